What follows belongs to an exercise in optimizing a design on an open flow for small area and a short achievable clock period; a production flow would make more cautious choices.
Function was checked by simulation only, so behaviour that the tests miss may differ from the original.
The runs stand in the order in which they began. Some may have run side by side, so a run need not build on the results above it, and the first need not be the original design.
The series may have gaps, and a smaller design here may also do less where the tests do not look.
No activity file was given, so power comes from the tool's default toggle rates.

File: run.sh
#!/bin/bash
# synth_recipe.tcl (not shown) runs the flow's synth.tcl, then flattens the netlist and writes it again
# the make line also repeats each setting of config.mk as NAME=value (left out here)
make -C /OpenROAD-flow-scripts/flow DESIGN_CONFIG=/design/flow/config.mk WORK_HOME=/design/flow/orfs CLKGATE_MAP_FILE= SYNTH_SCRIPT=/design/flow/synth_recipe.tcl finish
File: config.mk
export PLATFORM = sky130hd
export DESIGN_NAME = pn_top
export DESIGN_NICKNAME = pn_top
export VERILOG_FILES = /design/flow/design.v
export SDC_FILE = /design/flow/constraint.sdc
export NUM_CORES = 4
export LEC_CHECK = 0
export CAP_MARGIN = 20
export CORE_MARGIN = 2
export CORE_UTILIZATION = 40
export SLEW_MARGIN = 20
File: constraint.sdc
create_clock -name core_clock -period 11.0 [get_ports {clk}]
set_input_delay 2.2000 -clock core_clock [delete_from_list [all_inputs] [get_ports {clk}]]
set_output_delay 2.2000 -clock core_clock [all_outputs]
set_load 0.01 [all_outputs]
File: design.v
package pn_pkg;
    localparam int TOK_DEPTH = 12;               
    typedef logic [2:0]         tok_field_t;     
    typedef logic signed [31:0] result_t;        
    typedef logic [3:0]         tok_idx_t;       
    typedef logic [1:0]         mode_t;
    typedef logic               prefix_t;        
    localparam mode_t MODE_PREFIX  = 2'd2;
    localparam mode_t MODE_POSTFIX = 2'd3;
    localparam tok_field_t OP_ADD     = 3'd0;
    localparam tok_field_t OP_SUB     = 3'd1;
    localparam tok_field_t OP_MUL     = 3'd2;
    localparam tok_field_t OP_ABS_SUM = 3'd3;
    typedef struct packed {
        tok_field_t value;
        logic       is_op;
        logic       first;   
        logic       last;    
    } token_t;
    typedef enum logic [1:0] {
        IDLE,
        RECEIVE,
        REPLAY,
        WAIT_RESULT
    } buf_state_t;
endpackage
`timescale 1ns/10ps
module pn_token_buffer (
    input  logic               clk,
    input  logic               rst_n,
    input  logic               in_valid,
    input  pn_pkg::mode_t      mode,
    input  logic               operator,
    input  pn_pkg::tok_field_t in,
    input  logic               result_done,
    output logic               tok_valid,
    output pn_pkg::token_t     tok,
    output pn_pkg::prefix_t    prefix
);
    pn_pkg::buf_state_t state;
    pn_pkg::buf_state_t state_d;
    pn_pkg::tok_field_t store_val [pn_pkg::TOK_DEPTH];
    logic               store_op  [pn_pkg::TOK_DEPTH];
    pn_pkg::tok_idx_t   cnt;         
    pn_pkg::tok_idx_t   rd_idx;      
    pn_pkg::tok_idx_t   wr_ptr;
    pn_pkg::mode_t      mode_q;
    logic mode_ok;
    logic capture;
    logic at_last;
    assign mode_ok = (mode_q == pn_pkg::MODE_PREFIX) || (mode_q == pn_pkg::MODE_POSTFIX);
    assign prefix  = pn_pkg::prefix_t'(mode_q == pn_pkg::MODE_PREFIX);
    assign capture = in_valid && (state == pn_pkg::IDLE || state == pn_pkg::RECEIVE);
    assign wr_ptr  = (state == pn_pkg::IDLE) ? '0 : cnt;
    assign at_last = prefix ? (rd_idx == '0)
                            : (rd_idx == pn_pkg::tok_idx_t'(cnt - 1'b1));
    assign tok_valid = (state == pn_pkg::REPLAY) ||
                       (state == pn_pkg::RECEIVE && !in_valid && mode_ok);
    always_comb begin
        state_d = state;
        case (state)
            pn_pkg::IDLE: begin
                if (in_valid)
                    state_d = pn_pkg::RECEIVE;
            end
            pn_pkg::RECEIVE: begin
                if (!in_valid) begin
                    if (!mode_ok)
                        state_d = pn_pkg::IDLE;          
                    else if (at_last)
                        state_d = pn_pkg::WAIT_RESULT;   
                    else
                        state_d = pn_pkg::REPLAY;
                end
            end
            pn_pkg::REPLAY: begin
                if (at_last)
                    state_d = pn_pkg::WAIT_RESULT;
            end
            pn_pkg::WAIT_RESULT: begin
                if (result_done)
                    state_d = pn_pkg::IDLE;
            end
            default: state_d = pn_pkg::IDLE;
        endcase
    end
    always_ff @(posedge clk or negedge rst_n) begin
        if (!rst_n) begin
            state <= pn_pkg::IDLE;
        end else begin
            state <= state_d;
        end
    end
    always_ff @(posedge clk) begin
        if (capture && wr_ptr < pn_pkg::TOK_DEPTH) begin
            store_val[wr_ptr] <= in;
            store_op[wr_ptr]  <= operator;
        end
    end
    always_ff @(posedge clk or negedge rst_n) begin
        if (!rst_n) begin
            cnt    <= '0;
            rd_idx <= '0;
            mode_q <= '0;
        end else if (state == pn_pkg::IDLE && in_valid) begin
            mode_q <= mode;
            cnt    <= pn_pkg::tok_idx_t'(1);
            rd_idx <= '0;
        end else if (state == pn_pkg::RECEIVE && in_valid) begin
            if (cnt < pn_pkg::TOK_DEPTH) begin
                cnt <= cnt + 1'b1;
                if (mode_q == pn_pkg::MODE_PREFIX)
                    rd_idx <= cnt;
            end
        end else if (tok_valid && !at_last) begin
            rd_idx <= prefix ? rd_idx - 1'b1 : rd_idx + 1'b1;
        end
    end
    always_comb begin
        tok.value = store_val[rd_idx];
        tok.is_op = store_op[rd_idx];
        tok.first = (state == pn_pkg::RECEIVE);
        tok.last  = at_last;
    end
endmodule
`timescale 1ns/10ps
module pn_stack_eval (
    input  logic            clk,
    input  logic            rst_n,
    input  logic            tok_valid,
    input  pn_pkg::token_t  tok,
    input  pn_pkg::prefix_t prefix,
    output logic            result_done,
    output logic            out_valid,
    output pn_pkg::result_t out
);
    pn_pkg::result_t  stack [pn_pkg::TOK_DEPTH];
    pn_pkg::tok_idx_t sp;                
    pn_pkg::tok_idx_t base;              
    pn_pkg::tok_idx_t nxt_sp;
    logic             can_pop;
    logic             can_push;
    pn_pkg::result_t  top_e;
    pn_pkg::result_t  nxt_e;
    pn_pkg::result_t  lhs;
    pn_pkg::result_t  rhs;
    pn_pkg::result_t  sum;
    pn_pkg::result_t  op_res;
    pn_pkg::result_t  operand;
    pn_pkg::result_t  new_bottom;        
    always_comb begin
        base     = tok.first ? '0 : sp;      
        can_pop  = tok.is_op && (base >= 2);
        can_push = !tok.is_op && (base < pn_pkg::TOK_DEPTH);
        operand  = pn_pkg::result_t'(tok.value);     
        top_e = '0;
        nxt_e = '0;
        if (base >= 2) begin
            top_e = stack[base - 1'b1];
            nxt_e = stack[base - 2'd2];
        end
        lhs = prefix ? top_e : nxt_e;
        rhs = prefix ? nxt_e : top_e;
        sum = lhs + rhs;
        case (tok.value)
            pn_pkg::OP_ADD:     op_res = sum;
            pn_pkg::OP_SUB:     op_res = lhs - rhs;
            pn_pkg::OP_MUL:     op_res = lhs * rhs;
            pn_pkg::OP_ABS_SUM: op_res = (sum < 0) ? -sum : sum;
            default:            op_res = '0;
        endcase
    end
    always_comb begin
        nxt_sp     = base;
        new_bottom = (base == '0) ? '0 : stack[0];
        if (can_push) begin
            nxt_sp = base + 1'b1;
            if (base == '0)
                new_bottom = operand;
        end else if (can_pop) begin
            nxt_sp = base - 1'b1;
            if (base == pn_pkg::tok_idx_t'(2))
                new_bottom = op_res;     
        end
    end
    always_ff @(posedge clk) begin
        if (tok_valid) begin
            if (can_push)
                stack[base] <= operand;
            else if (can_pop)
                stack[base - 2'd2] <= op_res;    
        end
    end
    always_ff @(posedge clk or negedge rst_n) begin
        if (!rst_n) begin
            sp        <= '0;
            out_valid <= 1'b0;
            out       <= '0;
        end else begin
            if (tok_valid)
                sp <= nxt_sp;
            out_valid <= tok_valid && tok.last;
            out       <= (tok_valid && tok.last) ? new_bottom : '0;   
        end
    end
    assign result_done = out_valid;    
endmodule
`timescale 1ns/10ps
module pn_top (
    input  logic               clk,
    input  logic               rst_n,
    input  logic               in_valid,
    input  pn_pkg::mode_t      mode,
    input  logic               operator,
    input  pn_pkg::tok_field_t in,
    output logic               out_valid,
    output pn_pkg::result_t    out
);
    logic            tok_valid;
    pn_pkg::token_t  tok;
    pn_pkg::prefix_t prefix;
    logic            result_done;    
    pn_token_buffer i_token_buffer (
        .clk         (clk),
        .rst_n       (rst_n),
        .in_valid    (in_valid),
        .mode        (mode),
        .operator    (operator),
        .in          (in),
        .result_done (result_done),
        .tok_valid   (tok_valid),
        .tok         (tok),
        .prefix      (prefix)
    );
    pn_stack_eval i_stack_eval (
        .clk         (clk),
        .rst_n       (rst_n),
        .tok_valid   (tok_valid),
        .tok         (tok),
        .prefix      (prefix),
        .result_done (result_done),
        .out_valid   (out_valid),
        .out         (out)
    );
endmodule
==> metrics.cfg, run 1 <==
[routing]
drt_iter0_markers=4401
route.detailed.drc=0
wire_per_inst_um=28.0
detail-route-antenna-nets=0
post_drt_via_cell_ratio=5.98
dr_total_vias=36600
routed_wl_mm=171
drt-pass1-iter-count=8

[global_routing]
track_usage_pct=29.8
grt_pass1_vias=36100
antenna_found_initial=4
grt_start_max_net_pins=70
grt_first_pass_wirelength_mm=247
grt_overflow=0

[yosys]
synth_fp_nets=5157
yosys.cell_count.top_type=nor2_1
synthCells=4520
synth_flop_cell=edfxtp_1
yosys-top-cells-count=nor2_1, inv_1, edfxtp_1
yosys.area.top_type=edfxtp_1
synth_edf_count=432
synth_warnings=2
async_flop_share_pct=10.2
postSynthAreaPerCell_um2=9.87
ys_seq_area_share_pct=31.8
yosysTopAreaCellShare_pct=29.1
synth_seq_cells=481
ys_types=108
synth_top_cells_by_area=edfxtp_1, fa_1, ha_1
syn_area_um2=44600

[timing]
hold_violations=0
worst_slew_margin_rel_pct=16.4
tightest_slew_ns=1.24
setup_violations=0
hold-worst-slack_ns=0.500
fin_crit_sh_pct=96.7
slew_viol_final=0
finalWorstPathRequiredPeriod_ns=10.64
max_freq_ghz=0.0940
skew_ns=0.0450

[worst_setup_path]
cp_data_required_time_ns=11.34
critical_path_class=reg2reg
rr_worst_depth=40
path_max_fanout=15
cp-start-kind=flip-flop
cpMostUsedCell=fa_1
crit_path_top_delay_cell=nor2_1
cp.arrival_ns=10.98
slowest_delay_ns=0.63
endpoint_kind=flip-flop
regToRegSetupSlack_ns=0.36

[run]
max-cap-violations=0

[floorplanning]
die_area_um2=114000
rows=122
die_w_um=338
ioPinCount=42
core_area_um2=111000
initial_core_util_pct=40.3
fp.dieH_um=338

[clocking]
cts-htree-levels=2
cts_made_buffers=53
cts_root_buffer=clkbuf_16
hold_buffers=0
clk_pin_slew_ns=0.06
clockBufferDepth=3
clk_latency_ns=0.69
clock_sinks=481
tritoncts=done

[outcome]
status=complete, no violations

[placed_design]
portBuffers=41
gp_congestion=1.00
dp_hpwl_mm=131

[worst_hold_path]
holdCritPathClass=reg2reg
hold_depth=1

[finish]
fin_nets=5224
area_delta_synth_final_pct=11.7
drive_above_1_share_pct=10.9

[cell usage in the layout (no fill, tap or decap), types with 22 or more instances in the layout]
cell             synthesis  routed
o211ai_1                27      27
a211oi_1                32      31
dfrtp_1                 49      46
a21o_1                  29      29
a2bb2oi_1               62      61
mux2_2                  35      35
nor2b_1                 39      33
mux2i_1                121     121
nand3_1                 76      76
o21ai_0                123     118
nor2_1                 561     545
fa_1                   411     411
o22ai_1                105     105
a31oi_1                 25      24
clkdlybuf4s50_1          0      40
xnor2_1                121     120
a21oi_1                211     205
mux2_1                  29      29
nor3_1                  64      60
inv_1                  548     544
xor2_1                  39      39
nand2_1                363     362
ha_1                   217     217
buf_4                   27     224
clkbuf_16                0      53
o221ai_1                74      74
nand2b_1                25      22
edfxtp_1               432     432
[repair_timing]
item	CTS	global route
endpoints found under the setup margin	0	122
gates resized for setup	0	38
setup buffers	0	4
[registers in the layout, summed over array words and instances, names as in the netlist, named ones only]
register                  flops
i_stack_eval.stack          384
i_token_buffer.store_val     36
i_stack_eval.out             32
i_token_buffer.store_op      12
i_stack_eval.sp               4
i_token_buffer.cnt            4
i_token_buffer.rd_idx         4
i_token_buffer.mode_q         2
i_stack_eval.out_valid        1
i_token_buffer.state          1
[cell type report]
type / instances / area [µm²]
Sequential cell: 481 / 14200
Fill cell: 10500 / 60900
Clock buffer: 68 / 1410
Timing Repair Buffer: 288 / 2540
Multi-Input combinational cell: 3197 / 27200
Antenna cell: 3 / 7.51
Clock inverter: 29 / 445
Inverter: 566 / 2130
Tap cell: 1488 / 1860
[metal layers]
metal | vias up | track usage [%] | wire, µm
met5 | - | 0 | 9
met4 | 2 | 15.1 | 9950
met3 | 482 | 6.65 | 16800
met2 | 2030 | 46.6 | 76500
met1 | 18300 | 38.9 | 67900
li1 | 15800 | - | -
[stage by stage]
stage          setup WS (ns)  util [%]  instances  setup TNS, ns  instance area [µm²]
6_report               0.363      45.0       6120              0                49800
5_1_grt            -0.000182      45.0       6117      -0.000182                49800
4_1_cts                0.207      44.8       6113              0                49600
3_5_place_dp           0.200      43.2       6016              0                47800
3_3_place_gp           0.277      43.2       6016              0                47800
2_1_floorplan           1.09         -       4520              0                44600
[kinds of logic (layout without fill, tap and decap cells)]
family                   count (synthesis)  in the layout  share of synthesized area (%)
flip-flops                             481            481                           31.8
XOR/XNOR                               168            168                           3.56
multiplexers                           199            199                           5.04
AND/OR/NAND/NOR                       1257           1257                           12.3
buffers and inverters                  842            951                           7.94
adder cells (fa/ha/maj)                628            628                           24.5
other                                    0              3                              0
AO/OA/AOI/OAI                          945            945                           14.8
[worst max-delay path: cells and delay by family, from the launching register on]
family,cells,cell delay (ns)
buf+inv,13,1.85
xor+xnor,1,0.15
compound gates,10,2.05
flops,1,0.60
simple gates,6,1.46
fa+ha+maj,10,4.11
[worst paths after layout]
path,from,to
max,i_stack_eval.sp[1],i_stack_eval.stack[4][23]
min,i_token_buffer.mode_q[0],i_token_buffer.mode_q[0]
max reg2reg,i_stack_eval.sp[1],i_stack_eval.stack[4][23]
min reg2reg,i_token_buffer.mode_q[0],i_token_buffer.mode_q[0]
max in group asynchronous,rst_n,i_stack_eval.sp[0]
min in group asynchronous,rst_n,i_stack_eval.out[21]
Power of run 1 is left out: the tool's default activity adds up to more than one toggle a clock period on the data nets, which glitch-free logic cannot reach.
==> run 2, diff against run 1 <==
==> design.v (replaced) <==
package pn_pkg;
    localparam int TOK_DEPTH = 12;               
    localparam logic [1:0] MODE_PREFIX  = 2'd2;
    localparam logic [1:0] MODE_POSTFIX = 2'd3;
    localparam logic [2:0] OP_ADD     = 3'd0;
    localparam logic [2:0] OP_SUB     = 3'd1;
    localparam logic [2:0] OP_MUL     = 3'd2;
    localparam logic [2:0] OP_ABS_SUM = 3'd3;
endpackage
`timescale 1ns/10ps
module pn_token_buffer (
    input  logic       clk,
    input  logic       in_valid,
    input  logic       operator,
    input  logic [2:0] in,
    output logic [3:0] head          
);
    logic [3:0] ent [pn_pkg::TOK_DEPTH];
    always_ff @(posedge clk) begin
        for (int i = 0; i < pn_pkg::TOK_DEPTH; i++) begin
            if (in_valid)
                ent[i] <= (i == 0) ? {operator, in} : ent[(i == 0) ? 0 : i - 1];
            else
                ent[i] <= (i == pn_pkg::TOK_DEPTH - 1) ? ent[i] : ent[(i == pn_pkg::TOK_DEPTH - 1) ? i : i + 1];
        end
    end
    assign head = ent[0];
endmodule
`timescale 1ns/10ps
module pn_stack_eval (
    input  logic        clk,
    input  logic        start,       
    input  logic        ev,          
    input  logic [3:0]  tok,         
    input  logic        prefix,      
    output logic [17:0] bottom       
);
    logic [2:0]  depth;              
    logic [17:0] tos;                
    logic [17:0] nos;                
    logic [15:0] ram0;               
    logic [9:0]  ram1;               
    logic [6:0]  ram2;               
    logic [2:0]  ram3;               
    logic        is_op;
    logic [2:0]  val;
    logic [17:0] sum;
    logic [17:0] dif;
    logic [17:0] prd;
    logic [17:0] mag;
    logic [17:0] res;
    logic [17:0] below;              
    assign is_op = tok[3];
    assign val   = tok[2:0];
    always_comb begin
        sum = tos + nos;
        dif = prefix ? tos - nos : nos - tos;
        prd = tos * nos;
        mag = sum[17] ? -sum : sum;
        case (val)
            pn_pkg::OP_ADD:     res = sum;
            pn_pkg::OP_SUB:     res = dif;
            pn_pkg::OP_MUL:     res = prd;
            pn_pkg::OP_ABS_SUM: res = mag;
            default:            res = '0;
        endcase
        case (depth)
            3'd3:    below = {{2{ram0[15]}}, ram0};
            3'd4:    below = {{8{ram1[9]}}, ram1};
            3'd5:    below = {{11{ram2[6]}}, ram2};
            default: below = {15'd0, ram3};
        endcase
        case (depth)
            3'd0:    bottom = '0;
            3'd1:    bottom = tos;
            3'd2:    bottom = nos;
            default: bottom = {{2{ram0[15]}}, ram0};
        endcase
    end
    always_ff @(posedge clk) begin
        if (start) begin
            depth <= '0;
        end else if (ev && depth != 3'd7) begin
            if (!is_op) begin
                depth <= depth + 1'b1;
                tos   <= {15'd0, val};
                nos   <= tos;
                case (depth)
                    3'd2: ram0 <= nos[15:0];
                    3'd3: ram1 <= nos[9:0];
                    3'd4: ram2 <= nos[6:0];
                    3'd5: ram3 <= nos[2:0];
                    default: ;
                endcase
            end else if (depth >= 3'd2) begin
                depth <= depth - 1'b1;
                tos   <= res;
                nos   <= below;
            end
        end
    end
endmodule
`timescale 1ns/10ps
module pn_top (
    input  logic        clk,
    input  logic        rst_n,
    input  logic        in_valid,
    input  logic [1:0]  mode,
    input  logic        operator,
    input  logic [2:0]  in,
    output logic        out_valid,
    output logic [31:0] out
);
    logic        recv;           
    logic [3:0]  cnt;
    logic        acc;            
    logic        prefix;
    logic        res_q;          
    logic [3:0]  head;
    logic [17:0] bottom;
    logic        start;
    logic        drain;
    logic        ev;
    assign start = in_valid && !recv;
    assign drain = recv ? !in_valid : (cnt != 4'd0);
    assign ev    = acc && (recv ? (!prefix || !in_valid) : (prefix && cnt != 4'd0));
    always_ff @(posedge clk or negedge rst_n) begin
        if (!rst_n) begin
            recv  <= 1'b0;
            cnt   <= '0;
            res_q <= 1'b0;
        end else begin
            res_q <= acc && drain && (cnt == 4'd1);
            if (start) begin
                recv <= 1'b1;
                cnt  <= 4'd1;
            end else if (recv && in_valid) begin
                cnt  <= cnt + 1'b1;
            end else if (drain) begin
                recv <= 1'b0;
                cnt  <= acc ? cnt - 1'b1 : 4'd0;
            end
        end
    end
    always_ff @(posedge clk) begin
        if (start) begin
            acc    <= mode[1];
            prefix <= !mode[0];
        end
    end
    pn_token_buffer i_token_buffer (
        .clk      (clk),
        .in_valid (in_valid),
        .operator (operator),
        .in       (in),
        .head     (head)
    );
    pn_stack_eval i_stack_eval (
        .clk    (clk),
        .start  (start),
        .ev     (ev),
        .tok    (head),
        .prefix (prefix),
        .bottom (bottom)
    );
    assign out_valid = res_q;
    assign out       = res_q ? {{14{bottom[17]}}, bottom} : 32'd0;
endmodule
==> run 2 against run 1 <==
Area after synthesis decreased by 70%. Cell area is 70% lower. Non-clock buffer count decreased by 236. Critical path type unchanged. Critical endpoint is now i_stack_eval.tos[17]. Still clean.
==> metrics.cfg, run 2 <==
[routing]
drt_iter0_markers=1108
dr_total_vias=10700
detail-route-antenna-nets=0
drt-pass1-iter-count=7
routed_wl_mm=40.4
route.detailed.drc=0
wire_per_inst_um=20.9
post_drt_via_cell_ratio=5.55

[placed_design]
dp_hpwl_mm=30.8
gp_congestion=0.924
place_ws_ns=4.50
portBuffers=41
dp.cells=1902

[floorplanning]
initial_core_util_pct=40.3
core_area_um2=33400
die_w_um=187
fp.dieH_um=187
rows=67
ioPinCount=42
die_area_um2=35100

[finish]
n_antenna_cell=0
area_delta_synth_final_pct=9.40
fin_cells=1934
reg.largest.list=i_token_buffer.ent: 48 flops, i_stack_eval.nos: 18 flops, i_stack_eval.tos: 18 flops
layout.cells.most_common_list=inv_1, nor2_1, ha_1, fa_1, nand2_1
drive_above_1_share_pct=7.94
regMostFlops=i_token_buffer.ent
largest_register_ffs=48
fin_nets=1709
final_common_cell=inv_1

[worst_hold_path]
holdCritPathClass=reg2reg
min_to=i_token_buffer.ent[11][1]
hold_depth=0
hold_start=i_token_buffer.ent[10][1]

[yosys]
synth_seq_cells=131
postSynthAreaPerCell_um2=9.10
yosys.cell_count.top_type=inv_1
yosysTopAreaCellShare_pct=17.4
synth_fp_nets=1716
ys_seq_area_share_pct=25.5
syn_area_um2=13500
synth_flop_cell=edfxtp_1
synth_edf_count=78
synth_top_cells_by_area=edfxtp_1, fa_1, ha_1
async_flop_share_pct=4.58
yosys.area.top_type=edfxtp_1
synthCells=1480
synth_warnings=4
ys_types=78
yosys-top-cells-count=inv_1, nor2_1, ha_1

[timing]
tns_ns=0
skew_ns=0.0145
grt_setup_unrepaired=false
hold_violations=0
tightest_slew_ns=1.01
max_freq_ghz=0.151
fin_crit_sh_pct=60.1
setup_violations=0
slew_viol_final=0
worst_slack_ns=4.39
finalWorstPathRequiredPeriod_ns=6.61
hold-worst-slack_ns=0.424
worst_slew_margin_rel_pct=32.7

[clocking]
clock_sinks=131
cts-htree-levels=4
hold_buffers=0
clockBufferDepth=2
ctsResizeCount=0
tritoncts=done
cts_root_buffer=clkbuf_16
clk_pin_slew_ns=0.06
postCtsSetupBuffers=0
clk_latency_ns=0.42
cts_made_buffers=17

[global_routing]
grt_pass1_vias=10800
grt_overflow=0
grt_first_pass_wirelength_mm=62.9
track_usage_pct=23.1
antenna_found_initial=0
grt_start_max_net_pins=61

[worst_setup_path]
path_max_fanout=15
endpoint_kind=flip-flop
cp-start-kind=flip-flop
critical_path_class=reg2reg
r2r-end=i_stack_eval.tos[17]
cp.arrival_ns=6.75
regToRegSetupSlack_ns=4.39
cp_data_required_time_ns=11.13
r2r-start=i_stack_eval.nos[1]
rr_worst_depth=21

[run]
max-cap-violations=0

[outcome]
status=complete, no violations

run 2: cell count changes after synthesis, moves of 77 or more:
cell,delta
clkbuf_1,-104
inv_1,-316
ha_1,-102
edfxtp_1,-354
o22ai_1,-77
a21oi_1,-145
o21ai_0,-84
nand2_1,-266
fa_1,-299
nor2_1,-391
mux2i_1,-108
run 2: how the worst max path moves through the flow:
stage	start	endpoint	slack, ns	cells after the start
2_1_floorplan	i_stack_eval.nos[3]	i_stack_eval.tos[17]	5.23	22
3_3_place_gp	i_stack_eval.nos[1]	i_stack_eval.tos[17]	4.63	21
3_5_place_dp	i_stack_eval.nos[1]	i_stack_eval.tos[17]	4.50	21
4_1_cts	i_stack_eval.nos[1]	i_stack_eval.tos[17]	4.45	21
5_1_grt	i_stack_eval.nos[1]	i_stack_eval.tos[17]	3.76	21
6_report	i_stack_eval.nos[1]	i_stack_eval.tos[17]	4.39	21
run 2: critical path, stage by stage (launching register included):
cell and delay (ns):
edfxtp_1 0.71, inv_1 0.46, nor2_1 0.25, fa_1 0.48
fa_1 0.48, ha_1 0.30, ha_1 0.28, inv_1 0.05
fa_1 0.49, inv_1 0.04, ha_1 0.21, fa_1 0.47
a21oi_1 0.21, o21bai_1 0.15, a2111oi_0 0.47, o41ai_1 0.18
a21o_1 0.21, a2111oi_0 0.41, nor3_1 0.15, xnor2_1 0.16
nand2_1 0.09, a31oi_1 0.08
run 2: through the flow:
step	util (%)	area, µm²
final	44.1	14700
after global routing	44.1	14700
after CTS	44.1	14700
after detailed placement	42.4	14200
after global placement	42.4	14200
after floorplan	-	13500
run 2: final cells by class:
class | count | area, µm²
Inverter | 243 | 912
Clock buffer | 22 | 497
Fill cell | 3259 | 18600
Sequential cell | 131 | 3430
Tap cell | 448 | 561
Multi-Input combinational cell | 1028 | 8770
Clock inverter | 10 | 68.8
Timing Repair Buffer | 52 | 488
run 2: cells by family after synthesis:
group / Yosys count / share of synthesized area, %
multiplexers: 64 / 5.23
AND/OR/NAND/NOR: 380 / 12.7
flip-flops: 131 / 25.5
buffers and inverters: 321 / 9.55
adder cells (fa/ha/maj): 227 / 27.3
AO/OA/AOI/OAI: 267 / 13.7
XOR/XNOR: 90 / 5.91
run 2: per-layer routing:
metal | share of wire, % | up-vias | track usage (%) | routed length (µm)
met3 | 7.9 | 87 | 4.11 | 3180
li1 | - | 4905 | - | -
met2 | 46 | 517 | 37.3 | 18400
met1 | 43 | 5232 | 30.8 | 17200
met4 | 3.9 | 0 | 9.39 | 1580
met5 | 0 | - | 0 | 0
Power of run 2 is not shown: the default activity estimate is doubtful for this run.
==> run 3, diff against run 2 <==
--- a/design.v
+++ b/design.v
@@ -36,43 +36,64 @@
     output logic [17:0] bottom       
 );
     logic [2:0]  depth;              
-    logic [17:0] tos;                
-    logic [17:0] nos;                
+    logic        topx;               
+    logic [17:0] x;
+    logic [9:0]  y;
+    logic [2:0]  xk;                 
+    logic [2:0]  yk;
     logic [15:0] ram0;               
     logic [9:0]  ram1;               
     logic [6:0]  ram2;               
     logic [2:0]  ram3;               
+    logic [2:0]  k0;                 
+    logic [1:0]  k1;                 
+    logic [1:0]  k2;                 
     logic        is_op;
     logic [2:0]  val;
+    logic [17:0] ys;
+    logic signed [17:0] x_s;
+    logic signed [9:0]  y_s;
+    logic        inv_x;
+    logic        inv_y;
     logic [17:0] sum;
-    logic [17:0] dif;
     logic [17:0] prd;
     logic [17:0] mag;
     logic [17:0] res;
+    logic [2:0]  rk;                 
     logic [17:0] below;              
+    logic [2:0]  bk;
+    logic [17:0] nos;                
+    logic [2:0]  nk;
     assign is_op = tok[3];
     assign val   = tok[2:0];
+    assign ys    = {{8{y[9]}}, y};
+    assign x_s   = x;
+    assign y_s   = y;
     always_comb begin
-        sum = tos + nos;
-        dif = prefix ? tos - nos : nos - tos;
-        prd = tos * nos;
+        inv_x = (val == pn_pkg::OP_SUB) && (topx ^ prefix);
+        inv_y = (val == pn_pkg::OP_SUB) && !(topx ^ prefix);
+        sum = (x ^ {18{inv_x}}) + (ys ^ {18{inv_y}}) + 18'(val == pn_pkg::OP_SUB);
+        prd = x_s * y_s;                 
         mag = sum[17] ? -sum : sum;
         case (val)
-            pn_pkg::OP_ADD:     res = sum;
-            pn_pkg::OP_SUB:     res = dif;
+            pn_pkg::OP_ADD,
+            pn_pkg::OP_SUB:     res = sum;
             pn_pkg::OP_MUL:     res = prd;
             pn_pkg::OP_ABS_SUM: res = mag;
             default:            res = '0;
         endcase
+        rk = xk + yk;
         case (depth)
-            3'd3:    below = {{2{ram0[15]}}, ram0};
-            3'd4:    below = {{8{ram1[9]}}, ram1};
-            3'd5:    below = {{11{ram2[6]}}, ram2};
-            default: below = {15'd0, ram3};
+            3'd3:    begin below = {{2{ram0[15]}}, ram0}; bk = k0; end
+            3'd4:    begin below = {{8{ram1[9]}}, ram1};  bk = {1'b0, k1}; end
+            3'd5:    begin below = {{11{ram2[6]}}, ram2}; bk = {1'b0, k2}; end
+            default: begin below = {15'd0, ram3};         bk = 3'd1; end
         endcase
+        nos = topx ? ys : x;
+        nk  = topx ? yk : xk;
         case (depth)
             3'd0:    bottom = '0;
-            3'd1:    bottom = tos;
+            3'd1:    bottom = topx ? x : ys;
             3'd2:    bottom = nos;
             default: bottom = {{2{ram0[15]}}, ram0};
         endcase
@@ -83,19 +104,33 @@
         end else if (ev && depth != 3'd7) begin
             if (!is_op) begin
                 depth <= depth + 1'b1;
-                tos   <= {15'd0, val};
-                nos   <= tos;
+                topx  <= 1'b0;
+                x     <= topx ? x : ys;
+                xk    <= topx ? xk : yk;
+                y     <= {7'd0, val};
+                yk    <= 3'd1;
                 case (depth)
-                    3'd2: ram0 <= nos[15:0];
-                    3'd3: ram1 <= nos[9:0];
-                    3'd4: ram2 <= nos[6:0];
-                    3'd5: ram3 <= nos[2:0];
+                    3'd2: begin ram0 <= nos[15:0]; k0 <= nk; end
+                    3'd3: begin ram1 <= nos[9:0];  k1 <= nk[1:0] | {2{nk[2]}}; end
+                    3'd4: begin ram2 <= nos[6:0];  k2 <= nk[1:0] | {2{nk[2]}}; end
+                    3'd5:       ram3 <= nos[2:0];
                     default: ;
                 endcase
             end else if (depth >= 3'd2) begin
                 depth <= depth - 1'b1;
-                tos   <= res;
-                nos   <= below;
+                if (rk >= 3'd4) begin
+                    topx <= 1'b1;
+                    x    <= res;
+                    xk   <= rk;
+                    y    <= below[9:0];
+                    yk   <= bk;
+                end else begin
+                    topx <= 1'b0;
+                    x    <= below;
+                    xk   <= bk;
+                    y    <= res[9:0];
+                    yk   <= rk;
+                end
             end
         end
     end
--- a/config.mk
+++ b/config.mk
@@ -8,4 +8,5 @@
 export CAP_MARGIN = 20
 export CORE_MARGIN = 2
 export CORE_UTILIZATION = 40
+export SETUP_SLACK_MARGIN = 5
 export SLEW_MARGIN = 20
==> run 3 against run 2 <==
Synthesized cell count fell by 9.3%. Final cell count fell by 9.2%. First-iteration DRC count decreased by 30%. Area after synthesis decreased by 6.2%. Register-to-register slack improved by 0.77 ns. Utilization grew 0.87 points. Global-route usage is 2.3 points lower. Worst hold slack better by 0.0044 ns. Via count decreased by 8.6%. Critical endpoint is now i_stack_eval.x[14].
==> metrics.cfg, run 3 <==
[clocking]
hold_buffers=0
clk_pin_slew_ns=0.06
cts_root_buffer=clkbuf_16
cts_made_buffers=17
cts-htree-levels=4
clk_latency_ns=0.42
clockBufferDepth=2
clock_sinks=137
tritoncts=done

[timing]
skew_ns=0.00548
fin_crit_sh_pct=53.1
grt_setup_unrepaired=true
hold-worst-slack_ns=0.428
worst_slew_margin_rel_pct=35.5
hold_violations=0
finalWorstPathRequiredPeriod_ns=5.85
max_freq_ghz=0.171
tns_ns=0
setup_violations=0
tightest_slew_ns=0.967
slew_viol_final=0

[routing]
routed_wl_mm=33.8
drt-pass1-iter-count=5
drt_iter0_markers=781
route.detailed.drc=0
wire_per_inst_um=19.2
detail-route-antenna-nets=0
post_drt_via_cell_ratio=5.59
dr_total_vias=9819

[yosys]
synth_warnings=4
ys_types=83
postSynthAreaPerCell_um2=9.41
yosys.cell_count.top_type=inv_1
synth_edf_count=84
synth_flop_cell=edfxtp_1
yosys-top-cells-count=inv_1, nand2_1, fa_1
synth_top_cells_by_area=edfxtp_1, fa_1, dfxtp_1
synth_fp_nets=1515
synth_seq_cells=137
syn_area_um2=12600
synthCells=1342
ys_seq_area_share_pct=28.6
yosysTopAreaCellShare_pct=20.0
async_flop_share_pct=4.38
yosys.area.top_type=edfxtp_1

[global_routing]
antenna_found_initial=0
met2_usage_pct=36.5
grt_util_met3_pct=2.91
grt_pass1_vias=9798
grt_first_pass_wirelength_mm=54.0
grt_start_max_net_pins=61
grt_overflow=0
grtUsageMet1_pct=27.2
busiest_layer=met2
track_usage_pct=20.8

[worst_setup_path]
r2r-start=i_stack_eval.y[1]
path_max_fanout=3
cp-startpoint=i_stack_eval.y[1]
cp_data_required_time_ns=11.18
path_delay_family=adder cells
cp-start-kind=flip-flop
crit_path_top_delay_cell=fa_1
cp.arrival_ns=6.02
crit_chain=nand2_2 > fa_1 > inv_1 > fa_1 > inv_1 > fa_1 > inv_1 > fa_1 > inv_1 > fa_1 > inv_1 > ha_4 > or2_2 > o311a_1 > a21oi_2 > nor2b_1 > o21a_1 > o41a_1 > xnor2_1 > o21ai_1 > o221a_2 > o21a_1
critical_path_class=reg2reg
endpoint_kind=flip-flop
critPathBufInv=5
slowest_delay_ns=0.54

[finish]
ff_latch_area_um2=3610
n_antenna_cell=0
largest_register_ffs=48
regMostFlops=i_token_buffer.ent
reg.largest.list=i_token_buffer.ent: 48 flops, i_stack_eval.x: 18 flops, i_stack_eval.ram0: 16 flops
final_common_cell=inv_1
drive_above_1_share_pct=13.6
area_delta_synth_final_pct=11.6
nFillCells=2938
multiInputGateArea_um2=8090
layout.cells.most_common_list=inv_1, nand2_1, fa_1, edfxtp_1, ha_1
fin_nets=1514

[floorplanning]
fp.dieH_um=182
rows=65
die_w_um=182
die_area_um2=33000
core_area_um2=31300
initial_core_util_pct=40.3
ioPinCount=42

[run]
max-cap-violations=0

[worst_hold_path]
holdCritPathClass=reg2reg
hold_start=i_token_buffer.ent[10][1]

[placed_design]
gp_congestion=0.905
dp_hpwl_mm=24.0
portBuffers=41

[outcome]
status=complete, no violations

[run 3: per-stage QoR]
| stage | cells | area [µm²] | util [%] | setup WS [ns] |
|---|---|---|---|---|
| 6_report | 1756 | 14100 | 45.0 | 5.15 |
| 4_1_cts | 1736 | 13800 | 44.2 | 4.98 |
| 2_1_floorplan | 1342 | 12600 | - | 5.18 |
| 3_5_place_dp | 1696 | 13200 | 42.1 | 4.61 |
| 3_3_place_gp | 1696 | 13200 | 42.1 | 4.65 |
| 5_1_grt | 1756 | 14100 | 45.0 | 4.96 |
[run 3: final timing paths]
check | end | slack (ns) | depth (start not counted)
max | i_stack_eval.x[14] | 5.15 | 22
min | i_token_buffer.ent[11][1] | 0.43 | 0
max reg2reg | i_stack_eval.x[14] | 5.15 | 22
min reg2reg | i_token_buffer.ent[11][1] | 0.43 | 0
max in group asynchronous | cnt[2] | 8.75 | 1
min in group asynchronous | recv | 2.03 | 1
[run 3: repair_timing]
action                     in CTS  in global routing
resized for setup               1                 14
pin swaps                       0                  4
setup endpoints to repair       8                 30
setup buffers                   8                 20
[run 3: metal layers]
layer / up-vias / part of all wire [%]
met5: - / 0
met4: 0 / 1.9
met3: 48 / 5.4
met2: 320 / 50
met1: 4838 / 43
li1: 4613 / -
[run 3: cell families after synthesis]
group / synth area share (%)
buffers and inverters: 8.02
and+or+nand+nor: 15.7
DFF: 28.6
adders and majority gates: 21.5
AOI/OAI and AO/OA: 14.6
xor gates and xnor gates: 5.27
muxes: 6.29
[run 3: area by class of cell]
cell class / instances / share of cell area (%)
multi-input combinational: 956 / 57.4
sequential: 137 / 25.6
timing repair buffer: 81 / 5.27
inverter: 148 / 3.94
tap: 402 / 3.57
clock buffer: 19 / 3.29
clock inverter: 13 / 0.897
Power of run 3 is not shown: the default activity estimate is doubtful for this run.
==> run 4, diff against run 3 <==
--- a/config.mk
+++ b/config.mk
@@ -8,5 +8,4 @@
 export CAP_MARGIN = 20
 export CORE_MARGIN = 2
 export CORE_UTILIZATION = 40
-export SETUP_SLACK_MARGIN = 5
 export SLEW_MARGIN = 20
==> run 4 against run 3 <==
Still clean on timing, DRC and antenna. Fmax is 9.2% lower. Die area unchanged. Clock skew about the same. Global-route usage down 0.40 points. Worst setup slack worse by 0.59 ns. Cell area is 2.3% lower. First-iteration DRC count fell by 13%. Utilization down 1.0 points. Count of clock-buffer cells in the layout unchanged. Non-clock buffer count is 28 lower. Largest cell class unchanged.
==> metrics.cfg, run 4 <==
[run]
max-cap-violations=0

[finish]
drive_above_1_share_pct=10.9
area_delta_synth_final_pct=9.03
regMostFlops=i_token_buffer.ent
layout.cells.most_common_list=inv_1, nand2_1, fa_1, edfxtp_1
largest_register_ffs=48
reg.largest.list=i_token_buffer.ent: 48 flops, i_stack_eval.x: 18 flops, i_stack_eval.ram0: 16 flops
final_common_cell=inv_1
ff_latch_area_um2=3610
fin_nets=1486
n_antenna_cell=0
multiInputGateArea_um2=8020
nFillCells=2980

[floorplanning]
fp.dieH_um=182
initial_core_util_pct=40.3
die_w_um=182
die_area_um2=33000
ioPinCount=42
core_area_um2=31300
rows=65

[routing]
routed_wl_mm=32.8
dr_total_vias=9708
detail-route-antenna-nets=0
wire_per_inst_um=19.0
drt-pass1-iter-count=5
route.detailed.drc=0
drt_iter0_markers=677
post_drt_via_cell_ratio=5.62

[yosys]
synth-xor-area-share_pct=5.27
yosys-top-cells-count=inv_1, nand2_1, fa_1
async_flop_share_pct=4.38
yosys.cell_count.top_type=inv_1
synth_warnings=4
synthCells=1342
synth-simple-area-share_pct=15.7
postSynthAreaPerCell_um2=9.41
synth_comb_area_leader=adder cells
synth_fp_nets=1515
ys_types=83
synth_top_cells_by_area=edfxtp_1, fa_1, dfxtp_1
yosys.area.top_type=edfxtp_1
synth_compound_area_share_pct=14.6
synth_seq_cells=137
ys_seq_area_share_pct=28.6
yosysTopAreaCellShare_pct=20.0
synth_edf_count=84
synth_flop_cell=edfxtp_1
syn_area_um2=12600
synth_fa_ha_area_share_pct=21.5
synth_mux_area_share_pct=6.29

[global_routing]
grt_overflow=0
grt_start_max_net_pins=61
track_usage_pct=20.4
grt_first_pass_wirelength_mm=53.1
antenna_found_initial=0
grt_pass1_vias=9755

[timing]
fin_crit_sh_pct=58.5
setup_violations=0
slew_viol_final=0
tns_ns=0
hold_violations=0
worst_slew_margin_rel_pct=33.8
finalWorstPathRequiredPeriod_ns=6.44
hold-worst-slack_ns=0.427
max_freq_ghz=0.155
tightest_slew_ns=0.993
worst_slack_ns=4.56
skew_ns=0.00581
grt_setup_unrepaired=false

[worst_setup_path]
endpoint=i_stack_eval.x[14]
endpoint_kind=flip-flop
regToRegSetupSlack_ns=4.56
critical_path_class=reg2reg
rr_worst_depth=22
path_max_fanout=22
cp.arrival_ns=6.61
cp-start-kind=flip-flop
r2r-end=i_stack_eval.x[14]
cp_data_required_time_ns=11.17
r2r-start=i_stack_eval.y[1]
cp-startpoint=i_stack_eval.y[1]

[clocking]
tritoncts=done
clk_pin_slew_ns=0.06
clockBufferDepth=2
postCtsSetupBuffers=0
cts_root_buffer=clkbuf_16
hold_buffers=0
cts-htree-levels=4
clock_sinks=137
cts_made_buffers=17
clk_latency_ns=0.42
ctsResizeCount=0

[placed_design]
gp_congestion=0.905
dp_hpwl_mm=24.0
portBuffers=41
place_ws_ns=4.61

[worst_hold_path]
holdCritPathClass=reg2reg

[outcome]
status=complete, no violations

-- run 4: cell counts after synthesis --
No cell type changed its count.
-- run 4: final cells by class --
cell class,instances,share of cell area [%]
well taps,402,3.65
repair buffers,53,3.60
multi-input cells,956,58.2
inverters,148,4.03
clock buffers,19,3.37
flip-flops and latches,137,26.2
clock inverters,13,0.918
-- run 4: how the worst min path moves through the flow --
stage                     slack (ns)                        end  cells past startpoint                       from
after global placement          0.41  i_token_buffer.ent[11][1]                      0  i_token_buffer.ent[10][1]
after CTS                       0.43  i_token_buffer.ent[11][1]                      0  i_token_buffer.ent[10][1]
after global routing            0.44  i_token_buffer.ent[11][1]                      0  i_token_buffer.ent[10][1]
final                           0.43  i_token_buffer.ent[11][1]                      0  i_token_buffer.ent[10][1]
after detailed placement        0.42  i_token_buffer.ent[11][3]                      0  i_token_buffer.ent[10][3]
after floorplan                 0.40  i_token_buffer.ent[11][0]                      0  i_token_buffer.ent[10][0]
-- run 4: logic make-up (layout without fill, tap and decap cells) --
kind of cell | Yosys count | in the layout
flip-flops | 137 | 137
AO/OA/AOI/OAI | 267 | 267
AND/OR/NAND/NOR | 378 | 378
buffers and inverters | 249 | 233
multiplexers | 71 | 71
adder cells (fa/ha/maj) | 164 | 164
XOR/XNOR | 76 | 76
-- run 4: worst max-delay path: stages, from the launching register on --
cell	delay [ns]
edfxtp_1	0.88
nand2_1	0.18
fa_1	0.57
inv_1	0.05
fa_1	0.50
inv_1	0.06
fa_1	0.52
inv_1	0.05
fa_1	0.48
inv_1	0.07
fa_1	0.54
inv_1	0.04
ha_1	0.32
or2_2	0.32
o311a_1	0.13
a21oi_1	0.22
nor2b_1	0.07
o21a_1	0.18
o41a_1	0.35
xnor2_1	0.15
o21ai_0	0.12
o221a_2	0.27
o21a_1	0.10
-- run 4: stage by stage --
stage	cells	instance area, µm²	util [%]
3_5_place_dp	1696	13200	42.1
3_3_place_gp	1696	13200	42.1
4_1_cts	1728	13800	44.0
2_1_floorplan	1342	12600	-
6_report	1728	13800	44.0
5_1_grt	1728	13800	44.0
-- run 4: routing by layer --
metal	share of wire, %	global-route usage [%]	up-vias	wire (µm)
met3	4.3	2.55	53	1420
met2	51	36.1	267	16600
met1	43	26.3	4829	14100
li1	-	-	4559	-
met4	2.0	5.72	0	656
met5	0	0	-	0
Power of run 4 is not shown: the default activity estimate is doubtful for this run.
==> run 5, diff against run 4 <==
--- a/design.v
+++ b/design.v
@@ -51,8 +51,6 @@
     logic        is_op;
     logic [2:0]  val;
     logic [17:0] ys;
-    logic signed [17:0] x_s;
-    logic signed [9:0]  y_s;
     logic        inv_x;
     logic        inv_y;
     logic [17:0] sum;
@@ -67,13 +65,31 @@
     assign is_op = tok[3];
     assign val   = tok[2:0];
     assign ys    = {{8{y[9]}}, y};
-    assign x_s   = x;
-    assign y_s   = y;
+    function automatic logic [17:0] booth_mul(input logic [17:0] a, input logic [9:0] b);
+        logic [10:0] bb;
+        logic [17:0] acc;
+        logic [17:0] row;
+        logic [18:0] a2;
+        logic        one, two, neg;
+        bb  = {b, 1'b0};
+        a2  = {a, 1'b0};
+        acc = '0;
+        for (int i = 0; i < 5; i++) begin
+            one = bb[2*i+1] ^ bb[2*i];
+            two = (bb[2*i+2] & !bb[2*i+1] & !bb[2*i]) | (!bb[2*i+2] & bb[2*i+1] & bb[2*i]);
+            neg = bb[2*i+2];
+            row = '0;
+            for (int j = 0; j < 18; j++)
+                row[j] = ((one & a[j]) | (two & a2[j])) ^ neg;
+            acc = acc + (row << (2*i)) + ({17'd0, neg} << (2*i));
+        end
+        booth_mul = acc;
+    endfunction
     always_comb begin
         inv_x = (val == pn_pkg::OP_SUB) && (topx ^ prefix);
         inv_y = (val == pn_pkg::OP_SUB) && !(topx ^ prefix);
         sum = (x ^ {18{inv_x}}) + (ys ^ {18{inv_y}}) + 18'(val == pn_pkg::OP_SUB);
-        prd = x_s * y_s;                 
+        prd = booth_mul(x, y);
         mag = sum[17] ? -sum : sum;
         case (val)
             pn_pkg::OP_ADD,
--- a/config.mk
+++ b/config.mk
@@ -8,4 +8,5 @@
 export CAP_MARGIN = 20
 export CORE_MARGIN = 2
 export CORE_UTILIZATION = 40
+export SETUP_SLACK_MARGIN = 5
 export SLEW_MARGIN = 20
==> run 5 against run 4 <==
Clock skew increased by 0.0056 ns. Worst setup slack better by 0.81 ns. Wire length rose by 11%. Critical path depth shrank 13. Final cell count grew 6.6%. Critical endpoint is now out[19]. Largest cell class unchanged.
==> metrics.cfg, run 5 <==
[routing]
route.detailed.drc=0
routed_wl_mm=36.3
wire_per_inst_um=19.7
drt_iter0_markers=1143
drt-pass1-iter-count=6
detail-route-antenna-nets=0
post_drt_via_cell_ratio=5.97
dr_total_vias=11000

[timing]
hold-worst-slack_ns=0.433
finalWorstPathRequiredPeriod_ns=5.62
hold_violations=0
skew_ns=0.0114
slew_viol_final=0
tns_ns=0
fin_crit_sh_pct=51.1
setup_violations=0
grt_setup_unrepaired=false
max_freq_ghz=0.178
tightest_slew_ns=1.06
worst_slew_margin_rel_pct=29.3

[global_routing]
track_usage_pct=22.0
grt_first_pass_wirelength_mm=56.9
grt_overflow=0
antenna_found_initial=1
grt_start_max_net_pins=61
grt_pass1_vias=10300

[finish]
drive_above_1_share_pct=11.9
regMostFlops=i_token_buffer.ent
nFillCells=3041
final_common_cell=nand2_1
layout.cells.most_common_list=nand2_1, a21oi_1, nor2_1, inv_1, edfxtp_1
area_delta_synth_final_pct=9.68
largest_register_ffs=48
reg.largest.list=i_token_buffer.ent: 48 flops, i_stack_eval.x: 18 flops, i_stack_eval.ram0: 16 flops
n_antenna_cell=0
fin_nets=1542

[yosys]
syn_area_um2=12500
postSynthAreaPerCell_um2=8.51
synth_flop_cell=edfxtp_1
ys_types=88
yosys.area.top_type=edfxtp_1
yosys-top-cells-count=nand2_1, a21oi_1, nor2_1
synth_warnings=4
yosysTopAreaCellShare_pct=20.1
synth_seq_cells=137
synth_fp_nets=1583
ys_seq_area_share_pct=28.8
yosys.cell_count.top_type=nand2_1
synthCells=1474
synth_edf_count=84
synth_top_cells_by_area=edfxtp_1, dfxtp_1, ha_1
async_flop_share_pct=4.38

[clocking]
cts_root_buffer=clkbuf_16
clk_pin_slew_ns=0.07
tritoncts=done
cts_made_buffers=17
clk_latency_ns=0.43
clock_sinks=137
cts-htree-levels=4
clockBufferDepth=2

[floorplanning]
die_area_um2=32800
ioPinCount=42
die_w_um=181
initial_core_util_pct=40.8
fp.dieH_um=181
core_area_um2=30700
rows=64

[worst_setup_path]
critical_path_class=reg2out
cp.arrival_ns=3.42
endpoint_kind=primary output
path_max_fanout=19
cp-start-kind=flip-flop
regToRegSetupSlack_ns=5.43
cp_data_required_time_ns=8.80

[placed_design]
gp_congestion=0.895
portBuffers=41
dp_hpwl_mm=25.7

[outcome]
status=complete, no violations

[worst_hold_path]
holdCritPathClass=reg2reg

[run]
max-cap-violations=0

[power]
ir_worst_vdd_v=0.000187
leakagePower_nw=5.18
p_per_area_nw_per_um2=297

==> run 5: cell count changes after synthesis, sizes merged, moves of 18 or more <==
cell    before  now
a21oi       76  109
and2        59   13
buf         26   44
clkbuf      75   95
fa          89   37
inv        146   85
nand2      117  148
nor2        60  108
o21ai       45   94
o22ai        9   36
==> run 5: worst paths after layout <==
check / startpoint / to / cells after the start
max in group asynchronous: rst_n / cnt[2] / 1
min in group asynchronous: rst_n / cnt[3] / 1
setup / recovery: i_stack_eval.depth[1] / out[19] / 9
hold reg to reg: i_token_buffer.ent[10][1] / i_token_buffer.ent[11][1] / 0
hold / removal: i_token_buffer.ent[10][1] / i_token_buffer.ent[11][1] / 0
setup reg to reg: i_stack_eval.y[1] / i_stack_eval.x[14] / 19
==> run 5: repair_timing <==
action / in CTS / in global routing
setup buffers: 1 / 10
gates resized for setup: 1 / 14
hold buffers: 0 / 0
endpoints found under the setup margin: 6 / 35
==> run 5: area by class of cell <==
cell class / count / area [µm²] / area share, %
inverter: 85 / 323 / 2.35
clock buffer: 18 / 429 / 3.12
sequential: 137 / 3610 / 26.3
clock inverter: 14 / 149 / 1.08
multi-input combinational: 1113 / 8050 / 58.5
timing repair buffer: 79 / 698 / 5.08
tap: 396 / 495 / 3.60
==> run 5: per-stage QoR <==
step / std cells / area (µm²) / worst slack [ns] / utilization, % / power [W]
floorplan: 1474 / 12500 / 5.32 / - / 0.00277
global placement: 1799 / 13100 / 4.81 / 42.5 / 0.00345
detailed placement: 1799 / 13100 / 4.70 / 42.5 / 0.00346
CTS: 1832 / 13600 / 5.02 / 44.4 / 0.00406
global route: 1842 / 13800 / 4.99 / 44.7 / 0.00441
finish: 1842 / 13800 / 5.38 / 44.7 / 0.00408
==> run 5: cell families (layout without fill, tap and decap cells) <==
logic type,Yosys count,count (layout),share of synthesized area [%]
xor+xnor,77,77,5.38
buf+inv,224,196,7.38
simple gates,417,417,15.8
flops,137,137,28.8
fa+ha+maj,115,115,13.4
mux,69,69,6.15
compound gates,435,435,23.1
==> run 5: report_power, final <==
part / total [W] / internal [W] / switching, W / leakage [nW]
clock network: 0.000569 / 0.000321 / 0.000248 / 0.279
registers: 0.000801 / 0.000679 / 0.000122 / 1.24
logic: 0.00271 / 0.00112 / 0.00160 / 3.66
total: 0.00408 / 0.00212 / 0.00197 / 5.18
==> run 5: worst max-delay path: stages, from the launching register on <==
cell	delay (ns)
dfxtp_1	0.38
inv_1	0.15
ha_1	0.25
nor2b_1	0.15
buf_4	0.26
and2_1	0.34
a211oi_1	0.09
a31o_2	0.25
a21oi_2	0.46
clkdlybuf4s50_1	0.65
==> run 5: routing by layer <==
| metal | track usage, % | vias to the layer above | wire length [µm] |
|---|---|---|---|
| li1 | - | 5242 | - |
| met1 | 28.7 | 5277 | 15400 |
| met2 | 36.3 | 419 | 17300 |
| met3 | 3.81 | 63 | 2480 |
| met4 | 8.33 | 2 | 1090 |
| met5 | 0 | - | 7 |
==> run 6, diff against run 5 <==
--- a/config.mk
+++ b/config.mk
@@ -7,6 +7,7 @@
 export LEC_CHECK = 0
 export CAP_MARGIN = 20
 export CORE_MARGIN = 2
-export CORE_UTILIZATION = 40
+export CORE_UTILIZATION = 65
+export PLACE_DENSITY = 0.75
 export SETUP_SLACK_MARGIN = 5
 export SLEW_MARGIN = 20
==> run 6 against run 5 <==
Critical endpoint is now i_stack_eval.x[14]. Utilization rose by 27 points. Combinational power about the same. Synthesized cell count did not move. Critical path depth grew 8. Count of clock-buffer cells in the layout is the same. Die area down 38%. Cell area shrank 1.8%. Area after synthesis unchanged.
==> metrics.cfg, run 6 <==
[worst_setup_path]
critical_path_class=reg2reg
cp-start-kind=flip-flop
cp_data_required_time_ns=11.15
cp.arrival_ns=5.94
endpoint_kind=flip-flop
path_max_fanout=41

[timing]
tns_ns=0
worst_slew_margin_rel_pct=28.1
fin_crit_sh_pct=52.7
grt_setup_unrepaired=true
max_freq_ghz=0.172
finalWorstPathRequiredPeriod_ns=5.80
hold-worst-slack_ns=0.436
setup_violations=0
skew_ns=0.00974
slew_viol_final=0
tightest_slew_ns=1.07
hold_violations=0

[power]
switching_share_pct=48.9
leakagePower_nw=5.14
p_int_w=0.00210
p_total_w=0.00412
ir_worst_vdd_v=0.000247
p_switching_w=0.00201
clkPwrFrac_pct=14.0
seqPwrFrac_pct=19.6
p_per_area_nw_per_um2=305
p_comb_share_pct=66.4

[run]
max-cap-violations=0

[floorplanning]
rows=50
ioPinCount=42
initial_core_util_pct=66.6
die_area_um2=20400
core_area_um2=18800
die_w_um=143
fp.dieH_um=143

[yosys]
yosys.area.top_type=edfxtp_1
yosys.cell_count.top_type=nand2_1
synth_flop_cell=edfxtp_1
synth_seq_cells=137
ys_types=88
yosys-top-cells-count=nand2_1, a21oi_1, nor2_1
synth_top_cells_by_area=edfxtp_1, dfxtp_1, ha_1
synth_warnings=4
postSynthAreaPerCell_um2=8.51
async_flop_share_pct=4.38
synthCells=1474
yosysTopAreaCellShare_pct=20.1
synth_fp_nets=1583
ys_seq_area_share_pct=28.8
syn_area_um2=12500
synth_edf_count=84

[clocking]
clock_sinks=137
clk_latency_ns=0.43
hold_buffers=0
cts-htree-levels=4
cts_made_buffers=17
cts_root_buffer=clkbuf_16
tritoncts=done
clk_pin_slew_ns=0.07
clockBufferDepth=2

[worst_hold_path]
holdCritPathClass=reg2reg

[global_routing]
grt_first_pass_wirelength_mm=54.9
grt_overflow=0
grt_pass1_vias=10400
track_usage_pct=34.7
grt_start_max_net_pins=59
antenna_found_initial=0

[finish]
multiInputGateArea_um2=8030
reg.largest.list=i_token_buffer.ent: 48 flops, i_stack_eval.x: 18 flops, i_stack_eval.ram0: 16 flops
area_delta_synth_final_pct=7.70
layout.cells.most_common_list=nand2_1, a21oi_1, nor2_1, inv_1, edfxtp_1
final_common_cell=nand2_1
ff_latch_area_um2=3610
n_antenna_cell=0
nFillCells=1473
fin_nets=1533
drive_above_1_share_pct=11.2
regMostFlops=i_token_buffer.ent
largest_register_ffs=48

[routing]
dr_total_vias=11400
detail-route-antenna-nets=0
post_drt_via_cell_ratio=6.70
drt_iter0_markers=1210
drt-pass1-iter-count=8
wire_per_inst_um=20.9
routed_wl_mm=35.4
route.detailed.drc=0

[placed_design]
portBuffers=41
gp_congestion=1.00
dp_hpwl_mm=25.1

[outcome]
status=complete, no violations

==> run 6: metal layers <==
layer | share of wire (%) | track usage [%] | vias up
met5 | 0 | 0 | -
met4 | 5.8 | 19.0 | 0
met3 | 8.9 | 6.91 | 140
met2 | 46 | 54.6 | 586
met1 | 39 | 45.1 | 5413
li1 | - | - | 5224
==> run 6: repair_timing <==
| item | CTS | global route |
|---|---|---|
| resized for setup | 1 | 10 |
| setup buffers | 1 | 5 |
| endpoints found under the setup margin | 3 | 35 |
==> run 6: critical path: stages, from the launching register on <==
cell      delay (ns)
edfxtp_1        0.85
buf_4           0.54
maj3_1          0.24
o22ai_1         0.07
a21oi_1         0.23
fa_1            0.49
fa_1            0.56
fa_1            0.50
ha_1            0.37
and3_1          0.16
a211oi_1        0.37
o21bai_1        0.10
a21oi_1         0.23
o21ai_0         0.19
xnor2_1         0.20
o22ai_1         0.10
a21oi_1         0.16
a22oi_1         0.10
==> run 6: cell families (layout without fill, tap and decap cells) <==
group           after synthesis  after routing  share of synthesized area (%)
compound gates              435            435                           23.1
simple gates                417            417                           15.8
buf+inv                     224            187                           7.38
flops                       137            137                           28.8
fa+ha+maj                   115            115                           13.4
xor+xnor                     77             77                           5.38
mux                          69             69                           6.15
==> run 6: stage by stage <==
stage / setup slack, ns / cell area, µm² / util [%] / cells
floorplan: 5.32 / 12500 / - / 1474
global placement: 4.94 / 12800 / 68.2 / 1658
detailed placement: 4.85 / 12800 / 68.2 / 1658
CTS: 5.02 / 13400 / 71.4 / 1691
global route: 4.99 / 13500 / 71.7 / 1697
finish: 5.20 / 13500 / 71.7 / 1697
==> run 6: cell type report <==
class	count	area share (%)
multi-input combinational	1113	59.5
timing repair buffer	70	4.62
tap	260	2.41
sequential	137	26.7
clock buffer	18	3.25
inverter	85	2.39
clock inverter	14	1.11
==> run 6: final timing paths <==
| kind | cells after the start | slack (ns) | endpoint | from |
|---|---|---|---|---|
| max | 17 | 5.20 | i_stack_eval.x[14] | i_stack_eval.y[3] |
| min | 0 | 0.44 | i_token_buffer.ent[11][3] | i_token_buffer.ent[10][3] |
| max reg2reg | 17 | 5.20 | i_stack_eval.x[14] | i_stack_eval.y[3] |
| min reg2reg | 0 | 0.44 | i_token_buffer.ent[11][3] | i_token_buffer.ent[10][3] |
| max in group asynchronous | 1 | 8.72 | cnt[3] | rst_n |
| min in group asynchronous | 1 | 2.04 | cnt[2] | rst_n |
==> run 6: power by group through the flow <==
stage                     clock network (W)  registers (W)  logic (W)
final                              0.000576       0.000808    0.00273
after global routing               0.000599       0.000822    0.00298
after CTS                          0.000579       0.000805    0.00266
after detailed placement                  0       0.000816    0.00263
after global placement                    0       0.000811    0.00260
after floorplan                           0       0.000735    0.00204
==> run 7, diff against run 6 <==
==> design.v (replaced) <==
package pn_pkg;
    localparam int TOK_DEPTH = 12;               
    localparam logic [1:0] MODE_PREFIX  = 2'd2;
    localparam logic [1:0] MODE_POSTFIX = 2'd3;
    localparam logic [2:0] OP_ADD     = 3'd0;
    localparam logic [2:0] OP_SUB     = 3'd1;
    localparam logic [2:0] OP_MUL     = 3'd2;
    localparam logic [2:0] OP_ABS_SUM = 3'd3;
endpackage
`timescale 1ns/10ps
module pn_token_buffer (
    input  logic       clk,
    input  logic       in_valid,
    input  logic       operator,
    input  logic [2:0] in,
    output logic [2:0] val,          
    output logic       is_op,        
    output logic       op_sub,       
    output logic       op_mul,       
    output logic       op_abs,       
    output logic       op_sum        
);
    logic [3:0] ent [pn_pkg::TOK_DEPTH];
    logic [3:0] nxt;                 
    assign nxt = in_valid ? {operator, in} : ent[1];
    always_ff @(posedge clk) begin
        for (int i = 0; i < pn_pkg::TOK_DEPTH; i++) begin
            if (in_valid)
                ent[i] <= (i == 0) ? {operator, in} : ent[(i == 0) ? 0 : i - 1];
            else
                ent[i] <= (i == pn_pkg::TOK_DEPTH - 1) ? ent[i] : ent[(i == pn_pkg::TOK_DEPTH - 1) ? i : i + 1];
        end
        op_sub <= nxt[3] && nxt[2:0] == pn_pkg::OP_SUB;
        op_mul <= nxt[3] && nxt[2:0] == pn_pkg::OP_MUL;
        op_abs <= nxt[3] && nxt[2:0] == pn_pkg::OP_ABS_SUM;
        op_sum <= nxt[3] && !nxt[2] && nxt[1:0] != 2'd2;
    end
    assign val   = ent[0][2:0];
    assign is_op = ent[0][3];
endmodule
`timescale 1ns/10ps
module pn_stack_eval (
    input  logic        clk,
    input  logic        rst_n,
    input  logic        start,       
    input  logic        ev,          
    input  logic        fin,         
    input  logic [2:0]  val,         
    input  logic        is_op,
    input  logic        op_sub,
    input  logic        op_mul,
    input  logic        op_abs,
    input  logic        op_sum,
    input  logic        prefix,      
    output logic [17:0] result       
);
    logic [2:0]  depth;              
    logic        topx;               
    logic [17:0] x;
    logic [9:0]  y;
    logic [2:0]  xk;                 
    logic [2:0]  yk;
    logic [15:0] ram0;               
    logic [9:0]  ram1;               
    logic [6:0]  ram2;               
    logic [2:0]  ram3;               
    logic [2:0]  k0;                 
    logic [1:0]  k1;                 
    logic [1:0]  k2;                 
    logic        sel_x;              
    logic        sel_y;
    logic        sel_r;
    logic [17:0] ys;
    logic        neg;
    logic [17:0] sum;
    logic [17:0] prd;
    logic [17:0] mag;
    logic [17:0] res;
    logic [2:0]  rk;                 
    logic        rbig;               
    logic [17:0] below;              
    logic [2:0]  bk;
    logic [17:0] nos;                
    logic [2:0]  nk;
    logic        push;
    logic        pop;
    logic [2:0]  nd;
    logic        ntopx;
    assign ys = {{8{y[9]}}, y};
    function automatic logic [17:0] booth_mul(input logic [17:0] a, input logic [9:0] b);
        logic [10:0] bb;
        logic [17:0] acc;
        logic [17:0] row;
        logic [18:0] a2;
        logic        one, two, ng;
        bb  = {b, 1'b0};
        a2  = {a, 1'b0};
        acc = '0;
        for (int i = 0; i < 5; i++) begin
            one = bb[2*i+1] ^ bb[2*i];
            two = (bb[2*i+2] & !bb[2*i+1] & !bb[2*i]) | (!bb[2*i+2] & bb[2*i+1] & bb[2*i]);
            ng  = bb[2*i+2];
            row = '0;
            for (int j = 0; j < 18; j++)
                row[j] = ((one & a[j]) | (two & a2[j])) ^ ng;
            acc = acc + (row << (2*i)) + ({17'd0, ng} << (2*i));
        end
        booth_mul = acc;
    endfunction
    always_comb begin
        sum = x + {{8{y[9] ^ op_sub}}, y ^ {10{op_sub}}} + {17'd0, op_sub};
        neg = op_sub ? (topx ^ prefix) : (op_abs && sum[17]);
        mag = neg ? -sum : sum;
        prd = booth_mul(x, y);
        res = ({18{op_mul}} & prd) | ({18{op_sum}} & mag);
        rk   = xk + yk;
        rbig = rk >= 3'd4;
        case (depth)
            3'd3:    begin below = {{2{ram0[15]}}, ram0}; bk = k0; end
            3'd4:    begin below = {{8{ram1[9]}}, ram1};  bk = {1'b0, k1}; end
            3'd5:    begin below = {{11{ram2[6]}}, ram2}; bk = {1'b0, k2}; end
            default: begin below = {15'd0, ram3};         bk = 3'd1; end
        endcase
        nos = topx ? ys : x;
        nk  = topx ? yk : xk;
        push  = ev && depth != 3'd7 && !is_op;
        pop   = ev && depth != 3'd7 && is_op && depth >= 3'd2;
        nd    = depth;
        ntopx = topx;
        if (start) begin
            nd = '0;
        end else if (push) begin
            nd    = depth + 1'b1;
            ntopx = 1'b0;
        end else if (pop) begin
            nd    = depth - 1'b1;
            ntopx = rbig;
        end
    end
    always_ff @(posedge clk) begin
        depth <= nd;
        topx  <= ntopx;
        if (push) begin
            x  <= topx ? x : ys;
            xk <= topx ? xk : yk;
            y  <= {7'd0, val};
            yk <= 3'd1;
            case (depth)
                3'd2: begin ram0 <= nos[15:0]; k0 <= nk; end
                3'd3: begin ram1 <= nos[9:0];  k1 <= nk[1:0] | {2{nk[2]}}; end
                3'd4: begin ram2 <= nos[6:0];  k2 <= nk[1:0] | {2{nk[2]}}; end
                3'd5:       ram3 <= nos[2:0];
                default: ;
            endcase
        end else if (pop) begin
            if (rbig) begin
                x  <= res;
                xk <= rk;
                y  <= below[9:0];
                yk <= bk;
            end else begin
                x  <= below;
                xk <= bk;
                y  <= res[9:0];
                yk <= rk;
            end
        end
    end
    always_ff @(posedge clk or negedge rst_n) begin
        if (!rst_n) begin
            sel_x <= 1'b0;
            sel_y <= 1'b0;
            sel_r <= 1'b0;
        end else begin
            sel_x <= fin && ((nd == 3'd1 && ntopx) || (nd == 3'd2 && !ntopx));
            sel_y <= fin && ((nd == 3'd1 && !ntopx) || (nd == 3'd2 && ntopx));
            sel_r <= fin && nd >= 3'd3;
        end
    end
    assign result = ({18{sel_x}} & x) | ({18{sel_y}} & ys) | ({18{sel_r}} & {{2{ram0[15]}}, ram0});
endmodule
`timescale 1ns/10ps
module pn_top (
    input  logic        clk,
    input  logic        rst_n,
    input  logic        in_valid,
    input  logic [1:0]  mode,
    input  logic        operator,
    input  logic [2:0]  in,
    output logic        out_valid,
    output logic [31:0] out
);
    logic        recv;           
    logic [3:0]  cnt;
    logic        acc;            
    logic        prefix;
    logic        res_q;          
    logic [2:0]  val;
    logic        is_op;
    logic        op_sub;
    logic        op_mul;
    logic        op_abs;
    logic        op_sum;
    logic [17:0] result;
    logic        start;
    logic        drain;
    logic        ev;
    logic        fin;
    assign start = in_valid && !recv;
    assign drain = recv ? !in_valid : (cnt != 4'd0);
    assign ev    = acc && (recv ? (!prefix || !in_valid) : (prefix && cnt != 4'd0));
    assign fin   = acc && drain && (cnt == 4'd1);
    always_ff @(posedge clk or negedge rst_n) begin
        if (!rst_n) begin
            recv  <= 1'b0;
            cnt   <= '0;
            res_q <= 1'b0;
        end else begin
            res_q <= fin;
            if (start) begin
                recv <= 1'b1;
                cnt  <= 4'd1;
            end else if (recv && in_valid) begin
                cnt  <= cnt + 1'b1;
            end else if (drain) begin
                recv <= 1'b0;
                cnt  <= acc ? cnt - 1'b1 : 4'd0;
            end
        end
    end
    always_ff @(posedge clk) begin
        if (start) begin
            acc    <= mode[1];
            prefix <= !mode[0];
        end
    end
    pn_token_buffer i_token_buffer (
        .clk      (clk),
        .in_valid (in_valid),
        .operator (operator),
        .in       (in),
        .val      (val),
        .is_op    (is_op),
        .op_sub   (op_sub),
        .op_mul   (op_mul),
        .op_abs   (op_abs),
        .op_sum   (op_sum)
    );
    pn_stack_eval i_stack_eval (
        .clk    (clk),
        .rst_n  (rst_n),
        .start  (start),
        .ev     (ev),
        .fin    (fin),
        .val    (val),
        .is_op  (is_op),
        .op_sub (op_sub),
        .op_mul (op_mul),
        .op_abs (op_abs),
        .op_sum (op_sum),
        .prefix (prefix),
        .result (result)
    );
    assign out_valid = res_q;
    assign out       = {{14{result[17]}}, result};
endmodule
--- a/config.mk
+++ b/config.mk
@@ -7,7 +7,6 @@
 export LEC_CHECK = 0
 export CAP_MARGIN = 20
 export CORE_MARGIN = 2
-export CORE_UTILIZATION = 65
-export PLACE_DENSITY = 0.75
+export CORE_UTILIZATION = 40
 export SETUP_SLACK_MARGIN = 5
 export SLEW_MARGIN = 20
==> run 7 against run 6 <==
Critical path depth grew 1. First-iteration DRC count is 24% lower. Die area grew 59%. Synthesized cell count barely moved. Area after synthesis fell by 1.2%. Non-clock buffer count down 6. Cell area rose by 0.21%. Global-route usage shrank 14 points. Wire length is 1.7% lower. Register-to-register slack improved by 0.28 ns.
==> metrics.cfg, run 7 <==
[yosys]
synth_flop_cell=edfxtp_1
yosys.cell_count.top_type=nand2_1
synth_edf_count=73
synth_seq_cells=144
yosys.area.top_type=edfxtp_1
synth_top_cells_by_area=edfxtp_1, dfxtp_1, ha_1
ys_types=76
async_flop_share_pct=6.25
postSynthAreaPerCell_um2=8.41
syn_area_um2=12400
synth_fp_nets=1580
synth_warnings=4
ys_seq_area_share_pct=29.5
yosys-top-cells-count=nand2_1, o21ai_0, nor2_1
synthCells=1473
yosysTopAreaCellShare_pct=17.7

[finish]
area_delta_synth_final_pct=9.26
drive_above_1_share_pct=9.65
final_common_cell=nand2_1
reg.largest.list=i_token_buffer.ent: 48 flops, i_stack_eval.x: 18 flops, i_stack_eval.ram0: 16 flops
n_antenna_cell=0
layout.cells.most_common_list=nand2_1, o21ai_0, nor2_1, a21oi_1, inv_1
regMostFlops=i_token_buffer.ent
fin_nets=1524
largest_register_ffs=48

[global_routing]
grt_start_max_net_pins=71
track_usage_pct=20.9
grt_pass1_vias=9858
antenna_found_initial=0
grt_first_pass_wirelength_mm=54.4
grt_overflow=0

[worst_hold_path]
hold_start=i_token_buffer.ent[10][2]
holdCritPathClass=reg2reg
hold_depth=0

[clocking]
cts_made_buffers=17
cts-htree-levels=4
clk_latency_ns=0.42
clockBufferDepth=2
clk_pin_slew_ns=0.06
tritoncts=done
cts_root_buffer=clkbuf_16
clock_sinks=144
hold_buffers=0

[worst_setup_path]
endpoint_kind=flip-flop
slowest_delay_ns=0.79
critical_path_class=reg2reg
cpMostUsedCell=fa_1
cp_data_required_time_ns=11.15
cp-startpoint=i_stack_eval.y[1]
cp.arrival_ns=5.67
cp-start-kind=flip-flop
critPathBufInv=2
path_delay_family=adder cells
crit_chain=nand2_1 > nand2_1 > a21oi_1 > nor2_1 > a221oi_1 > fa_1 > inv_1 > fa_1 > inv_1 > fa_1 > ha_1 > o21ai_0 > o211ai_1 > a311oi_1 > nor3b_1 > o21ai_0 > a31oi_1 > o221ai_1
crit_cells=18
crit_path_top_delay_cell=edfxtp_1
r2r-start=i_stack_eval.y[1]
rr_worst_depth=18
path_max_fanout=19

[floorplanning]
ioPinCount=42
die_area_um2=32400
rows=64
fp.dieH_um=180
die_w_um=180
core_area_um2=30500
initial_core_util_pct=40.6

[run]
max-cap-violations=0

[routing]
dr_total_vias=10700
wire_per_inst_um=19.1
detail-route-antenna-nets=0
drt_iter0_markers=915
route.detailed.drc=0
drt-pass1-iter-count=6
post_drt_via_cell_ratio=5.88
routed_wl_mm=34.8

[placed_design]
portBuffers=41
gp_congestion=0.959
dp_hpwl_mm=24.9

[timing]
hold_violations=0
skew_ns=0.00929
finalWorstPathRequiredPeriod_ns=5.52
max_freq_ghz=0.181
fin_crit_sh_pct=50.2
tightest_slew_ns=1.12
grt_setup_unrepaired=false
slew_viol_final=0
worst_slew_margin_rel_pct=25.4
tns_ns=0
setup_violations=0

[outcome]
status=complete, no violations

[run 7: cell types whose count changed after synthesis, sizes merged, moves of 10 or more]
cell	before	now
o21ai	94	121
nand2	148	174
xnor2	62	37
nor2b	29	8
mux2i	4	24
xor2	15	35
a221oi	34	19
a22o	1	16
dfxtp	47	62
a21oi	109	95
edfxtp	84	73
maj3	15	26
mux2	65	55
o21a	12	2
[run 7: worst paths after layout]
path / slack (ns) / end
hold / removal: 0.43 / i_token_buffer.ent[11][2]
max in group asynchronous: 8.57 / i_stack_eval.sel_y
min in group asynchronous: 2.11 / cnt[0]
setup / recovery: 5.48 / i_stack_eval.x[13]
setup reg to reg: 5.48 / i_stack_eval.x[13]
hold reg to reg: 0.43 / i_token_buffer.ent[11][2]
[run 7: kinds of logic (layout without fill, tap and decap cells)]
logic type | after synthesis | after routing | share of synthesized area, %
XOR/XNOR | 73 | 73 | 5.27
buffers and inverters | 226 | 183 | 7.45
flip-flops | 144 | 144 | 29.5
multiplexers | 79 | 79 | 6.97
adder cells (fa/ha/maj) | 124 | 124 | 14.2
AO/OA/AOI/OAI | 420 | 420 | 21.8
AND/OR/NAND/NOR | 407 | 407 | 14.7
[run 7: metal layers]
layer  share of wire [%]  wire length, µm  GRT usage, %
met2                  47            16200          34.6
met3                 6.3             2210          3.32
met5                   0                0             0
met4                 3.2             1120          7.45
met1                  44            15300          27.8
[run 7: cell type report]
class                   count  area, µm²
clock buffers              20        479
clock inverters            12        143
fillers                  2941      17000
inverters                  87        327
multi-input cells        1103       7850
flip-flops and latches    144       3660
well taps                 396        495
repair buffers             64        582
[run 7: repair_timing]
action	in CTS	in global routing
setup buffers	0	1
endpoints found under the setup margin	0	5
resized for setup	0	1
[run 7: worst reg2reg max path: cells and delay by family, from the launching register on]
family          cells  cell delay, ns
flops               1            0.79
compound gates      8            1.19
simple gates        4            1.28
fa+ha+maj           4            1.90
buf+inv             2            0.11
[run 7: stage by stage]
step / setup WS (ns) / utilization, % / cell area, µm² / std cells / hold slack (ns)
2_1_floorplan: 5.79 / - / 12400 / 1473 / 0.404
3_3_place_gp: 5.22 / 42.3 / 12900 / 1793 / 0.409
3_5_place_dp: 5.12 / 42.3 / 12900 / 1793 / 0.414
4_1_cts: 5.11 / 44.3 / 13500 / 1825 / 0.431
5_1_grt: 5.06 / 44.4 / 13500 / 1826 / 0.444
6_report: 5.48 / 44.4 / 13500 / 1826 / 0.426
Power of run 7 is not shown: the default activity estimate is doubtful for this run.
==> run 8, diff against run 7 <==
--- a/design.v
+++ b/design.v
@@ -87,31 +87,18 @@
     logic [2:0]  nd;
     logic        ntopx;
     assign ys = {{8{y[9]}}, y};
-    function automatic logic [17:0] booth_mul(input logic [17:0] a, input logic [9:0] b);
-        logic [10:0] bb;
+    function automatic logic [17:0] mul18x10(input logic [17:0] a, input logic [9:0] b);
         logic [17:0] acc;
-        logic [17:0] row;
-        logic [18:0] a2;
-        logic        one, two, ng;
-        bb  = {b, 1'b0};
-        a2  = {a, 1'b0};
         acc = '0;
-        for (int i = 0; i < 5; i++) begin
-            one = bb[2*i+1] ^ bb[2*i];
-            two = (bb[2*i+2] & !bb[2*i+1] & !bb[2*i]) | (!bb[2*i+2] & bb[2*i+1] & bb[2*i]);
-            ng  = bb[2*i+2];
-            row = '0;
-            for (int j = 0; j < 18; j++)
-                row[j] = ((one & a[j]) | (two & a2[j])) ^ ng;
-            acc = acc + (row << (2*i)) + ({17'd0, ng} << (2*i));
-        end
-        booth_mul = acc;
+        for (int i = 0; i < 9; i++)
+            acc = acc + ((a & {18{b[i]}}) << i);
+        mul18x10 = acc - ((a & {18{b[9]}}) << 9);
     endfunction
     always_comb begin
         sum = x + {{8{y[9] ^ op_sub}}, y ^ {10{op_sub}}} + {17'd0, op_sub};
         neg = op_sub ? (topx ^ prefix) : (op_abs && sum[17]);
         mag = neg ? -sum : sum;
-        prd = booth_mul(x, y);
+        prd = mul18x10(x, y);
         res = ({18{op_mul}} & prd) | ({18{op_sum}} & mag);
         rk   = xk + yk;
         rbig = rk >= 3'd4;
==> run 8 against run 7 <==
Worst hold slack improved by 0.012 ns. Final cell count fell by 10%. Synthesized cell count fell by 17%. Fmax fell by 3.5%. Via count fell by 17%. Utilization rose by 0.40 points. Critical path type unchanged. Highest routed layer unchanged.
==> metrics.cfg, run 8 <==
[yosys]
synthCells=1228
synth_seq_cells=144
yosys.cell_count.top_type=nand2_1
synth_warnings=4
postSynthAreaPerCell_um2=9.73
synth_top_cells_by_area=edfxtp_1, fa_1, dfxtp_1
synth_fp_nets=1390
synth_edf_count=73
yosysTopAreaCellShare_pct=18.3
syn_area_um2=12000
synth_flop_cell=edfxtp_1
yosys.area.top_type=edfxtp_1
ys_seq_area_share_pct=30.6
yosys-top-cells-count=nand2_1, inv_1, fa_1
async_flop_share_pct=6.25
ys_types=89

[routing]
drt_iter0_markers=613
topRoutingLayerUsed=met4
post_drt_via_cell_ratio=5.43
wire_per_inst_um=18.1
routed_wl_mm=29.8
route.detailed.drc=0
routed-wl-met3_mm=1.59
wl_met1_mm=12.4
met2_length_mm=14.8
detail-route-antenna-nets=0
drt-pass1-iter-count=5
dr_total_vias=8918

[worst_setup_path]
r2r-end=i_stack_eval.x[17]
rr_worst_depth=18
r2r-start=i_stack_eval.x[9]
cp.arrival_ns=5.90
cp-start-kind=flip-flop
endpoint_kind=flip-flop
endpoint=i_stack_eval.x[17]
cp_data_required_time_ns=11.18
cp-startpoint=i_stack_eval.x[9]
regToRegSetupSlack_ns=5.28
path_max_fanout=12
critical_path_class=reg2reg

[clocking]
tritoncts=done
cts_root_buffer=clkbuf_16
cts_made_buffers=17
cts-htree-levels=4
hold_buffers=0
clockBufferDepth=2
clock_sinks=144
clk_latency_ns=0.44
clk_pin_slew_ns=0.07

[floorplanning]
initial_core_util_pct=40.4
core_area_um2=29600
die_area_um2=31300
rows=63
fp.dieH_um=177
ioPinCount=42
die_w_um=177

[placed_design]
dpl_cell_area_um2=12400
gp_congestion=0.835
portBuffers=41
dp_hpwl_mm=21.7

[timing]
tns_ns=0
max_freq_ghz=0.175
tightest_slew_ns=1.06
setup_violations=0
finalWorstPathRequiredPeriod_ns=5.72
hold-worst-slack_ns=0.439
slew_viol_final=0
hold_violations=0
fin_crit_sh_pct=52.0
skew_ns=0.0248
worst_slew_margin_rel_pct=29.1
grt_setup_unrepaired=false

[finish]
fin_nets=1402
regMostFlops=i_token_buffer.ent
ff_latch_area_um2=3670
final_common_cell=nand2_1
post-route-util_pct=44.8
drive_above_1_share_pct=13.2
layout.cells.most_common_list=nand2_1, inv_1, fa_1, edfxtp_1, and2_1
area_delta_synth_final_pct=10.7
reg.largest.list=i_token_buffer.ent: 48 flops, i_stack_eval.x: 18 flops, i_stack_eval.ram0: 16 flops
design_area_um2=13200
n_antenna_cell=0
nFillCells=2864
multiInputGateArea_um2=7360
largest_register_ffs=48

[global_routing]
grt_first_pass_wirelength_mm=47.6
grt_start_max_net_pins=58
grt_pass1_vias=8802
grt_overflow=0
track_usage_pct=19.5
antenna_found_initial=0

[worst_hold_path]
holdCritPathClass=reg2reg

[outcome]
status=complete, no violations

[run]
max-cap-violations=0

run 8: kinds of logic after synthesis:
family          share of synthesized area (%)
compound gates                           13.5
xor+xnor                                 5.10
fa+ha+maj                                21.8
buf+inv                                  7.93
flops                                    30.6
mux                                      5.78
simple gates                             15.3
run 8: layout make-up:
type | instances | share of cell area (%)
repair buffers | 81 | 5.36
well taps | 390 | 3.69
clock buffers | 18 | 3.24
flip-flops and latches | 144 | 27.7
inverters | 123 | 3.49
clock inverters | 14 | 0.926
multi-input cells | 873 | 55.6
run 8: stage by stage:
step,instances,worst slack (ns)
after floorplan,1228,5.45
after global placement,1580,5.20
after detailed placement,1580,5.11
after CTS,1612,5.08
after global routing,1643,5.00
final,1643,5.28
run 8: per-layer routing:
layer  up-vias  GRT usage [%]
li1       4222              -
met1      4361           24.9
met2       272           33.3
met3        63           2.21
met4         0           8.23
met5         -              0
run 8: timing repair:
item,in CTS,in global routing
setup buffers,0,31
gates resized for setup,0,7
endpoints found under the setup margin,0,3
run 8: worst min path at each step:
| stage | cells past startpoint | slack, ns | end | from |
|---|---|---|---|---|
| after floorplan | 0 | 0.40 | i_token_buffer.ent[11][0] | i_token_buffer.ent[10][0] |
| after global placement | 0 | 0.41 | i_token_buffer.ent[11][0] | i_token_buffer.ent[10][0] |
| after detailed placement | 0 | 0.42 | i_token_buffer.ent[11][1] | i_token_buffer.ent[10][1] |
| after CTS | 0 | 0.44 | i_token_buffer.ent[11][3] | i_token_buffer.ent[10][3] |
| after global routing | 0 | 0.46 | i_token_buffer.ent[11][1] | i_token_buffer.ent[10][1] |
| final | 0 | 0.44 | i_token_buffer.ent[11][1] | i_token_buffer.ent[10][1] |
run 8: worst max-delay path: stages (launching register included):
cell,delay (ns)
edfxtp_1,0.64
and2_1,0.30
fa_1,0.56
fa_1,0.43
fa_1,0.48
fa_1,0.49
inv_1,0.05
fa_1,0.53
inv_1,0.04
ha_1,0.32
or2_2,0.28
a21oi_1,0.18
a21oi_1,0.08
a211oi_1,0.36
o21bai_1,0.10
a21oi_1,0.19
xnor2_1,0.08
a221oi_1,0.28
nor2_1,0.07
Power of run 8 is not shown: the default activity estimate is doubtful for this run.
==> run 9, diff against run 8 <==
==> flow/run.sh (new file) <==
#!/bin/bash
set -e
export SETUP_SLACK_MARGIN=7
bash standard.sh > standard.log 2>&1
==> standard.sh (new file) <==
#!/bin/bash
# synth_recipe.tcl (not shown) runs the flow's synth.tcl, then flattens the netlist and writes it again
# the make line also repeats each setting of config.mk as NAME=value (left out here)
make -C /OpenROAD-flow-scripts/flow DESIGN_CONFIG=/design/flow/config.mk WORK_HOME=/design/flow/orfs CLKGATE_MAP_FILE= SYNTH_SCRIPT=/design/flow/synth_recipe.tcl "${@:-finish}"
--- a/config.mk
+++ b/config.mk
@@ -8,5 +8,4 @@
 export CAP_MARGIN = 20
 export CORE_MARGIN = 2
 export CORE_UTILIZATION = 40
-export SETUP_SLACK_MARGIN = 5
 export SLEW_MARGIN = 20
removed: run.sh
==> run 9 against run 8 <==
Non-clock buffer count up 79. Still clean on timing, DRC and antenna. Critical path type unchanged. Sequential share of layout area down 2.3 points. Global-route usage up 2.2 points. Via count up 5.3%. Worst hold slack worse by 0.012 ns. Clock skew down 0.011 ns. Count of clock-buffer cells in the layout up 2.
==> metrics.cfg, run 9 <==
[outcome]
status=complete, no violations

[routing]
routed_wl_mm=33.7
drt-pass1-iter-count=6
post_drt_via_cell_ratio=5.45
drt_iter0_markers=693
dr_total_vias=9390
route.detailed.drc=0
detail-route-antenna-nets=0
wire_per_inst_um=19.6

[yosys]
ys_types=89
synth_top_cells_by_area=edfxtp_1, fa_1, dfxtp_1
synth_seq_cells=144
postSynthAreaPerCell_um2=9.73
yosys.area.top_type=edfxtp_1
synth_warnings=4
async_flop_share_pct=6.25
syn_area_um2=12000
yosys-top-cells-count=nand2_1, inv_1, fa_1
ys_seq_area_share_pct=30.6
synthCells=1228
yosysTopAreaCellShare_pct=18.3
yosys.cell_count.top_type=nand2_1
synth_fp_nets=1390
synth_flop_cell=edfxtp_1
synth_edf_count=73

[global_routing]
antenna_found_initial=0
track_usage_pct=21.6
grt_pass1_vias=9260
grt_start_max_net_pins=58
grt_overflow=0
grt_first_pass_wirelength_mm=51.7

[worst_setup_path]
cp-start-kind=flip-flop
cpMostUsedCell=fa_1
slowest_delay_ns=0.57
crit_chain=buf_4 > and2_1 > fa_1 > fa_1 > fa_1 > fa_1 > inv_1 > fa_1 > inv_1 > ha_4 > nor3_4 > a21oi_4 > a211oi_4 > buf_4 > xnor2_2 > a21oi_1 > o21ai_1 > nor3b_2 > nor2_1
crit_path_top_delay_cell=fa_1
critical_path_class=reg2reg
r2r-start=i_stack_eval.x[10]
cp_data_required_time_ns=11.17
path_max_fanout=4
cp-startpoint=i_stack_eval.x[10]
endpoint_kind=flip-flop
cp.arrival_ns=5.35

[floorplanning]
initial_core_util_pct=40.4
fp.dieH_um=177
die_w_um=177
core_area_um2=29600
die_area_um2=31300
rows=63
ioPinCount=42

[finish]
layout.cells.most_common_list=nand2_1, inv_1, fa_1, buf_4, edfxtp_1
area_delta_synth_final_pct=21.7
regMostFlops=i_token_buffer.ent
drive_above_1_share_pct=26.8
fin_nets=1483
ff_latch_area_um2=3690
largest_register_ffs=48
nFillCells=2690
reg.largest.list=i_token_buffer.ent: 48 flops, i_stack_eval.x: 18 flops, i_stack_eval.ram0: 16 flops
final_common_cell=nand2_1
n_antenna_cell=0
multiInputGateArea_um2=7860

[timing]
setup_violations=0
worst_slew_margin_rel_pct=44.1
finalWorstPathRequiredPeriod_ns=5.18
tns_ns=0
skew_ns=0.0133
fin_crit_sh_pct=47.1
slew_viol_final=0
hold_violations=0
max_freq_ghz=0.193
grt_setup_unrepaired=true
tightest_slew_ns=0.829

[clocking]
cts_made_buffers=17
clk_pin_slew_ns=0.07
hold_buffers=0
tritoncts=done
cts-htree-levels=4
clockBufferDepth=2
clock_sinks=144
clk_latency_ns=0.43
cts_root_buffer=clkbuf_16

[placed_design]
portBuffers=41
gp_congestion=0.824
dp_hpwl_mm=22.2

[run]
max-cap-violations=0

[worst_hold_path]
hold_start=i_token_buffer.ent[10][2]
holdCritPathClass=reg2reg

run 9: layout make-up:
cell class / instances / area share [%]
clock buffers: 20 / 3.22
multi-input cells: 875 / 54.0
inverters: 123 / 3.17
repair buffers: 160 / 10.1
flip-flops and latches: 144 / 25.4
clock inverters: 12 / 0.783
well taps: 390 / 3.35
run 9: final timing paths:
path                                                   to  slack (ns)  depth (start not counted)
max in group asynchronous              i_stack_eval.sel_x        8.55                          1
worst max-delay path                   i_stack_eval.x[15]        5.82                         19
worst max register to register         i_stack_eval.x[15]        5.82                         19
worst min-delay path            i_token_buffer.ent[11][2]        0.43                          0
min in group asynchronous                           res_q        2.09                          1
worst min register to register  i_token_buffer.ent[11][2]        0.43                          0
run 9: logic make-up (layout without fill, tap and decap cells):
group | Yosys count | after routing | share of synthesized area (%)
AOI/OAI and AO/OA | 232 | 233 | 13.5
xor gates and xnor gates | 67 | 67 | 5.10
adders and majority gates | 153 | 153 | 21.8
buffers and inverters | 211 | 315 | 7.93
DFF | 144 | 144 | 30.6
muxes | 61 | 61 | 5.78
and+or+nand+nor | 360 | 361 | 15.3
run 9: layer usage:
metal  vias up  wire [µm]  GRT usage, %
li1       4394          -             -
met1      4660      13700          27.1
met2       274      17000          37.3
met3        62       1720          3.46
met4         0       1340          8.64
met5         -          0             0
run 9: timing repair:
action,in CTS,in global routing
pin swaps,59,36
cloned,4,3
endpoints found under the setup margin,137,73
gates resized for setup,131,94
setup buffers,71,35
run 9: through the flow:
stage / instances / area [µm²] / hold slack [ns] / util (%) / setup WS, ns
after global placement: 1579 / 12600 / 0.413 / 42.5 / 5.50
after global routing: 1724 / 14500 / 0.445 / 49.2 / 5.63
final: 1724 / 14500 / 0.427 / 49.2 / 5.82
after CTS: 1686 / 14100 / 0.431 / 47.6 / 5.78
after floorplan: 1228 / 12300 / 0.404 / - / 5.93
after detailed placement: 1579 / 12600 / 0.415 / 42.5 / 5.40
run 9: worst max-delay path, delay by kind of cell, from the launching register on:
family | cells | cell delay [ns]
and+or+nand+nor | 4 | 0.65
buffers and inverters | 4 | 0.48
AOI/OAI and AO/OA | 4 | 0.54
xor gates and xnor gates | 1 | 0.08
DFF | 1 | 0.53
adders and majority gates | 6 | 2.63
Power of run 9 is not shown: default switching activity piles up to over one toggle a cycle in this logic, so the estimate is an artifact.
==> run 10, diff against run 9 <==
--- a/design.v
+++ b/design.v
@@ -87,18 +87,31 @@
     logic [2:0]  nd;
     logic        ntopx;
     assign ys = {{8{y[9]}}, y};
-    function automatic logic [17:0] mul18x10(input logic [17:0] a, input logic [9:0] b);
+    function automatic logic [17:0] booth_mul(input logic [17:0] a, input logic [9:0] b);
+        logic [10:0] bb;
         logic [17:0] acc;
+        logic [17:0] row;
+        logic [18:0] a2;
+        logic        one, two, ng;
+        bb  = {b, 1'b0};
+        a2  = {a, 1'b0};
         acc = '0;
-        for (int i = 0; i < 9; i++)
-            acc = acc + ((a & {18{b[i]}}) << i);
-        mul18x10 = acc - ((a & {18{b[9]}}) << 9);
+        for (int i = 0; i < 5; i++) begin
+            one = bb[2*i+1] ^ bb[2*i];
+            two = (bb[2*i+2] & !bb[2*i+1] & !bb[2*i]) | (!bb[2*i+2] & bb[2*i+1] & bb[2*i]);
+            ng  = bb[2*i+2];
+            row = '0;
+            for (int j = 0; j < 18; j++)
+                row[j] = ((one & a[j]) | (two & a2[j])) ^ ng;
+            acc = acc + (row << (2*i)) + ({17'd0, ng} << (2*i));
+        end
+        booth_mul = acc;
     endfunction
     always_comb begin
         sum = x + {{8{y[9] ^ op_sub}}, y ^ {10{op_sub}}} + {17'd0, op_sub};
         neg = op_sub ? (topx ^ prefix) : (op_abs && sum[17]);
         mag = neg ? -sum : sum;
-        prd = mul18x10(x, y);
+        prd = booth_mul(x, y);
         res = ({18{op_mul}} & prd) | ({18{op_sum}} & mag);
         rk   = xk + yk;
         rbig = rk >= 3'd4;
==> run.sh (new file) <==
#!/bin/bash
# synth_recipe.tcl (not shown) runs the flow's synth.tcl, then flattens the netlist and writes it again
# the make line also repeats each setting of config.mk as NAME=value (left out here)
make -C /OpenROAD-flow-scripts/flow DESIGN_CONFIG=/design/flow/config.mk WORK_HOME=/design/flow/orfs CLKGATE_MAP_FILE= SYNTH_SCRIPT=/design/flow/synth_recipe.tcl finish
--- a/config.mk
+++ b/config.mk
@@ -8,4 +8,8 @@
 export CAP_MARGIN = 20
 export CORE_MARGIN = 2
 export CORE_UTILIZATION = 40
+export CTS_BUF_LIST = sky130_fd_sc_hd__clkbuf_4 sky130_fd_sc_hd__clkbuf_8
+export CTS_CLUSTER_DIAMETER = 60
+export CTS_CLUSTER_SIZE = 20
+export SETUP_SLACK_MARGIN = 5
 export SLEW_MARGIN = 20
removed: flow/run.sh
removed: standard.sh
==> run 10 against run 9 <==
Critical path type unchanged. Wire length is 3.1% higher. Highest routed layer unchanged. Sequential cell count did not move. Non-clock buffer count is 96 lower. Global-route usage decreased by 0.75 points. Fmax is 7.1% lower. Area after synthesis rose by 3.7%. Die area is 3.6% higher. Critical path depth fell by 1. Worst hold slack better by 0.0048 ns. Cell area is 8.1% lower. Sequential share of layout area increased by 2.1 points. Still clean on timing, DRC and antenna. Critical endpoint is now i_stack_eval.x[13]. Utilization decreased by 5.4 points.
==> metrics.cfg, run 10 <==
[outcome]
status=complete, no violations

[clocking]
cts_made_buffers=17
tritoncts=done
clk_pin_slew_ns=0.09
clk_latency_ns=0.44
cts_root_buffer=clkbuf_8
hold_buffers=0
cts-htree-levels=4
clockBufferDepth=2
clock_sinks=144

[floorplanning]
core_area_um2=30500
rows=64
fp.dieH_um=180
die_area_um2=32400
initial_core_util_pct=40.6
ioPinCount=42
die_w_um=180

[worst_hold_path]
hold_start=i_token_buffer.ent[10][2]
min_to=i_token_buffer.ent[11][2]
hold_depth=0
holdCritPathClass=reg2reg

[timing]
grt_setup_unrepaired=false
finalWorstPathRequiredPeriod_ns=5.58
worst_slew_margin_rel_pct=25.6
max_freq_ghz=0.179
hold_violations=0
tns_ns=0
fin_crit_sh_pct=50.7
setup_violations=0
tightest_slew_ns=1.11
slew_viol_final=0
skew_ns=0.0113

[yosys]
yosys-top-cells-count=nand2_1, o21ai_0, nor2_1
syn_area_um2=12400
synth_top_cells_by_area=edfxtp_1, dfxtp_1, ha_1
synthCells=1473
synth_fp_nets=1580
ys_types=76
synth-simple-area-share_pct=14.7
yosys.cell_count.top_type=nand2_1
postSynthAreaPerCell_um2=8.41
synth_fa_ha_area_share_pct=14.2
synth_seq_cells=144
synth_mux_area_share_pct=6.97
async_flop_share_pct=6.25
synth_edf_count=73
synth_comb_area_leader=compound AO/OA/AOI/OAI gates
synth-xor-area-share_pct=5.27
synth_flop_cell=edfxtp_1
synth_warnings=4
yosys.area.top_type=edfxtp_1
yosysTopAreaCellShare_pct=17.7
synth_compound_area_share_pct=21.8
ys_seq_area_share_pct=29.5

[worst_setup_path]
cpMostUsedCell=fa_1
r2r-end=i_stack_eval.x[13]
critPathBufInv=2
critical_path_class=reg2reg
crit_path_top_delay_cell=edfxtp_1
cp_data_required_time_ns=11.18
path_max_fanout=19
rr_worst_depth=18
slowest_delay_ns=0.80
regToRegSetupSlack_ns=5.42
cp.arrival_ns=5.75
cp-start-kind=flip-flop
endpoint_kind=flip-flop
r2r-start=i_stack_eval.y[1]
path_delay_family=adder cells
crit_chain=nand2_1 > nand2_1 > a21oi_1 > nor2_1 > a221oi_1 > fa_1 > inv_1 > fa_1 > inv_1 > fa_1 > ha_1 > o21ai_0 > o211ai_1 > a311oi_1 > nor3b_1 > o21ai_0 > a31oi_1 > o221ai_1

[routing]
detail-route-antenna-nets=0
post_drt_via_cell_ratio=5.87
drt_iter0_markers=930
routed_wl_mm=34.8
wire_per_inst_um=19.1
dr_total_vias=10700
drt-pass1-iter-count=6
route.detailed.drc=0

[global_routing]
antenna_found_initial=0
grt_first_pass_wirelength_mm=54.4
track_usage_pct=20.9
grt_pass1_vias=9832
grt_start_max_net_pins=71
grt_overflow=0

[finish]
layout.cells.most_common_list=nand2_1, o21ai_0, nor2_1, a21oi_1, inv_1
fin_nets=1524
final_common_cell=nand2_1
regMostFlops=i_token_buffer.ent
drive_above_1_share_pct=9.72
area_delta_synth_final_pct=7.83
largest_register_ffs=48
nFillCells=2964
n_antenna_cell=0
reg.largest.list=i_token_buffer.ent: 48 flops, i_stack_eval.x: 18 flops, i_stack_eval.ram0: 16 flops

[run]
max-cap-violations=0

[placed_design]
gp_congestion=0.959
portBuffers=41
dp_hpwl_mm=24.9

## run 10: kinds of logic (layout without fill, tap and decap cells)
| logic type | after synthesis | after routing |
|---|---|---|
| AO/OA/AOI/OAI | 420 | 420 |
| AND/OR/NAND/NOR | 407 | 407 |
| buffers and inverters | 226 | 183 |
| flip-flops | 144 | 144 |
| adder cells (fa/ha/maj) | 124 | 124 |
| multiplexers | 79 | 79 |
| XOR/XNOR | 73 | 73 |
## run 10: final cells by class
cell class,instances,area (µm²),area share [%]
repair buffers,64,582,4.35
clock inverters,14,203,1.52
inverters,87,327,2.44
clock buffers,18,241,1.81
well taps,396,495,3.71
flip-flops and latches,144,3660,27.4
multi-input cells,1103,7850,58.7
## run 10: how the worst max path moves through the flow
stage / cells after the start / endpoint / startpoint / slack, ns
final: 18 / i_stack_eval.x[13] / i_stack_eval.y[1] / 5.42
after global routing: 18 / i_stack_eval.x[16] / i_stack_eval.y[1] / 5.05
after CTS: 18 / i_stack_eval.x[16] / i_stack_eval.y[1] / 5.11
after detailed placement: 18 / i_stack_eval.x[17] / i_stack_eval.y[1] / 5.12
after global placement: 18 / i_stack_eval.x[16] / i_stack_eval.y[1] / 5.22
after floorplan: 5 / i_stack_eval.x[0] / in_valid / 5.79
## run 10: repair_timing
item,in CTS,in global routing
setup buffers,0,1
gates resized for setup,0,1
endpoints found under the setup margin,0,5
## run 10: worst register-to-register path, stage by stage (launching register included)
cell	delay, ns
edfxtp_1	0.80
nand2_1	0.59
nand2_1	0.20
a21oi_1	0.08
nor2_1	0.09
a221oi_1	0.07
fa_1	0.54
inv_1	0.06
fa_1	0.52
inv_1	0.05
fa_1	0.48
ha_1	0.36
o21ai_0	0.13
o211ai_1	0.25
a311oi_1	0.13
nor3b_1	0.44
o21ai_0	0.16
a31oi_1	0.23
o221ai_1	0.13
## run 10: layer usage
metal	share of wire (%)	track usage [%]
met1	44	27.7
met2	47	35.0
met3	6.1	3.24
met4	2.7	6.63
met5	0	0
## run 10: per-stage QoR
stage | cell area (µm²) | cells | hold WS (ns) | utilization [%] | worst slack [ns]
floorplan | 12400 | 1473 | 0.404 | - | 5.79
global placement | 12900 | 1793 | 0.409 | 42.3 | 5.22
detailed placement | 12900 | 1793 | 0.414 | 42.3 | 5.12
CTS | 13300 | 1825 | 0.437 | 43.7 | 5.11
global route | 13400 | 1826 | 0.451 | 43.8 | 5.05
finish | 13400 | 1826 | 0.432 | 43.8 | 5.42
Power of run 10 is not shown: the default activity estimate is doubtful for this run.
==> run 11, diff against run 10 <==
--- a/config.mk
+++ b/config.mk
@@ -8,8 +8,8 @@
 export CAP_MARGIN = 20
 export CORE_MARGIN = 2
 export CORE_UTILIZATION = 40
-export CTS_BUF_LIST = sky130_fd_sc_hd__clkbuf_4 sky130_fd_sc_hd__clkbuf_8
-export CTS_CLUSTER_DIAMETER = 60
-export CTS_CLUSTER_SIZE = 20
+export CTS_BUF_LIST = sky130_fd_sc_hd__clkbuf_8
+export CTS_CLUSTER_DIAMETER = 100
+export CTS_CLUSTER_SIZE = 30
 export SETUP_SLACK_MARGIN = 5
 export SLEW_MARGIN = 20
==> run 11 against run 10 <==
Via count shrank 0.15%. Die area unchanged. Synthesized cell count did not move. Cell area about the same. Clock skew decreased by 0.0010 ns. Wire length up 0.19%. Largest cell class unchanged. Area after synthesis stayed put. Count of clock-buffer cells in the layout down 1. Sequential share of layout area about the same. Critical path depth unchanged. Sequential cell count did not move. Highest routed layer unchanged. Critical endpoint unchanged.
==> metrics.cfg, run 11 <==
[outcome]
status=complete, no violations

[routing]
dr_total_vias=10700
route.detailed.drc=0
drt-pass1-iter-count=6
post_drt_via_cell_ratio=5.86
wire_per_inst_um=19.1
routed_wl_mm=34.9
drt_iter0_markers=930
detail-route-antenna-nets=0

[global_routing]
grt_start_max_net_pins=71
grt_overflow=0
grt_first_pass_wirelength_mm=54.4
antenna_found_initial=0
track_usage_pct=20.9
grt_pass1_vias=9832

[yosys]
yosys.cell_count.top_type=nand2_1
postSynthAreaPerCell_um2=8.41
synth_warnings=4
synth_fp_nets=1580
synth_seq_cells=144
synth_edf_count=73
ys_seq_area_share_pct=29.5
syn_area_um2=12400
synthCells=1473
ys_types=76
yosys.area.top_type=edfxtp_1
yosys-top-cells-count=nand2_1, o21ai_0, nor2_1
synth_top_cells_by_area=edfxtp_1, dfxtp_1, ha_1
synth_flop_cell=edfxtp_1
async_flop_share_pct=6.25
yosysTopAreaCellShare_pct=17.7

[floorplanning]
ioPinCount=42
initial_core_util_pct=40.6
rows=64
die_w_um=180
core_area_um2=30500
die_area_um2=32400
fp.dieH_um=180

[worst_setup_path]
cp_data_required_time_ns=11.18
cp.arrival_ns=5.74
endpoint_kind=flip-flop
cp-start-kind=flip-flop
path_max_fanout=19
critical_path_class=reg2reg

[timing]
skew_ns=0.0103
hold_violations=0
tightest_slew_ns=1.11
hold-worst-slack_ns=0.432
max_freq_ghz=0.180
tns_ns=0
worst_slew_margin_rel_pct=25.7
slew_viol_final=0
fin_crit_sh_pct=50.6
setup_violations=0
finalWorstPathRequiredPeriod_ns=5.56
grt_setup_unrepaired=false

[finish]
drive_above_1_share_pct=9.65
largest_register_ffs=48
n_antenna_cell=0
regMostFlops=i_token_buffer.ent
final_common_cell=nand2_1
fin_nets=1524
reg.largest.list=i_token_buffer.ent: 48 flops, i_stack_eval.x: 18 flops, i_stack_eval.ram0: 16 flops
nFillCells=2966
layout.cells.most_common_list=nand2_1, o21ai_0, nor2_1, a21oi_1, inv_1
area_delta_synth_final_pct=7.80

[clocking]
cts_made_buffers=17
cts_root_buffer=clkbuf_8
clk_pin_slew_ns=0.09
clock_sinks=144
cts-htree-levels=4
hold_buffers=0
clockBufferDepth=2
clk_latency_ns=0.44
tritoncts=done

[placed_design]
dp_hpwl_mm=24.9
portBuffers=41
gp_congestion=0.959

[run]
max-cap-violations=0

[worst_hold_path]
holdCritPathClass=reg2reg

## run 11: repair_timing
item                       CTS  global route
setup buffers                0             1
hold endpoints to repair     0             0
setup endpoints to repair    0             5
resized for setup            0             1
## run 11: final timing paths
check,cells past startpoint,slack [ns],from,to
min in group asynchronous,1,2.09,rst_n,i_stack_eval.sel_r
hold reg to reg,0,0.43,i_token_buffer.ent[10][2],i_token_buffer.ent[11][2]
setup reg to reg,18,5.44,i_stack_eval.y[1],i_stack_eval.x[13]
hold / removal,0,0.43,i_token_buffer.ent[10][2],i_token_buffer.ent[11][2]
setup / recovery,18,5.44,i_stack_eval.y[1],i_stack_eval.x[13]
max in group asynchronous,1,8.59,rst_n,cnt[1]
## run 11: layout make-up
type                    count  area [µm²]  share of cell area [%]
well taps                 396         495                    3.71
repair buffers             64         582                    4.36
inverters                  87         327                    2.44
flip-flops and latches    144        3660                    27.4
clock inverters            15         206                    1.55
clock buffers              17         234                    1.75
multi-input cells        1103        7850                    58.8
## run 11: cell families (layout without fill, tap and decap cells)
group	after synthesis	count (layout)	share of synthesized area [%]
and+or+nand+nor	407	407	14.7
adders and majority gates	124	124	14.2
xor gates and xnor gates	73	73	5.27
DFF	144	144	29.5
muxes	79	79	6.97
AOI/OAI and AO/OA	420	420	21.8
buffers and inverters	226	183	7.45
## run 11: worst max-delay path, cell delays in order (launching register included)
cell and delay, ns:
edfxtp_1 0.80, nand2_1 0.56, nand2_1 0.19, a21oi_1 0.08, nor2_1 0.09, a221oi_1 0.07
fa_1 0.54, inv_1 0.06, fa_1 0.52, inv_1 0.05, fa_1 0.48, ha_1 0.36
o21ai_0 0.13, o211ai_1 0.25, a311oi_1 0.13, nor3b_1 0.44, o21ai_0 0.16, a31oi_1 0.24
o221ai_1 0.13
## run 11: per-stage QoR
step	setup WS, ns	area [µm²]	instances	util (%)
2_1_floorplan	5.79	12400	1473	-
3_3_place_gp	5.22	12900	1793	42.3
3_5_place_dp	5.12	12900	1793	42.3
4_1_cts	5.11	13300	1825	43.7
5_1_grt	5.05	13400	1826	43.8
6_report	5.44	13400	1826	43.8
## run 11: per-layer routing
metal | global-route usage (%) | share of wire (%)
met5 | 0 | 0
met2 | 35.0 | 47
met3 | 3.24 | 6.3
met1 | 27.7 | 44
met4 | 6.63 | 2.5
Power of run 11 is not shown: the default activity estimate is doubtful for this run.
==> run 12, diff against run 11 <==
--- a/design.v
+++ b/design.v
@@ -58,15 +58,15 @@
     logic        topx;               
     logic [17:0] x;
     logic [9:0]  y;
-    logic [2:0]  xk;                 
-    logic [2:0]  yk;
+    logic [1:0]  xk;                 
+    logic [1:0]  yk;                 
     logic [15:0] ram0;               
     logic [9:0]  ram1;               
     logic [6:0]  ram2;               
     logic [2:0]  ram3;               
-    logic [2:0]  k0;                 
+    logic [1:0]  k0;                 
     logic [1:0]  k1;                 
-    logic [1:0]  k2;                 
+    logic        k2;                 
     logic        sel_x;              
     logic        sel_y;
     logic        sel_r;
@@ -76,12 +76,13 @@
     logic [17:0] prd;
     logic [17:0] mag;
     logic [17:0] res;
-    logic [2:0]  rk;                 
+    logic [2:0]  ksum;
+    logic [1:0]  rk;                 
     logic        rbig;               
     logic [17:0] below;              
-    logic [2:0]  bk;
+    logic [1:0]  bk;
     logic [17:0] nos;                
-    logic [2:0]  nk;
+    logic [1:0]  nk;
     logic        push;
     logic        pop;
     logic [2:0]  nd;
@@ -113,13 +114,14 @@
         mag = neg ? -sum : sum;
         prd = booth_mul(x, y);
         res = ({18{op_mul}} & prd) | ({18{op_sum}} & mag);
-        rk   = xk + yk;
-        rbig = rk >= 3'd4;
+        ksum = {1'b0, xk} + {1'b0, yk} + 3'd1;
+        rk   = ksum[2] ? 2'd3 : ksum[1:0];
+        rbig = ksum >= 3'd3;
         case (depth)
             3'd3:    begin below = {{2{ram0[15]}}, ram0}; bk = k0; end
-            3'd4:    begin below = {{8{ram1[9]}}, ram1};  bk = {1'b0, k1}; end
+            3'd4:    begin below = {{8{ram1[9]}}, ram1};  bk = k1; end
             3'd5:    begin below = {{11{ram2[6]}}, ram2}; bk = {1'b0, k2}; end
-            default: begin below = {15'd0, ram3};         bk = 3'd1; end
+            default: begin below = {15'd0, ram3};         bk = 2'd0; end
         endcase
         nos = topx ? ys : x;
         nk  = topx ? yk : xk;
@@ -144,11 +146,11 @@
             x  <= topx ? x : ys;
             xk <= topx ? xk : yk;
             y  <= {7'd0, val};
-            yk <= 3'd1;
+            yk <= 2'd0;
             case (depth)
                 3'd2: begin ram0 <= nos[15:0]; k0 <= nk; end
-                3'd3: begin ram1 <= nos[9:0];  k1 <= nk[1:0] | {2{nk[2]}}; end
-                3'd4: begin ram2 <= nos[6:0];  k2 <= nk[1:0] | {2{nk[2]}}; end
+                3'd3: begin ram1 <= nos[9:0];  k1 <= nk; end
+                3'd4: begin ram2 <= nos[6:0];  k2 <= nk != 2'd0; end
                 3'd5:       ram3 <= nos[2:0];
                 default: ;
             endcase
==> run 12 against run 11 <==
First-iteration DRC count rose by 13%. Clock skew increased by 0.0076 ns. Register-to-register slack improved by 0.10 ns.
==> metrics.cfg, run 12 <==
[outcome]
status=complete, no violations

[timing]
skew_ns=0.0179
slew_viol_final=0
max_freq_ghz=0.183
worst_slack_ns=5.54
fin_crit_sh_pct=49.7
setup_violations=0
finalWorstPathRequiredPeriod_ns=5.46
hold_violations=0
grt_setup_unrepaired=false
hold-worst-slack_ns=0.438
tns_ns=0
worst_slew_margin_rel_pct=27.1
tightest_slew_ns=1.09

[routing]
routed-wl-met3_mm=2.13
topRoutingLayerUsed=met4
wl_met1_mm=15.3
drt_iter0_markers=1049
routed_wl_mm=33.5
route.detailed.drc=0
met2_length_mm=15.6
drt-pass1-iter-count=6
wire_per_inst_um=18.4
dr_total_vias=10700
detail-route-antenna-nets=0
post_drt_via_cell_ratio=5.89

[global_routing]
antenna_found_initial=0
grt_overflow=0
grt_start_max_net_pins=69
track_usage_pct=21.5
grt_first_pass_wirelength_mm=53.6
grt_pass1_vias=9688

[yosys]
yosysTopAreaCellShare_pct=17.3
synth_fp_nets=1580
synth_flop_cell=edfxtp_1
syn_area_um2=12200
yosys-top-cells-count=nand2_1, a21oi_1, o21ai_0
synthCells=1473
synth_top_cells_by_area=edfxtp_1, dfxtp_1, ha_1
ys_types=68
postSynthAreaPerCell_um2=8.27
yosys.cell_count.top_type=nand2_1
synth_warnings=4
ys_seq_area_share_pct=29.1
async_flop_share_pct=6.43
yosys.area.top_type=edfxtp_1
synth_edf_count=70
synth_seq_cells=140

[worst_setup_path]
cp-start-kind=flip-flop
rr_worst_depth=19
crit_chain=buf_4 > xor2_1 > and2_2 > a221oi_1 > fa_1 > inv_1 > fa_1 > inv_1 > fa_1 > ha_1 > o21ai_0 > o21ai_0 > nand3_1 > a21o_1 > a21oi_1 > a31oi_1 > xnor2_1 > nand2_1 > o2111ai_1
cp.arrival_ns=5.66
endpoint_kind=flip-flop
crit_path_top_delay_cell=edfxtp_1
slowest_delay_ns=0.58
regToRegSetupSlack_ns=5.54
endpoint=i_stack_eval.x[17]
critical_path_class=reg2reg
r2r-end=i_stack_eval.x[17]
cp_data_required_time_ns=11.20
cpMostUsedCell=fa_1
r2r-start=i_stack_eval.y[1]
cp-startpoint=i_stack_eval.y[1]
path_max_fanout=37

[floorplanning]
ioPinCount=42
fp.dieH_um=179
initial_core_util_pct=40.9
rows=63
die_area_um2=31900
core_area_um2=29800
die_w_um=179

[clocking]
tritoncts=done
cts-htree-levels=4
clockBufferDepth=2
clock_sinks=140
clk_pin_slew_ns=0.09
cts_root_buffer=clkbuf_8
cts_made_buffers=17
postCtsSetupBuffers=0
clk_latency_ns=0.46

[finish]
final_common_cell=nand2_1
multiInputGateArea_um2=7730
n_antenna_cell=0
drive_above_1_share_pct=8.14
ff_latch_area_um2=3550
regMostFlops=i_token_buffer.ent
largest_register_ffs=48
area_delta_synth_final_pct=7.04
nFillCells=2969
reg.largest.list=i_token_buffer.ent: 48 flops, i_stack_eval.x: 18 flops, i_stack_eval.ram0: 16 flops
fin_nets=1519
layout.cells.most_common_list=nand2_1, a21oi_1, o21ai_0, nor2_1, inv_1

[placed_design]
place_ws_ns=5.22
gp_congestion=0.912
portBuffers=41
dp_hpwl_mm=24.2

[run]
max-cap-violations=0

[worst_hold_path]
holdCritPathClass=reg2reg

[run 12: logic make-up (layout without fill, tap and decap cells)]
group                    Yosys count  count (layout)  synth area share (%)
AO/OA/AOI/OAI                    448             448                  23.0
flip-flops                       140             140                  29.1
adder cells (fa/ha/maj)          124             124                  14.5
AND/OR/NAND/NOR                  388             388                  14.5
XOR/XNOR                          84              84                  6.04
buffers and inverters            233             185                  7.70
multiplexers                      56              56                  5.15
[run 12: routing by layer]
layer	global-route usage, %	vias up
li1	-	5135
met1	30.4	5165
met2	34.9	355
met3	3.09	32
met4	4.30	0
met5	0	-
[run 12: worst min path at each step]
stage | slack [ns] | from | cells after the start | endpoint
after global routing | 0.46 | i_token_buffer.ent[10][1] | 0 | i_token_buffer.ent[11][1]
after global placement | 0.41 | i_token_buffer.ent[10][1] | 0 | i_token_buffer.ent[11][1]
final | 0.44 | i_token_buffer.ent[10][1] | 0 | i_token_buffer.ent[11][1]
after floorplan | 0.40 | i_token_buffer.ent[10][0] | 0 | i_token_buffer.ent[11][0]
after detailed placement | 0.42 | i_token_buffer.ent[10][3] | 0 | i_token_buffer.ent[11][3]
after CTS | 0.45 | i_token_buffer.ent[10][0] | 0 | i_token_buffer.ent[11][0]
[run 12: timing repair]
item,4_1_cts,5_1_grt
setup endpoints to repair,0,4
endpoints found under the hold margin,0,0
hold buffers,0,0
resized for setup,0,3
[run 12: stage by stage]
step | instances | instance area [µm²] | util, %
2_1_floorplan | 1473 | 12200 | -
3_3_place_gp | 1783 | 12600 | 42.4
3_5_place_dp | 1783 | 12600 | 42.4
4_1_cts | 1815 | 13000 | 43.7
5_1_grt | 1815 | 13000 | 43.8
6_report | 1815 | 13000 | 43.8
[run 12: worst max-delay path, delay by kind of cell (launching register included)]
kind / cells / cell delay [ns]
fa+ha+maj: 4 / 1.89
simple gates: 3 / 0.58
flops: 1 / 0.58
compound gates: 7 / 1.12
xor+xnor: 2 / 0.44
buf+inv: 3 / 0.60
[run 12: layout make-up]
cell class | count | area share [%]
Sequential cell | 140 | 27.3
Inverter | 95 | 2.74
Timing Repair Buffer | 58 | 4.09
Clock buffer | 17 | 1.79
Tap cell | 390 | 3.74
Clock inverter | 15 | 1.10
Multi-Input combinational cell | 1100 | 59.3
Power of run 12 is left out: the tool's default activity adds up to more than one toggle a clock period on the data nets, which glitch-free logic cannot reach.
==> run 13, diff against run 12 <==
==> flow/run.sh (new file) <==
#!/bin/bash
# the standard layout; the buffers that global placement puts on the ports
# are the smallest buffer cell instead of the one buffer_ports picks
set -e
export BUFFER_PORTS_ARGS="-buffer_cell sky130_fd_sc_hd__buf_1"
bash standard.sh > standard.log 2>&1
==> standard.sh (new file) <==
#!/bin/bash
# synth_recipe.tcl (not shown) runs the flow's synth.tcl, then flattens the netlist and writes it again
# the make line also repeats each setting of config.mk as NAME=value (left out here)
make -C /OpenROAD-flow-scripts/flow DESIGN_CONFIG=/design/flow/config.mk WORK_HOME=/design/flow/orfs CLKGATE_MAP_FILE= SYNTH_SCRIPT=/design/flow/synth_recipe.tcl "${@:-finish}"
removed: run.sh
==> run 13 against run 12 <==
Still clean on timing, DRC and antenna. Cell area shrank 1.6%. Worst hold slack got worse by 0.0025 ns. Critical path depth down 1. Synthesized cell count is the same. Register-to-register slack better by 0.08 ns. First-iteration DRC count grew 32%. Critical endpoint unchanged. Largest cell class unchanged.
==> metrics.cfg, run 13 <==
[yosys]
synthCells=1473
synth-simple-area-share_pct=14.5
synth-xor-area-share_pct=6.04
postSynthAreaPerCell_um2=8.27
yosys.area.top_type=edfxtp_1
synth_mux_area_share_pct=5.15
synth_compound_area_share_pct=23.0
ys_seq_area_share_pct=29.1
yosys-top-cells-count=nand2_1, a21oi_1, o21ai_0
synth_edf_count=70
synth_fp_nets=1580
synth_warnings=4
async_flop_share_pct=6.43
synth_flop_cell=edfxtp_1
yosysTopAreaCellShare_pct=17.3
yosys.cell_count.top_type=nand2_1
synth_top_cells_by_area=edfxtp_1, dfxtp_1, ha_1
synth_fa_ha_area_share_pct=14.5
synth_comb_area_leader=compound AO/OA/AOI/OAI gates
syn_area_um2=12200
synth_seq_cells=140
ys_types=68

[timing]
finalWorstPathRequiredPeriod_ns=5.38
worst_slew_margin_rel_pct=29.4
worst_slack_ns=5.62
tns_ns=0
max_freq_ghz=0.186
skew_ns=0.0309
fin_crit_sh_pct=48.9
setup_violations=0
hold_violations=0
slew_viol_final=0
tightest_slew_ns=1.06
grt_setup_unrepaired=false

[worst_setup_path]
endpoint_kind=flip-flop
path_max_fanout=14
critical_path_class=reg2reg
cp.arrival_ns=5.58
cp_data_required_time_ns=11.19
cp-start-kind=flip-flop

[placed_design]
dpl_cell_area_um2=12400
portBuffers=41
gp_congestion=0.905
dp_hpwl_mm=24.3
place_ws_ns=5.45

[routing]
route.detailed.drc=0
dr_total_vias=10800
post_drt_via_cell_ratio=5.93
wire_per_inst_um=19.1
drt-pass1-iter-count=6
routed_wl_mm=34.7
detail-route-antenna-nets=0
drt_iter0_markers=1381

[finish]
final_common_cell=nand2_1
post-route-util_pct=43.1
n_antenna_cell=0
nFillCells=3029
area_delta_synth_final_pct=5.36
ff_latch_area_um2=3550
fin_nets=1521
largest_register_ffs=48
regMostFlops=i_token_buffer.ent
layout.cells.most_common_list=nand2_1, a21oi_1, o21ai_0, nor2_1, inv_1
multiInputGateArea_um2=7720
drive_above_1_share_pct=8.20
reg.largest.list=i_token_buffer.ent: 48 flops, i_stack_eval.x: 18 flops, i_stack_eval.ram0: 16 flops
design_area_um2=12800

[clocking]
clockBufferDepth=2
cts_root_buffer=clkbuf_8
clock_sinks=140
clk_latency_ns=0.48
cts_made_buffers=17
cts-htree-levels=4
clk_pin_slew_ns=0.09
postCtsSetupBuffers=0
tritoncts=done
hold_buffers=0

[floorplanning]
die_w_um=179
initial_core_util_pct=40.9
fp.dieH_um=179
die_area_um2=31900
ioPinCount=42
rows=63
core_area_um2=29800

[global_routing]
grt_start_max_net_pins=68
grt_first_pass_wirelength_mm=55.8
antenna_found_initial=0
track_usage_pct=22.3
grt_pass1_vias=10100
grt_overflow=0

[run]
max-cap-violations=0

[worst_hold_path]
holdCritPathClass=reg2reg

[outcome]
status=complete, no violations

-- run 13: cell counts after synthesis --
No cell type changed its count.
-- run 13: cell families (layout without fill, tap and decap cells) --
kind of cell,Yosys count,after routing
and+or+nand+nor,388,388
buffers and inverters,233,187
xor gates and xnor gates,84,84
AOI/OAI and AO/OA,448,448
muxes,56,56
DFF,140,140
adders and majority gates,124,124
-- run 13: cell type report --
| class | instances | area share (%) |
|---|---|---|
| sequential | 140 | 27.7 |
| timing repair buffer | 60 | 2.32 |
| tap | 390 | 3.80 |
| inverter | 95 | 2.78 |
| multi-input combinational | 1100 | 60.1 |
| clock inverter | 15 | 1.44 |
| clock buffer | 17 | 1.82 |
-- run 13: worst paths after layout --
| path | start | slack [ns] | to | depth (start not counted) |
|---|---|---|---|---|
| hold reg to reg | i_token_buffer.ent[10][0] | 0.44 | i_token_buffer.ent[11][0] | 0 |
| min in group asynchronous | rst_n | 1.66 | res_q | 1 |
| setup / recovery | i_stack_eval.y[2] | 5.62 | i_stack_eval.x[17] | 18 |
| setup reg to reg | i_stack_eval.y[2] | 5.62 | i_stack_eval.x[17] | 18 |
| hold / removal | i_token_buffer.ent[10][0] | 0.44 | i_token_buffer.ent[11][0] | 0 |
| max in group asynchronous | rst_n | 8.95 | i_stack_eval.sel_y | 1 |
-- run 13: critical path: stages (launching register included) --
cell       delay [ns]
edfxtp_1         0.57
xor2_1           0.44
and2_1           0.61
a221oi_1         0.20
fa_1             0.53
inv_1            0.06
fa_1             0.53
inv_1            0.05
fa_1             0.47
ha_1             0.34
o21ai_0          0.09
o21ai_0          0.23
nand3_1          0.11
a21o_1           0.19
a21oi_1          0.20
a31oi_1          0.14
xnor2_1          0.15
nand2_1          0.09
o2111ai_1        0.11
-- run 13: layer usage --
| metal | up-vias | part of all wire, % | GRT usage, % |
|---|---|---|---|
| met5 | - | 0 | 0 |
| met4 | 0 | 2.1 | 6.54 |
| met3 | 53 | 8.6 | 4.58 |
| met2 | 448 | 45 | 34.6 |
| met1 | 5129 | 44 | 31.3 |
| li1 | 5150 | - | - |
-- run 13: timing repair --
item / in CTS / in global routing
hold endpoints to repair: 0 / 0
gates resized for setup: 0 / 1
endpoints found under the setup margin: 0 / 2
-- run 13: metrics by stage --
step,cells,hold slack (ns)
floorplan,1473,0.404
global placement,1785,0.411
detailed placement,1785,0.419
CTS,1817,0.441
global route,1817,0.445
finish,1817,0.436
Power of run 13 is left out for the same reason.
==> run 14, diff against run 13 <==
--- a/config.mk
+++ b/config.mk
@@ -9,7 +9,7 @@
 export CORE_MARGIN = 2
 export CORE_UTILIZATION = 40
 export CTS_BUF_LIST = sky130_fd_sc_hd__clkbuf_8
-export CTS_CLUSTER_DIAMETER = 100
-export CTS_CLUSTER_SIZE = 30
+export CTS_CLUSTER_DIAMETER = 50
+export CTS_CLUSTER_SIZE = 20
 export SETUP_SLACK_MARGIN = 5
 export SLEW_MARGIN = 20
==> run 14 against run 13 <==
Global-route usage unchanged. Worst setup slack is the same. Via count is the same. Clock skew did not move. Wire length unchanged. Still clean on timing, DRC and antenna. First-iteration DRC count is the same. Non-clock buffer count unchanged. Fmax did not move. Largest cell class unchanged.
==> metrics.cfg, run 14 <==
[outcome]
status=complete, no violations

[global_routing]
grtUsageMet1_pct=31.3
grt_pass1_vias=10100
grt_overflow=0
grt_util_met3_pct=4.58
busiest_layer=met2
met2_usage_pct=34.6
track_usage_pct=22.3
grt_start_max_net_pins=68
antenna_found_initial=0
grt_first_pass_wirelength_mm=55.8

[routing]
dr_total_vias=10800
wire_per_inst_um=19.1
detail-route-antenna-nets=0
route.detailed.drc=0
drt_iter0_markers=1381
post_drt_via_cell_ratio=5.93
drt-pass1-iter-count=6
routed_wl_mm=34.7

[timing]
tns_ns=0
slew_viol_final=0
max_freq_ghz=0.186
fin_crit_sh_pct=48.9
worst_slew_margin_rel_pct=29.4
setup_violations=0
skew_ns=0.0309
tightest_slew_ns=1.06
grt_setup_unrepaired=false
finalWorstPathRequiredPeriod_ns=5.38
hold_violations=0

[worst_setup_path]
cp_data_required_time_ns=11.19
cp.arrival_ns=5.58
r2r-end=i_stack_eval.x[17]
cp-start-kind=flip-flop
rr_worst_depth=18
endpoint_kind=flip-flop
regToRegSetupSlack_ns=5.62
critical_path_class=reg2reg
path_max_fanout=14
r2r-start=i_stack_eval.y[2]

[floorplanning]
core_area_um2=29800
ioPinCount=42
die_w_um=179
die_area_um2=31900
rows=63
fp.dieH_um=179
initial_core_util_pct=40.9

[yosys]
yosys-top-cells-count=nand2_1, a21oi_1, o21ai_0
synth_top_cells_by_area=edfxtp_1, dfxtp_1, ha_1
ys_types=68
yosys.cell_count.top_type=nand2_1
synth_warnings=4
async_flop_share_pct=6.43
synth_fp_nets=1580
synth_seq_cells=140
synth_edf_count=70
synth_flop_cell=edfxtp_1
synthCells=1473
yosys.area.top_type=edfxtp_1
ys_seq_area_share_pct=29.1
postSynthAreaPerCell_um2=8.27
syn_area_um2=12200
yosysTopAreaCellShare_pct=17.3

[worst_hold_path]
holdCritPathClass=reg2reg
hold_depth=0
min_to=i_token_buffer.ent[11][0]
hold_start=i_token_buffer.ent[10][0]

[clocking]
postCtsSetupBuffers=0
clockBufferDepth=2
tritoncts=done
clk_latency_ns=0.48
cts_made_buffers=17
cts_root_buffer=clkbuf_8
clock_sinks=140
clk_pin_slew_ns=0.09
cts-htree-levels=4

[finish]
largest_register_ffs=48
final_common_cell=nand2_1
fin_nets=1521
reg.largest.list=i_token_buffer.ent: 48 flops, i_stack_eval.x: 18 flops, i_stack_eval.ram0: 16 flops
regMostFlops=i_token_buffer.ent
drive_above_1_share_pct=8.20
n_antenna_cell=0
area_delta_synth_final_pct=5.36
layout.cells.most_common_list=nand2_1, a21oi_1, o21ai_0, nor2_1, inv_1

[placed_design]
dp_hpwl_mm=24.3
gp_congestion=0.905
portBuffers=41

[run]
max-cap-violations=0

[run 14: cell counts in the layout (fill, tap and decap cells not counted)]
Identical to the previous run, type by type.
[run 14: cell families (layout without fill, tap and decap cells)]
family | after synthesis | after routing | synth area share (%)
flip-flops | 140 | 140 | 29.1
adder cells (fa/ha/maj) | 124 | 124 | 14.5
AO/OA/AOI/OAI | 448 | 448 | 23.0
XOR/XNOR | 84 | 84 | 6.04
AND/OR/NAND/NOR | 388 | 388 | 14.5
multiplexers | 56 | 56 | 5.15
buffers and inverters | 233 | 187 | 7.70
[run 14: critical path, cell delays in order, from the launching register on]
cell and delay [ns]:
edfxtp_1 0.57, xor2_1 0.44, and2_1 0.61, a221oi_1 0.20
fa_1 0.53, inv_1 0.06, fa_1 0.53, inv_1 0.05
fa_1 0.47, ha_1 0.34, o21ai_0 0.09, o21ai_0 0.23
nand3_1 0.11, a21o_1 0.19, a21oi_1 0.20, a31oi_1 0.14
xnor2_1 0.15, nand2_1 0.09, o2111ai_1 0.11
[run 14: final cells by class]
type                    instances  area [µm²]
multi-input cells            1100        7720
clock inverters                15         185
clock buffers                  17         234
flip-flops and latches        140        3550
repair buffers                 60         298
well taps                     390         488
fillers                      3029       17000
inverters                      95         357
[run 14: timing repair]
action                                  CTS  global route
endpoints found under the setup margin    0             2
resized for setup                         0             1
hold buffers                              0             0
[run 14: how the worst max path moves through the flow]
stage / from / to / slack [ns]
detailed placement: i_stack_eval.y[2] / i_stack_eval.x[16] / 5.45
finish: i_stack_eval.y[2] / i_stack_eval.x[17] / 5.62
floorplan: in_valid / i_stack_eval.x[0] / 5.73
global route: i_stack_eval.y[2] / i_stack_eval.x[14] / 5.18
global placement: i_stack_eval.y[2] / i_stack_eval.x[16] / 5.49
CTS: i_stack_eval.y[2] / i_stack_eval.x[16] / 5.43
[run 14: routing by layer]
layer  vias to the layer above  share of wire [%]
met5                         -                  0
met4                         0                2.1
met3                        53                8.6
met2                       448                 45
met1                      5129                 44
li1                       5150                  -
[run 14: stage by stage]
step                worst slack, ns  hold WS (ns)  cells  cell area, µm²  util (%)
floorplan                      5.73         0.404   1473           12200         -
global placement               5.49         0.411   1785           12400      41.7
detailed placement             5.45         0.419   1785           12400      41.7
CTS                            5.43         0.441   1817           12800      43.1
global route                   5.18         0.445   1817           12800      43.1
finish                         5.62         0.436   1817           12800      43.1
Power of run 14 is left out for the same reason.
==> run 15, diff against run 14 <==
==> flow/run.sh (replaced) <==
#!/bin/bash
set -e
export BUFFER_PORTS_ARGS="-buffer_cell sky130_fd_sc_hd__buf_1"
export SETUP_SLACK_MARGIN=6
bash standard.sh > standard.log 2>&1
--- a/config.mk
+++ b/config.mk
@@ -11,5 +11,4 @@
 export CTS_BUF_LIST = sky130_fd_sc_hd__clkbuf_8
 export CTS_CLUSTER_DIAMETER = 50
 export CTS_CLUSTER_SIZE = 20
-export SETUP_SLACK_MARGIN = 5
 export SLEW_MARGIN = 20
==> run 15 against run 14 <==
Non-clock buffer count increased by 41. Via count grew 0.17%. Sequential cell count is the same. Clock skew down 0.0091 ns. Area after synthesis unchanged. Utilization increased by 1.6 points. Cell area up 3.7%. Count of clock-buffer cells in the layout unchanged. Die area is the same. Critical path type unchanged. Largest cell class unchanged.
==> metrics.cfg, run 15 <==
[routing]
post_drt_via_cell_ratio=5.81
drt-pass1-iter-count=9
route.detailed.drc=0
wire_per_inst_um=18.6
dr_total_vias=10800
drt_iter0_markers=1005
detail-route-antenna-nets=0
routed_wl_mm=34.6

[worst_setup_path]
slowest_delay_ns=0.56
critical_path_class=reg2reg
path_max_fanout=29
cp.arrival_ns=5.01
crit_path_top_delay_cell=fa_1
cp_data_required_time_ns=11.20
regToRegSetupSlack_ns=6.19
endpoint_kind=flip-flop
cp-start-kind=flip-flop
crit_chain=buf_4 > inv_1 > nand3_1 > o21ai_0 > a21oi_1 > fa_1 > fa_1 > inv_1 > fa_1 > inv_1 > ha_1 > nand3_1 > o211ai_1 > nor4_2 > o41ai_1 > xor2_1 > nand2_1 > o211ai_1

[yosys]
synthCells=1473
ys_types=68
synth_fp_nets=1580
synth_seq_cells=140
yosysTopAreaCellShare_pct=17.3
synth_warnings=4
syn_area_um2=12200
yosys.cell_count.top_type=nand2_1
yosys.area.top_type=edfxtp_1
yosys-top-cells-count=nand2_1, a21oi_1, o21ai_0
synth_edf_count=70
ys_seq_area_share_pct=29.1
synth_flop_cell=edfxtp_1
postSynthAreaPerCell_um2=8.27
synth_top_cells_by_area=edfxtp_1, dfxtp_1, ha_1
async_flop_share_pct=6.43

[timing]
worst_slew_margin_rel_pct=33.1
skew_ns=0.0218
tightest_slew_ns=1.00
slew_viol_final=0
grt_setup_unrepaired=true
tns_ns=0
hold_violations=0
max_freq_ghz=0.208
fin_crit_sh_pct=43.7
setup_violations=0
finalWorstPathRequiredPeriod_ns=4.81

[finish]
n_antenna_cell=0
regMostFlops=i_token_buffer.ent
drive_above_1_share_pct=11.4
area_delta_synth_final_pct=9.29
nFillCells=2948
layout.cells.most_common_list=nand2_1, a21oi_1, o21ai_0, nor2_1, inv_1
largest_register_ffs=48
fin_nets=1562
final_common_cell=nand2_1
reg.largest.list=i_token_buffer.ent: 48 flops, i_stack_eval.x: 18 flops, i_stack_eval.ram0: 16 flops

[worst_hold_path]
holdCritPathClass=reg2reg

[placed_design]
portBuffers=41
dp_hpwl_mm=24.0
gp_congestion=0.913

[floorplanning]
rows=63
initial_core_util_pct=40.9
ioPinCount=42
die_w_um=179
die_area_um2=31900
fp.dieH_um=179
core_area_um2=29800

[clocking]
clockBufferDepth=2
clk_pin_slew_ns=0.10
hold_buffers=0
cts-htree-levels=4
tritoncts=done
cts_root_buffer=clkbuf_8
clock_sinks=140
clk_latency_ns=0.47
cts_made_buffers=17

[global_routing]
grt_start_max_net_pins=68
track_usage_pct=21.7
grt_first_pass_wirelength_mm=54.1
antenna_found_initial=0
grt_pass1_vias=9842
grt_overflow=0

[outcome]
status=complete, no violations

[run]
max-cap-violations=0

run 15: layout make-up:
cell class | count | area [µm²] | area share [%]
Clock inverter | 15 | 194 | 1.46
Multi-Input combinational cell | 1100 | 7770 | 58.4
Timing Repair Buffer | 101 | 706 | 5.30
Tap cell | 390 | 488 | 3.67
Sequential cell | 140 | 3550 | 26.7
Inverter | 95 | 360 | 2.71
Clock buffer | 17 | 234 | 1.76
run 15: metrics by stage:
step | instances | setup WS [ns] | hold slack [ns] | utilization (%) | area [µm²]
finish | 1858 | 6.19 | 0.439 | 44.7 | 13300
global route | 1858 | 5.94 | 0.460 | 44.7 | 13300
CTS | 1839 | 6.00 | 0.444 | 43.8 | 13100
detailed placement | 1787 | 5.60 | 0.414 | 41.7 | 12400
global placement | 1785 | 5.74 | 0.410 | 41.7 | 12400
floorplan | 1473 | 6.17 | 0.404 | - | 12200
run 15: repair_timing:
item,4_1_cts,5_1_grt
hold endpoints to repair,0,0
pin swaps,0,1
endpoints found under the setup margin,9,9
setup buffers,20,17
gates cloned,0,2
resized for setup,10,25
run 15: kinds of logic after synthesis:
kind of cell | Yosys count | synth area share, %
muxes | 56 | 5.15
AOI/OAI and AO/OA | 448 | 23.0
buffers and inverters | 233 | 7.70
xor gates and xnor gates | 84 | 6.04
DFF | 140 | 29.1
adders and majority gates | 124 | 14.5
and+or+nand+nor | 388 | 14.5
run 15: worst paths after layout:
| kind | from | endpoint | depth (start not counted) |
|---|---|---|---|
| max | i_stack_eval.y[9] | i_stack_eval.x[16] | 18 |
| min | i_token_buffer.ent[10][0] | i_token_buffer.ent[11][0] | 0 |
| max reg2reg | i_stack_eval.y[9] | i_stack_eval.x[16] | 18 |
| min reg2reg | i_token_buffer.ent[10][0] | i_token_buffer.ent[11][0] | 0 |
| max in group asynchronous | rst_n | recv | 1 |
| min in group asynchronous | rst_n | i_stack_eval.sel_y | 1 |
run 15: worst max-delay path: cells and delay by family (launching register included):
family	cells	cell delay [ns]
AO/OA/AOI/OAI	5	1.03
XOR/XNOR	1	0.12
adder cells (fa/ha/maj)	4	1.93
buffers and inverters	4	0.69
flip-flops	1	0.35
AND/OR/NAND/NOR	4	0.39
run 15: routing by layer:
| metal | GRT usage [%] | wire length, µm |
|---|---|---|
| met5 | 0 | 0 |
| met4 | 6.84 | 828 |
| met3 | 3.73 | 2660 |
| met2 | 34.1 | 15500 |
| met1 | 30.2 | 15600 |
Power of run 15 is left out for the same reason.
==> run 16, diff against run 15 <==
--- a/design.v
+++ b/design.v
@@ -58,6 +58,8 @@
     logic        topx;               
     logic [17:0] x;
     logic [9:0]  y;
+    logic [9:0]  ysel;               
+    logic [9:0]  ynew;
     logic [1:0]  xk;                 
     logic [1:0]  yk;                 
     logic [15:0] ram0;               
@@ -88,22 +90,27 @@
     logic [2:0]  nd;
     logic        ntopx;
     assign ys = {{8{y[9]}}, y};
-    function automatic logic [17:0] booth_mul(input logic [17:0] a, input logic [9:0] b);
+    function automatic logic [9:0] booth_sel(input logic [9:0] b);
         logic [10:0] bb;
+        bb = {b, 1'b0};
+        for (int i = 0; i < 5; i++) begin
+            booth_sel[i]     = bb[2*i+1] ^ bb[2*i];
+            booth_sel[5 + i] = (bb[2*i+2] & !bb[2*i+1] & !bb[2*i]) | (!bb[2*i+2] & bb[2*i+1] & bb[2*i]);
+        end
+    endfunction
+    function automatic logic [17:0] booth_mul(input logic [17:0] a, input logic [9:0] b,
+                                              input logic [9:0] sel);
         logic [17:0] acc;
         logic [17:0] row;
         logic [18:0] a2;
-        logic        one, two, ng;
-        bb  = {b, 1'b0};
+        logic        ng;
         a2  = {a, 1'b0};
         acc = '0;
         for (int i = 0; i < 5; i++) begin
-            one = bb[2*i+1] ^ bb[2*i];
-            two = (bb[2*i+2] & !bb[2*i+1] & !bb[2*i]) | (!bb[2*i+2] & bb[2*i+1] & bb[2*i]);
-            ng  = bb[2*i+2];
+            ng  = b[2*i+1];
             row = '0;
             for (int j = 0; j < 18; j++)
-                row[j] = ((one & a[j]) | (two & a2[j])) ^ ng;
+                row[j] = ((sel[i] & a[j]) | (sel[5 + i] & a2[j])) ^ ng;
             acc = acc + (row << (2*i)) + ({17'd0, ng} << (2*i));
         end
         booth_mul = acc;
@@ -112,7 +119,7 @@
         sum = x + {{8{y[9] ^ op_sub}}, y ^ {10{op_sub}}} + {17'd0, op_sub};
         neg = op_sub ? (topx ^ prefix) : (op_abs && sum[17]);
         mag = neg ? -sum : sum;
-        prd = booth_mul(x, y);
+        prd = booth_mul(x, y, ysel);
         res = ({18{op_mul}} & prd) | ({18{op_sum}} & mag);
         ksum = {1'b0, xk} + {1'b0, yk} + 3'd1;
         rk   = ksum[2] ? 2'd3 : ksum[1:0];
@@ -125,6 +132,7 @@
         endcase
         nos = topx ? ys : x;
         nk  = topx ? yk : xk;
+        ynew  = !is_op ? {7'd0, val} : rbig ? below[9:0] : res[9:0];
         push  = ev && depth != 3'd7 && !is_op;
         pop   = ev && depth != 3'd7 && is_op && depth >= 3'd2;
         nd    = depth;
@@ -145,7 +153,8 @@
         if (push) begin
             x  <= topx ? x : ys;
             xk <= topx ? xk : yk;
-            y  <= {7'd0, val};
+            y  <= ynew;
+            ysel <= booth_sel(ynew);
             yk <= 2'd0;
             case (depth)
                 3'd2: begin ram0 <= nos[15:0]; k0 <= nk; end
@@ -158,12 +167,14 @@
             if (rbig) begin
                 x  <= res;
                 xk <= rk;
-                y  <= below[9:0];
+                y  <= ynew;
+                ysel <= booth_sel(ynew);
                 yk <= bk;
             end else begin
                 x  <= below;
                 xk <= bk;
-                y  <= res[9:0];
+                y  <= ynew;
+                ysel <= booth_sel(ynew);
                 yk <= rk;
             end
         end
==> run 16 against run 15 <==
Area after synthesis decreased by 7.2%. Still clean on timing, DRC and antenna. Critical endpoint is now i_stack_eval.ram0[5]. Via count down 15%. Fmax fell by 2.0%. Critical path depth decreased by 10. Clock skew shrank 0.012 ns. Synthesized cell count decreased by 19%.
==> metrics.cfg, run 16 <==
[worst_hold_path]
hold_depth=0
holdCritPathClass=reg2reg

[global_routing]
grt_overflow=0
grtUsageMet1_pct=28.8
grt_pass1_vias=8669
grt_start_max_net_pins=56
antenna_found_initial=0
met2_usage_pct=35.4
grt_util_met3_pct=4.94
busiest_layer=met2
grt_first_pass_wirelength_mm=48.7
track_usage_pct=21.6

[clocking]
clk_pin_slew_ns=0.11
clk_latency_ns=0.47
clock_sinks=149
cts_root_buffer=clkbuf_8
clockBufferDepth=2
cts_made_buffers=17
tritoncts=done
cts-htree-levels=4

[routing]
wire_per_inst_um=19.5
route.detailed.drc=0
drt_iter0_markers=890
routed_wl_mm=31.9
post_drt_via_cell_ratio=5.65
dr_total_vias=9216
drt-pass1-iter-count=6
detail-route-antenna-nets=0

[yosys]
ys_types=78
synthCells=1188
synth_fp_nets=1295
syn_area_um2=11300
synth_top_cells_by_area=edfxtp_1, dfxtp_1, xnor2_1
yosys-top-cells-count=inv_1, nand2_1, xnor2_1
yosys.area.top_type=edfxtp_1
synth_warnings=4
synth_edf_count=86
synth_seq_cells=149
postSynthAreaPerCell_um2=9.52
yosysTopAreaCellShare_pct=22.8
yosys.cell_count.top_type=inv_1
ys_seq_area_share_pct=34.4
async_flop_share_pct=6.04
synth_flop_cell=edfxtp_1

[timing]
fin_crit_sh_pct=44.6
tns_ns=0
setup_violations=0
hold_violations=0
worst_slew_margin_rel_pct=21.6
grt_setup_unrepaired=true
tightest_slew_ns=1.18
max_freq_ghz=0.204
skew_ns=0.0102
finalWorstPathRequiredPeriod_ns=4.91
slew_viol_final=0
hold-worst-slack_ns=0.436

[finish]
reg.largest.list=i_token_buffer.ent: 48 flops, i_stack_eval.x: 18 flops, i_stack_eval.ram0: 16 flops
final_common_cell=inv_1
drive_above_1_share_pct=17.1
layout.cells.most_common_list=inv_1, nand2_1, xnor2_1, edfxtp_1, buf_4
area_delta_synth_final_pct=13.4
post-route-util_pct=46.2
largest_register_ffs=48
regMostFlops=i_token_buffer.ent
fin_nets=1346
n_antenna_cell=0

[worst_setup_path]
cp-start-kind=primary input
crit_path_top_delay_cell=and3_1
crit_chain=clkbuf_2 > buf_4 > and2_1 > a2111oi_0 > buf_4 > and2_0 > buf_4 > and3_1
rr_worst_depth=13
cpMostUsedCell=buf_4
cp.arrival_ns=4.99
critical_path_class=in2reg
path_max_fanout=55
cp_data_required_time_ns=11.09
endpoint_kind=flip-flop
slowest_delay_ns=1.00

[floorplanning]
die_w_um=172
fp.dieH_um=172
rows=61
ioPinCount=42
core_area_um2=27800
die_area_um2=29600
initial_core_util_pct=40.7

[outcome]
status=complete, no violations

[placed_design]
portBuffers=41
gp_congestion=0.901
dp_hpwl_mm=21.8

[run]
max-cap-violations=0

run 16: changes by cell type after synthesis, sizes merged, moves of 34 or more:
| cell | previous run | this run |
|---|---|---|
| nor2 | 104 | 54 |
| a21oi | 121 | 50 |
| clkbuf | 97 | 63 |
| a22oi | 14 | 80 |
| xnor2 | 50 | 95 |
| o21ai | 134 | 54 |
| nand2 | 144 | 97 |
run 16: logic make-up (layout without fill, tap and decap cells):
family / Yosys count / after routing / share of synthesized area [%]
muxes: 64 / 64 / 6.31
xor gates and xnor gates: 134 / 134 / 10.4
DFF: 149 / 149 / 34.4
buffers and inverters: 188 / 252 / 6.74
and+or+nand+nor: 262 / 262 / 11.0
AOI/OAI and AO/OA: 293 / 293 / 17.8
adders and majority gates: 98 / 98 / 13.3
run 16: area by class of cell:
cell class	count	area, µm²
Inverter	100	375
Fill cell	2708	15000
Clock inverter	15	200
Clock buffer	17	234
Timing Repair Buffer	120	798
Multi-Input combinational cell	851	6850
Sequential cell	149	3890
Tap cell	378	473
run 16: per-layer routing:
metal  vias up  wire, µm
met5         -         0
met3        47      3000
met2       412     14900
li1       4342         -
met1      4415     13300
met4         0       649
run 16: path summary, 6_finish.rpt:
check | startpoint | to | slack (ns)
max | in_valid | i_stack_eval.ram0[5] | 6.09
min | i_token_buffer.ent[10][1] | i_token_buffer.ent[11][1] | 0.44
max reg2reg | i_stack_eval.x[0] | i_stack_eval.x[10] | 6.16
min reg2reg | i_token_buffer.ent[10][1] | i_token_buffer.ent[11][1] | 0.44
max in group asynchronous | rst_n | recv | 9.02
min in group asynchronous | rst_n | cnt[2] | 1.65
run 16: metrics by stage:
stage,setup WS [ns],std cells,cell area [µm²]
finish,6.09,1630,12800
global route,5.89,1630,12800
CTS,6.01,1613,12500
detailed placement,5.43,1527,11600
global placement,5.49,1527,11600
floorplan,6.00,1188,11300
run 16: critical path, delay by kind of cell:
| kind | cells | cell delay (ns) |
|---|---|---|
| buf+inv | 4 | 0.90 |
| compound gates | 1 | 0.47 |
| simple gates | 3 | 1.41 |
run 16: what timing repair did:
item	4_1_cts	5_1_grt
gates resized for setup	4	30
hold buffers	0	0
cloned	0	0
pin swaps	0	17
setup buffers	54	17
endpoints found under the setup margin	18	13
Power of run 16 is left out for the same reason.
==> run 17, diff against run 16 <==
==> flow/run.sh (replaced) <==
#!/bin/bash
set -e
export BUFFER_PORTS_ARGS="-buffer_cell sky130_fd_sc_hd__buf_1"
export SETUP_SLACK_MARGIN=7
bash standard.sh > standard.log 2>&1
==> run 17 against run 16 <==
Count of clock-buffer cells in the layout unchanged. Register-to-register slack improved by 0.14 ns. Critical path type is now reg2reg. Utilization increased by 4.6 points. Area after synthesis unchanged. Synthesized cell count unchanged. First-iteration DRC count increased by 9.9%. Wire length increased by 4.7%. Via count increased by 5.7%. Final cell count increased by 4.1%. Die area unchanged. Fmax increased by 4.5%. Worst setup slack improved by 0.21 ns. Critical endpoint is now i_stack_eval.ysel[9].
==> metrics.cfg, run 17 <==
[outcome]
status=complete, no violations

[worst_hold_path]
hold_start=i_token_buffer.ent[10][1]
hold_depth=0
min_to=i_token_buffer.ent[11][1]
holdCritPathClass=reg2reg

[routing]
routed_wl_mm=33.4
post_drt_via_cell_ratio=5.74
dr_total_vias=9738
wire_per_inst_um=19.7
drt_iter0_markers=978
route.detailed.drc=0
drt-pass1-iter-count=8
detail-route-antenna-nets=0

[global_routing]
grt_start_max_net_pins=56
grt_first_pass_wirelength_mm=50.6
grt_pass1_vias=9135
antenna_found_initial=0
grt_overflow=0
track_usage_pct=22.3

[timing]
skew_ns=0.0343
hold_violations=0
tns_ns=0
worst_slew_margin_rel_pct=38.5
finalWorstPathRequiredPeriod_ns=4.70
fin_crit_sh_pct=42.7
tightest_slew_ns=0.922
slew_viol_final=0
max_freq_ghz=0.213
setup_violations=0
grt_setup_unrepaired=true

[yosys]
postSynthAreaPerCell_um2=9.52
yosys.cell_count.top_type=inv_1
synth_edf_count=86
async_flop_share_pct=6.04
yosys.area.top_type=edfxtp_1
synth_seq_cells=149
ys_seq_area_share_pct=34.4
ys_types=78
syn_area_um2=11300
synth_top_cells_by_area=edfxtp_1, dfxtp_1, xnor2_1
synth_warnings=4
yosysTopAreaCellShare_pct=22.8
synth_fp_nets=1295
synth_flop_cell=edfxtp_1
synthCells=1188
yosys-top-cells-count=inv_1, nand2_1, xnor2_1

[worst_setup_path]
rr_worst_depth=20
slowest_delay_ns=0.52
cp.arrival_ns=5.01
crit_cells=20
cp_data_required_time_ns=11.32
path_delay_family=adder cells
critical_path_class=reg2reg
cp-startpoint=i_stack_eval.x[3]
cp-start-kind=flip-flop
critPathBufInv=6
r2r-start=i_stack_eval.x[3]
cpMostUsedCell=fa_1
crit_chain=buf_6 > a22oi_2 > xnor2_1 > fa_1 > inv_1 > fa_1 > inv_2 > fa_1 > ha_4 > buf_4 > nor2_4 > a211oi_4 > buf_4 > buf_6 > xor2_4 > nand2_1 > a21oi_2 > o31ai_4 > or2_4 > o22ai_2
regToRegSetupSlack_ns=6.30
crit_path_top_delay_cell=fa_1
path_max_fanout=4
r2r-end=i_stack_eval.ysel[9]
endpoint_kind=flip-flop

[floorplanning]
core_area_um2=27800
die_w_um=172
fp.dieH_um=172
rows=61
die_area_um2=29600
initial_core_util_pct=40.7
ioPinCount=42

[finish]
layout.cells.most_common_list=buf_4, inv_1, xnor2_1, nand2_1, edfxtp_1
n_antenna_cell=0
post-route-util_pct=50.8
drive_above_1_share_pct=28.6
fin_nets=1413
final_common_cell=buf_4
area_delta_synth_final_pct=24.8
largest_register_ffs=48
regMostFlops=i_token_buffer.ent
reg.largest.list=i_token_buffer.ent: 48 flops, i_stack_eval.x: 18 flops, i_stack_eval.ram0: 16 flops

[placed_design]
portBuffers=41
gp_congestion=0.863
dp_hpwl_mm=21.8

[clocking]
clockBufferDepth=2
clock_sinks=149
cts_root_buffer=clkbuf_8
hold_buffers=0
cts_made_buffers=17
clk_latency_ns=0.47
clk_pin_slew_ns=0.12
cts-htree-levels=4
tritoncts=done

[run]
max-cap-violations=0

[run 17: cell counts after synthesis]
Identical to the previous run, type by type.
[run 17: layout make-up]
class,count,area (µm²)
sequential,149,3890
clock inverter,15,155
inverter,100,375
clock buffer,17,234
fill,2535,13700
timing repair buffer,184,1550
tap,378,473
multi-input combinational,854,7430
[run 17: worst max-delay path by stage]
stage / to / slack (ns)
finish: i_stack_eval.ysel[9] / 6.30
global placement: i_stack_eval.x[15] / 5.90
CTS: i_stack_eval.x[15] / 6.32
detailed placement: i_stack_eval.x[15] / 5.84
global route: i_stack_eval.x[17] / 6.02
floorplan: i_stack_eval.x[17] / 6.53
[run 17: cell families (layout without fill, tap and decap cells)]
| logic type | after synthesis | count (layout) | share of synthesized area [%] |
|---|---|---|---|
| AOI/OAI and AO/OA | 293 | 294 | 17.8 |
| muxes | 64 | 64 | 6.31 |
| and+or+nand+nor | 262 | 264 | 11.0 |
| buffers and inverters | 188 | 316 | 6.74 |
| xor gates and xnor gates | 134 | 134 | 10.4 |
| adders and majority gates | 98 | 98 | 13.3 |
| DFF | 149 | 149 | 34.4 |
[run 17: layer usage]
layer  vias to the layer above  global-route usage (%)  wire length (µm)  share of wire, %
li1                       4487                       -                 -                 -
met1                      4766                    30.3             14300                43
met2                       409                    35.6             15400                46
met3                        76                    4.21              2440               7.3
met4                         0                    7.93              1230               3.7
met5                         -                       0                 0                 0
[run 17: repair_timing]
action / 4_1_cts / 5_1_grt
setup buffers: 97 / 36
endpoints found under the hold margin: 0 / 0
pin swaps: 55 / 40
gates resized for setup: 91 / 117
gates cloned: 4 / 2
endpoints found under the setup margin: 146 / 86
[run 17: stage by stage]
step           hold WS [ns]  setup slack (ns)  cell area (µm²)  instances
3_5_place_dp          0.420              5.84            11800       1526
2_1_floorplan         0.404              6.53            11600       1188
6_report              0.447              6.30            14100       1697
3_3_place_gp          0.409              5.90            11800       1526
4_1_cts               0.439              6.32            13400       1659
5_1_grt               0.463              6.02            14100       1697
Power of run 17 is left out for the same reason.
==> run 18, diff against run 17 <==
--- a/design.v
+++ b/design.v
@@ -77,7 +77,9 @@
     logic [17:0] sum;
     logic [17:0] prd;
     logic [17:0] mag;
-    logic [17:0] res;
+    logic [17:0] xnew;
+    logic        x_mul, x_sum, x_blw, x_ys, x_hold;
+    logic        y_mul, y_sum, y_blw, y_hold;
     logic [2:0]  ksum;
     logic [1:0]  rk;                 
     logic        rbig;               
@@ -120,7 +122,6 @@
         neg = op_sub ? (topx ^ prefix) : (op_abs && sum[17]);
         mag = neg ? -sum : sum;
         prd = booth_mul(x, y, ysel);
-        res = ({18{op_mul}} & prd) | ({18{op_sum}} & mag);
         ksum = {1'b0, xk} + {1'b0, yk} + 3'd1;
         rk   = ksum[2] ? 2'd3 : ksum[1:0];
         rbig = ksum >= 3'd3;
@@ -132,7 +133,6 @@
         endcase
         nos = topx ? ys : x;
         nk  = topx ? yk : xk;
-        ynew  = !is_op ? {7'd0, val} : rbig ? below[9:0] : res[9:0];
         push  = ev && depth != 3'd7 && !is_op;
         pop   = ev && depth != 3'd7 && is_op && depth >= 3'd2;
         nd    = depth;
@@ -147,14 +147,29 @@
             ntopx = rbig;
         end
     end
+    always_comb begin
+        x_mul  = pop && rbig && op_mul;
+        x_sum  = pop && rbig && op_sum;
+        x_blw  = pop && !rbig;
+        x_ys   = push && !topx;
+        x_hold = !pop && !x_ys;
+        y_mul  = pop && !rbig && op_mul;
+        y_sum  = pop && !rbig && op_sum;
+        y_blw  = pop && rbig;
+        y_hold = !pop && !push;
+        xnew = ({18{x_mul}} & prd) | ({18{x_sum}} & mag) | ({18{x_blw}} & below) |
+               ({18{x_ys}} & ys) | ({18{x_hold}} & x);
+        ynew = ({10{y_mul}} & prd[9:0]) | ({10{y_sum}} & mag[9:0]) | ({10{y_blw}} & below[9:0]) |
+               ({10{push}} & {7'd0, val}) | ({10{y_hold}} & y);
+    end
     always_ff @(posedge clk) begin
         depth <= nd;
         topx  <= ntopx;
+        x     <= xnew;
+        y     <= ynew;
+        ysel  <= booth_sel(ynew);
         if (push) begin
-            x  <= topx ? x : ys;
             xk <= topx ? xk : yk;
-            y  <= ynew;
-            ysel <= booth_sel(ynew);
             yk <= 2'd0;
             case (depth)
                 3'd2: begin ram0 <= nos[15:0]; k0 <= nk; end
@@ -164,19 +179,8 @@
                 default: ;
             endcase
         end else if (pop) begin
-            if (rbig) begin
-                x  <= res;
-                xk <= rk;
-                y  <= ynew;
-                ysel <= booth_sel(ynew);
-                yk <= bk;
-            end else begin
-                x  <= below;
-                xk <= bk;
-                y  <= ynew;
-                ysel <= booth_sel(ynew);
-                yk <= rk;
-            end
+            xk <= rbig ? rk : bk;
+            yk <= rbig ? bk : rk;
         end
     end
     always_ff @(posedge clk or negedge rst_n) begin
==> flow/run.sh (replaced) <==
#!/bin/bash
set -e
export BUFFER_PORTS_ARGS="-buffer_cell sky130_fd_sc_hd__buf_1"
export SETUP_SLACK_MARGIN=6.5
bash standard.sh > standard.log 2>&1
==> run 18 against run 17 <==
Non-clock buffer count is 126 lower. Worst setup slack better by 0.26 ns. Sequential share of layout area is 2.5 points higher. Still clean.
==> metrics.cfg, run 18 <==
[yosys]
synthCells=1147
yosys.area.top_type=dfxtp_1
yosysTopAreaCellShare_pct=16.7
postSynthAreaPerCell_um2=9.48
synth_seq_cells=149
synth_flop_cell=dfxtp_1
async_flop_share_pct=6.04
ys_seq_area_share_pct=32.3
syn_area_um2=10900
synth_mux_area_share_pct=6.79
synth_edf_count=49
synth_top_cells_by_area=dfxtp_1, edfxtp_1, xnor2_1
synth_fa_ha_area_share_pct=13.8
synth_fp_nets=1254
yosys.cell_count.top_type=xnor2_1
synth_warnings=4
yosys-top-cells-count=xnor2_1, dfxtp_1, inv_1
synth_compound_area_share_pct=19.4
synth-simple-area-share_pct=9.75
synth-xor-area-share_pct=10.9
synth_comb_area_leader=compound AO/OA/AOI/OAI gates
ys_types=73

[timing]
hold-worst-slack_ns=0.435
slew_viol_final=0
skew_ns=0.0104
fin_crit_sh_pct=40.4
hold_violations=0
grt_setup_unrepaired=true
worst_slew_margin_rel_pct=29.2
tns_ns=0
max_freq_ghz=0.225
finalWorstPathRequiredPeriod_ns=4.44
setup_violations=0
tightest_slew_ns=1.06

[routing]
drt-pass1-iter-count=5
met2_length_mm=14.0
topRoutingLayerUsed=met4
wl_met1_mm=12.2
route.detailed.drc=0
drt_iter0_markers=705
post_drt_via_cell_ratio=5.80
detail-route-antenna-nets=0
wire_per_inst_um=19.6
dr_total_vias=8627
routed_wl_mm=29.1
routed-wl-met3_mm=1.89

[worst_setup_path]
cp.arrival_ns=4.79
endpoint_kind=flip-flop
r2r-start=i_stack_eval.y[7]
cp_data_required_time_ns=11.35
critical_path_class=reg2reg
cp-startpoint=i_stack_eval.y[7]
cp-start-kind=flip-flop
regToRegSetupSlack_ns=6.56
path_max_fanout=13

[finish]
layout.cells.most_common_list=xnor2_1, inv_1, nand2_1, a22oi_1, dfxtp_1
area_delta_synth_final_pct=8.73
n_antenna_cell=0
drive_above_1_share_pct=14.0
nFillCells=2563
final_common_cell=xnor2_1
fin_nets=1240
regMostFlops=i_token_buffer.ent
largest_register_ffs=48
reg.largest.list=i_token_buffer.ent: 48 flops, i_stack_eval.x: 18 flops, i_stack_eval.ram0: 16 flops

[clocking]
clk_pin_slew_ns=0.09
clockBufferDepth=2
clock_sinks=149
cts_root_buffer=clkbuf_8
cts-htree-levels=4
hold_buffers=0
cts_made_buffers=17
clk_latency_ns=0.47
tritoncts=done

[global_routing]
track_usage_pct=20.7
grt_first_pass_wirelength_mm=46.3
grt_start_max_net_pins=55
grt_pass1_vias=8523
antenna_found_initial=0
grt_overflow=0

[floorplanning]
die_area_um2=28500
core_area_um2=26800
rows=60
die_w_um=169
ioPinCount=42
fp.dieH_um=169
initial_core_util_pct=40.6

[outcome]
status=complete, no violations

[run]
max-cap-violations=0

[worst_hold_path]
hold_start=i_token_buffer.ent[10][1]
holdCritPathClass=reg2reg

[placed_design]
portBuffers=41
gp_congestion=0.880
dp_hpwl_mm=20.9

## run 18: final cells by class
cell class / instances / area, µm² / share of cell area (%)
clock buffers: 17 / 234 / 1.98
clock inverters: 15 / 189 / 1.60
inverters: 91 / 342 / 2.89
multi-input cells: 816 / 6750 / 57.0
flip-flops and latches: 149 / 3570 / 30.1
well taps: 341 / 427 / 3.61
repair buffers: 58 / 324 / 2.74
## run 18: critical path, cell delays in order, from the launching register on
cell      delay, ns
dfxtp_2        0.46
buf_4          0.31
xnor2_1        0.14
fa_1           0.53
fa_1           0.51
ha_1           0.31
ha_1           0.35
nor2b_1        0.16
o21a_1         0.18
o21a_1         0.18
o21a_1         0.21
o41ai_4        0.35
o21ai_2        0.12
a21oi_1        0.19
mux2i_1        0.20
o211ai_1       0.10
## run 18: worst paths after layout
path                                              to  cells after the start
setup / recovery                  i_stack_eval.x[16]                     15
hold / removal             i_token_buffer.ent[11][1]                      0
setup reg to reg                  i_stack_eval.x[16]                     15
hold reg to reg            i_token_buffer.ent[11][1]                      0
max in group asynchronous                     cnt[0]                      1
min in group asynchronous         i_stack_eval.sel_r                      1
## run 18: repair_timing
action	4_1_cts	5_1_grt
setup buffers	0	5
pin swaps	0	7
cloned	0	0
endpoints found under the setup margin	45	31
gates resized for setup	23	45
## run 18: through the flow
step | setup slack (ns) | util [%] | instances | area [µm²]
4_1_cts | 6.42 | 43.3 | 1482 | 11600
3_5_place_dp | 5.75 | 41.6 | 1450 | 11100
6_report | 6.56 | 44.1 | 1487 | 11800
5_1_grt | 6.43 | 44.1 | 1487 | 11800
2_1_floorplan | 6.57 | - | 1147 | 10900
3_3_place_gp | 5.79 | 41.6 | 1450 | 11100
## run 18: cell families after synthesis
| kind of cell | Yosys count |
|---|---|
| xor+xnor | 136 |
| flops | 149 |
| compound gates | 291 |
| buf+inv | 182 |
| mux | 67 |
| simple gates | 224 |
| fa+ha+maj | 98 |
## run 18: metal layers
layer,vias up,GRT usage [%]
met1,4152,26.3
met4,0,8.73
li1,4061,-
met5,-,0
met3,72,3.48
met2,342,34.8
Power of run 18 is not shown: the default activity estimate is doubtful for this run.
==> run 19, diff against run 18 <==
==> flow/run.sh (replaced) <==
#!/bin/bash
set -e
export BUFFER_PORTS_ARGS="-buffer_cell sky130_fd_sc_hd__buf_1"
export SETUP_SLACK_MARGIN=6
bash standard.sh > standard.log 2>&1
==> run 19 against run 18 <==
Sequential cell count stayed put. Register-to-register slack worse by 0.32 ns. Critical path type unchanged. Fmax is 6.8% lower. Critical endpoint unchanged. Wire length is 1.4% lower. Critical path depth is 1 higher. Die area stayed put.
==> metrics.cfg, run 19 <==
[outcome]
status=complete, no violations

[yosys]
synth_flop_cell=dfxtp_1
yosys.cell_count.top_type=xnor2_1
syn_area_um2=10900
synthCells=1147
yosys-top-cells-count=xnor2_1, dfxtp_1, inv_1
synth-xor-area-share_pct=10.9
yosysTopAreaCellShare_pct=16.7
synth_edf_count=49
ys_types=73
synth_warnings=4
ys_seq_area_share_pct=32.3
synth-simple-area-share_pct=9.75
yosys.area.top_type=dfxtp_1
synth_comb_area_leader=compound AO/OA/AOI/OAI gates
synth_compound_area_share_pct=19.4
postSynthAreaPerCell_um2=9.48
synth_mux_area_share_pct=6.79
synth_seq_cells=149
synth_fp_nets=1254
async_flop_share_pct=6.04
synth_top_cells_by_area=dfxtp_1, edfxtp_1, xnor2_1
synth_fa_ha_area_share_pct=13.8

[floorplanning]
die_w_um=169
die_area_um2=28500
initial_core_util_pct=40.6
ioPinCount=42
core_area_um2=26800
fp.dieH_um=169
rows=60

[timing]
worst_slew_margin_rel_pct=33.8
slew_viol_final=0
worst_slack_ns=6.24
setup_violations=0
hold_violations=0
tns_ns=0
tightest_slew_ns=0.992
grt_setup_unrepaired=true
skew_ns=0.00880
finalWorstPathRequiredPeriod_ns=4.76
fin_crit_sh_pct=43.3
max_freq_ghz=0.210

[global_routing]
grt_start_max_net_pins=55
antenna_found_initial=0
grt_first_pass_wirelength_mm=45.8
grt_pass1_vias=8206
grt_overflow=0
track_usage_pct=20.5

[finish]
drive_above_1_share_pct=11.0
layout.cells.most_common_list=xnor2_1, inv_1, nand2_1, a22oi_1, dfxtp_1
fin_nets=1232
fin_cells=1479
largest_register_ffs=48
n_antenna_cell=0
final_common_cell=xnor2_1
reg.largest.list=i_token_buffer.ent: 48 flops, i_stack_eval.x: 18 flops, i_stack_eval.ram0: 16 flops
regMostFlops=i_token_buffer.ent
area_delta_synth_final_pct=5.88

[run]
max-cap-violations=0

[worst_setup_path]
cp-startpoint=i_stack_eval.ysel[3]
cp_data_required_time_ns=11.32
cp.arrival_ns=5.09
crit_path_top_delay_cell=dfxtp_1
r2r-start=i_stack_eval.ysel[3]
path_max_fanout=12
critical_path_class=reg2reg
endpoint_kind=flip-flop
slowest_delay_ns=0.69
cp-start-kind=flip-flop
crit_chain=a22oi_1 > xnor2_1 > fa_1 > inv_1 > fa_1 > inv_1 > fa_1 > ha_1 > o21a_1 > o21a_1 > o21a_1 > o41ai_2 > o21ai_0 > a21oi_1 > mux2i_1 > o211ai_1

[clocking]
cts_made_buffers=17
clock_sinks=149
tritoncts=done
clk_pin_slew_ns=0.09
cts_root_buffer=clkbuf_8
clk_latency_ns=0.46
clockBufferDepth=2
cts-htree-levels=4
postCtsSetupBuffers=0

[routing]
drt_iter0_markers=781
wire_per_inst_um=19.4
routed_wl_mm=28.7
dr_total_vias=8527
detail-route-antenna-nets=0
route.detailed.drc=0
post_drt_via_cell_ratio=5.77
drt-pass1-iter-count=7

[placed_design]
portBuffers=41
dp.cells=1447
gp_congestion=0.919
dp_hpwl_mm=20.8
place_ws_ns=5.68

[worst_hold_path]
holdCritPathClass=reg2reg
hold_start=i_token_buffer.ent[10][2]

[run 19: cell counts after synthesis]
No cell type changed its count.
[run 19: metrics by stage]
step	utilization (%)	hold WS [ns]	instance area [µm²]
6_report	43.0	0.436	11500
5_1_grt	43.0	0.449	11500
4_1_cts	42.9	0.441	11500
3_5_place_dp	41.5	0.421	11100
3_3_place_gp	41.5	0.407	11100
2_1_floorplan	-	0.404	10900
[run 19: area by class of cell]
type / instances / area, µm²
clock buffers: 17 / 234
clock inverters: 15 / 139
fillers: 2612 / 15300
inverters: 91 / 342
multi-input cells: 816 / 6620
flip-flops and latches: 149 / 3530
well taps: 341 / 427
repair buffers: 50 / 223
[run 19: routing by layer]
| metal | part of all wire [%] | vias to the layer above | track usage, % | wire length (µm) |
|---|---|---|---|---|
| met2 | 47 | 324 | 34.1 | 13600 |
| met1 | 44 | 4101 | 27.3 | 12500 |
| met4 | 2.7 | 0 | 7.16 | 784 |
| met5 | 0 | - | 0 | 0 |
| met3 | 6.3 | 64 | 3.11 | 1800 |
| li1 | - | 4038 | - | - |
[run 19: timing repair]
item | CTS | global route
setup endpoints to repair | 2 | 17
resized for setup | 7 | 9
hold buffers | 0 | 0
[run 19: cell families (layout without fill, tap and decap cells)]
family                     Yosys count  after routing
AOI/OAI and AO/OA                  291            291
and+or+nand+nor                    224            224
buffers and inverters              182            173
DFF                                149            149
xor gates and xnor gates           136            136
adders and majority gates           98             98
muxes                               67             67
[run 19: worst max-delay path, delay by kind of cell (launching register included)]
kind / cells / cell delay (ns)
adder cells (fa/ha/maj): 4 / 1.86
XOR/XNOR: 1 / 0.18
AO/OA/AOI/OAI: 8 / 1.57
multiplexers: 1 / 0.21
flip-flops: 1 / 0.69
buffers and inverters: 2 / 0.13
[run 19: worst paths after layout]
path                       slack [ns]                        end  cells past startpoint
setup / recovery                 6.24         i_stack_eval.x[16]                     16
hold / removal                   0.44  i_token_buffer.ent[11][2]                      0
setup reg to reg                 6.24         i_stack_eval.x[16]                     16
hold reg to reg                  0.44  i_token_buffer.ent[11][2]                      0
max in group asynchronous        9.04                       recv                      1
min in group asynchronous        1.65         i_stack_eval.sel_y                      1
Power of run 19 is not shown: the default activity estimate is doubtful for this run.
==> run 20, diff against run 19 <==
==> flow/run.sh (replaced) <==
#!/bin/bash
set -e
export BUFFER_PORTS_ARGS="-buffer_cell sky130_fd_sc_hd__buf_1"
export SETUP_SLACK_MARGIN=7
bash standard.sh > standard.log 2>&1
--- a/config.mk
+++ b/config.mk
@@ -12,3 +12,4 @@
 export CTS_CLUSTER_DIAMETER = 50
 export CTS_CLUSTER_SIZE = 20
 export SLEW_MARGIN = 20
+export TNS_END_PERCENT = 20
==> run 20 against run 19 <==
Global-route usage is 0.91 points higher. Wire length is 5.4% higher. Final cell count is 2.8% higher. Count of clock-buffer cells in the layout stayed put.
==> metrics.cfg, run 20 <==
[finish]
reg.largest.list=i_token_buffer.ent: 48 flops, i_stack_eval.x: 18 flops, i_stack_eval.ram0: 16 flops
regMostFlops=i_token_buffer.ent
area_delta_synth_final_pct=13.8
post-route-util_pct=46.2
largest_register_ffs=48
drive_above_1_share_pct=18.7
fin_nets=1273
layout.cells.most_common_list=xnor2_1, inv_1, nand2_1, dfxtp_1, a22oi_1
n_antenna_cell=0
final_common_cell=xnor2_1
fin_cells=1520
nFillCells=2549

[worst_setup_path]
critical_path_class=reg2reg
r2r-start=i_stack_eval.ysel[2]
cp-startpoint=i_stack_eval.ysel[2]
cp.arrival_ns=4.57
path_max_fanout=7
cp_data_required_time_ns=11.34
cp-start-kind=flip-flop
endpoint_kind=flip-flop

[timing]
setup_violations=0
grt_setup_unrepaired=true
hold_violations=0
finalWorstPathRequiredPeriod_ns=4.23
skew_ns=0.0124
fin_crit_sh_pct=38.5
worst_slew_margin_rel_pct=30.8
slew_viol_final=0
max_freq_ghz=0.236
tightest_slew_ns=1.04
tns_ns=0

[run]
max-cap-violations=0

[routing]
post_drt_via_cell_ratio=5.77
route.detailed.drc=0
routed_wl_mm=30.2
detail-route-antenna-nets=0
drt_iter0_markers=666
dr_total_vias=8774
drt-pass1-iter-count=5
wire_per_inst_um=19.9

[worst_hold_path]
holdCritPathClass=reg2reg
hold_start=i_token_buffer.ent[10][2]

[yosys]
synthCells=1147
yosys.area.top_type=dfxtp_1
synth_warnings=4
ys_seq_area_share_pct=32.3
synth_top_cells_by_area=dfxtp_1, edfxtp_1, xnor2_1
synth_edf_count=49
synth_flop_cell=dfxtp_1
yosys-top-cells-count=xnor2_1, dfxtp_1, inv_1
yosys.cell_count.top_type=xnor2_1
postSynthAreaPerCell_um2=9.48
yosysTopAreaCellShare_pct=16.7
syn_area_um2=10900
ys_types=73
synth_fp_nets=1254
synth_seq_cells=149
async_flop_share_pct=6.04

[clocking]
clk_pin_slew_ns=0.09
clock_sinks=149
cts_made_buffers=17
cts-htree-levels=4
cts_root_buffer=clkbuf_8
hold_buffers=0
clk_latency_ns=0.46
clockBufferDepth=2
tritoncts=done

[floorplanning]
rows=60
fp.dieH_um=169
initial_core_util_pct=40.6
ioPinCount=42
core_area_um2=26800
die_w_um=169
die_area_um2=28500

[placed_design]
gp_congestion=0.850
portBuffers=41
dp_hpwl_mm=21.1
dp.cells=1452

[global_routing]
grt_overflow=0
grt_start_max_net_pins=28
track_usage_pct=21.4
grt_first_pass_wirelength_mm=47.7
antenna_found_initial=0
grt_pass1_vias=8738

[outcome]
status=complete, no violations

[run 20: changes by cell type in the layout (fill, tap and decap cells not counted), sizes merged]
cell / delta
clkinv: -1
inv: -2
clkinvlp: -1
bufinv: +4
buf: +40
bufbuf: +1
[run 20: repair_timing]
item / 4_1_cts / 5_1_grt
gates cloned: 1 / 0
resized for setup: 85 / 17
setup buffers: 21 / 14
setup endpoints to repair: 106 / 63
pin swaps: 28 / 14
[run 20: worst paths after layout]
check / end / cells after the start / slack [ns]
hold reg to reg: i_token_buffer.ent[11][2] / 0 / 0.43
min in group asynchronous: res_q / 1 / 1.66
setup / recovery: i_stack_eval.x[16] / 17 / 6.77
setup reg to reg: i_stack_eval.x[16] / 17 / 6.77
max in group asynchronous: i_stack_eval.sel_x / 1 / 9.00
hold / removal: i_token_buffer.ent[11][2] / 0 / 0.43
[run 20: kinds of logic after synthesis]
group,count (synthesis),share of synthesized area [%]
AND/OR/NAND/NOR,224,9.75
buffers and inverters,182,6.91
flip-flops,149,32.3
adder cells (fa/ha/maj),98,13.8
multiplexers,67,6.79
XOR/XNOR,136,10.9
AO/OA/AOI/OAI,291,19.4
[run 20: through the flow]
step                      setup slack (ns)  instance area [µm²]  hold WS (ns)
after detailed placement              5.79                11200         0.415
final                                 6.77                12400         0.435
after global placement                5.86                11200         0.411
after CTS                             6.78                12200         0.440
after floorplan                       6.84                11100         0.404
after global routing                  6.52                12400         0.460
[run 20: layout make-up]
| class | count | area (µm²) | area share [%] |
|---|---|---|---|
| Multi-Input combinational cell | 816 | 6910 | 55.8 |
| Sequential cell | 149 | 3580 | 28.9 |
| Timing Repair Buffer | 91 | 662 | 5.35 |
| Tap cell | 341 | 427 | 3.45 |
| Inverter | 91 | 342 | 2.76 |
| Clock buffer | 17 | 234 | 1.89 |
| Clock inverter | 15 | 234 | 1.89 |
[run 20: metal layers]
| metal | share of wire, % | global-route usage [%] | up-vias |
|---|---|---|---|
| li1 | - | - | 4126 |
| met1 | 42 | 27.1 | 4266 |
| met2 | 48 | 35.9 | 314 |
| met3 | 5.6 | 3.39 | 68 |
| met4 | 3.6 | 10.2 | 0 |
| met5 | 0 | 0 | - |
[run 20: critical path, stage by stage, from the launching register on]
cell and delay (ns):
dfxtp_2 0.33, buf_6 0.13, a22oi_2 0.20, xnor2_2 0.09, fa_1 0.56, inv_2 0.05, fa_1 0.50, inv_1 0.05
fa_1 0.53, ha_4 0.22, o21a_1 0.12, o21a_1 0.19, o21a_1 0.23, o41ai_4 0.35, o21ai_2 0.11, a21oi_2 0.15
mux2i_1 0.20, o211ai_1 0.10
Power of run 20 is not shown: the default activity estimate is doubtful for this run.
==> run 21, diff against run 20 <==
--- a/config.mk
+++ b/config.mk
@@ -12,4 +12,3 @@
 export CTS_CLUSTER_DIAMETER = 50
 export CTS_CLUSTER_SIZE = 20
 export SLEW_MARGIN = 20
-export TNS_END_PERCENT = 20
==> run 21 against run 20 <==
Still clean on timing, DRC and antenna. Worst hold slack got worse by 0.0027 ns. Via count rose by 1.4%. Sequential cell count did not move. Die area did not move. Synthesized cell count did not move. Critical path type unchanged. Largest cell class unchanged.
==> metrics.cfg, run 21 <==
[yosys]
synthCells=1147
ys_seq_area_share_pct=32.3
yosys.area.top_type=dfxtp_1
yosysTopAreaCellShare_pct=16.7
synth_fp_nets=1254
synth_edf_count=49
yosys.cell_count.top_type=xnor2_1
async_flop_share_pct=6.04
synth_warnings=4
syn_area_um2=10900
synth_top_cells_by_area=dfxtp_1, edfxtp_1, xnor2_1
postSynthAreaPerCell_um2=9.48
ys_types=73
synth_seq_cells=149
synth_flop_cell=dfxtp_1
yosys-top-cells-count=xnor2_1, dfxtp_1, inv_1

[timing]
setup_violations=0
tns_ns=0
tightest_slew_ns=1.04
max_freq_ghz=0.240
skew_ns=0.0117
finalWorstPathRequiredPeriod_ns=4.16
grt_setup_unrepaired=true
hold_violations=0
slew_viol_final=0
fin_crit_sh_pct=37.8
worst_slew_margin_rel_pct=30.8

[worst_hold_path]
hold_start=i_token_buffer.ent[10][1]
min_to=i_token_buffer.ent[11][1]
hold_depth=0
holdCritPathClass=reg2reg

[finish]
area_delta_synth_final_pct=15.6
largest_register_ffs=48
drive_above_1_share_pct=21.1
ff_latch_area_um2=3590
reg.largest.list=i_token_buffer.ent: 48 flops, i_stack_eval.x: 18 flops, i_stack_eval.ram0: 16 flops
final_common_cell=xnor2_1
multiInputGateArea_um2=6990
layout.cells.most_common_list=xnor2_1, inv_1, nand2_1, a22oi_1, dfxtp_1
n_antenna_cell=0
regMostFlops=i_token_buffer.ent
fin_nets=1294
nFillCells=2523

[worst_setup_path]
r2r-start=i_stack_eval.x[1]
cp.arrival_ns=4.55
slowest_delay_ns=0.56
cpMostUsedCell=fa_1
crit_chain=a22oi_2 > xnor2_2 > fa_1 > inv_2 > fa_1 > inv_2 > fa_1 > ha_4 > o21a_1 > buf_4 > buf_4 > nor3_1 > nor2_1 > a222oi_1 > o21a_1 > mux2i_1
critical_path_class=reg2reg
endpoint_kind=flip-flop
cp_data_required_time_ns=11.39
r2r-end=i_stack_eval.ysel[9]
rr_worst_depth=16
cp-start-kind=flip-flop
regToRegSetupSlack_ns=6.84
crit_path_top_delay_cell=fa_1
path_max_fanout=6

[floorplanning]
initial_core_util_pct=40.6
core_area_um2=26800
rows=60
die_area_um2=28500
fp.dieH_um=169
die_w_um=169
ioPinCount=42

[clocking]
cts_made_buffers=17
cts_root_buffer=clkbuf_8
clk_latency_ns=0.46
clockBufferDepth=2
tritoncts=done
hold_buffers=0
clock_sinks=149
cts-htree-levels=4
clk_pin_slew_ns=0.10

[routing]
detail-route-antenna-nets=0
drt_iter0_markers=822
wire_per_inst_um=20.4
routed_wl_mm=31.5
route.detailed.drc=0
post_drt_via_cell_ratio=5.77
drt-pass1-iter-count=6
dr_total_vias=8899

[global_routing]
grt_overflow=0
met2_usage_pct=36.5
grtUsageMet1_pct=27.2
grt_util_met3_pct=3.44
track_usage_pct=21.6
antenna_found_initial=0
busiest_layer=met2
grt_first_pass_wirelength_mm=47.7
grt_pass1_vias=8664
grt_start_max_net_pins=28

[placed_design]
portBuffers=41
dp_hpwl_mm=21.4
gp_congestion=0.878

[outcome]
status=complete, no violations

[run]
max-cap-violations=0

==> run 21: cell counts after synthesis <==
Identical to the previous run, type by type.
==> run 21: per-stage QoR <==
stage	setup slack (ns)	area [µm²]	instances	util [%]	hold WS [ns]
2_1_floorplan	6.84	11100	1147	-	0.404
3_3_place_gp	5.92	11200	1452	42.0	0.411
3_5_place_dp	5.86	11200	1452	42.0	0.420
4_1_cts	6.87	12200	1518	45.7	0.442
5_1_grt	6.67	12600	1541	46.9	0.463
6_report	6.84	12600	1541	46.9	0.432
==> run 21: area by class of cell <==
class | instances | area share, %
multi-input cells | 818 | 55.6
flip-flops and latches | 149 | 28.5
repair buffers | 110 | 6.54
well taps | 341 | 3.39
inverters | 91 | 2.74
clock buffers | 17 | 1.86
clock inverters | 15 | 1.34
==> run 21: kinds of logic after synthesis <==
| logic type | after synthesis | share of synthesized area (%) |
|---|---|---|
| simple gates | 224 | 9.75 |
| mux | 67 | 6.79 |
| compound gates | 291 | 19.4 |
| buf+inv | 182 | 6.91 |
| xor+xnor | 136 | 10.9 |
| flops | 149 | 32.3 |
| fa+ha+maj | 98 | 13.8 |
==> run 21: worst max-delay path, delay by kind of cell (launching register included) <==
| kind | cells | cell delay, ns |
|---|---|---|
| buffers and inverters | 4 | 0.35 |
| and+or+nand+nor | 2 | 0.28 |
| muxes | 1 | 0.20 |
| xor gates and xnor gates | 1 | 0.10 |
| DFF | 1 | 0.40 |
| adders and majority gates | 4 | 1.82 |
| AOI/OAI and AO/OA | 4 | 0.93 |
==> run 21: how the worst max path moves through the flow <==
stage                                 start                    to  cells after the start
after global placement             in_valid     i_stack_eval.x[3]                      9
after floorplan           i_stack_eval.x[0]    i_stack_eval.x[16]                     18
final                     i_stack_eval.x[1]  i_stack_eval.ysel[9]                     16
after detailed placement           in_valid     i_stack_eval.x[3]                      9
after global routing      i_stack_eval.x[0]    i_stack_eval.x[16]                     17
after CTS                 i_stack_eval.x[1]    i_stack_eval.x[16]                     16
==> run 21: timing repair <==
action | 4_1_cts | 5_1_grt
gates resized for setup | 92 | 31
setup buffers | 33 | 20
pin swaps | 29 | 17
setup endpoints to repair | 106 | 51
gates cloned | 1 | 3
==> run 21: metal layers <==
metal,wire [µm],share of wire [%]
met1,13100,42
met2,15200,48
met3,1900,6.0
met4,1260,4.0
met5,0,0
Power of run 21 is not shown: the default activity estimate is doubtful for this run.
==> run 22, diff against run 21 <==
--- a/design.v
+++ b/design.v
@@ -44,6 +44,7 @@
     input  logic        rst_n,
     input  logic        start,       
     input  logic        ev,          
+    input  logic        first,       
     input  logic        fin,         
     input  logic [2:0]  val,         
     input  logic        is_op,
@@ -89,6 +90,7 @@
     logic [1:0]  nk;
     logic        push;
     logic        pop;
+    logic [2:0]  base;               
     logic [2:0]  nd;
     logic        ntopx;
     assign ys = {{8{y[9]}}, y};
@@ -133,17 +135,18 @@
         endcase
         nos = topx ? ys : x;
         nk  = topx ? yk : xk;
-        push  = ev && depth != 3'd7 && !is_op;
-        pop   = ev && depth != 3'd7 && is_op && depth >= 3'd2;
-        nd    = depth;
+        base  = first ? 3'd0 : depth;
+        push  = ev && base != 3'd7 && !is_op;
+        pop   = ev && base != 3'd7 && is_op && base >= 3'd2;
+        nd    = base;
         ntopx = topx;
         if (start) begin
             nd = '0;
         end else if (push) begin
-            nd    = depth + 1'b1;
+            nd    = base + 1'b1;
             ntopx = 1'b0;
         end else if (pop) begin
-            nd    = depth - 1'b1;
+            nd    = base - 1'b1;
             ntopx = rbig;
         end
     end
@@ -171,7 +174,7 @@
         if (push) begin
             xk <= topx ? xk : yk;
             yk <= 2'd0;
-            case (depth)
+            case (base)
                 3'd2: begin ram0 <= nos[15:0]; k0 <= nk; end
                 3'd3: begin ram1 <= nos[9:0];  k1 <= nk; end
                 3'd4: begin ram2 <= nos[6:0];  k2 <= nk != 2'd0; end
@@ -222,10 +225,12 @@
     logic        start;
     logic        drain;
     logic        ev;
+    logic        first;
     logic        fin;
     assign start = in_valid && !recv;
     assign drain = recv ? !in_valid : (cnt != 4'd0);
-    assign ev    = acc && (recv ? (!prefix || !in_valid) : (prefix && cnt != 4'd0));
+    assign ev    = acc && (recv || (prefix && cnt != 4'd0));
+    assign first = recv && prefix;
     assign fin   = acc && drain && (cnt == 4'd1);
     always_ff @(posedge clk or negedge rst_n) begin
         if (!rst_n) begin
@@ -268,6 +273,7 @@
         .rst_n  (rst_n),
         .start  (start),
         .ev     (ev),
+        .first  (first),
         .fin    (fin),
         .val    (val),
         .is_op  (is_op),
==> flow/run.sh (replaced) <==
#!/bin/bash
set -e
export BUFFER_PORTS_ARGS="-buffer_cell sky130_fd_sc_hd__buf_1"
export SETUP_SLACK_MARGIN=7.5
bash standard.sh > standard.log 2>&1
--- a/config.mk
+++ b/config.mk
@@ -12,3 +12,4 @@
 export CTS_CLUSTER_DIAMETER = 50
 export CTS_CLUSTER_SIZE = 20
 export SLEW_MARGIN = 20
+export TNS_END_PERCENT = 10
==> run 22 against run 21 <==
Register-to-register slack gained 0.08 ns. Final cell count is 7.0% higher. Utilization is 1.3 points higher. Worst hold slack gained 0.011 ns. Via count rose by 4.5%. Non-clock buffer count up 20. Die area increased by 3.3%. Cell area is 6.3% higher. Wire length down 0.47%. Sequential share of layout area fell by 1.6 points. Worst setup slack improved by 0.085 ns. First-iteration DRC count up 6.4%. Critical path type unchanged. Critical endpoint is now i_stack_eval.x[11]. Largest cell class unchanged.
==> metrics.cfg, run 22 <==
[routing]
wire_per_inst_um=19.0
dr_total_vias=9299
detail-route-antenna-nets=0
routed_wl_mm=31.3
route.detailed.drc=0
post_drt_via_cell_ratio=5.64
drt-pass1-iter-count=5
drt_iter0_markers=875

[placed_design]
portBuffers=41
dp_hpwl_mm=21.6
gp_congestion=0.863
dp.cells=1541
place_ws_ns=6.27

[floorplanning]
die_area_um2=29500
rows=61
die_w_um=172
initial_core_util_pct=40.6
fp.dieH_um=172
core_area_um2=27700
ioPinCount=42

[power]
seqPwrFrac_pct=25.3
p_total_w=0.00383
p_comb_share_pct=63.1
p_int_w=0.00204
p_per_area_nw_per_um2=287
leakagePower_nw=5.27
switching_share_pct=46.9
p_switching_w=0.00180
ir_worst_vdd_v=0.000180
clkPwrFrac_pct=11.6

[worst_setup_path]
path_max_fanout=8
rr_worst_depth=17
cp-start-kind=flip-flop
r2r-end=i_stack_eval.x[11]
cp_data_required_time_ns=11.30
critical_path_class=reg2reg
cp.arrival_ns=4.37
regToRegSetupSlack_ns=6.93
endpoint_kind=flip-flop
r2r-start=i_stack_eval.x[1]

[clocking]
clk_pin_slew_ns=0.11
hold_buffers=0
clock_sinks=149
tritoncts=done
clockBufferDepth=2
clk_latency_ns=0.45
cts-htree-levels=4
cts_made_buffers=17
cts_root_buffer=clkbuf_8

[timing]
hold_violations=0
worst_slew_margin_rel_pct=32.1
max_freq_ghz=0.245
grt_setup_unrepaired=true
tightest_slew_ns=1.01
fin_crit_sh_pct=37.0
skew_ns=0.0243
worst_slack_ns=6.93
setup_violations=0
tns_ns=0
finalWorstPathRequiredPeriod_ns=4.07
slew_viol_final=0

[worst_hold_path]
hold_start=i_token_buffer.ent[10][1]
min_to=i_token_buffer.ent[11][1]
holdCritPathClass=reg2reg
hold_depth=0

[global_routing]
grt_pass1_vias=8978
antenna_found_initial=0
grt_start_max_net_pins=58
grt_first_pass_wirelength_mm=48.2
grt_overflow=0
track_usage_pct=21.2

[finish]
largest_register_ffs=48
final_common_cell=inv_1
reg.largest.list=i_token_buffer.ent: 48 flops, i_stack_eval.x: 18 flops, i_stack_eval.ram0: 16 flops
nFillCells=2521
fin_cells=1649
fin_nets=1365
post-route-util_pct=48.3
layout.cells.most_common_list=inv_1, xnor2_1, nand2_1, buf_4, dfxtp_1
multiInputGateArea_um2=7530
n_antenna_cell=0
area_delta_synth_final_pct=19.0
ff_latch_area_um2=3610
regMostFlops=i_token_buffer.ent
drive_above_1_share_pct=24.6

[yosys]
synth-simple-area-share_pct=11.6
async_flop_share_pct=6.04
yosys.area.top_type=dfxtp_1
synth_top_cells_by_area=dfxtp_1, edfxtp_1, xnor2_1
synth_fp_nets=1306
yosys.cell_count.top_type=inv_1
synth_comb_area_leader=compound AO/OA/AOI/OAI gates
synth-xor-area-share_pct=9.97
synth_seq_cells=149
synthCells=1199
yosysTopAreaCellShare_pct=16.2
synth_edf_count=49
ys_seq_area_share_pct=31.3
synth_fa_ha_area_share_pct=13.4
yosys-top-cells-count=inv_1, dfxtp_1, xnor2_1
ys_types=77
synth_mux_area_share_pct=8.08
synth_compound_area_share_pct=18.6
postSynthAreaPerCell_um2=9.38
syn_area_um2=11200
synth_flop_cell=dfxtp_1
synth_warnings=4

[outcome]
status=complete, no violations

[run]
max-cap-violations=0

## run 22: changes by cell type in the layout (fill, tap and decap cells not counted), sizes merged, moves of 6 or more
cell	previous run	this run
buf	106	129
o21ai	47	68
mux2i	13	24
inv	99	109
nand3	11	18
xnor2	95	88
a222oi	18	24
a31oi	14	8
o221ai	11	5
## run 22: area by class of cell
type                            count  area share (%)
Inverter                          101            2.87
Tap cell                          378            3.54
Timing Repair Buffer              130            7.14
Clock buffer                       17            1.75
Clock inverter                     15            1.43
Multi-Input combinational cell    859            56.3
Sequential cell                   149            27.0
## run 22: cell families (layout without fill, tap and decap cells)
kind of cell,count (synthesis),in the layout
mux,83,83
fa+ha+maj,98,98
buf+inv,191,263
simple gates,254,254
xor+xnor,128,128
flops,149,149
compound gates,296,296
## run 22: critical path: stages (launching register included)
cell and delay (ns):
dfxtp_4 0.42, a22oi_2 0.24, xnor2_2 0.10, fa_1 0.48, inv_1 0.05, fa_1 0.47
inv_1 0.05, fa_1 0.48, ha_4 0.31, nand2_2 0.05, o211ai_1 0.21, a31oi_1 0.15
buf_4 0.15, buf_4 0.12, buf_6 0.11, xnor2_4 0.12, a221oi_2 0.28, o21ai_1 0.12
## run 22: power by group through the flow
stage / combinational [W] / clock [W] / sequential [W]
final: 0.00242 / 0.000447 / 0.000969
after global routing: 0.00264 / 0.000482 / 0.000988
after CTS: 0.00217 / 0.000460 / 0.000958
after detailed placement: 0.00192 / 0 / 0.000982
after global placement: 0.00189 / 0 / 0.000980
after floorplan: 0.00164 / 0 / 0.000807
## run 22: what timing repair did
| action | 4_1_cts | 5_1_grt |
|---|---|---|
| endpoints found under the setup margin | 97 | 112 |
| hold endpoints to repair | 0 | 0 |
| pin swaps | 42 | 33 |
| resized for setup | 100 | 67 |
| setup buffers | 49 | 27 |
## run 22: layer usage
metal  wire length [µm]  track usage, %  vias to the layer above
li1                   -               -                     4406
met1              13100            26.8                     4506
met2              15400            36.0                      327
met3               1710            3.54                       60
met4               1080            8.59                        0
met5                  0               0                        -
## run 22: through the flow
step,area [µm²],hold slack [ns]
floorplan,11500,0.404
global placement,11700,0.411
detailed placement,11700,0.416
CTS,12800,0.448
global route,13400,0.464
finish,13400,0.443
## run 22: how the worst max path moves through the flow
stage,from,to,slack [ns]
2_1_floorplan,i_stack_eval.ysel[0],i_stack_eval.x[16],7.10
4_1_cts,i_stack_eval.x[1],i_stack_eval.x[15],6.98
6_report,i_stack_eval.x[1],i_stack_eval.x[11],6.93
3_5_place_dp,i_token_buffer.op_sub,i_stack_eval.ysel[7],6.27
5_1_grt,i_stack_eval.x[1],i_stack_eval.x[13],6.72
3_3_place_gp,i_token_buffer.op_sub,i_stack_eval.ysel[7],6.34
==> run 23, diff against run 22 <==
==> flow/run.sh (replaced) <==
#!/bin/bash
set -e
export BUFFER_PORTS_ARGS="-buffer_cell sky130_fd_sc_hd__buf_1"
export SETUP_SLACK_MARGIN=7
bash standard.sh > standard.log 2>&1
--- a/config.mk
+++ b/config.mk
@@ -12,4 +12,4 @@
 export CTS_CLUSTER_DIAMETER = 50
 export CTS_CLUSTER_SIZE = 20
 export SLEW_MARGIN = 20
-export TNS_END_PERCENT = 10
+export TNS_END_PERCENT = 20
==> run 23 against run 22 <==
Still clean. Global-route usage about the same. Non-clock buffer count shrank 39. First-iteration DRC count grew 10%. Final cell count decreased by 2.4%. Register-to-register slack got worse by 0.02 ns. Clock power is 2% higher. Count of clock-buffer cells in the layout unchanged.
==> metrics.cfg, run 23 <==
[outcome]
status=complete, no violations

[yosys]
postSynthAreaPerCell_um2=9.38
async_flop_share_pct=6.04
synth_warnings=4
yosys-top-cells-count=inv_1, dfxtp_1, xnor2_1
synth_edf_count=49
syn_area_um2=11200
synth_fp_nets=1306
synthCells=1199
ys_seq_area_share_pct=31.3
synth_top_cells_by_area=dfxtp_1, edfxtp_1, xnor2_1
yosysTopAreaCellShare_pct=16.2
yosys.cell_count.top_type=inv_1
yosys.area.top_type=dfxtp_1
ys_types=77
synth_seq_cells=149
synth_flop_cell=dfxtp_1

[worst_setup_path]
cp-start-kind=flip-flop
critical_path_class=reg2reg
path_max_fanout=7
cp_data_required_time_ns=11.30
cp.arrival_ns=4.40
endpoint_kind=flip-flop

[global_routing]
grt_start_max_net_pins=55
grt_pass1_vias=8976
grt_first_pass_wirelength_mm=48.8
track_usage_pct=21.2
antenna_found_initial=0
grt_overflow=0

[power]
clkPwrFrac_pct=12.7
leakagePower_nw=5.02
ir_worst_vdd_v=0.000134
p_switching_w=0.00168
seqPwrFrac_pct=27.6
switching_share_pct=47.1
p_int_w=0.00188
p_comb_share_pct=59.7
p_total_w=0.00356
p_per_area_nw_per_um2=280

[placed_design]
dp_hpwl_mm=21.5
portBuffers=41
dp.cells=1539
gp_congestion=0.848
dpl_cell_area_um2=11600

[timing]
tightest_slew_ns=1.01
worst_slew_margin_rel_pct=32.4
finalWorstPathRequiredPeriod_ns=4.10
hold_violations=0
setup_violations=0
max_freq_ghz=0.244
grt_setup_unrepaired=true
skew_ns=0.0138
fin_crit_sh_pct=37.3
hold-worst-slack_ns=0.444
tns_ns=0
slew_viol_final=0

[run]
max-cap-violations=0

[finish]
layout.cells.most_common_list=inv_1, xnor2_1, nand2_1, a22oi_1, dfxtp_1
fin_nets=1326
design_area_um2=12700
drive_above_1_share_pct=19.4
regMostFlops=i_token_buffer.ent
ff_latch_area_um2=3610
final_common_cell=inv_1
reg.largest.list=i_token_buffer.ent: 48 flops, i_stack_eval.x: 18 flops, i_stack_eval.ram0: 16 flops
largest_register_ffs=48
fin_cells=1610
multiInputGateArea_um2=7250
area_delta_synth_final_pct=13.2
n_antenna_cell=0
nFillCells=2678

[routing]
detail-route-antenna-nets=0
routed-wl-met3_mm=1.56
wire_per_inst_um=19.1
post_drt_via_cell_ratio=5.68
dr_total_vias=9140
met2_length_mm=14.6
drt-pass1-iter-count=7
route.detailed.drc=0
drt_iter0_markers=966
routed_wl_mm=30.7
wl_met1_mm=13.3
topRoutingLayerUsed=met4

[floorplanning]
ioPinCount=42
core_area_um2=27700
rows=61
die_area_um2=29500
die_w_um=172
fp.dieH_um=172
initial_core_util_pct=40.6

[worst_hold_path]
holdCritPathClass=reg2reg

[clocking]
cts-htree-levels=4
clockBufferDepth=2
cts_made_buffers=17
tritoncts=done
cts_root_buffer=clkbuf_8
clk_pin_slew_ns=0.10
clock_sinks=149
clk_latency_ns=0.46

run 23: cell types whose count changed in the layout (fill, tap and decap cells not counted), moves of 3 or more:
cell and delta:
xor2_1 +3, a22oi_1 +6, buf_6 -7, a22oi_2 -6, ha_1 +6, ha_4 -5, nand2_1 +4, buf_4 -26
xor2_2 -3, mux2i_1 +3, buf_12 -4
run 23: logic make-up (layout without fill, tap and decap cells):
kind of cell / count (synthesis) / after routing / share of synthesized area, %
simple gates: 254 / 254 / 11.6
fa+ha+maj: 98 / 98 / 13.4
xor+xnor: 128 / 128 / 9.97
buf+inv: 191 / 224 / 7.03
mux: 83 / 83 / 8.08
flops: 149 / 149 / 31.3
compound gates: 296 / 296 / 18.6
run 23: cell type report:
class | instances | share of cell area [%]
clock buffers | 17 | 1.84
clock inverters | 15 | 1.55
inverters | 101 | 2.99
multi-input cells | 859 | 56.9
flip-flops and latches | 149 | 28.3
well taps | 378 | 3.72
repair buffers | 91 | 4.64
run 23: worst paths after layout:
| check | startpoint | endpoint | slack [ns] | depth (start not counted) |
|---|---|---|---|---|
| max | i_stack_eval.x[4] | i_stack_eval.x[14] | 6.90 | 18 |
| min | i_token_buffer.ent[10][0] | i_token_buffer.ent[11][0] | 0.44 | 0 |
| max reg2reg | i_stack_eval.x[4] | i_stack_eval.x[14] | 6.90 | 18 |
| min reg2reg | i_token_buffer.ent[10][0] | i_token_buffer.ent[11][0] | 0.44 | 0 |
| max in group asynchronous | rst_n | i_stack_eval.sel_x | 8.93 | 1 |
| min in group asynchronous | rst_n | i_stack_eval.sel_r | 1.69 | 1 |
run 23: routing by layer:
layer	vias up	global-route usage (%)
met5	-	0
met4	0	9.29
met3	59	2.99
met2	287	35.3
met1	4456	27.4
li1	4338	-
run 23: repair_timing:
| action | CTS | global route |
|---|---|---|
| gates resized for setup | 82 | 24 |
| setup buffers | 31 | 8 |
| hold buffers | 0 | 0 |
| endpoints found under the hold margin | 0 | 0 |
| cloned | 0 | 0 |
| setup endpoints to repair | 53 | 68 |
| pin swaps | 26 | 20 |
run 23: metrics by stage:
| stage | util [%] | setup WS [ns] |
|---|---|---|
| final | 45.9 | 6.90 |
| after global routing | 45.9 | 6.77 |
| after CTS | 45.3 | 6.96 |
| after detailed placement | 42.0 | 6.26 |
| after global placement | 42.0 | 6.35 |
| after floorplan | - | 7.01 |
run 23: critical path: stages, from the launching register on:
cell and delay (ns):
dfxtp_4 0.39, buf_6 0.13, a22oi_2 0.19, xor2_1 0.23, fa_1 0.47, fa_1 0.50
inv_1 0.05, ha_2 0.19, ha_4 0.29, a31oi_4 0.08, o21bai_2 0.19, a41oi_2 0.14
a211o_1 0.35, o21bai_1 0.14, a21o_1 0.16, buf_4 0.11, buf_6 0.08, xnor2_2 0.10
o221ai_1 0.14
run 23: power groups by stage:
stage | logic (W) | registers [W] | clock network [W]
after floorplan | 0.00162 | 0.000805 | 0
after global placement | 0.00188 | 0.000997 | 0
after detailed placement | 0.00189 | 0.000999 | 0
after CTS | 0.00205 | 0.000972 | 0.000466
after global routing | 0.00235 | 0.00100 | 0.000487
final | 0.00213 | 0.000981 | 0.000454
==> run 24, diff against run 23 <==
--- a/design.v
+++ b/design.v
@@ -108,16 +108,22 @@
         logic [17:0] row;
         logic [18:0] a2;
         logic        ng;
-        a2  = {a, 1'b0};
-        acc = '0;
+        logic        ng_prev;
+        a2      = {a, 1'b0};
+        acc     = '0;
+        ng_prev = 1'b0;
         for (int i = 0; i < 5; i++) begin
             ng  = b[2*i+1];
             row = '0;
             for (int j = 0; j < 18; j++)
                 row[j] = ((sel[i] & a[j]) | (sel[5 + i] & a2[j])) ^ ng;
-            acc = acc + (row << (2*i)) + ({17'd0, ng} << (2*i));
-        end
-        booth_mul = acc;
+            row = row << (2*i);
+            if (i > 0)
+                row[2*i-2] = ng_prev;
+            acc     = acc + row;
+            ng_prev = ng;
+        end
+        booth_mul = acc + {9'd0, ng_prev, 8'd0};
     endfunction
     always_comb begin
         sum = x + {{8{y[9] ^ op_sub}}, y ^ {10{op_sub}}} + {17'd0, op_sub};
==> run 24 against run 23 <==
Combinational power is 4% lower. Die area down 1.4%. Sequential power is 2% lower. Fmax is essentially flat. Clock skew grew 0.0054 ns. Global-route usage rose by 0.31 points. Worst setup slack barely moved. Highest routed layer unchanged.
==> metrics.cfg, run 24 <==
[outcome]
status=complete, no violations

[floorplanning]
rows=60
die_w_um=170
die_area_um2=29100
ioPinCount=42
fp.dieH_um=170
initial_core_util_pct=40.9
core_area_um2=27100

[finish]
final_common_cell=nand2_1
design_area_um2=13000
regMostFlops=i_token_buffer.ent
drive_above_1_share_pct=23.4
area_delta_synth_final_pct=17.2
largest_register_ffs=48
fin_nets=1314
n_antenna_cell=0
reg.largest.list=i_token_buffer.ent: 48 flops, i_stack_eval.x: 18 flops, i_stack_eval.ram0: 16 flops
fin_cells=1593
layout.cells.most_common_list=nand2_1, inv_1, xnor2_1, dfxtp_1, mux2_2

[timing]
max_freq_ghz=0.244
hold_violations=0
tightest_slew_ns=0.977
skew_ns=0.0192
hold-worst-slack_ns=0.440
grt_setup_unrepaired=true
setup_violations=0
finalWorstPathRequiredPeriod_ns=4.10
tns_ns=0
fin_crit_sh_pct=37.3
slew_viol_final=0
worst_slew_margin_rel_pct=34.9

[clocking]
clk_pin_slew_ns=0.09
hold_buffers=0
clk_latency_ns=0.48
cts_root_buffer=clkbuf_8
cts-htree-levels=4
cts_made_buffers=17
clockBufferDepth=2
tritoncts=done
clock_sinks=149

[power]
p_total_w=0.00349
ir_worst_vdd_v=0.000152
p_per_area_nw_per_um2=269
leakagePower_nw=5.15

[yosys]
synth_compound_area_share_pct=18.9
synth_flop_cell=dfxtp_1
synth_top_cells_by_area=dfxtp_1, edfxtp_1, xnor2_1
synth_warnings=4
synth_fp_nets=1279
yosys.area.top_type=dfxtp_1
yosysTopAreaCellShare_pct=16.4
ys_types=82
synth_mux_area_share_pct=7.53
synthCells=1173
synth_seq_cells=149
synth-simple-area-share_pct=10.6
yosys-top-cells-count=dfxtp_1, xnor2_1, nand2_1
async_flop_share_pct=6.04
synth-xor-area-share_pct=11.1
syn_area_um2=11100
synth_comb_area_leader=compound AO/OA/AOI/OAI gates
postSynthAreaPerCell_um2=9.45
synth_edf_count=49
synth_fa_ha_area_share_pct=13.4
ys_seq_area_share_pct=31.7

[worst_setup_path]
rr_worst_depth=16
regToRegSetupSlack_ns=6.90
path_max_fanout=7
endpoint_kind=flip-flop
cp-start-kind=flip-flop
critical_path_class=reg2reg
r2r-start=i_stack_eval.ysel[6]
cp_data_required_time_ns=11.36
cp-startpoint=i_stack_eval.ysel[6]
cp.arrival_ns=4.46
endpoint=i_stack_eval.x[17]
r2r-end=i_stack_eval.x[17]

[routing]
wire_per_inst_um=19.9
route.detailed.drc=0
post_drt_via_cell_ratio=5.79
routed_wl_mm=31.8
detail-route-antenna-nets=0
drt-pass1-iter-count=8
drt_iter0_markers=1066
dr_total_vias=9228

[global_routing]
grt_first_pass_wirelength_mm=48.8
grt_overflow=0
grt_pass1_vias=8836
grt_start_max_net_pins=58
antenna_found_initial=0
track_usage_pct=21.5

[placed_design]
dp.cells=1508
dpl_cell_area_um2=11400
portBuffers=41
gp_congestion=0.924
dp_hpwl_mm=21.8

[run]
max-cap-violations=0

[worst_hold_path]
holdCritPathClass=reg2reg

==> run 24: kinds of logic after synthesis <==
group	after synthesis
xor+xnor	136
buf+inv	179
compound gates	295
fa+ha+maj	97
mux	76
flops	149
simple gates	241
==> run 24: power breakdown <==
| part | total, W | switching, W | internal (W) |
|---|---|---|---|
| logic | 0.00204 | 0.00113 | 0.000912 |
| registers | 0.000965 | 0.000218 | 0.000747 |
| clock network | 0.000480 | 0.000244 | 0.000236 |
==> run 24: final cells by class <==
| type | instances | area (µm²) |
|---|---|---|
| clock buffer | 17 | 234 |
| fill | 2496 | 14100 |
| sequential | 149 | 3610 |
| clock inverter | 15 | 213 |
| timing repair buffer | 108 | 783 |
| tap | 372 | 465 |
| multi-input combinational | 845 | 7360 |
| inverter | 87 | 328 |
==> run 24: metrics by stage <==
step	utilization [%]	setup slack (ns)
after global routing	47.9	6.76
after floorplan	-	7.00
after detailed placement	42.2	6.09
after CTS	45.7	6.92
final	47.9	6.90
after global placement	42.2	6.26
==> run 24: metal layers <==
layer / track usage (%) / wire (µm)
met1: 28.7 / 13600
met2: 35.4 / 15100
met3: 3.91 / 2110
met4: 6.87 / 914
met5: 0 / 0
==> run 24: worst max-delay path, stage by stage (launching register included) <==
cell and delay (ns):
dfxtp_4 0.41, buf_8 0.17, a22oi_2 0.19, xnor2_2 0.11, fa_2 0.40, fa_1 0.53, fa_1 0.43, ha_2 0.19
or2_4 0.25, nor4_4 0.28, o21ai_2 0.10, a41o_1 0.21, a21o_1 0.20, a31oi_4 0.18, nor2_2 0.05, a2111oi_2 0.20
nand2_1 0.07
==> run 24: worst min-delay path by stage <==
stage                                    startpoint                         to  slack [ns]  cells after the start
after floorplan           i_token_buffer.ent[10][0]  i_token_buffer.ent[11][0]        0.40                      0
after global placement    i_token_buffer.ent[10][1]  i_token_buffer.ent[11][1]        0.41                      0
after detailed placement  i_token_buffer.ent[10][0]  i_token_buffer.ent[11][0]        0.42                      0
after CTS                 i_token_buffer.ent[10][3]  i_token_buffer.ent[11][3]        0.44                      0
after global routing      i_token_buffer.ent[10][3]  i_token_buffer.ent[11][3]        0.46                      0
final                     i_token_buffer.ent[10][3]  i_token_buffer.ent[11][3]        0.44                      0
==> run 24: repair_timing <==
item	CTS	global route
resized for setup	75	83
setup endpoints to repair	65	45
pin swaps	12	35
setup buffers	34	19
hold endpoints to repair	0	0
==> run 25, diff against run 24 <==
--- a/design.v
+++ b/design.v
@@ -108,22 +108,16 @@
         logic [17:0] row;
         logic [18:0] a2;
         logic        ng;
-        logic        ng_prev;
-        a2      = {a, 1'b0};
-        acc     = '0;
-        ng_prev = 1'b0;
+        a2  = {a, 1'b0};
+        acc = '0;
         for (int i = 0; i < 5; i++) begin
             ng  = b[2*i+1];
             row = '0;
             for (int j = 0; j < 18; j++)
                 row[j] = ((sel[i] & a[j]) | (sel[5 + i] & a2[j])) ^ ng;
-            row = row << (2*i);
-            if (i > 0)
-                row[2*i-2] = ng_prev;
-            acc     = acc + row;
-            ng_prev = ng;
-        end
-        booth_mul = acc + {9'd0, ng_prev, 8'd0};
+            acc = acc + (row << (2*i)) + ({17'd0, ng} << (2*i));
+        end
+        booth_mul = acc;
     endfunction
     always_comb begin
         sum = x + {{8{y[9] ^ op_sub}}, y ^ {10{op_sub}}} + {17'd0, op_sub};
--- a/config.mk
+++ b/config.mk
@@ -12,4 +12,4 @@
 export CTS_CLUSTER_DIAMETER = 50
 export CTS_CLUSTER_SIZE = 20
 export SLEW_MARGIN = 20
-export TNS_END_PERCENT = 20
+export TNS_END_PERCENT = 10
==> run 25 against run 24 <==
Non-clock buffer count decreased by 10. Worst hold slack improved by 0.0048 ns. Register-to-register slack improved by 0.02 ns. First-iteration DRC count decreased by 5.5%. Clock skew decreased by 0.0053 ns. Highest routed layer unchanged.
==> metrics.cfg, run 25 <==
[outcome]
status=complete, no violations

[power]
ir_worst_vdd_v=0.000135
leakagePower_nw=5.07
p_per_area_nw_per_um2=278
p_total_w=0.00354

[worst_setup_path]
path_max_fanout=7
critical_path_class=reg2reg
rr_worst_depth=17
regToRegSetupSlack_ns=6.92
r2r-end=i_stack_eval.x[16]
cp_data_required_time_ns=11.33
cp.arrival_ns=4.41
cp-start-kind=flip-flop
r2r-start=i_stack_eval.x[4]
endpoint_kind=flip-flop

[finish]
layout.cells.most_common_list=inv_1, xnor2_1, nand2_1, a22oi_1, dfxtp_1
drive_above_1_share_pct=19.2
fin_cells=1617
regMostFlops=i_token_buffer.ent
largest_register_ffs=48
reg.largest.list=i_token_buffer.ent: 48 flops, i_stack_eval.x: 18 flops, i_stack_eval.ram0: 16 flops
area_delta_synth_final_pct=13.5
final_common_cell=inv_1
n_antenna_cell=0
fin_nets=1333

[clocking]
cts-htree-levels=4
clk_latency_ns=0.46
cts_root_buffer=clkbuf_8
clock_sinks=149
cts_made_buffers=17
clockBufferDepth=2
clk_pin_slew_ns=0.10
tritoncts=done

[yosys]
yosys.area.top_type=dfxtp_1
synthCells=1199
postSynthAreaPerCell_um2=9.38
ys_seq_area_share_pct=31.3
synth_fp_nets=1306
async_flop_share_pct=6.04
ys_types=77
synth_flop_cell=dfxtp_1
synth_top_cells_by_area=dfxtp_1, edfxtp_1, xnor2_1
yosysTopAreaCellShare_pct=16.2
yosys-top-cells-count=inv_1, dfxtp_1, xnor2_1
synth_seq_cells=149
syn_area_um2=11200
synth_warnings=4
yosys.cell_count.top_type=inv_1
synth_edf_count=49

[timing]
hold-worst-slack_ns=0.444
setup_violations=0
finalWorstPathRequiredPeriod_ns=4.08
worst_slack_ns=6.92
max_freq_ghz=0.245
fin_crit_sh_pct=37.1
skew_ns=0.0139
grt_setup_unrepaired=true
worst_slew_margin_rel_pct=33.0
tightest_slew_ns=1.00
slew_viol_final=0
hold_violations=0
tns_ns=0

[placed_design]
dp.cells=1539
gp_congestion=0.848
dp_hpwl_mm=21.5
place_ws_ns=6.26
portBuffers=41

[floorplanning]
rows=61
ioPinCount=42
fp.dieH_um=172
initial_core_util_pct=40.6
die_w_um=172
core_area_um2=27700
die_area_um2=29500

[global_routing]
antenna_found_initial=0
grt_first_pass_wirelength_mm=48.9
grt_overflow=0
track_usage_pct=21.2
grt_start_max_net_pins=55
grt_pass1_vias=8977

[run]
max-cap-violations=0

[routing]
detail-route-antenna-nets=0
drt_iter0_markers=1007
post_drt_via_cell_ratio=5.69
dr_total_vias=9197
wire_per_inst_um=19.0
routed_wl_mm=30.8
route.detailed.drc=0
drt-pass1-iter-count=8

[worst_hold_path]
min_to=i_token_buffer.ent[11][0]
holdCritPathClass=reg2reg
hold_start=i_token_buffer.ent[10][0]
hold_depth=0

==> run 25: power breakdown <==
group / total (W) / switching [W] / internal, W
logic: 0.00211 / 0.00118 / 0.000929
registers: 0.000977 / 0.000230 / 0.000747
clock network: 0.000455 / 0.000257 / 0.000198
total: 0.00354 / 0.00167 / 0.00187
==> run 25: timing repair <==
item / CTS / global route
setup buffers: 31 / 15
hold buffers: 0 / 0
pin swaps: 23 / 27
endpoints found under the setup margin: 53 / 68
resized for setup: 81 / 16
==> run 25: area by class of cell <==
class / instances / area, µm²
inverters: 101 / 380
fillers: 2676 / 14900
multi-input cells: 859 / 7210
repair buffers: 98 / 652
flip-flops and latches: 149 / 3600
well taps: 378 / 473
clock inverters: 15 / 198
clock buffers: 17 / 234
==> run 25: how the worst max path moves through the flow <==
stage	from	to	slack [ns]	depth (start not counted)
final	i_stack_eval.x[4]	i_stack_eval.x[16]	6.92	17
after global routing	i_stack_eval.x[4]	i_stack_eval.x[16]	6.73	17
after CTS	i_stack_eval.sel_x	out[4]	6.96	3
after detailed placement	i_stack_eval.y[5]	i_stack_eval.x[16]	6.26	17
after global placement	i_stack_eval.y[5]	i_stack_eval.x[16]	6.35	17
after floorplan	i_stack_eval.ysel[1]	i_stack_eval.x[16]	7.01	20
==> run 25: logic make-up (layout without fill, tap and decap cells) <==
family | Yosys count | after routing | share of synthesized area (%)
simple gates | 254 | 254 | 11.6
mux | 83 | 83 | 8.08
fa+ha+maj | 98 | 98 | 13.4
buf+inv | 191 | 231 | 7.03
flops | 149 | 149 | 31.3
xor+xnor | 128 | 128 | 9.97
compound gates | 296 | 296 | 18.6
==> run 25: worst max-delay path: stages, from the launching register on <==
cell and delay, ns:
dfxtp_4 0.39, buf_4 0.16, a22oi_2 0.14, xnor2_1 0.12, fa_1 0.56, fa_1 0.44, fa_1 0.54, ha_4 0.23
nand3_1 0.08, nand2_1 0.06, a41oi_2 0.19, a211o_1 0.20, o21bai_1 0.07, a21o_1 0.20, a21o_1 0.17, and3b_1 0.16
o21ai_1 0.14, o211ai_2 0.10
==> run 25: metrics by stage <==
stage	cell area, µm²	utilization (%)
after floorplan	11400	-
after global placement	11600	42.0
after detailed placement	11600	42.0
after CTS	12500	45.3
after global routing	12800	46.0
final	12800	46.0
==> run 25: layer usage <==
layer | wire length, µm | vias up | global-route usage (%)
met3 | 1730 | 60 | 2.99
li1 | - | 4359 | -
met4 | 1070 | 0 | 9.32
met1 | 13200 | 4450 | 27.4
met5 | 0 | - | 0
met2 | 14700 | 328 | 35.4
==> run 26, diff against run 25 <==
--- a/config.mk
+++ b/config.mk
@@ -11,5 +11,6 @@
 export CTS_BUF_LIST = sky130_fd_sc_hd__clkbuf_8
 export CTS_CLUSTER_DIAMETER = 50
 export CTS_CLUSTER_SIZE = 20
+export PLACE_DENSITY = 0.7
 export SLEW_MARGIN = 20
-export TNS_END_PERCENT = 10
+export TNS_END_PERCENT = 20
==> run 26 against run 25 <==
Wire length fell by 3.2%. Sequential share of layout area rose by 0.23 points. Final cell count fell by 0.49%. Register-to-register slack barely moved. Fmax barely moved. Area after synthesis did not move. Die area did not move. Critical endpoint unchanged.
==> metrics.cfg, run 26 <==
[outcome]
status=complete, no violations

[yosys]
synth_top_cells_by_area=dfxtp_1, edfxtp_1, xnor2_1
ys_seq_area_share_pct=31.3
async_flop_share_pct=6.04
postSynthAreaPerCell_um2=9.38
yosysTopAreaCellShare_pct=16.2
synth-simple-area-share_pct=11.6
yosys-top-cells-count=inv_1, dfxtp_1, xnor2_1
synth_warnings=4
synth_compound_area_share_pct=18.6
synthCells=1199
synth-xor-area-share_pct=9.97
synth_seq_cells=149
yosys.cell_count.top_type=inv_1
synth_mux_area_share_pct=8.08
syn_area_um2=11200
ys_types=77
synth_fa_ha_area_share_pct=13.4
synth_comb_area_leader=compound AO/OA/AOI/OAI gates
synth_fp_nets=1306
yosys.area.top_type=dfxtp_1
synth_edf_count=49
synth_flop_cell=dfxtp_1

[clocking]
clockBufferDepth=2
clock_sinks=149
hold_buffers=0
clk_latency_ns=0.46
tritoncts=done
clk_pin_slew_ns=0.10
cts-htree-levels=4
cts_root_buffer=clkbuf_8
cts_made_buffers=17

[finish]
area_delta_synth_final_pct=12.7
regMostFlops=i_token_buffer.ent
largest_register_ffs=48
layout.cells.most_common_list=inv_1, xnor2_1, nand2_1, a22oi_1, dfxtp_1
fin_nets=1325
n_antenna_cell=0
drive_above_1_share_pct=18.8
reg.largest.list=i_token_buffer.ent: 48 flops, i_stack_eval.x: 18 flops, i_stack_eval.ram0: 16 flops
final_common_cell=inv_1

[worst_setup_path]
critPathBufInv=4
crit_chain=buf_12 > buf_4 > a22oi_1 > xnor2_1 > ha_1 > fa_1 > inv_1 > fa_1 > inv_1 > ha_1 > nor3_2 > a211o_1 > o21bai_1 > a21o_1 > a21o_1 > and3b_1 > o21ai_1 > o211ai_2
slowest_delay_ns=0.54
path_max_fanout=6
path_delay_family=adder cells
regToRegSetupSlack_ns=6.92
crit_path_top_delay_cell=fa_1
cp-start-kind=flip-flop
r2r-start=i_stack_eval.ysel[0]
cp-startpoint=i_stack_eval.ysel[0]
critical_path_class=reg2reg
endpoint_kind=flip-flop
cp_data_required_time_ns=11.33
cp.arrival_ns=4.41

[power]
p_comb_share_pct=59.6
leakagePower_nw=5.03
switching_share_pct=46.9
ir_worst_vdd_v=0.000167
p_per_area_nw_per_um2=282
clkPwrFrac_pct=12.8
p_int_w=0.00190
seqPwrFrac_pct=27.6
p_switching_w=0.00168
p_total_w=0.00358

[floorplanning]
initial_core_util_pct=40.6
die_w_um=172
rows=61
fp.dieH_um=172
die_area_um2=29500
ioPinCount=42
core_area_um2=27700

[global_routing]
grt_start_max_net_pins=58
grt_pass1_vias=8995
antenna_found_initial=0
grt_overflow=0
grt_first_pass_wirelength_mm=46.6
track_usage_pct=19.9

[routing]
drt_iter0_markers=1104
drt-pass1-iter-count=9
post_drt_via_cell_ratio=5.82
dr_total_vias=9363
wire_per_inst_um=18.5
route.detailed.drc=0
routed_wl_mm=29.8
detail-route-antenna-nets=0

[timing]
finalWorstPathRequiredPeriod_ns=4.08
grt_setup_unrepaired=true
fin_crit_sh_pct=37.1
tns_ns=0
worst_slew_margin_rel_pct=33.3
max_freq_ghz=0.245
slew_viol_final=0
hold_violations=0
tightest_slew_ns=0.987
skew_ns=0.0159
setup_violations=0

[placed_design]
portBuffers=41
dp_hpwl_mm=20.9
gp_congestion=0.915

[worst_hold_path]
hold_start=i_token_buffer.ent[10][2]
holdCritPathClass=reg2reg

[run]
max-cap-violations=0

-- run 26: timing repair --
action / CTS / global route
pin swaps: 15 / 8
endpoints found under the setup margin: 63 / 57
resized for setup: 75 / 24
setup buffers: 30 / 10
-- run 26: worst register-to-register path: stages, from the launching register on --
cell and delay [ns]:
dfxtp_4 0.36, buf_12 0.14, buf_4 0.15, a22oi_1 0.21, xnor2_1 0.15, ha_1 0.27, fa_1 0.54, inv_1 0.05
fa_1 0.48, inv_1 0.05, ha_1 0.34, nor3_2 0.21, a211o_1 0.15, o21bai_1 0.09, a21o_1 0.18, a21o_1 0.16
and3b_1 0.16, o21ai_1 0.16, o211ai_2 0.10
-- run 26: power groups by stage --
stage	registers (W)	logic, W	clock network (W)
3_3_place_gp	0.000997	0.00184	0
5_1_grt	0.00100	0.00235	0.000480
2_1_floorplan	0.000805	0.00162	0
3_5_place_dp	0.00100	0.00188	0
6_report	0.000987	0.00213	0.000457
4_1_cts	0.000976	0.00203	0.000462
-- run 26: routing by layer --
| metal | global-route usage [%] | vias up | wire [µm] |
|---|---|---|---|
| met5 | 0 | - | 0 |
| met4 | 9.06 | 0 | 1140 |
| met3 | 2.60 | 78 | 1890 |
| met2 | 33.3 | 432 | 14300 |
| met1 | 25.6 | 4508 | 12400 |
| li1 | - | 4345 | - |
-- run 26: layout make-up --
class | instances | area (µm²)
multi-input combinational | 859 | 7210
clock inverter | 15 | 204
inverter | 101 | 380
timing repair buffer | 90 | 556
tap | 378 | 473
fill | 2579 | 15000
clock buffer | 17 | 234
sequential | 149 | 3610
-- run 26: path summary, 6_finish.rpt --
check,to,cells after the start
worst max-delay path,i_stack_eval.x[16],18
worst min-delay path,i_token_buffer.ent[11][2],0
worst max register to register,i_stack_eval.x[16],18
worst min register to register,i_token_buffer.ent[11][2],0
max in group asynchronous,i_stack_eval.sel_r,1
min in group asynchronous,i_stack_eval.sel_y,1
-- run 26: through the flow --
step / std cells / setup slack [ns] / utilization [%] / area [µm²] / hold slack, ns
6_report: 1609 / 6.92 / 45.7 / 12700 / 0.443
3_5_place_dp: 1537 / 6.24 / 41.9 / 11600 / 0.417
4_1_cts: 1599 / 6.94 / 45.0 / 12500 / 0.439
5_1_grt: 1609 / 6.73 / 45.7 / 12700 / 0.457
3_3_place_gp: 1537 / 6.34 / 41.9 / 11600 / 0.409
2_1_floorplan: 1199 / 7.01 / - / 11400 / 0.404
-- run 26: logic make-up after synthesis --
| logic type | after synthesis |
|---|---|
| and+or+nand+nor | 254 |
| muxes | 83 |
| buffers and inverters | 191 |
| AOI/OAI and AO/OA | 296 |
| adders and majority gates | 98 |
| xor gates and xnor gates | 128 |
| DFF | 149 |
==> run 27, diff against run 26 <==
==> flow/run.sh (replaced) <==
#!/bin/bash
set -e
export BUFFER_PORTS_ARGS="-buffer_cell sky130_fd_sc_hd__buf_1"
export SETUP_SLACK_MARGIN=6.75
bash standard.sh > standard.log 2>&1
==> run 27 against run 26 <==
Total power fell by 0.84%. Global-route usage shrank 0.22 points. Clock skew up 0.0028 ns. Count of clock-buffer cells in the layout is the same. Worst hold slack improved by 0.0029 ns. Synthesized cell count stayed put. Worst setup slack worse by 0.084 ns. Largest power group unchanged.
==> metrics.cfg, run 27 <==
[global_routing]
grt_pass1_vias=8811
grtUsageMet1_pct=25.2
grt_start_max_net_pins=58
grt_overflow=0
grt_first_pass_wirelength_mm=45.9
track_usage_pct=19.7
grt_util_met3_pct=3.91
met2_usage_pct=32.7
busiest_layer=met2
antenna_found_initial=0

[yosys]
postSynthAreaPerCell_um2=9.38
synth_seq_cells=149
synth_fp_nets=1306
yosys-top-cells-count=inv_1, dfxtp_1, xnor2_1
async_flop_share_pct=6.04
yosys.cell_count.top_type=inv_1
synthCells=1199
yosys.area.top_type=dfxtp_1
yosysTopAreaCellShare_pct=16.2
syn_area_um2=11200
ys_seq_area_share_pct=31.3
synth_top_cells_by_area=dfxtp_1, edfxtp_1, xnor2_1
synth_warnings=4
synth_edf_count=49
ys_types=77
synth_flop_cell=dfxtp_1

[routing]
wire_per_inst_um=18.6
detail-route-antenna-nets=0
drt-pass1-iter-count=9
post_drt_via_cell_ratio=5.78
routed_wl_mm=30.1
drt_iter0_markers=1024
dr_total_vias=9356
route.detailed.drc=0

[floorplanning]
die_w_um=172
die_area_um2=29500
fp.dieH_um=172
ioPinCount=42
core_area_um2=27700
rows=61
initial_core_util_pct=40.6

[worst_hold_path]
holdCritPathClass=reg2reg
hold_depth=0
hold_start=i_token_buffer.ent[10][3]
min_to=i_token_buffer.ent[11][3]

[timing]
worst_slew_margin_rel_pct=30.3
hold-worst-slack_ns=0.446
finalWorstPathRequiredPeriod_ns=4.16
tightest_slew_ns=1.04
grt_setup_unrepaired=true
slew_viol_final=0
skew_ns=0.0187
tns_ns=0
max_freq_ghz=0.240
fin_crit_sh_pct=37.8
worst_slack_ns=6.84
hold_violations=0
setup_violations=0

[worst_setup_path]
crit_chain=a22oi_1 > xnor2_1 > fa_1 > fa_1 > fa_1 > ha_4 > nand3_1 > nand2_1 > a41oi_2 > a211o_1 > o21bai_1 > a21o_1 > a21o_1 > and3b_1 > o21ai_2 > o211ai_2
r2r-start=i_stack_eval.x[2]
regToRegSetupSlack_ns=6.84
crit_cells=16
critical_path_class=reg2reg
rr_worst_depth=16
cp_data_required_time_ns=11.32
cp-start-kind=flip-flop
cp.arrival_ns=4.48
crit_path_top_delay_cell=fa_1
slowest_delay_ns=0.57
critPathBufInv=0
cpMostUsedCell=fa_1
endpoint_kind=flip-flop
r2r-end=i_stack_eval.x[16]
path_max_fanout=13
path_delay_family=adder cells

[finish]
largest_register_ffs=48
layout.cells.most_common_list=inv_1, xnor2_1, nand2_1, a22oi_1, o21ai_0
fin_nets=1334
post-route-util_pct=45.9
n_antenna_cell=0
area_delta_synth_final_pct=13.0
design_area_um2=12700
final_common_cell=inv_1
regMostFlops=i_token_buffer.ent
reg.largest.list=i_token_buffer.ent: 48 flops, i_stack_eval.x: 18 flops, i_stack_eval.ram0: 16 flops
drive_above_1_share_pct=18.5

[placed_design]
place_ws_ns=5.83
dp_hpwl_mm=21.0
portBuffers=41
dpl_cell_area_um2=11500
gp_congestion=0.920

[power]
leakagePower_nw=5.06
ir_worst_vdd_v=0.000146
p_per_area_nw_per_um2=279

[clocking]
clk_latency_ns=0.46
clock_sinks=149
cts_made_buffers=17
clockBufferDepth=2
cts-htree-levels=4
tritoncts=done
cts_root_buffer=clkbuf_8
clk_pin_slew_ns=0.10
hold_buffers=0

[outcome]
status=complete, no violations

[run]
max-cap-violations=0

## run 27: cell counts after synthesis
No cell type changed its count.
## run 27: power breakdown
part	switching [W]	leakage [nW]	total [W]	internal, W
Combinational	0.00118	3.51	0.00211	0.000930
Clock	0.000262	0.217	0.000461	0.000199
Sequential	0.000229	1.34	0.000977	0.000748
Total	0.00167	5.06	0.00355	0.00188
## run 27: worst max-delay path by stage
stage,slack (ns),start,endpoint
4_1_cts,6.72,i_stack_eval.x[2],i_stack_eval.x[16]
2_1_floorplan,6.76,i_stack_eval.x[0],i_stack_eval.x[16]
6_report,6.84,i_stack_eval.x[2],i_stack_eval.x[16]
3_5_place_dp,5.83,i_stack_eval.y[5],i_stack_eval.x[16]
5_1_grt,6.63,i_stack_eval.x[2],i_stack_eval.x[16]
3_3_place_gp,5.98,i_stack_eval.y[5],i_stack_eval.x[16]
## run 27: final cells by class
cell class                 count  area, µm²
fill                        2584      15000
multi-input combinational    859       7170
sequential                   149       3610
timing repair buffer          99        636
tap                          378        473
inverter                     101        380
clock buffer                  17        234
clock inverter                15        200
## run 27: worst register-to-register path, stage by stage (launching register included)
cell      delay [ns]
dfxtp_4         0.48
a22oi_1         0.13
xnor2_1         0.25
fa_1            0.49
fa_1            0.47
fa_1            0.57
ha_4            0.23
nand3_1         0.09
nand2_1         0.08
a41oi_2         0.19
a211o_1         0.18
o21bai_1        0.07
a21o_1          0.20
a21o_1          0.19
and3b_1         0.17
o21ai_2         0.14
o211ai_2        0.10
## run 27: metal layers
metal,up-vias,part of all wire [%]
li1,4351,-
met1,4481,41
met2,448,47
met3,76,8.1
met4,0,3.5
met5,-,0
## run 27: timing repair
action                     4_1_cts  5_1_grt
resized for setup               50       49
pin swaps                        2       18
setup endpoints to repair       42       31
setup buffers                    4       45
cloned                           0        1
## run 27: cells by family (layout without fill, tap and decap cells)
group                      count (synthesis)  after routing  share of synthesized area [%]
AOI/OAI and AO/OA                        296            296                           18.6
xor gates and xnor gates                 128            128                           9.97
adders and majority gates                 98             98                           13.4
buffers and inverters                    191            232                           7.03
DFF                                      149            149                           31.3
muxes                                     83             83                           8.08
and+or+nand+nor                          254            254                           11.6
## run 27: metrics by stage
step | instances | power (W)
2_1_floorplan | 1199 | 0.00234
3_3_place_gp | 1536 | 0.00274
3_5_place_dp | 1536 | 0.00279
4_1_cts | 1572 | 0.00331
5_1_grt | 1618 | 0.00380
6_report | 1618 | 0.00355
==> run 28, diff against run 27 <==
==> flow/run.sh (replaced) <==
#!/bin/bash
set -e
export BUFFER_PORTS_ARGS="-buffer_cell sky130_fd_sc_hd__buf_1"
export SETUP_SLACK_MARGIN=7
bash standard.sh > standard.log 2>&1
--- a/config.mk
+++ b/config.mk
@@ -11,6 +11,6 @@
 export CTS_BUF_LIST = sky130_fd_sc_hd__clkbuf_8
 export CTS_CLUSTER_DIAMETER = 50
 export CTS_CLUSTER_SIZE = 20
-export PLACE_DENSITY = 0.7
+export PLACE_DENSITY = 0.8
 export SLEW_MARGIN = 20
 export TNS_END_PERCENT = 20
==> run 28 against run 27 <==
Still clean. Worst hold slack got worse by 0.0041 ns. Fmax decreased by 6.2%. Via count is 5.8% higher. Critical path depth rose by 2. Total power up 7.3%. Sequential power about the same. Non-clock buffer count up 18. Cell area up 2.2%. Combinational power grew 14%. Final cell count increased by 1.1%. Critical endpoint unchanged.
==> metrics.cfg, run 28 <==
[worst_hold_path]
hold_start=i_token_buffer.ent[10][0]
min_to=i_token_buffer.ent[11][0]
hold_depth=0
holdCritPathClass=reg2reg

[timing]
skew_ns=0.0214
hold_violations=0
worst_slack_ns=6.56
grt_setup_unrepaired=true
max_freq_ghz=0.225
tightest_slew_ns=1.01
finalWorstPathRequiredPeriod_ns=4.44
slew_viol_final=0
worst_slew_margin_rel_pct=32.8
setup_violations=0
tns_ns=0
fin_crit_sh_pct=40.3

[yosys]
syn_area_um2=11200
synth_top_cells_by_area=dfxtp_1, edfxtp_1, xnor2_1
synth_warnings=4
synthCells=1199
synth_seq_cells=149
synth_edf_count=49
ys_types=77
postSynthAreaPerCell_um2=9.38
synth_flop_cell=dfxtp_1
yosys.cell_count.top_type=inv_1
yosys-top-cells-count=inv_1, dfxtp_1, xnor2_1
yosys.area.top_type=dfxtp_1
ys_seq_area_share_pct=31.3
yosysTopAreaCellShare_pct=16.2
async_flop_share_pct=6.04
synth_fp_nets=1306

[power]
p_per_area_nw_per_um2=293
ir_worst_vdd_v=0.000176
p_total_w=0.00380
leakagePower_nw=5.17

[worst_setup_path]
r2r-start=i_stack_eval.ysel[0]
cp.arrival_ns=4.78
rr_worst_depth=18
critical_path_class=reg2reg
cp_data_required_time_ns=11.34
path_max_fanout=7
r2r-end=i_stack_eval.x[16]
cp-start-kind=flip-flop
regToRegSetupSlack_ns=6.56
endpoint_kind=flip-flop

[clocking]
clk_latency_ns=0.48
cts_made_buffers=17
clock_sinks=149
hold_buffers=0
cts_root_buffer=clkbuf_8
cts-htree-levels=4
clk_pin_slew_ns=0.10
tritoncts=done
clockBufferDepth=2

[floorplanning]
rows=61
fp.dieH_um=172
die_area_um2=29500
die_w_um=172
ioPinCount=42
core_area_um2=27700
initial_core_util_pct=40.6

[finish]
drive_above_1_share_pct=22.4
area_delta_synth_final_pct=15.5
reg.largest.list=i_token_buffer.ent: 48 flops, i_stack_eval.x: 18 flops, i_stack_eval.ram0: 16 flops
largest_register_ffs=48
fin_nets=1352
regMostFlops=i_token_buffer.ent
final_common_cell=inv_1
layout.cells.most_common_list=inv_1, xnor2_1, nand2_1, buf_4
n_antenna_cell=0

[routing]
dr_total_vias=9903
post_drt_via_cell_ratio=6.05
drt_iter0_markers=1381
drt-pass1-iter-count=14
detail-route-antenna-nets=0
routed_wl_mm=32.6
wire_per_inst_um=19.9
route.detailed.drc=0

[global_routing]
antenna_found_initial=0
grt_start_max_net_pins=58
grt_first_pass_wirelength_mm=48.3
grt_overflow=0
track_usage_pct=20.7
grt_pass1_vias=9305

[run]
max-cap-violations=0

[placed_design]
dp_hpwl_mm=20.4
place_ws_ns=6.12
gp_congestion=0.956
portBuffers=41

[outcome]
status=complete, no violations

-- run 28: final cells by class --
| cell class | count | area (µm²) |
|---|---|---|
| timing repair buffer | 117 | 769 |
| clock inverter | 15 | 165 |
| fill | 2391 | 14700 |
| tap | 378 | 473 |
| multi-input combinational | 859 | 7350 |
| inverter | 101 | 380 |
| clock buffer | 17 | 234 |
| sequential | 149 | 3610 |
-- run 28: critical path: stages, from the launching register on --
cell and delay, ns:
dfxtp_4 0.42, buf_4 0.17, a22oi_1 0.39, xor2_1 0.19, fa_1 0.43, inv_1 0.12
fa_1 0.47, ha_4 0.25, ha_4 0.28, inv_1 0.07, o21bai_2 0.20, a41oi_2 0.18
a211o_1 0.35, o21bai_1 0.15, a21o_1 0.17, a21o_1 0.14, nor2_1 0.07, o21ai_2 0.15
o211ai_2 0.10
-- run 28: report_power, final --
part / leakage [nW] / total (W) / internal, W / switching [W]
sequential: 1.33 / 0.000976 / 0.000748 / 0.000229
combinational: 3.64 / 0.00240 / 0.00107 / 0.00133
clock: 0.201 / 0.000430 / 0.000189 / 0.000241
total: 5.17 / 0.00380 / 0.00200 / 0.00180
-- run 28: per-layer routing --
layer | vias up | share of wire (%) | track usage (%)
met2 | 695 | 48 | 35.1
met3 | 197 | 10 | 3.41
met4 | 0 | 5.9 | 9.99
met5 | - | 0 | 0
met1 | 4622 | 36 | 25.5
li1 | 4389 | - | -
-- run 28: timing repair --
action / CTS / global route
pin swaps: 20 / 36
setup buffers: 47 / 21
gates resized for setup: 79 / 44
setup endpoints to repair: 58 / 65
hold endpoints to repair: 0 / 0
-- run 28: worst max-delay path by stage --
stage	from	endpoint	depth (start not counted)
6_report	i_stack_eval.ysel[0]	i_stack_eval.x[16]	18
5_1_grt	i_stack_eval.ysel[0]	i_stack_eval.x[16]	18
4_1_cts	i_stack_eval.x[2]	i_stack_eval.x[16]	17
3_5_place_dp	i_stack_eval.y[5]	i_stack_eval.x[15]	16
3_3_place_gp	i_stack_eval.y[5]	i_stack_eval.x[16]	17
2_1_floorplan	i_stack_eval.ysel[1]	i_stack_eval.x[16]	20
-- run 28: cell families (layout without fill, tap and decap cells) --
logic type | after synthesis | count (layout) | share of synthesized area [%]
compound gates | 296 | 296 | 18.6
simple gates | 254 | 254 | 11.6
buf+inv | 191 | 250 | 7.03
flops | 149 | 149 | 31.3
xor+xnor | 128 | 128 | 9.97
fa+ha+maj | 98 | 98 | 13.4
mux | 83 | 83 | 8.08
-- run 28: metrics by stage --
| step | hold slack [ns] | utilization, % | cell area [µm²] | cells |
|---|---|---|---|---|
| after CTS | 0.444 | 45.5 | 12600 | 1615 |
| after detailed placement | 0.413 | 41.9 | 11600 | 1536 |
| after global placement | 0.409 | 41.9 | 11600 | 1535 |
| after floorplan | 0.404 | - | 11400 | 1199 |
| final | 0.442 | 46.9 | 13000 | 1636 |
| after global routing | 0.456 | 46.9 | 13000 | 1636 |
==> run 29, diff against run 28 <==
--- a/design.v
+++ b/design.v
@@ -21,8 +21,6 @@
     output logic       op_sum        
 );
     logic [3:0] ent [pn_pkg::TOK_DEPTH];
-    logic [3:0] nxt;                 
-    assign nxt = in_valid ? {operator, in} : ent[1];
     always_ff @(posedge clk) begin
         for (int i = 0; i < pn_pkg::TOK_DEPTH; i++) begin
             if (in_valid)
@@ -30,13 +28,13 @@
             else
                 ent[i] <= (i == pn_pkg::TOK_DEPTH - 1) ? ent[i] : ent[(i == pn_pkg::TOK_DEPTH - 1) ? i : i + 1];
         end
-        op_sub <= nxt[3] && nxt[2:0] == pn_pkg::OP_SUB;
-        op_mul <= nxt[3] && nxt[2:0] == pn_pkg::OP_MUL;
-        op_abs <= nxt[3] && nxt[2:0] == pn_pkg::OP_ABS_SUM;
-        op_sum <= nxt[3] && !nxt[2] && nxt[1:0] != 2'd2;
-    end
-    assign val   = ent[0][2:0];
-    assign is_op = ent[0][3];
+    end
+    assign val    = ent[0][2:0];
+    assign is_op  = ent[0][3];
+    assign op_sub = is_op && val == pn_pkg::OP_SUB;
+    assign op_mul = is_op && val == pn_pkg::OP_MUL;
+    assign op_abs = is_op && val == pn_pkg::OP_ABS_SUM;
+    assign op_sum = is_op && !val[2] && val[1:0] != 2'd2;
 endmodule
 `timescale 1ns/10ps
 module pn_stack_eval (
--- a/config.mk
+++ b/config.mk
@@ -11,6 +11,6 @@
 export CTS_BUF_LIST = sky130_fd_sc_hd__clkbuf_8
 export CTS_CLUSTER_DIAMETER = 50
 export CTS_CLUSTER_SIZE = 20
-export PLACE_DENSITY = 0.8
+export PLACE_DENSITY = 0.7
 export SLEW_MARGIN = 20
 export TNS_END_PERCENT = 20
==> run 29 against run 28 <==
Final cell count down 6.0%. Cell area down 3.2%. First-iteration DRC count is 31% lower. Non-clock buffer count fell by 16. Die area fell by 2.7%. Synthesized cell count shrank 3.8%. Utilization shrank 0.094 points. Count of clock-buffer cells in the layout did not move. Combinational power decreased by 14%. Critical endpoint unchanged. Largest cell class unchanged.
==> metrics.cfg, run 29 <==
[routing]
dr_total_vias=9177
drt-pass1-iter-count=9
detail-route-antenna-nets=0
post_drt_via_cell_ratio=5.97
wire_per_inst_um=19.7
drt_iter0_markers=946
route.detailed.drc=0
routed_wl_mm=30.3

[timing]
tightest_slew_ns=0.969
fin_crit_sh_pct=39.0
hold_violations=0
finalWorstPathRequiredPeriod_ns=4.29
max_freq_ghz=0.233
tns_ns=0
grt_setup_unrepaired=true
worst_slew_margin_rel_pct=34.9
setup_violations=0
slew_viol_final=0
worst_slack_ns=6.71
skew_ns=0.0167

[yosys]
yosysTopAreaCellShare_pct=15.9
yosys.area.top_type=dfxtp_1
synth_seq_cells=145
synth_flop_cell=dfxtp_1
synth_edf_count=49
postSynthAreaPerCell_um2=9.48
ys_types=82
synthCells=1153
yosys.cell_count.top_type=xnor2_1
async_flop_share_pct=6.21
synth_fp_nets=1261
yosys-top-cells-count=xnor2_1, nand2_1, inv_1
synth_top_cells_by_area=dfxtp_1, edfxtp_1, xnor2_1
synth_warnings=4
syn_area_um2=10900
ys_seq_area_share_pct=31.5

[finish]
final_common_cell=xnor2_1
reg.largest.list=i_token_buffer.ent: 48 flops, i_stack_eval.x: 18 flops, i_stack_eval.ram0: 16 flops
fin_nets=1292
largest_register_ffs=48
n_antenna_cell=0
regMostFlops=i_token_buffer.ent
design_area_um2=12600
fin_cells=1538
area_delta_synth_final_pct=15.0
drive_above_1_share_pct=22.0
layout.cells.most_common_list=xnor2_1, nand2_1, inv_1, a22oi_1, dfxtp_1

[floorplanning]
die_w_um=169
fp.dieH_um=169
core_area_um2=26900
die_area_um2=28700
ioPinCount=42
rows=60
initial_core_util_pct=40.7

[worst_setup_path]
path_delay_family=adder cells
cp-start-kind=flip-flop
path_max_fanout=5
crit_chain=buf_6 > a22oi_2 > xnor2_1 > fa_1 > inv_1 > fa_1 > inv_1 > fa_1 > ha_4 > a21oi_4 > o21ai_2 > a21o_1 > a21o_1 > and2_4 > or3_4 > a31oi_4 > xnor2_1 > a221oi_2 > nand3_1
endpoint_kind=flip-flop
critical_path_class=reg2reg
cp.arrival_ns=4.63
critPathBufInv=3
cpMostUsedCell=fa_1
cp_data_required_time_ns=11.34
slowest_delay_ns=0.52
r2r-start=i_stack_eval.ysel[1]
crit_path_top_delay_cell=fa_1
cp-startpoint=i_stack_eval.ysel[1]

[clocking]
cts_made_buffers=17
clk_pin_slew_ns=0.10
clockBufferDepth=2
cts-htree-levels=4
cts_root_buffer=clkbuf_8
clock_sinks=145
tritoncts=done
clk_latency_ns=0.46

[global_routing]
track_usage_pct=21.2
grt_overflow=0
grt_first_pass_wirelength_mm=47.8
grt_start_max_net_pins=59
grt_pass1_vias=8846
antenna_found_initial=0

[placed_design]
dp.cells=1455
dpl_cell_area_um2=11300
dp_hpwl_mm=20.6
portBuffers=41
gp_congestion=0.891
place_ws_ns=5.85

[power]
ir_worst_vdd_v=0.000137
p_per_area_nw_per_um2=278
leakagePower_nw=4.93

[worst_hold_path]
hold_start=i_token_buffer.ent[10][1]
holdCritPathClass=reg2reg

[outcome]
status=complete, no violations

[run]
max-cap-violations=0

run 29: changes by cell type after synthesis, moves of 9 or more:
cell	delta
clkbuf_1	-9
inv_1	-11
nand2_1	+15
xor2_1	-12
nor3_1	-9
xnor2_1	+16
o21ai_0	-10
run 29: through the flow:
stage | util [%] | power, W | hold slack [ns]
finish | 46.8 | 0.00349 | 0.440
global route | 46.8 | 0.00373 | 0.461
CTS | 45.6 | 0.00334 | 0.438
detailed placement | 41.9 | 0.00272 | 0.412
global placement | 41.9 | 0.00267 | 0.407
floorplan | - | 0.00232 | 0.404
run 29: power by group:
| group | total [W] | switching, W | internal, W |
|---|---|---|---|
| Clock | 0.000446 | 0.000269 | 0.000177 |
| Combinational | 0.00206 | 0.00114 | 0.000920 |
| Sequential | 0.000978 | 0.000241 | 0.000737 |
| Total | 0.00349 | 0.00165 | 0.00183 |
run 29: kinds of logic (layout without fill, tap and decap cells):
| group | Yosys count | after routing | synth area share [%] |
|---|---|---|---|
| compound gates | 294 | 294 | 19.5 |
| xor+xnor | 132 | 132 | 10.6 |
| fa+ha+maj | 99 | 99 | 13.9 |
| buf+inv | 179 | 223 | 6.80 |
| flops | 145 | 145 | 31.5 |
| mux | 78 | 78 | 7.79 |
| simple gates | 226 | 226 | 9.96 |
run 29: final timing paths:
| check | to | slack, ns | cells after the start |
|---|---|---|---|
| max in group asynchronous | i_stack_eval.sel_y | 8.98 | 1 |
| hold reg to reg | i_token_buffer.ent[11][1] | 0.44 | 0 |
| setup reg to reg | i_stack_eval.x[16] | 6.71 | 19 |
| setup / recovery | i_stack_eval.x[16] | 6.71 | 19 |
| min in group asynchronous | cnt[2] | 1.65 | 1 |
| hold / removal | i_token_buffer.ent[11][1] | 0.44 | 0 |
run 29: worst register-to-register path: cells and delay by family, from the launching register on:
family                     cells  cell delay (ns)
and+or+nand+nor                3             0.58
adders and majority gates      4             1.70
xor gates and xnor gates       2             0.20
AOI/OAI and AO/OA              7             1.12
DFF                            1             0.33
buffers and inverters          3             0.24
run 29: timing repair:
action	in CTS	in global routing
pin swaps	16	19
hold buffers	0	0
setup buffers	38	12
gates resized for setup	80	42
gates cloned	1	0
setup endpoints to repair	64	59
run 29: layout make-up:
class	instances	area, µm²
clock buffers	17	234
clock inverters	15	190
repair buffers	101	667
multi-input cells	829	7180
fillers	2443	14300
flip-flops and latches	145	3530
inverters	90	338
well taps	341	427
run 29: per-layer routing:
metal  vias up  part of all wire [%]  GRT usage [%]
met5         -                     0              0
met4         0                   5.2           10.2
met3       119                   8.0           3.71
met2       478                    46           34.2
met1      4383                    41           27.5
li1       4197                     -              -
==> run 30, diff against run 29 <==
--- a/design.v
+++ b/design.v
@@ -21,6 +21,8 @@
     output logic       op_sum        
 );
     logic [3:0] ent [pn_pkg::TOK_DEPTH];
+    logic [3:0] nxt;                 
+    assign nxt = in_valid ? {operator, in} : ent[1];
     always_ff @(posedge clk) begin
         for (int i = 0; i < pn_pkg::TOK_DEPTH; i++) begin
             if (in_valid)
@@ -28,13 +30,13 @@
             else
                 ent[i] <= (i == pn_pkg::TOK_DEPTH - 1) ? ent[i] : ent[(i == pn_pkg::TOK_DEPTH - 1) ? i : i + 1];
         end
-    end
-    assign val    = ent[0][2:0];
-    assign is_op  = ent[0][3];
-    assign op_sub = is_op && val == pn_pkg::OP_SUB;
-    assign op_mul = is_op && val == pn_pkg::OP_MUL;
-    assign op_abs = is_op && val == pn_pkg::OP_ABS_SUM;
-    assign op_sum = is_op && !val[2] && val[1:0] != 2'd2;
+        op_sub <= nxt[3] && nxt[2:0] == pn_pkg::OP_SUB;
+        op_mul <= nxt[3] && nxt[2:0] == pn_pkg::OP_MUL;
+        op_abs <= nxt[3] && nxt[2:0] == pn_pkg::OP_ABS_SUM;
+        op_sum <= nxt[3] && !nxt[2] && nxt[1:0] != 2'd2;
+    end
+    assign val   = ent[0][2:0];
+    assign is_op = ent[0][3];
 endmodule
 `timescale 1ns/10ps
 module pn_stack_eval (
--- a/config.mk
+++ b/config.mk
@@ -5,12 +5,12 @@
 export SDC_FILE = /design/flow/constraint.sdc
 export NUM_CORES = 4
 export LEC_CHECK = 0
-export CAP_MARGIN = 20
+export CAP_MARGIN = 5
 export CORE_MARGIN = 2
 export CORE_UTILIZATION = 40
 export CTS_BUF_LIST = sky130_fd_sc_hd__clkbuf_8
 export CTS_CLUSTER_DIAMETER = 50
 export CTS_CLUSTER_SIZE = 20
 export PLACE_DENSITY = 0.7
-export SLEW_MARGIN = 20
+export SLEW_MARGIN = 5
 export TNS_END_PERCENT = 20
==> run 30 against run 29 <==
Sequential power increased by 0.9%. Clock skew is 0.00082 ns lower. Fmax is 5.2% higher. Wire length shrank 1.8%. Sequential cell count increased by 4.
==> metrics.cfg, run 30 <==
[finish]
regMostFlops=i_token_buffer.ent
drive_above_1_share_pct=18.8
largest_register_ffs=48
final_common_cell=inv_1
layout.cells.most_common_list=inv_1, xnor2_1, nand2_1, a22oi_1, dfxtp_1
design_area_um2=12700
nFillCells=2579
n_antenna_cell=0
post-route-util_pct=45.7
reg.largest.list=i_token_buffer.ent: 48 flops, i_stack_eval.x: 18 flops, i_stack_eval.ram0: 16 flops
fin_nets=1325
area_delta_synth_final_pct=12.7

[timing]
tightest_slew_ns=0.987
grt_setup_unrepaired=true
hold_violations=0
skew_ns=0.0159
tns_ns=0
max_freq_ghz=0.245
setup_violations=0
finalWorstPathRequiredPeriod_ns=4.08
worst_slew_margin_rel_pct=33.3
hold-worst-slack_ns=0.443
slew_viol_final=0
fin_crit_sh_pct=37.1

[yosys]
yosys.area.top_type=dfxtp_1
synth_mux_area_share_pct=8.08
synth_seq_cells=149
synth_edf_count=49
synth_flop_cell=dfxtp_1
ys_types=77
syn_area_um2=11200
synth_top_cells_by_area=dfxtp_1, edfxtp_1, xnor2_1
yosys-top-cells-count=inv_1, dfxtp_1, xnor2_1
postSynthAreaPerCell_um2=9.38
async_flop_share_pct=6.04
yosys.cell_count.top_type=inv_1
synth-xor-area-share_pct=9.97
synth_warnings=4
synthCells=1199
synth_compound_area_share_pct=18.6
synth_fp_nets=1306
yosysTopAreaCellShare_pct=16.2
ys_seq_area_share_pct=31.3
synth_fa_ha_area_share_pct=13.4
synth-simple-area-share_pct=11.6
synth_comb_area_leader=compound AO/OA/AOI/OAI gates

[worst_setup_path]
path_max_fanout=6
rr_worst_depth=18
cp-start-kind=flip-flop
critical_path_class=reg2reg
r2r-end=i_stack_eval.x[16]
regToRegSetupSlack_ns=6.92
cp.arrival_ns=4.41
r2r-start=i_stack_eval.ysel[0]
cp_data_required_time_ns=11.33
endpoint_kind=flip-flop

[global_routing]
grt_first_pass_wirelength_mm=46.6
grt_overflow=0
antenna_found_initial=0
track_usage_pct=19.9
grt_start_max_net_pins=58
grt_pass1_vias=8995

[floorplanning]
die_area_um2=29500
rows=61
ioPinCount=42
die_w_um=172
core_area_um2=27700
fp.dieH_um=172
initial_core_util_pct=40.6

[run]
max-cap-violations=0

[routing]
drt-pass1-iter-count=9
wire_per_inst_um=18.5
routed-wl-met3_mm=1.89
dr_total_vias=9363
met2_length_mm=14.3
wl_met1_mm=12.4
topRoutingLayerUsed=met4
detail-route-antenna-nets=0
route.detailed.drc=0
drt_iter0_markers=1104
post_drt_via_cell_ratio=5.82
routed_wl_mm=29.8

[clocking]
clock_sinks=149
cts_root_buffer=clkbuf_8
tritoncts=done
clk_pin_slew_ns=0.10
cts-htree-levels=4
clk_latency_ns=0.46
clockBufferDepth=2
hold_buffers=0
cts_made_buffers=17

[worst_hold_path]
min_to=i_token_buffer.ent[11][2]
holdCritPathClass=reg2reg
hold_depth=0
hold_start=i_token_buffer.ent[10][2]

[placed_design]
dp_hpwl_mm=20.9
dpl_cell_area_um2=11600
gp_congestion=0.915
portBuffers=41

[power]
leakagePower_nw=5.03
ir_worst_vdd_v=0.000167
p_per_area_nw_per_um2=282
p_total_w=0.00358

[outcome]
status=complete, no violations

==> run 30: cell count changes after synthesis, moves of 10 or more <==
cell	before	now
xnor2_1	104	88
nand2_1	97	82
o21ai_0	57	67
inv_1	89	100
xor2_1	28	40
==> run 30: timing repair <==
action                                 in CTS  in global routing
setup buffers                              30                 10
resized for setup                          75                 24
endpoints found under the hold margin       0                  0
pin swaps                                  15                  8
setup endpoints to repair                  63                 57
==> run 30: layout make-up <==
class	count	area (µm²)	share of cell area [%]
well taps	378	473	3.73
flip-flops and latches	149	3610	28.5
repair buffers	90	556	4.39
clock inverters	15	204	1.61
multi-input cells	859	7210	56.9
inverters	101	380	3.00
clock buffers	17	234	1.85
==> run 30: worst max-delay path, cell delays in order (launching register included) <==
cell and delay, ns:
dfxtp_4 0.36, buf_12 0.13, buf_4 0.15, a22oi_1 0.21, xnor2_1 0.15, ha_1 0.27
fa_1 0.54, inv_1 0.05, fa_1 0.48, inv_1 0.05, ha_1 0.34, nor3_2 0.21
a211o_1 0.15, o21bai_1 0.09, a21o_1 0.18, a21o_1 0.16, and3b_1 0.16, o21ai_1 0.16
o211ai_2 0.10
==> run 30: routing by layer <==
metal	global-route usage [%]	up-vias
met3	2.60	78
met2	33.3	432
met5	0	-
li1	-	4345
met4	9.06	0
met1	25.6	4508
==> run 30: how the worst max path moves through the flow <==
stage	slack (ns)	end	start
after floorplan	7.01	i_stack_eval.x[16]	i_stack_eval.ysel[1]
after global placement	6.34	i_stack_eval.ysel[9]	i_stack_eval.y[3]
after detailed placement	6.24	i_stack_eval.x[16]	i_stack_eval.y[5]
after CTS	6.94	out[17]	i_stack_eval.sel_y
after global routing	6.73	i_stack_eval.x[16]	i_stack_eval.x[4]
final	6.92	i_stack_eval.x[16]	i_stack_eval.ysel[0]
==> run 30: power by group <==
group | internal (W) | switching [W]
clock | 0.000199 | 0.000259
sequential | 0.000747 | 0.000239
combinational | 0.000953 | 0.00118
total | 0.00190 | 0.00168
==> run 30: cell families after synthesis <==
group / after synthesis
fa+ha+maj: 98
mux: 83
simple gates: 254
flops: 149
buf+inv: 191
compound gates: 296
xor+xnor: 128
==> run 30: stage by stage <==
stage | cells | setup WS, ns
2_1_floorplan | 1199 | 7.01
3_3_place_gp | 1537 | 6.34
3_5_place_dp | 1537 | 6.24
4_1_cts | 1599 | 6.94
5_1_grt | 1609 | 6.73
6_report | 1609 | 6.92
==> run 31, diff against run 30 <==
==> flow/run.sh (replaced) <==
#!/bin/bash
set -e
export BUFFER_PORTS_ARGS="-buffer_cell sky130_fd_sc_hd__buf_1"
export SETUP_SLACK_MARGIN=7.25
bash standard.sh > standard.log 2>&1
==> config.mk (replaced) <==
export PLATFORM = sky130hd
export DESIGN_NAME = pn_top
export DESIGN_NICKNAME = pn_top
export VERILOG_FILES = /design/flow/design.v
export SDC_FILE = /design/flow/constraint.sdc
export NUM_CORES = 4
export LEC_CHECK = 0
export CAP_MARGIN = 20
export CORE_MARGIN = 2
export CORE_UTILIZATION = 40
export CTS_BUF_LIST = sky130_fd_sc_hd__clkbuf_8
export CTS_CLUSTER_DIAMETER = 50
export CTS_CLUSTER_SIZE = 20
export PLACE_DENSITY = 0.7
export SLEW_MARGIN = 20
export TNS_END_PERCENT = 5
==> run 31 against run 30 <==
Fmax shrank 1.6%. Area after synthesis unchanged. Combinational power hardly changed. Sequential cell count stayed put. Critical path depth is 1 lower. Clock power down 2%. Worst setup slack got worse by 0.068 ns. Synthesized cell count unchanged. Non-clock buffer count decreased by 6. Total power about the same. Count of clock-buffer cells in the layout is the same. Cell area about the same. Critical endpoint unchanged. Largest cell class unchanged.
==> metrics.cfg, run 31 <==
[routing]
route.detailed.drc=0
drt_iter0_markers=986
drt-pass1-iter-count=11
post_drt_via_cell_ratio=5.81
dr_total_vias=9319
routed_wl_mm=30.1
wire_per_inst_um=18.8
detail-route-antenna-nets=0

[yosys]
async_flop_share_pct=6.04
ys_types=77
synth_flop_cell=dfxtp_1
yosys.cell_count.top_type=inv_1
yosys-top-cells-count=inv_1, dfxtp_1, xnor2_1
synth_compound_area_share_pct=18.6
synthCells=1199
synth-simple-area-share_pct=11.6
synth_fa_ha_area_share_pct=13.4
synth_top_cells_by_area=dfxtp_1, edfxtp_1, xnor2_1
synth_fp_nets=1306
synth_comb_area_leader=compound AO/OA/AOI/OAI gates
synth_warnings=4
synth_edf_count=49
ys_seq_area_share_pct=31.3
postSynthAreaPerCell_um2=9.38
synth_mux_area_share_pct=8.08
synth-xor-area-share_pct=9.97
yosys.area.top_type=dfxtp_1
yosysTopAreaCellShare_pct=16.2
syn_area_um2=11200
synth_seq_cells=149

[clocking]
clk_pin_slew_ns=0.10
cts_root_buffer=clkbuf_8
clockBufferDepth=2
clk_latency_ns=0.46
clock_sinks=149
cts_made_buffers=17
cts-htree-levels=4
tritoncts=done

[global_routing]
antenna_found_initial=0
grt_overflow=0
grt_pass1_vias=9123
track_usage_pct=20.6
grt_start_max_net_pins=58
grt_first_pass_wirelength_mm=47.8

[finish]
fin_cells=1603
final_common_cell=inv_1
drive_above_1_share_pct=18.4
n_antenna_cell=0
post-route-util_pct=45.7
reg.largest.list=i_token_buffer.ent: 48 flops, i_stack_eval.x: 18 flops, i_stack_eval.ram0: 16 flops
area_delta_synth_final_pct=12.6
design_area_um2=12700
fin_nets=1319
largest_register_ffs=48
layout.cells.most_common_list=inv_1, xnor2_1, nand2_1, a22oi_1, dfxtp_1
regMostFlops=i_token_buffer.ent

[worst_hold_path]
hold_depth=0
hold_start=i_token_buffer.ent[10][2]
holdCritPathClass=reg2reg
min_to=i_token_buffer.ent[11][2]

[power]
clkPwrFrac_pct=12.6
switching_share_pct=47.0
p_int_w=0.00189
seqPwrFrac_pct=27.6
leakagePower_nw=5.01
ir_worst_vdd_v=0.000162
p_comb_share_pct=59.8
p_switching_w=0.00168
p_total_w=0.00357
p_per_area_nw_per_um2=282

[placed_design]
dp_hpwl_mm=20.9
dp.cells=1537
gp_congestion=0.934
portBuffers=41
dpl_cell_area_um2=11600

[worst_setup_path]
slowest_delay_ns=0.55
endpoint_kind=flip-flop
cp-start-kind=flip-flop
crit_path_top_delay_cell=fa_1
cp.arrival_ns=4.53
r2r-start=i_stack_eval.x[4]
rr_worst_depth=17
critical_path_class=reg2reg
regToRegSetupSlack_ns=6.86
path_max_fanout=14
critPathBufInv=3
cp_data_required_time_ns=11.38
path_delay_family=adder cells
r2r-end=i_stack_eval.x[16]
crit_chain=a22oi_2 > xnor2_2 > fa_1 > inv_1 > fa_1 > inv_1 > fa_1 > ha_4 > buf_4 > a41oi_2 > a211o_1 > o21bai_1 > a21o_1 > a21o_1 > and3b_1 > o21ai_2 > o211ai_2
cpMostUsedCell=fa_1

[timing]
skew_ns=0.0194
tightest_slew_ns=1.05
tns_ns=0
hold_violations=0
fin_crit_sh_pct=37.7
grt_setup_unrepaired=true
slew_viol_final=0
setup_violations=0
max_freq_ghz=0.241
finalWorstPathRequiredPeriod_ns=4.15
worst_slew_margin_rel_pct=30.2

[floorplanning]
die_area_um2=29500
ioPinCount=42
core_area_um2=27700
fp.dieH_um=172
initial_core_util_pct=40.6
rows=61
die_w_um=172

[run]
max-cap-violations=0

[outcome]
status=complete, no violations

run 31: cell counts after synthesis:
No cell type changed its count.
run 31: cell families (layout without fill, tap and decap cells):
logic type      after synthesis  count (layout)
fa+ha+maj                    98              98
compound gates              296             296
mux                          83              83
simple gates                254             254
xor+xnor                    128             128
buf+inv                     191             217
flops                       149             149
run 31: worst max-delay path by stage:
stage                         start            endpoint  slack [ns]  cells after the start
4_1_cts           i_stack_eval.x[1]  i_stack_eval.x[16]        6.87                     17
3_3_place_gp      i_stack_eval.y[5]  i_stack_eval.x[16]        6.33                     17
3_5_place_dp      i_stack_eval.y[5]  i_stack_eval.x[16]        6.24                     17
2_1_floorplan  i_stack_eval.ysel[0]  i_stack_eval.x[16]        7.10                     19
6_report          i_stack_eval.x[4]  i_stack_eval.x[16]        6.86                     17
5_1_grt        i_stack_eval.ysel[1]  i_stack_eval.x[17]        6.68                     18
run 31: repair_timing:
| action | CTS | global route |
|---|---|---|
| gates resized for setup | 66 | 22 |
| setup buffers | 24 | 9 |
| pin swaps | 13 | 20 |
| hold buffers | 0 | 0 |
| endpoints found under the setup margin | 67 | 98 |
| gates cloned | 1 | 0 |
run 31: stage by stage:
step,hold WS [ns],worst slack (ns)
2_1_floorplan,0.404,7.10
3_3_place_gp,0.409,6.33
3_5_place_dp,0.423,6.24
4_1_cts,0.441,6.87
5_1_grt,0.457,6.68
6_report,0.435,6.86
run 31: power by group through the flow:
stage	Sequential [W]	Combinational (W)	Clock, W
after floorplan	0.000807	0.00164	0
after global placement	0.00100	0.00185	0
after detailed placement	0.00100	0.00189	0
after CTS	0.000978	0.00204	0.000456
after global routing	0.00101	0.00235	0.000480
final	0.000987	0.00214	0.000449
run 31: routing by layer:
metal | global-route usage [%] | up-vias | wire length, µm
met1 | 26.4 | 4473 | 12400
met3 | 3.73 | 87 | 2190
met5 | 0 | - | 0
met2 | 33.5 | 434 | 14300
met4 | 10.2 | 0 | 1240
li1 | - | 4325 | -
run 31: worst register-to-register path: stages, from the launching register on:
cell and delay [ns]:
dfxtp_4 0.51, a22oi_2 0.12, xnor2_2 0.16, fa_1 0.55
inv_1 0.06, fa_1 0.48, inv_1 0.05, fa_1 0.48
ha_4 0.31, buf_4 0.11, a41oi_2 0.12, a211o_1 0.35
o21bai_1 0.14, a21o_1 0.16, a21o_1 0.13, and3b_1 0.18
o21ai_2 0.07, o211ai_2 0.10
run 31: cell type report:
| type | count | area [µm²] |
|---|---|---|
| fill | 2538 | 15000 |
| multi-input combinational | 859 | 7210 |
| sequential | 149 | 3610 |
| timing repair buffer | 84 | 561 |
| tap | 378 | 473 |
| inverter | 101 | 380 |
| clock buffer | 17 | 234 |
| clock inverter | 15 | 198 |
==> run 32, diff against run 31 <==
==> flow/run.sh (replaced) <==
#!/bin/bash
set -e
export BUFFER_PORTS_ARGS="-buffer_cell sky130_fd_sc_hd__buf_1"
export SETUP_SLACK_MARGIN=7
bash standard.sh > standard.log 2>&1
--- a/config.mk
+++ b/config.mk
@@ -13,4 +13,4 @@
 export CTS_CLUSTER_SIZE = 20
 export PLACE_DENSITY = 0.7
 export SLEW_MARGIN = 20
-export TNS_END_PERCENT = 5
+export TNS_END_PERCENT = 0
==> run 32 against run 31 <==
Global-route usage shrank 0.71 points. Worst hold slack gained 0.0077 ns. Via count shrank 1.1%. Wire length shrank 2.1%. Register-to-register slack is essentially flat. Total power shrank 1.9%. Non-clock buffer count shrank 3. Sequential cell count is the same. Synthesized cell count is the same.
==> metrics.cfg, run 32 <==
[clocking]
cts_root_buffer=clkbuf_8
cts_made_buffers=17
clk_pin_slew_ns=0.10
clk_latency_ns=0.46
clockBufferDepth=2
hold_buffers=0
clock_sinks=149
tritoncts=done
cts-htree-levels=4

[power]
p_total_w=0.00351
p_int_w=0.00185
p_comb_share_pct=58.9
p_switching_w=0.00165
leakagePower_nw=4.97
seqPwrFrac_pct=28.1
clkPwrFrac_pct=13.0
p_per_area_nw_per_um2=280
ir_worst_vdd_v=0.000166
switching_share_pct=47.1

[yosys]
synth_flop_cell=dfxtp_1
ys_seq_area_share_pct=31.3
yosys-top-cells-count=inv_1, dfxtp_1, xnor2_1
synth_warnings=4
ys_types=77
yosysTopAreaCellShare_pct=16.2
async_flop_share_pct=6.04
syn_area_um2=11200
synth_seq_cells=149
yosys.area.top_type=dfxtp_1
synth_fp_nets=1306
postSynthAreaPerCell_um2=9.38
synthCells=1199
synth_edf_count=49
synth_top_cells_by_area=dfxtp_1, edfxtp_1, xnor2_1
yosys.cell_count.top_type=inv_1

[finish]
area_delta_synth_final_pct=11.5
largest_register_ffs=48
n_antenna_cell=0
fin_nets=1316
regMostFlops=i_token_buffer.ent
multiInputGateArea_um2=7160
nFillCells=2601
ff_latch_area_um2=3610
drive_above_1_share_pct=17.4
layout.cells.most_common_list=inv_1, xnor2_1, nand2_1, a22oi_1, dfxtp_1
final_common_cell=inv_1
reg.largest.list=i_token_buffer.ent: 48 flops, i_stack_eval.x: 18 flops, i_stack_eval.ram0: 16 flops

[floorplanning]
die_w_um=172
initial_core_util_pct=40.6
core_area_um2=27700
die_area_um2=29500
rows=61
fp.dieH_um=172
ioPinCount=42

[outcome]
status=complete, no violations

[worst_setup_path]
cp-start-kind=flip-flop
regToRegSetupSlack_ns=6.86
cp-startpoint=i_stack_eval.ysel[1]
endpoint=i_stack_eval.x[13]
cp_data_required_time_ns=11.32
rr_worst_depth=17
path_max_fanout=6
endpoint_kind=flip-flop
critical_path_class=reg2reg
r2r-start=i_stack_eval.ysel[1]
r2r-end=i_stack_eval.x[13]
cp.arrival_ns=4.47

[global_routing]
antenna_found_initial=0
grt_first_pass_wirelength_mm=46.6
track_usage_pct=19.9
grt_overflow=0
grt_pass1_vias=8981
grt_start_max_net_pins=58

[timing]
fin_crit_sh_pct=37.7
hold_violations=0
worst_slew_margin_rel_pct=33.8
slew_viol_final=0
tns_ns=0
grt_setup_unrepaired=true
setup_violations=0
hold-worst-slack_ns=0.443
max_freq_ghz=0.241
finalWorstPathRequiredPeriod_ns=4.14
tightest_slew_ns=0.980
skew_ns=0.0155

[routing]
drt-pass1-iter-count=7
route.detailed.drc=0
wire_per_inst_um=18.4
detail-route-antenna-nets=0
dr_total_vias=9220
drt_iter0_markers=946
routed_wl_mm=29.5
post_drt_via_cell_ratio=5.76

[placed_design]
dp_hpwl_mm=20.9
portBuffers=41
gp_congestion=0.915

[worst_hold_path]
holdCritPathClass=reg2reg

[run]
max-cap-violations=0

==> run 32: cell types whose count changed in the layout (fill, tap and decap cells not counted), sizes merged <==
cell      previous run  this run
inv                110       108
clkinvlp             0         1
bufbuf               1         0
clkinv               5         6
buf                 82        80
==> run 32: power groups by stage <==
stage / clock network [W] / registers [W] / logic (W)
final: 0.000457 / 0.000986 / 0.00206
after global routing: 0.000480 / 0.00100 / 0.00228
after CTS: 0.000462 / 0.000975 / 0.00202
after detailed placement: 0 / 0.00100 / 0.00188
after global placement: 0 / 0.000997 / 0.00184
after floorplan: 0 / 0.000805 / 0.00162
==> run 32: logic make-up after synthesis <==
kind of cell / count (synthesis) / share of synthesized area (%)
AO/OA/AOI/OAI: 296 / 18.6
buffers and inverters: 191 / 7.03
XOR/XNOR: 128 / 9.97
AND/OR/NAND/NOR: 254 / 11.6
flip-flops: 149 / 31.3
adder cells (fa/ha/maj): 98 / 13.4
multiplexers: 83 / 8.08
==> run 32: timing repair <==
action,4_1_cts,5_1_grt
setup buffers,30,1
gates resized for setup,68,15
setup endpoints to repair,63,66
pin swaps,15,3
gates cloned,0,0
==> run 32: final cells by class <==
cell class	count	area share, %
flip-flops and latches	149	28.8
inverters	101	3.03
well taps	378	3.77
clock buffers	17	1.87
repair buffers	81	3.84
clock inverters	15	1.63
multi-input cells	859	57.1
==> run 32: how the worst min path moves through the flow <==
| stage | cells past startpoint | startpoint | endpoint |
|---|---|---|---|
| global placement | 0 | i_token_buffer.ent[10][0] | i_token_buffer.ent[11][0] |
| finish | 0 | i_token_buffer.ent[10][2] | i_token_buffer.ent[11][2] |
| floorplan | 0 | i_token_buffer.ent[10][0] | i_token_buffer.ent[11][0] |
| CTS | 0 | i_token_buffer.ent[10][2] | i_token_buffer.ent[11][2] |
| detailed placement | 0 | i_token_buffer.ent[10][2] | i_token_buffer.ent[11][2] |
| global route | 0 | i_token_buffer.ent[10][2] | i_token_buffer.ent[11][2] |
==> run 32: through the flow <==
| step | cell area [µm²] | setup slack, ns | util [%] | instances |
|---|---|---|---|---|
| final | 12500 | 6.86 | 45.2 | 1600 |
| after global routing | 12500 | 6.69 | 45.2 | 1600 |
| after CTS | 12400 | 6.94 | 44.9 | 1599 |
| after detailed placement | 11600 | 6.24 | 41.9 | 1537 |
| after global placement | 11600 | 6.34 | 41.9 | 1537 |
| after floorplan | 11400 | 7.01 | - | 1199 |
==> run 32: critical path, cell delays in order (launching register included) <==
cell and delay, ns:
dfxtp_4 0.39, a22oi_2 0.24, xnor2_2 0.10, fa_1 0.53, inv_1 0.05, fa_1 0.48, inv_1 0.05, fa_1 0.48
ha_4 0.31, nand2_1 0.07, o211ai_1 0.28, a31oi_2 0.15, nor2b_1 0.14, o21ai_1 0.09, nor2b_2 0.17, xnor2_1 0.12
a221oi_1 0.25, o21ai_1 0.10
==> run 32: routing by layer <==
layer	wire, µm	global-route usage (%)
met5	0	0
met4	1230	9.06
met3	1910	2.60
met2	14000	33.3
met1	12300	25.6

==> port drivers added, routing unchanged <==
The flow's constraints put no driver on any port. The routed layouts listed below were extracted and timed again, unchanged, in two steps. Step 1, drivers: a clkbuf_16 drives clk and a buf_2 each remaining input, both assumed. Step 2 times the ports against the registers' clock, not the clock port: input delays grow and output delays shrink by t, the midpoint of the rising clock arrivals with the driver on. Slacks: ideal ports / drivers / drivers and shift; pairs: ideal ports / drivers.
| run | t (ns) | setup WS [ns] | hold WS [ns] | pins driven straight from the clock port |
|---|---|---|---|---|
| run 1 | 0.738 | 0.363 / 0.363 / 0.363 | 0.500 / 0.500 / 0.500 | 1 |
| run 2 | 0.461 | 4.388 / 4.388 / 4.388 | 0.424 / 0.424 / 0.424 | 1 |
| run 3 | 0.460 | 5.154 / 5.154 / 5.154 | 0.428 / 0.428 / 0.428 | 1 |
| run 4 | 0.458 | 4.564 / 4.564 / 4.564 | 0.427 / 0.427 / 0.427 | 1 |
| run 5 | 0.467 | 5.377 / 5.332 / 5.430 | 0.433 / 0.433 / 0.433 | 1 |
| run 6 | 0.465 | 5.201 / 5.201 / 5.201 | 0.436 / 0.436 / 0.436 | 1 |
| run 7 | 0.452 | 5.476 / 5.476 / 5.476 | 0.426 / 0.426 / 0.426 | 1 |
| run 8 | 0.468 | 5.277 / 5.277 / 5.277 | 0.439 / 0.439 / 0.439 | 1 |
| run 9 | 0.470 | 5.823 / 5.823 / 5.823 | 0.427 / 0.427 / 0.427 | 1 |
| run 10 | 0.468 | 5.424 / 5.424 / 5.424 | 0.432 / 0.432 / 0.432 | 1 |
| run 11 | 0.470 | 5.435 / 5.435 / 5.435 | 0.432 / 0.432 / 0.432 | 1 |
| run 12 | 0.494 | 5.535 / 5.535 / 5.535 | 0.438 / 0.438 / 0.438 | 1 |
| run 13 | 0.506 | 5.617 / 5.617 / 5.517 | 0.436 / 0.436 / 0.436 | 1 |
| run 14 | 0.506 | 5.617 / 5.617 / 5.517 | 0.436 / 0.436 / 0.436 | 1 |
| run 15 | 0.500 | 6.191 / 6.191 / 5.840 | 0.439 / 0.439 / 0.439 | 1 |
| run 16 | 0.510 | 6.092 / 6.115 / 5.605 | 0.436 / 0.436 / 0.436 | 1 |
| run 17 | 0.503 | 6.303 / 6.303 / 6.303 | 0.447 / 0.447 / 0.447 | 1 |
| run 18 | 0.500 | 6.559 / 6.559 / 6.087 | 0.435 / 0.435 / 0.435 | 1 |
| run 19 | 0.490 | 6.235 / 6.235 / 5.835 | 0.436 / 0.436 / 0.436 | 1 |
| run 20 | 0.489 | 6.770 / 6.770 / 6.427 | 0.435 / 0.435 / 0.435 | 1 |
| run 21 | 0.496 | 6.840 / 6.840 / 6.587 | 0.432 / 0.432 / 0.432 | 1 |
| run 22 | 0.490 | 6.925 / 6.925 / 6.925 | 0.443 / 0.443 / 0.443 | 1 |
| run 23 | 0.494 | 6.902 / 6.902 / 6.902 | 0.444 / 0.444 / 0.444 | 1 |
| run 24 | 0.506 | 6.902 / 6.902 / 6.902 | 0.440 / 0.440 / 0.440 | 1 |
| run 25 | 0.494 | 6.919 / 6.919 / 6.919 | 0.444 / 0.444 / 0.444 | 1 |
| run 26 | 0.491 | 6.923 / 6.908 / 6.923 | 0.443 / 0.443 / 0.443 | 1 |
| run 27 | 0.492 | 6.839 / 6.839 / 6.839 | 0.446 / 0.446 / 0.446 | 1 |
| run 28 | 0.503 | 6.563 / 6.563 / 6.563 | 0.442 / 0.442 / 0.442 | 1 |
| run 29 | 0.494 | 6.712 / 6.712 / 6.712 | 0.440 / 0.440 / 0.440 | 1 |
| run 30 | 0.491 | 6.923 / 6.908 / 6.923 | 0.443 / 0.443 / 0.443 | 1 |
| run 31 | 0.491 | 6.855 / 6.855 / 6.855 | 0.435 / 0.435 / 0.435 | 1 |
| run 32 | 0.488 | 6.858 / 6.858 / 6.858 | 0.443 / 0.443 / 0.443 | 1 |
After both steps every run listed still meets setup and hold. The setup slack of run 16, which loses most, moves by +0.023 ns with the drivers and by -0.487 ns with both steps.
